From an optimization exercise on the open Yosys and OpenROAD flow, aimed at small area, a short achievable clock period and few clock cycles per item; shortcuts taken in it are not production practice.
Where RTL was checked, it was by simulation tests only, not by an equivalence proof against the original.
The runs stand in the order in which they began. Some may have run side by side, so a run need not build on the results above it, and the first need not be the original design.
Not every run is shown, and edits may drop behaviour that the tests do not exercise.
No functional check of the RTL was part of runs 3 and 4.
No activity file was given, so power comes from the tool's default toggle rates.

--- flow/run.sh ---
#!/bin/bash
# synth_recipe.tcl (not shown) runs the flow's synth.tcl, then flattens the netlist and writes it again
# the make line also repeats each setting of config.mk as NAME=value (left out here)
make -C /OpenROAD-flow-scripts/flow DESIGN_CONFIG=/design/flow/config.mk WORK_HOME=/design/flow/orfs CLKGATE_MAP_FILE= SYNTH_SCRIPT=/design/flow/synth_recipe.tcl finish
--- flow/design.v ---
package ks_multiword_pkg;
    typedef enum logic [1:0] {IDLE, RUN, DONE} state_t;
    function automatic integer cnt_w(input integer words);
        cnt_w = $clog2(words);
    endfunction
endpackage
module KoggeStoneAdder #(
    parameter int N = 64
) (
    input  logic [N-1:0] A,
    input  logic [N-1:0] B,
    input  logic         Cin,
    output logic [N-1:0] S,
    output logic         Cout,
    output logic         overflowFlag
);
    localparam int L = $clog2(N);
    logic [N-1:0] x;
    logic [N-1:0] g;
    logic [N-1:0] p;
    always_comb begin
        x = A ^ B;
        g = A & B;
        p = x;
        g[0] = g[0] | (p[0] & Cin);
        for (int l = 0; l < L; l++) begin
            for (int i = N - 1; i >= (1 << l); i--) begin
                g[i] = g[i] | (p[i] & g[i - (1 << l)]);
                p[i] = p[i] & p[i - (1 << l)];
            end
        end
    end
    assign S            = x ^ {g[N-2:0], Cin};
    assign Cout         = g[N-1];
    assign overflowFlag = g[N-1] ^ g[N-2];
endmodule
module ks_multiword_adder #(
    parameter int N     = 64,
    parameter int WORDS = 4
) (
    input  logic                 clk,
    input  logic                 rst,
    input  logic                 inValid,
    output logic                 inReady,
    input  logic [N*WORDS-1:0]   A,
    input  logic [N*WORDS-1:0]   B,
    input  logic                 Cin,
    input  logic                 Sub,
    output logic                 outValid,
    input  logic                 outReady,
    output logic [N*WORDS-1:0]   S,
    output logic                 Cout,
    output logic                 overflowFlag
);
    localparam int W = N * WORDS;
    logic [W-1:0] bx, p, g0, sum;
    logic         c0, cout, ovf;
    logic         v_q, cout_q, ovf_q;
    logic [W-1:0] s_q;
    assign bx = B ^ {W{Sub}};
    assign c0 = Sub | Cin;
    assign p  = A ^ bx;
    assign g0 = A & bx;
    logic gc0;
    assign gc0 = g0[0] | (p[0] & c0);
    logic G0_1;
    assign G0_1 = g0[1] | (p[1] & gc0);
    logic G0_3;
    assign G0_3 = g0[3] | (p[3] & g0[2]);
    logic P0_3;
    assign P0_3 = p[3] & p[2];
    logic G0_5;
    assign G0_5 = g0[5] | (p[5] & g0[4]);
    logic P0_5;
    assign P0_5 = p[5] & p[4];
    logic G0_7;
    assign G0_7 = g0[7] | (p[7] & g0[6]);
    logic P0_7;
    assign P0_7 = p[7] & p[6];
    logic G0_9;
    assign G0_9 = g0[9] | (p[9] & g0[8]);
    logic P0_9;
    assign P0_9 = p[9] & p[8];
    logic G0_11;
    assign G0_11 = g0[11] | (p[11] & g0[10]);
    logic P0_11;
    assign P0_11 = p[11] & p[10];
    logic G0_13;
    assign G0_13 = g0[13] | (p[13] & g0[12]);
    logic P0_13;
    assign P0_13 = p[13] & p[12];
    logic G0_15;
    assign G0_15 = g0[15] | (p[15] & g0[14]);
    logic P0_15;
    assign P0_15 = p[15] & p[14];
    logic G0_17;
    assign G0_17 = g0[17] | (p[17] & g0[16]);
    logic P0_17;
    assign P0_17 = p[17] & p[16];
    logic G0_19;
    assign G0_19 = g0[19] | (p[19] & g0[18]);
    logic P0_19;
    assign P0_19 = p[19] & p[18];
    logic G0_21;
    assign G0_21 = g0[21] | (p[21] & g0[20]);
    logic P0_21;
    assign P0_21 = p[21] & p[20];
    logic G0_23;
    assign G0_23 = g0[23] | (p[23] & g0[22]);
    logic P0_23;
    assign P0_23 = p[23] & p[22];
    logic G0_25;
    assign G0_25 = g0[25] | (p[25] & g0[24]);
    logic P0_25;
    assign P0_25 = p[25] & p[24];
    logic G0_27;
    assign G0_27 = g0[27] | (p[27] & g0[26]);
    logic P0_27;
    assign P0_27 = p[27] & p[26];
    logic G0_29;
    assign G0_29 = g0[29] | (p[29] & g0[28]);
    logic P0_29;
    assign P0_29 = p[29] & p[28];
    logic G0_31;
    assign G0_31 = g0[31] | (p[31] & g0[30]);
    logic P0_31;
    assign P0_31 = p[31] & p[30];
    logic G0_33;
    assign G0_33 = g0[33] | (p[33] & g0[32]);
    logic P0_33;
    assign P0_33 = p[33] & p[32];
    logic G0_35;
    assign G0_35 = g0[35] | (p[35] & g0[34]);
    logic P0_35;
    assign P0_35 = p[35] & p[34];
    logic G0_37;
    assign G0_37 = g0[37] | (p[37] & g0[36]);
    logic P0_37;
    assign P0_37 = p[37] & p[36];
    logic G0_39;
    assign G0_39 = g0[39] | (p[39] & g0[38]);
    logic P0_39;
    assign P0_39 = p[39] & p[38];
    logic G0_41;
    assign G0_41 = g0[41] | (p[41] & g0[40]);
    logic P0_41;
    assign P0_41 = p[41] & p[40];
    logic G0_43;
    assign G0_43 = g0[43] | (p[43] & g0[42]);
    logic P0_43;
    assign P0_43 = p[43] & p[42];
    logic G0_45;
    assign G0_45 = g0[45] | (p[45] & g0[44]);
    logic P0_45;
    assign P0_45 = p[45] & p[44];
    logic G0_47;
    assign G0_47 = g0[47] | (p[47] & g0[46]);
    logic P0_47;
    assign P0_47 = p[47] & p[46];
    logic G0_49;
    assign G0_49 = g0[49] | (p[49] & g0[48]);
    logic P0_49;
    assign P0_49 = p[49] & p[48];
    logic G0_51;
    assign G0_51 = g0[51] | (p[51] & g0[50]);
    logic P0_51;
    assign P0_51 = p[51] & p[50];
    logic G0_53;
    assign G0_53 = g0[53] | (p[53] & g0[52]);
    logic P0_53;
    assign P0_53 = p[53] & p[52];
    logic G0_55;
    assign G0_55 = g0[55] | (p[55] & g0[54]);
    logic P0_55;
    assign P0_55 = p[55] & p[54];
    logic G0_57;
    assign G0_57 = g0[57] | (p[57] & g0[56]);
    logic P0_57;
    assign P0_57 = p[57] & p[56];
    logic G0_59;
    assign G0_59 = g0[59] | (p[59] & g0[58]);
    logic P0_59;
    assign P0_59 = p[59] & p[58];
    logic G0_61;
    assign G0_61 = g0[61] | (p[61] & g0[60]);
    logic P0_61;
    assign P0_61 = p[61] & p[60];
    logic G0_63;
    assign G0_63 = g0[63] | (p[63] & g0[62]);
    logic P0_63;
    assign P0_63 = p[63] & p[62];
    logic G0_65;
    assign G0_65 = g0[65] | (p[65] & g0[64]);
    logic P0_65;
    assign P0_65 = p[65] & p[64];
    logic G0_67;
    assign G0_67 = g0[67] | (p[67] & g0[66]);
    logic P0_67;
    assign P0_67 = p[67] & p[66];
    logic G0_69;
    assign G0_69 = g0[69] | (p[69] & g0[68]);
    logic P0_69;
    assign P0_69 = p[69] & p[68];
    logic G0_71;
    assign G0_71 = g0[71] | (p[71] & g0[70]);
    logic P0_71;
    assign P0_71 = p[71] & p[70];
    logic G0_73;
    assign G0_73 = g0[73] | (p[73] & g0[72]);
    logic P0_73;
    assign P0_73 = p[73] & p[72];
    logic G0_75;
    assign G0_75 = g0[75] | (p[75] & g0[74]);
    logic P0_75;
    assign P0_75 = p[75] & p[74];
    logic G0_77;
    assign G0_77 = g0[77] | (p[77] & g0[76]);
    logic P0_77;
    assign P0_77 = p[77] & p[76];
    logic G0_79;
    assign G0_79 = g0[79] | (p[79] & g0[78]);
    logic P0_79;
    assign P0_79 = p[79] & p[78];
    logic G0_81;
    assign G0_81 = g0[81] | (p[81] & g0[80]);
    logic P0_81;
    assign P0_81 = p[81] & p[80];
    logic G0_83;
    assign G0_83 = g0[83] | (p[83] & g0[82]);
    logic P0_83;
    assign P0_83 = p[83] & p[82];
    logic G0_85;
    assign G0_85 = g0[85] | (p[85] & g0[84]);
    logic P0_85;
    assign P0_85 = p[85] & p[84];
    logic G0_87;
    assign G0_87 = g0[87] | (p[87] & g0[86]);
    logic P0_87;
    assign P0_87 = p[87] & p[86];
    logic G0_89;
    assign G0_89 = g0[89] | (p[89] & g0[88]);
    logic P0_89;
    assign P0_89 = p[89] & p[88];
    logic G0_91;
    assign G0_91 = g0[91] | (p[91] & g0[90]);
    logic P0_91;
    assign P0_91 = p[91] & p[90];
    logic G0_93;
    assign G0_93 = g0[93] | (p[93] & g0[92]);
    logic P0_93;
    assign P0_93 = p[93] & p[92];
    logic G0_95;
    assign G0_95 = g0[95] | (p[95] & g0[94]);
    logic P0_95;
    assign P0_95 = p[95] & p[94];
    logic G0_97;
    assign G0_97 = g0[97] | (p[97] & g0[96]);
    logic P0_97;
    assign P0_97 = p[97] & p[96];
    logic G0_99;
    assign G0_99 = g0[99] | (p[99] & g0[98]);
    logic P0_99;
    assign P0_99 = p[99] & p[98];
    logic G0_101;
    assign G0_101 = g0[101] | (p[101] & g0[100]);
    logic P0_101;
    assign P0_101 = p[101] & p[100];
    logic G0_103;
    assign G0_103 = g0[103] | (p[103] & g0[102]);
    logic P0_103;
    assign P0_103 = p[103] & p[102];
    logic G0_105;
    assign G0_105 = g0[105] | (p[105] & g0[104]);
    logic P0_105;
    assign P0_105 = p[105] & p[104];
    logic G0_107;
    assign G0_107 = g0[107] | (p[107] & g0[106]);
    logic P0_107;
    assign P0_107 = p[107] & p[106];
    logic G0_109;
    assign G0_109 = g0[109] | (p[109] & g0[108]);
    logic P0_109;
    assign P0_109 = p[109] & p[108];
    logic G0_111;
    assign G0_111 = g0[111] | (p[111] & g0[110]);
    logic P0_111;
    assign P0_111 = p[111] & p[110];
    logic G0_113;
    assign G0_113 = g0[113] | (p[113] & g0[112]);
    logic P0_113;
    assign P0_113 = p[113] & p[112];
    logic G0_115;
    assign G0_115 = g0[115] | (p[115] & g0[114]);
    logic P0_115;
    assign P0_115 = p[115] & p[114];
    logic G0_117;
    assign G0_117 = g0[117] | (p[117] & g0[116]);
    logic P0_117;
    assign P0_117 = p[117] & p[116];
    logic G0_119;
    assign G0_119 = g0[119] | (p[119] & g0[118]);
    logic P0_119;
    assign P0_119 = p[119] & p[118];
    logic G0_121;
    assign G0_121 = g0[121] | (p[121] & g0[120]);
    logic P0_121;
    assign P0_121 = p[121] & p[120];
    logic G0_123;
    assign G0_123 = g0[123] | (p[123] & g0[122]);
    logic P0_123;
    assign P0_123 = p[123] & p[122];
    logic G0_125;
    assign G0_125 = g0[125] | (p[125] & g0[124]);
    logic P0_125;
    assign P0_125 = p[125] & p[124];
    logic G0_127;
    assign G0_127 = g0[127] | (p[127] & g0[126]);
    logic P0_127;
    assign P0_127 = p[127] & p[126];
    logic G0_129;
    assign G0_129 = g0[129] | (p[129] & g0[128]);
    logic P0_129;
    assign P0_129 = p[129] & p[128];
    logic G0_131;
    assign G0_131 = g0[131] | (p[131] & g0[130]);
    logic P0_131;
    assign P0_131 = p[131] & p[130];
    logic G0_133;
    assign G0_133 = g0[133] | (p[133] & g0[132]);
    logic P0_133;
    assign P0_133 = p[133] & p[132];
    logic G0_135;
    assign G0_135 = g0[135] | (p[135] & g0[134]);
    logic P0_135;
    assign P0_135 = p[135] & p[134];
    logic G0_137;
    assign G0_137 = g0[137] | (p[137] & g0[136]);
    logic P0_137;
    assign P0_137 = p[137] & p[136];
    logic G0_139;
    assign G0_139 = g0[139] | (p[139] & g0[138]);
    logic P0_139;
    assign P0_139 = p[139] & p[138];
    logic G0_141;
    assign G0_141 = g0[141] | (p[141] & g0[140]);
    logic P0_141;
    assign P0_141 = p[141] & p[140];
    logic G0_143;
    assign G0_143 = g0[143] | (p[143] & g0[142]);
    logic P0_143;
    assign P0_143 = p[143] & p[142];
    logic G0_145;
    assign G0_145 = g0[145] | (p[145] & g0[144]);
    logic P0_145;
    assign P0_145 = p[145] & p[144];
    logic G0_147;
    assign G0_147 = g0[147] | (p[147] & g0[146]);
    logic P0_147;
    assign P0_147 = p[147] & p[146];
    logic G0_149;
    assign G0_149 = g0[149] | (p[149] & g0[148]);
    logic P0_149;
    assign P0_149 = p[149] & p[148];
    logic G0_151;
    assign G0_151 = g0[151] | (p[151] & g0[150]);
    logic P0_151;
    assign P0_151 = p[151] & p[150];
    logic G0_153;
    assign G0_153 = g0[153] | (p[153] & g0[152]);
    logic P0_153;
    assign P0_153 = p[153] & p[152];
    logic G0_155;
    assign G0_155 = g0[155] | (p[155] & g0[154]);
    logic P0_155;
    assign P0_155 = p[155] & p[154];
    logic G0_157;
    assign G0_157 = g0[157] | (p[157] & g0[156]);
    logic P0_157;
    assign P0_157 = p[157] & p[156];
    logic G0_159;
    assign G0_159 = g0[159] | (p[159] & g0[158]);
    logic P0_159;
    assign P0_159 = p[159] & p[158];
    logic G0_161;
    assign G0_161 = g0[161] | (p[161] & g0[160]);
    logic P0_161;
    assign P0_161 = p[161] & p[160];
    logic G0_163;
    assign G0_163 = g0[163] | (p[163] & g0[162]);
    logic P0_163;
    assign P0_163 = p[163] & p[162];
    logic G0_165;
    assign G0_165 = g0[165] | (p[165] & g0[164]);
    logic P0_165;
    assign P0_165 = p[165] & p[164];
    logic G0_167;
    assign G0_167 = g0[167] | (p[167] & g0[166]);
    logic P0_167;
    assign P0_167 = p[167] & p[166];
    logic G0_169;
    assign G0_169 = g0[169] | (p[169] & g0[168]);
    logic P0_169;
    assign P0_169 = p[169] & p[168];
    logic G0_171;
    assign G0_171 = g0[171] | (p[171] & g0[170]);
    logic P0_171;
    assign P0_171 = p[171] & p[170];
    logic G0_173;
    assign G0_173 = g0[173] | (p[173] & g0[172]);
    logic P0_173;
    assign P0_173 = p[173] & p[172];
    logic G0_175;
    assign G0_175 = g0[175] | (p[175] & g0[174]);
    logic P0_175;
    assign P0_175 = p[175] & p[174];
    logic G0_177;
    assign G0_177 = g0[177] | (p[177] & g0[176]);
    logic P0_177;
    assign P0_177 = p[177] & p[176];
    logic G0_179;
    assign G0_179 = g0[179] | (p[179] & g0[178]);
    logic P0_179;
    assign P0_179 = p[179] & p[178];
    logic G0_181;
    assign G0_181 = g0[181] | (p[181] & g0[180]);
    logic P0_181;
    assign P0_181 = p[181] & p[180];
    logic G0_183;
    assign G0_183 = g0[183] | (p[183] & g0[182]);
    logic P0_183;
    assign P0_183 = p[183] & p[182];
    logic G0_185;
    assign G0_185 = g0[185] | (p[185] & g0[184]);
    logic P0_185;
    assign P0_185 = p[185] & p[184];
    logic G0_187;
    assign G0_187 = g0[187] | (p[187] & g0[186]);
    logic P0_187;
    assign P0_187 = p[187] & p[186];
    logic G0_189;
    assign G0_189 = g0[189] | (p[189] & g0[188]);
    logic P0_189;
    assign P0_189 = p[189] & p[188];
    logic G0_191;
    assign G0_191 = g0[191] | (p[191] & g0[190]);
    logic P0_191;
    assign P0_191 = p[191] & p[190];
    logic G0_193;
    assign G0_193 = g0[193] | (p[193] & g0[192]);
    logic P0_193;
    assign P0_193 = p[193] & p[192];
    logic G0_195;
    assign G0_195 = g0[195] | (p[195] & g0[194]);
    logic P0_195;
    assign P0_195 = p[195] & p[194];
    logic G0_197;
    assign G0_197 = g0[197] | (p[197] & g0[196]);
    logic P0_197;
    assign P0_197 = p[197] & p[196];
    logic G0_199;
    assign G0_199 = g0[199] | (p[199] & g0[198]);
    logic P0_199;
    assign P0_199 = p[199] & p[198];
    logic G0_201;
    assign G0_201 = g0[201] | (p[201] & g0[200]);
    logic P0_201;
    assign P0_201 = p[201] & p[200];
    logic G0_203;
    assign G0_203 = g0[203] | (p[203] & g0[202]);
    logic P0_203;
    assign P0_203 = p[203] & p[202];
    logic G0_205;
    assign G0_205 = g0[205] | (p[205] & g0[204]);
    logic P0_205;
    assign P0_205 = p[205] & p[204];
    logic G0_207;
    assign G0_207 = g0[207] | (p[207] & g0[206]);
    logic P0_207;
    assign P0_207 = p[207] & p[206];
    logic G0_209;
    assign G0_209 = g0[209] | (p[209] & g0[208]);
    logic P0_209;
    assign P0_209 = p[209] & p[208];
    logic G0_211;
    assign G0_211 = g0[211] | (p[211] & g0[210]);
    logic P0_211;
    assign P0_211 = p[211] & p[210];
    logic G0_213;
    assign G0_213 = g0[213] | (p[213] & g0[212]);
    logic P0_213;
    assign P0_213 = p[213] & p[212];
    logic G0_215;
    assign G0_215 = g0[215] | (p[215] & g0[214]);
    logic P0_215;
    assign P0_215 = p[215] & p[214];
    logic G0_217;
    assign G0_217 = g0[217] | (p[217] & g0[216]);
    logic P0_217;
    assign P0_217 = p[217] & p[216];
    logic G0_219;
    assign G0_219 = g0[219] | (p[219] & g0[218]);
    logic P0_219;
    assign P0_219 = p[219] & p[218];
    logic G0_221;
    assign G0_221 = g0[221] | (p[221] & g0[220]);
    logic P0_221;
    assign P0_221 = p[221] & p[220];
    logic G0_223;
    assign G0_223 = g0[223] | (p[223] & g0[222]);
    logic P0_223;
    assign P0_223 = p[223] & p[222];
    logic G0_225;
    assign G0_225 = g0[225] | (p[225] & g0[224]);
    logic P0_225;
    assign P0_225 = p[225] & p[224];
    logic G0_227;
    assign G0_227 = g0[227] | (p[227] & g0[226]);
    logic P0_227;
    assign P0_227 = p[227] & p[226];
    logic G0_229;
    assign G0_229 = g0[229] | (p[229] & g0[228]);
    logic P0_229;
    assign P0_229 = p[229] & p[228];
    logic G0_231;
    assign G0_231 = g0[231] | (p[231] & g0[230]);
    logic P0_231;
    assign P0_231 = p[231] & p[230];
    logic G0_233;
    assign G0_233 = g0[233] | (p[233] & g0[232]);
    logic P0_233;
    assign P0_233 = p[233] & p[232];
    logic G0_235;
    assign G0_235 = g0[235] | (p[235] & g0[234]);
    logic P0_235;
    assign P0_235 = p[235] & p[234];
    logic G0_237;
    assign G0_237 = g0[237] | (p[237] & g0[236]);
    logic P0_237;
    assign P0_237 = p[237] & p[236];
    logic G0_239;
    assign G0_239 = g0[239] | (p[239] & g0[238]);
    logic P0_239;
    assign P0_239 = p[239] & p[238];
    logic G0_241;
    assign G0_241 = g0[241] | (p[241] & g0[240]);
    logic P0_241;
    assign P0_241 = p[241] & p[240];
    logic G0_243;
    assign G0_243 = g0[243] | (p[243] & g0[242]);
    logic P0_243;
    assign P0_243 = p[243] & p[242];
    logic G0_245;
    assign G0_245 = g0[245] | (p[245] & g0[244]);
    logic P0_245;
    assign P0_245 = p[245] & p[244];
    logic G0_247;
    assign G0_247 = g0[247] | (p[247] & g0[246]);
    logic P0_247;
    assign P0_247 = p[247] & p[246];
    logic G0_249;
    assign G0_249 = g0[249] | (p[249] & g0[248]);
    logic P0_249;
    assign P0_249 = p[249] & p[248];
    logic G0_251;
    assign G0_251 = g0[251] | (p[251] & g0[250]);
    logic P0_251;
    assign P0_251 = p[251] & p[250];
    logic G0_253;
    assign G0_253 = g0[253] | (p[253] & g0[252]);
    logic P0_253;
    assign P0_253 = p[253] & p[252];
    logic G0_255;
    assign G0_255 = g0[255] | (p[255] & g0[254]);
    logic P0_255;
    assign P0_255 = p[255] & p[254];
    logic G1_3;
    assign G1_3 = G0_3 | (P0_3 & G0_1);
    logic G1_7;
    assign G1_7 = G0_7 | (P0_7 & G0_5);
    logic P1_7;
    assign P1_7 = P0_7 & P0_5;
    logic G1_11;
    assign G1_11 = G0_11 | (P0_11 & G0_9);
    logic P1_11;
    assign P1_11 = P0_11 & P0_9;
    logic G1_15;
    assign G1_15 = G0_15 | (P0_15 & G0_13);
    logic P1_15;
    assign P1_15 = P0_15 & P0_13;
    logic G1_19;
    assign G1_19 = G0_19 | (P0_19 & G0_17);
    logic P1_19;
    assign P1_19 = P0_19 & P0_17;
    logic G1_23;
    assign G1_23 = G0_23 | (P0_23 & G0_21);
    logic P1_23;
    assign P1_23 = P0_23 & P0_21;
    logic G1_27;
    assign G1_27 = G0_27 | (P0_27 & G0_25);
    logic P1_27;
    assign P1_27 = P0_27 & P0_25;
    logic G1_31;
    assign G1_31 = G0_31 | (P0_31 & G0_29);
    logic P1_31;
    assign P1_31 = P0_31 & P0_29;
    logic G1_35;
    assign G1_35 = G0_35 | (P0_35 & G0_33);
    logic P1_35;
    assign P1_35 = P0_35 & P0_33;
    logic G1_39;
    assign G1_39 = G0_39 | (P0_39 & G0_37);
    logic P1_39;
    assign P1_39 = P0_39 & P0_37;
    logic G1_43;
    assign G1_43 = G0_43 | (P0_43 & G0_41);
    logic P1_43;
    assign P1_43 = P0_43 & P0_41;
    logic G1_47;
    assign G1_47 = G0_47 | (P0_47 & G0_45);
    logic P1_47;
    assign P1_47 = P0_47 & P0_45;
    logic G1_51;
    assign G1_51 = G0_51 | (P0_51 & G0_49);
    logic P1_51;
    assign P1_51 = P0_51 & P0_49;
    logic G1_55;
    assign G1_55 = G0_55 | (P0_55 & G0_53);
    logic P1_55;
    assign P1_55 = P0_55 & P0_53;
    logic G1_59;
    assign G1_59 = G0_59 | (P0_59 & G0_57);
    logic P1_59;
    assign P1_59 = P0_59 & P0_57;
    logic G1_63;
    assign G1_63 = G0_63 | (P0_63 & G0_61);
    logic P1_63;
    assign P1_63 = P0_63 & P0_61;
    logic G1_67;
    assign G1_67 = G0_67 | (P0_67 & G0_65);
    logic P1_67;
    assign P1_67 = P0_67 & P0_65;
    logic G1_71;
    assign G1_71 = G0_71 | (P0_71 & G0_69);
    logic P1_71;
    assign P1_71 = P0_71 & P0_69;
    logic G1_75;
    assign G1_75 = G0_75 | (P0_75 & G0_73);
    logic P1_75;
    assign P1_75 = P0_75 & P0_73;
    logic G1_79;
    assign G1_79 = G0_79 | (P0_79 & G0_77);
    logic P1_79;
    assign P1_79 = P0_79 & P0_77;
    logic G1_83;
    assign G1_83 = G0_83 | (P0_83 & G0_81);
    logic P1_83;
    assign P1_83 = P0_83 & P0_81;
    logic G1_87;
    assign G1_87 = G0_87 | (P0_87 & G0_85);
    logic P1_87;
    assign P1_87 = P0_87 & P0_85;
    logic G1_91;
    assign G1_91 = G0_91 | (P0_91 & G0_89);
    logic P1_91;
    assign P1_91 = P0_91 & P0_89;
    logic G1_95;
    assign G1_95 = G0_95 | (P0_95 & G0_93);
    logic P1_95;
    assign P1_95 = P0_95 & P0_93;
    logic G1_99;
    assign G1_99 = G0_99 | (P0_99 & G0_97);
    logic P1_99;
    assign P1_99 = P0_99 & P0_97;
    logic G1_103;
    assign G1_103 = G0_103 | (P0_103 & G0_101);
    logic P1_103;
    assign P1_103 = P0_103 & P0_101;
    logic G1_107;
    assign G1_107 = G0_107 | (P0_107 & G0_105);
    logic P1_107;
    assign P1_107 = P0_107 & P0_105;
    logic G1_111;
    assign G1_111 = G0_111 | (P0_111 & G0_109);
    logic P1_111;
    assign P1_111 = P0_111 & P0_109;
    logic G1_115;
    assign G1_115 = G0_115 | (P0_115 & G0_113);
    logic P1_115;
    assign P1_115 = P0_115 & P0_113;
    logic G1_119;
    assign G1_119 = G0_119 | (P0_119 & G0_117);
    logic P1_119;
    assign P1_119 = P0_119 & P0_117;
    logic G1_123;
    assign G1_123 = G0_123 | (P0_123 & G0_121);
    logic P1_123;
    assign P1_123 = P0_123 & P0_121;
    logic G1_127;
    assign G1_127 = G0_127 | (P0_127 & G0_125);
    logic P1_127;
    assign P1_127 = P0_127 & P0_125;
    logic G1_131;
    assign G1_131 = G0_131 | (P0_131 & G0_129);
    logic P1_131;
    assign P1_131 = P0_131 & P0_129;
    logic G1_135;
    assign G1_135 = G0_135 | (P0_135 & G0_133);
    logic P1_135;
    assign P1_135 = P0_135 & P0_133;
    logic G1_139;
    assign G1_139 = G0_139 | (P0_139 & G0_137);
    logic P1_139;
    assign P1_139 = P0_139 & P0_137;
    logic G1_143;
    assign G1_143 = G0_143 | (P0_143 & G0_141);
    logic P1_143;
    assign P1_143 = P0_143 & P0_141;
    logic G1_147;
    assign G1_147 = G0_147 | (P0_147 & G0_145);
    logic P1_147;
    assign P1_147 = P0_147 & P0_145;
    logic G1_151;
    assign G1_151 = G0_151 | (P0_151 & G0_149);
    logic P1_151;
    assign P1_151 = P0_151 & P0_149;
    logic G1_155;
    assign G1_155 = G0_155 | (P0_155 & G0_153);
    logic P1_155;
    assign P1_155 = P0_155 & P0_153;
    logic G1_159;
    assign G1_159 = G0_159 | (P0_159 & G0_157);
    logic P1_159;
    assign P1_159 = P0_159 & P0_157;
    logic G1_163;
    assign G1_163 = G0_163 | (P0_163 & G0_161);
    logic P1_163;
    assign P1_163 = P0_163 & P0_161;
    logic G1_167;
    assign G1_167 = G0_167 | (P0_167 & G0_165);
    logic P1_167;
    assign P1_167 = P0_167 & P0_165;
    logic G1_171;
    assign G1_171 = G0_171 | (P0_171 & G0_169);
    logic P1_171;
    assign P1_171 = P0_171 & P0_169;
    logic G1_175;
    assign G1_175 = G0_175 | (P0_175 & G0_173);
    logic P1_175;
    assign P1_175 = P0_175 & P0_173;
    logic G1_179;
    assign G1_179 = G0_179 | (P0_179 & G0_177);
    logic P1_179;
    assign P1_179 = P0_179 & P0_177;
    logic G1_183;
    assign G1_183 = G0_183 | (P0_183 & G0_181);
    logic P1_183;
    assign P1_183 = P0_183 & P0_181;
    logic G1_187;
    assign G1_187 = G0_187 | (P0_187 & G0_185);
    logic P1_187;
    assign P1_187 = P0_187 & P0_185;
    logic G1_191;
    assign G1_191 = G0_191 | (P0_191 & G0_189);
    logic P1_191;
    assign P1_191 = P0_191 & P0_189;
    logic G1_195;
    assign G1_195 = G0_195 | (P0_195 & G0_193);
    logic P1_195;
    assign P1_195 = P0_195 & P0_193;
    logic G1_199;
    assign G1_199 = G0_199 | (P0_199 & G0_197);
    logic P1_199;
    assign P1_199 = P0_199 & P0_197;
    logic G1_203;
    assign G1_203 = G0_203 | (P0_203 & G0_201);
    logic P1_203;
    assign P1_203 = P0_203 & P0_201;
    logic G1_207;
    assign G1_207 = G0_207 | (P0_207 & G0_205);
    logic P1_207;
    assign P1_207 = P0_207 & P0_205;
    logic G1_211;
    assign G1_211 = G0_211 | (P0_211 & G0_209);
    logic P1_211;
    assign P1_211 = P0_211 & P0_209;
    logic G1_215;
    assign G1_215 = G0_215 | (P0_215 & G0_213);
    logic P1_215;
    assign P1_215 = P0_215 & P0_213;
    logic G1_219;
    assign G1_219 = G0_219 | (P0_219 & G0_217);
    logic P1_219;
    assign P1_219 = P0_219 & P0_217;
    logic G1_223;
    assign G1_223 = G0_223 | (P0_223 & G0_221);
    logic P1_223;
    assign P1_223 = P0_223 & P0_221;
    logic G1_227;
    assign G1_227 = G0_227 | (P0_227 & G0_225);
    logic P1_227;
    assign P1_227 = P0_227 & P0_225;
    logic G1_231;
    assign G1_231 = G0_231 | (P0_231 & G0_229);
    logic P1_231;
    assign P1_231 = P0_231 & P0_229;
    logic G1_235;
    assign G1_235 = G0_235 | (P0_235 & G0_233);
    logic P1_235;
    assign P1_235 = P0_235 & P0_233;
    logic G1_239;
    assign G1_239 = G0_239 | (P0_239 & G0_237);
    logic P1_239;
    assign P1_239 = P0_239 & P0_237;
    logic G1_243;
    assign G1_243 = G0_243 | (P0_243 & G0_241);
    logic P1_243;
    assign P1_243 = P0_243 & P0_241;
    logic G1_247;
    assign G1_247 = G0_247 | (P0_247 & G0_245);
    logic P1_247;
    assign P1_247 = P0_247 & P0_245;
    logic G1_251;
    assign G1_251 = G0_251 | (P0_251 & G0_249);
    logic P1_251;
    assign P1_251 = P0_251 & P0_249;
    logic G1_255;
    assign G1_255 = G0_255 | (P0_255 & G0_253);
    logic P1_255;
    assign P1_255 = P0_255 & P0_253;
    logic G2_7;
    assign G2_7 = G1_7 | (P1_7 & G1_3);
    logic G2_15;
    assign G2_15 = G1_15 | (P1_15 & G1_11);
    logic P2_15;
    assign P2_15 = P1_15 & P1_11;
    logic G2_23;
    assign G2_23 = G1_23 | (P1_23 & G1_19);
    logic P2_23;
    assign P2_23 = P1_23 & P1_19;
    logic G2_31;
    assign G2_31 = G1_31 | (P1_31 & G1_27);
    logic P2_31;
    assign P2_31 = P1_31 & P1_27;
    logic G2_39;
    assign G2_39 = G1_39 | (P1_39 & G1_35);
    logic P2_39;
    assign P2_39 = P1_39 & P1_35;
    logic G2_47;
    assign G2_47 = G1_47 | (P1_47 & G1_43);
    logic P2_47;
    assign P2_47 = P1_47 & P1_43;
    logic G2_55;
    assign G2_55 = G1_55 | (P1_55 & G1_51);
    logic P2_55;
    assign P2_55 = P1_55 & P1_51;
    logic G2_63;
    assign G2_63 = G1_63 | (P1_63 & G1_59);
    logic P2_63;
    assign P2_63 = P1_63 & P1_59;
    logic G2_71;
    assign G2_71 = G1_71 | (P1_71 & G1_67);
    logic P2_71;
    assign P2_71 = P1_71 & P1_67;
    logic G2_79;
    assign G2_79 = G1_79 | (P1_79 & G1_75);
    logic P2_79;
    assign P2_79 = P1_79 & P1_75;
    logic G2_87;
    assign G2_87 = G1_87 | (P1_87 & G1_83);
    logic P2_87;
    assign P2_87 = P1_87 & P1_83;
    logic G2_95;
    assign G2_95 = G1_95 | (P1_95 & G1_91);
    logic P2_95;
    assign P2_95 = P1_95 & P1_91;
    logic G2_103;
    assign G2_103 = G1_103 | (P1_103 & G1_99);
    logic P2_103;
    assign P2_103 = P1_103 & P1_99;
    logic G2_111;
    assign G2_111 = G1_111 | (P1_111 & G1_107);
    logic P2_111;
    assign P2_111 = P1_111 & P1_107;
    logic G2_119;
    assign G2_119 = G1_119 | (P1_119 & G1_115);
    logic P2_119;
    assign P2_119 = P1_119 & P1_115;
    logic G2_127;
    assign G2_127 = G1_127 | (P1_127 & G1_123);
    logic P2_127;
    assign P2_127 = P1_127 & P1_123;
    logic G2_135;
    assign G2_135 = G1_135 | (P1_135 & G1_131);
    logic P2_135;
    assign P2_135 = P1_135 & P1_131;
    logic G2_143;
    assign G2_143 = G1_143 | (P1_143 & G1_139);
    logic P2_143;
    assign P2_143 = P1_143 & P1_139;
    logic G2_151;
    assign G2_151 = G1_151 | (P1_151 & G1_147);
    logic P2_151;
    assign P2_151 = P1_151 & P1_147;
    logic G2_159;
    assign G2_159 = G1_159 | (P1_159 & G1_155);
    logic P2_159;
    assign P2_159 = P1_159 & P1_155;
    logic G2_167;
    assign G2_167 = G1_167 | (P1_167 & G1_163);
    logic P2_167;
    assign P2_167 = P1_167 & P1_163;
    logic G2_175;
    assign G2_175 = G1_175 | (P1_175 & G1_171);
    logic P2_175;
    assign P2_175 = P1_175 & P1_171;
    logic G2_183;
    assign G2_183 = G1_183 | (P1_183 & G1_179);
    logic P2_183;
    assign P2_183 = P1_183 & P1_179;
    logic G2_191;
    assign G2_191 = G1_191 | (P1_191 & G1_187);
    logic P2_191;
    assign P2_191 = P1_191 & P1_187;
    logic G2_199;
    assign G2_199 = G1_199 | (P1_199 & G1_195);
    logic P2_199;
    assign P2_199 = P1_199 & P1_195;
    logic G2_207;
    assign G2_207 = G1_207 | (P1_207 & G1_203);
    logic P2_207;
    assign P2_207 = P1_207 & P1_203;
    logic G2_215;
    assign G2_215 = G1_215 | (P1_215 & G1_211);
    logic P2_215;
    assign P2_215 = P1_215 & P1_211;
    logic G2_223;
    assign G2_223 = G1_223 | (P1_223 & G1_219);
    logic P2_223;
    assign P2_223 = P1_223 & P1_219;
    logic G2_231;
    assign G2_231 = G1_231 | (P1_231 & G1_227);
    logic P2_231;
    assign P2_231 = P1_231 & P1_227;
    logic G2_239;
    assign G2_239 = G1_239 | (P1_239 & G1_235);
    logic P2_239;
    assign P2_239 = P1_239 & P1_235;
    logic G2_247;
    assign G2_247 = G1_247 | (P1_247 & G1_243);
    logic P2_247;
    assign P2_247 = P1_247 & P1_243;
    logic G2_255;
    assign G2_255 = G1_255 | (P1_255 & G1_251);
    logic P2_255;
    assign P2_255 = P1_255 & P1_251;
    logic G3_11;
    assign G3_11 = G1_11 | (P1_11 & G2_7);
    logic G3_15;
    assign G3_15 = G2_15 | (P2_15 & G2_7);
    logic G3_27;
    assign G3_27 = G1_27 | (P1_27 & G2_23);
    logic P3_27;
    assign P3_27 = P1_27 & P2_23;
    logic G3_31;
    assign G3_31 = G2_31 | (P2_31 & G2_23);
    logic P3_31;
    assign P3_31 = P2_31 & P2_23;
    logic G3_43;
    assign G3_43 = G1_43 | (P1_43 & G2_39);
    logic P3_43;
    assign P3_43 = P1_43 & P2_39;
    logic G3_47;
    assign G3_47 = G2_47 | (P2_47 & G2_39);
    logic P3_47;
    assign P3_47 = P2_47 & P2_39;
    logic G3_59;
    assign G3_59 = G1_59 | (P1_59 & G2_55);
    logic P3_59;
    assign P3_59 = P1_59 & P2_55;
    logic G3_63;
    assign G3_63 = G2_63 | (P2_63 & G2_55);
    logic P3_63;
    assign P3_63 = P2_63 & P2_55;
    logic G3_75;
    assign G3_75 = G1_75 | (P1_75 & G2_71);
    logic P3_75;
    assign P3_75 = P1_75 & P2_71;
    logic G3_79;
    assign G3_79 = G2_79 | (P2_79 & G2_71);
    logic P3_79;
    assign P3_79 = P2_79 & P2_71;
    logic G3_91;
    assign G3_91 = G1_91 | (P1_91 & G2_87);
    logic P3_91;
    assign P3_91 = P1_91 & P2_87;
    logic G3_95;
    assign G3_95 = G2_95 | (P2_95 & G2_87);
    logic P3_95;
    assign P3_95 = P2_95 & P2_87;
    logic G3_107;
    assign G3_107 = G1_107 | (P1_107 & G2_103);
    logic P3_107;
    assign P3_107 = P1_107 & P2_103;
    logic G3_111;
    assign G3_111 = G2_111 | (P2_111 & G2_103);
    logic P3_111;
    assign P3_111 = P2_111 & P2_103;
    logic G3_123;
    assign G3_123 = G1_123 | (P1_123 & G2_119);
    logic P3_123;
    assign P3_123 = P1_123 & P2_119;
    logic G3_127;
    assign G3_127 = G2_127 | (P2_127 & G2_119);
    logic P3_127;
    assign P3_127 = P2_127 & P2_119;
    logic G3_139;
    assign G3_139 = G1_139 | (P1_139 & G2_135);
    logic P3_139;
    assign P3_139 = P1_139 & P2_135;
    logic G3_143;
    assign G3_143 = G2_143 | (P2_143 & G2_135);
    logic P3_143;
    assign P3_143 = P2_143 & P2_135;
    logic G3_155;
    assign G3_155 = G1_155 | (P1_155 & G2_151);
    logic P3_155;
    assign P3_155 = P1_155 & P2_151;
    logic G3_159;
    assign G3_159 = G2_159 | (P2_159 & G2_151);
    logic P3_159;
    assign P3_159 = P2_159 & P2_151;
    logic G3_171;
    assign G3_171 = G1_171 | (P1_171 & G2_167);
    logic P3_171;
    assign P3_171 = P1_171 & P2_167;
    logic G3_175;
    assign G3_175 = G2_175 | (P2_175 & G2_167);
    logic P3_175;
    assign P3_175 = P2_175 & P2_167;
    logic G3_187;
    assign G3_187 = G1_187 | (P1_187 & G2_183);
    logic P3_187;
    assign P3_187 = P1_187 & P2_183;
    logic G3_191;
    assign G3_191 = G2_191 | (P2_191 & G2_183);
    logic P3_191;
    assign P3_191 = P2_191 & P2_183;
    logic G3_203;
    assign G3_203 = G1_203 | (P1_203 & G2_199);
    logic P3_203;
    assign P3_203 = P1_203 & P2_199;
    logic G3_207;
    assign G3_207 = G2_207 | (P2_207 & G2_199);
    logic P3_207;
    assign P3_207 = P2_207 & P2_199;
    logic G3_219;
    assign G3_219 = G1_219 | (P1_219 & G2_215);
    logic P3_219;
    assign P3_219 = P1_219 & P2_215;
    logic G3_223;
    assign G3_223 = G2_223 | (P2_223 & G2_215);
    logic P3_223;
    assign P3_223 = P2_223 & P2_215;
    logic G3_235;
    assign G3_235 = G1_235 | (P1_235 & G2_231);
    logic P3_235;
    assign P3_235 = P1_235 & P2_231;
    logic G3_239;
    assign G3_239 = G2_239 | (P2_239 & G2_231);
    logic P3_239;
    assign P3_239 = P2_239 & P2_231;
    logic G3_251;
    assign G3_251 = G1_251 | (P1_251 & G2_247);
    logic P3_251;
    assign P3_251 = P1_251 & P2_247;
    logic G3_255;
    assign G3_255 = G2_255 | (P2_255 & G2_247);
    logic P3_255;
    assign P3_255 = P2_255 & P2_247;
    logic G4_19;
    assign G4_19 = G1_19 | (P1_19 & G3_15);
    logic G4_23;
    assign G4_23 = G2_23 | (P2_23 & G3_15);
    logic G4_27;
    assign G4_27 = G3_27 | (P3_27 & G3_15);
    logic G4_31;
    assign G4_31 = G3_31 | (P3_31 & G3_15);
    logic G4_51;
    assign G4_51 = G1_51 | (P1_51 & G3_47);
    logic P4_51;
    assign P4_51 = P1_51 & P3_47;
    logic G4_55;
    assign G4_55 = G2_55 | (P2_55 & G3_47);
    logic P4_55;
    assign P4_55 = P2_55 & P3_47;
    logic G4_59;
    assign G4_59 = G3_59 | (P3_59 & G3_47);
    logic P4_59;
    assign P4_59 = P3_59 & P3_47;
    logic G4_63;
    assign G4_63 = G3_63 | (P3_63 & G3_47);
    logic P4_63;
    assign P4_63 = P3_63 & P3_47;
    logic G4_83;
    assign G4_83 = G1_83 | (P1_83 & G3_79);
    logic P4_83;
    assign P4_83 = P1_83 & P3_79;
    logic G4_87;
    assign G4_87 = G2_87 | (P2_87 & G3_79);
    logic P4_87;
    assign P4_87 = P2_87 & P3_79;
    logic G4_91;
    assign G4_91 = G3_91 | (P3_91 & G3_79);
    logic P4_91;
    assign P4_91 = P3_91 & P3_79;
    logic G4_95;
    assign G4_95 = G3_95 | (P3_95 & G3_79);
    logic P4_95;
    assign P4_95 = P3_95 & P3_79;
    logic G4_115;
    assign G4_115 = G1_115 | (P1_115 & G3_111);
    logic P4_115;
    assign P4_115 = P1_115 & P3_111;
    logic G4_119;
    assign G4_119 = G2_119 | (P2_119 & G3_111);
    logic P4_119;
    assign P4_119 = P2_119 & P3_111;
    logic G4_123;
    assign G4_123 = G3_123 | (P3_123 & G3_111);
    logic P4_123;
    assign P4_123 = P3_123 & P3_111;
    logic G4_127;
    assign G4_127 = G3_127 | (P3_127 & G3_111);
    logic P4_127;
    assign P4_127 = P3_127 & P3_111;
    logic G4_147;
    assign G4_147 = G1_147 | (P1_147 & G3_143);
    logic P4_147;
    assign P4_147 = P1_147 & P3_143;
    logic G4_151;
    assign G4_151 = G2_151 | (P2_151 & G3_143);
    logic P4_151;
    assign P4_151 = P2_151 & P3_143;
    logic G4_155;
    assign G4_155 = G3_155 | (P3_155 & G3_143);
    logic P4_155;
    assign P4_155 = P3_155 & P3_143;
    logic G4_159;
    assign G4_159 = G3_159 | (P3_159 & G3_143);
    logic P4_159;
    assign P4_159 = P3_159 & P3_143;
    logic G4_179;
    assign G4_179 = G1_179 | (P1_179 & G3_175);
    logic P4_179;
    assign P4_179 = P1_179 & P3_175;
    logic G4_183;
    assign G4_183 = G2_183 | (P2_183 & G3_175);
    logic P4_183;
    assign P4_183 = P2_183 & P3_175;
    logic G4_187;
    assign G4_187 = G3_187 | (P3_187 & G3_175);
    logic P4_187;
    assign P4_187 = P3_187 & P3_175;
    logic G4_191;
    assign G4_191 = G3_191 | (P3_191 & G3_175);
    logic P4_191;
    assign P4_191 = P3_191 & P3_175;
    logic G4_211;
    assign G4_211 = G1_211 | (P1_211 & G3_207);
    logic P4_211;
    assign P4_211 = P1_211 & P3_207;
    logic G4_215;
    assign G4_215 = G2_215 | (P2_215 & G3_207);
    logic P4_215;
    assign P4_215 = P2_215 & P3_207;
    logic G4_219;
    assign G4_219 = G3_219 | (P3_219 & G3_207);
    logic P4_219;
    assign P4_219 = P3_219 & P3_207;
    logic G4_223;
    assign G4_223 = G3_223 | (P3_223 & G3_207);
    logic P4_223;
    assign P4_223 = P3_223 & P3_207;
    logic G4_243;
    assign G4_243 = G1_243 | (P1_243 & G3_239);
    logic P4_243;
    assign P4_243 = P1_243 & P3_239;
    logic G4_247;
    assign G4_247 = G2_247 | (P2_247 & G3_239);
    logic P4_247;
    assign P4_247 = P2_247 & P3_239;
    logic G4_251;
    assign G4_251 = G3_251 | (P3_251 & G3_239);
    logic P4_251;
    assign P4_251 = P3_251 & P3_239;
    logic G4_255;
    assign G4_255 = G3_255 | (P3_255 & G3_239);
    logic P4_255;
    assign P4_255 = P3_255 & P3_239;
    logic G5_35;
    assign G5_35 = G1_35 | (P1_35 & G4_31);
    logic G5_39;
    assign G5_39 = G2_39 | (P2_39 & G4_31);
    logic G5_43;
    assign G5_43 = G3_43 | (P3_43 & G4_31);
    logic G5_47;
    assign G5_47 = G3_47 | (P3_47 & G4_31);
    logic G5_51;
    assign G5_51 = G4_51 | (P4_51 & G4_31);
    logic G5_55;
    assign G5_55 = G4_55 | (P4_55 & G4_31);
    logic G5_59;
    assign G5_59 = G4_59 | (P4_59 & G4_31);
    logic G5_63;
    assign G5_63 = G4_63 | (P4_63 & G4_31);
    logic G5_99;
    assign G5_99 = G1_99 | (P1_99 & G4_95);
    logic P5_99;
    assign P5_99 = P1_99 & P4_95;
    logic G5_103;
    assign G5_103 = G2_103 | (P2_103 & G4_95);
    logic P5_103;
    assign P5_103 = P2_103 & P4_95;
    logic G5_107;
    assign G5_107 = G3_107 | (P3_107 & G4_95);
    logic P5_107;
    assign P5_107 = P3_107 & P4_95;
    logic G5_111;
    assign G5_111 = G3_111 | (P3_111 & G4_95);
    logic P5_111;
    assign P5_111 = P3_111 & P4_95;
    logic G5_115;
    assign G5_115 = G4_115 | (P4_115 & G4_95);
    logic P5_115;
    assign P5_115 = P4_115 & P4_95;
    logic G5_119;
    assign G5_119 = G4_119 | (P4_119 & G4_95);
    logic P5_119;
    assign P5_119 = P4_119 & P4_95;
    logic G5_123;
    assign G5_123 = G4_123 | (P4_123 & G4_95);
    logic P5_123;
    assign P5_123 = P4_123 & P4_95;
    logic G5_127;
    assign G5_127 = G4_127 | (P4_127 & G4_95);
    logic P5_127;
    assign P5_127 = P4_127 & P4_95;
    logic G5_163;
    assign G5_163 = G1_163 | (P1_163 & G4_159);
    logic P5_163;
    assign P5_163 = P1_163 & P4_159;
    logic G5_167;
    assign G5_167 = G2_167 | (P2_167 & G4_159);
    logic P5_167;
    assign P5_167 = P2_167 & P4_159;
    logic G5_171;
    assign G5_171 = G3_171 | (P3_171 & G4_159);
    logic P5_171;
    assign P5_171 = P3_171 & P4_159;
    logic G5_175;
    assign G5_175 = G3_175 | (P3_175 & G4_159);
    logic P5_175;
    assign P5_175 = P3_175 & P4_159;
    logic G5_179;
    assign G5_179 = G4_179 | (P4_179 & G4_159);
    logic P5_179;
    assign P5_179 = P4_179 & P4_159;
    logic G5_183;
    assign G5_183 = G4_183 | (P4_183 & G4_159);
    logic P5_183;
    assign P5_183 = P4_183 & P4_159;
    logic G5_187;
    assign G5_187 = G4_187 | (P4_187 & G4_159);
    logic P5_187;
    assign P5_187 = P4_187 & P4_159;
    logic G5_191;
    assign G5_191 = G4_191 | (P4_191 & G4_159);
    logic P5_191;
    assign P5_191 = P4_191 & P4_159;
    logic G5_227;
    assign G5_227 = G1_227 | (P1_227 & G4_223);
    logic P5_227;
    assign P5_227 = P1_227 & P4_223;
    logic G5_231;
    assign G5_231 = G2_231 | (P2_231 & G4_223);
    logic P5_231;
    assign P5_231 = P2_231 & P4_223;
    logic G5_235;
    assign G5_235 = G3_235 | (P3_235 & G4_223);
    logic P5_235;
    assign P5_235 = P3_235 & P4_223;
    logic G5_239;
    assign G5_239 = G3_239 | (P3_239 & G4_223);
    logic P5_239;
    assign P5_239 = P3_239 & P4_223;
    logic G5_243;
    assign G5_243 = G4_243 | (P4_243 & G4_223);
    logic P5_243;
    assign P5_243 = P4_243 & P4_223;
    logic G5_247;
    assign G5_247 = G4_247 | (P4_247 & G4_223);
    logic P5_247;
    assign P5_247 = P4_247 & P4_223;
    logic G5_251;
    assign G5_251 = G4_251 | (P4_251 & G4_223);
    logic P5_251;
    assign P5_251 = P4_251 & P4_223;
    logic G5_255;
    assign G5_255 = G4_255 | (P4_255 & G4_223);
    logic P5_255;
    assign P5_255 = P4_255 & P4_223;
    logic G6_67;
    assign G6_67 = G1_67 | (P1_67 & G5_63);
    logic G6_71;
    assign G6_71 = G2_71 | (P2_71 & G5_63);
    logic G6_75;
    assign G6_75 = G3_75 | (P3_75 & G5_63);
    logic G6_79;
    assign G6_79 = G3_79 | (P3_79 & G5_63);
    logic G6_83;
    assign G6_83 = G4_83 | (P4_83 & G5_63);
    logic G6_87;
    assign G6_87 = G4_87 | (P4_87 & G5_63);
    logic G6_91;
    assign G6_91 = G4_91 | (P4_91 & G5_63);
    logic G6_95;
    assign G6_95 = G4_95 | (P4_95 & G5_63);
    logic G6_99;
    assign G6_99 = G5_99 | (P5_99 & G5_63);
    logic G6_103;
    assign G6_103 = G5_103 | (P5_103 & G5_63);
    logic G6_107;
    assign G6_107 = G5_107 | (P5_107 & G5_63);
    logic G6_111;
    assign G6_111 = G5_111 | (P5_111 & G5_63);
    logic G6_115;
    assign G6_115 = G5_115 | (P5_115 & G5_63);
    logic G6_119;
    assign G6_119 = G5_119 | (P5_119 & G5_63);
    logic G6_123;
    assign G6_123 = G5_123 | (P5_123 & G5_63);
    logic G6_127;
    assign G6_127 = G5_127 | (P5_127 & G5_63);
    logic G6_195;
    assign G6_195 = G1_195 | (P1_195 & G5_191);
    logic P6_195;
    assign P6_195 = P1_195 & P5_191;
    logic G6_199;
    assign G6_199 = G2_199 | (P2_199 & G5_191);
    logic P6_199;
    assign P6_199 = P2_199 & P5_191;
    logic G6_203;
    assign G6_203 = G3_203 | (P3_203 & G5_191);
    logic P6_203;
    assign P6_203 = P3_203 & P5_191;
    logic G6_207;
    assign G6_207 = G3_207 | (P3_207 & G5_191);
    logic P6_207;
    assign P6_207 = P3_207 & P5_191;
    logic G6_211;
    assign G6_211 = G4_211 | (P4_211 & G5_191);
    logic P6_211;
    assign P6_211 = P4_211 & P5_191;
    logic G6_215;
    assign G6_215 = G4_215 | (P4_215 & G5_191);
    logic P6_215;
    assign P6_215 = P4_215 & P5_191;
    logic G6_219;
    assign G6_219 = G4_219 | (P4_219 & G5_191);
    logic P6_219;
    assign P6_219 = P4_219 & P5_191;
    logic G6_223;
    assign G6_223 = G4_223 | (P4_223 & G5_191);
    logic P6_223;
    assign P6_223 = P4_223 & P5_191;
    logic G6_227;
    assign G6_227 = G5_227 | (P5_227 & G5_191);
    logic P6_227;
    assign P6_227 = P5_227 & P5_191;
    logic G6_231;
    assign G6_231 = G5_231 | (P5_231 & G5_191);
    logic P6_231;
    assign P6_231 = P5_231 & P5_191;
    logic G6_235;
    assign G6_235 = G5_235 | (P5_235 & G5_191);
    logic P6_235;
    assign P6_235 = P5_235 & P5_191;
    logic G6_239;
    assign G6_239 = G5_239 | (P5_239 & G5_191);
    logic P6_239;
    assign P6_239 = P5_239 & P5_191;
    logic G6_243;
    assign G6_243 = G5_243 | (P5_243 & G5_191);
    logic P6_243;
    assign P6_243 = P5_243 & P5_191;
    logic G6_247;
    assign G6_247 = G5_247 | (P5_247 & G5_191);
    logic P6_247;
    assign P6_247 = P5_247 & P5_191;
    logic G6_251;
    assign G6_251 = G5_251 | (P5_251 & G5_191);
    logic P6_251;
    assign P6_251 = P5_251 & P5_191;
    logic G6_255;
    assign G6_255 = G5_255 | (P5_255 & G5_191);
    logic P6_255;
    assign P6_255 = P5_255 & P5_191;
    logic G7_131;
    assign G7_131 = G1_131 | (P1_131 & G6_127);
    logic G7_135;
    assign G7_135 = G2_135 | (P2_135 & G6_127);
    logic G7_139;
    assign G7_139 = G3_139 | (P3_139 & G6_127);
    logic G7_143;
    assign G7_143 = G3_143 | (P3_143 & G6_127);
    logic G7_147;
    assign G7_147 = G4_147 | (P4_147 & G6_127);
    logic G7_151;
    assign G7_151 = G4_151 | (P4_151 & G6_127);
    logic G7_155;
    assign G7_155 = G4_155 | (P4_155 & G6_127);
    logic G7_159;
    assign G7_159 = G4_159 | (P4_159 & G6_127);
    logic G7_163;
    assign G7_163 = G5_163 | (P5_163 & G6_127);
    logic G7_167;
    assign G7_167 = G5_167 | (P5_167 & G6_127);
    logic G7_171;
    assign G7_171 = G5_171 | (P5_171 & G6_127);
    logic G7_175;
    assign G7_175 = G5_175 | (P5_175 & G6_127);
    logic G7_179;
    assign G7_179 = G5_179 | (P5_179 & G6_127);
    logic G7_183;
    assign G7_183 = G5_183 | (P5_183 & G6_127);
    logic G7_187;
    assign G7_187 = G5_187 | (P5_187 & G6_127);
    logic G7_191;
    assign G7_191 = G5_191 | (P5_191 & G6_127);
    logic G7_195;
    assign G7_195 = G6_195 | (P6_195 & G6_127);
    logic G7_199;
    assign G7_199 = G6_199 | (P6_199 & G6_127);
    logic G7_203;
    assign G7_203 = G6_203 | (P6_203 & G6_127);
    logic G7_207;
    assign G7_207 = G6_207 | (P6_207 & G6_127);
    logic G7_211;
    assign G7_211 = G6_211 | (P6_211 & G6_127);
    logic G7_215;
    assign G7_215 = G6_215 | (P6_215 & G6_127);
    logic G7_219;
    assign G7_219 = G6_219 | (P6_219 & G6_127);
    logic G7_223;
    assign G7_223 = G6_223 | (P6_223 & G6_127);
    logic G7_227;
    assign G7_227 = G6_227 | (P6_227 & G6_127);
    logic G7_231;
    assign G7_231 = G6_231 | (P6_231 & G6_127);
    logic G7_235;
    assign G7_235 = G6_235 | (P6_235 & G6_127);
    logic G7_239;
    assign G7_239 = G6_239 | (P6_239 & G6_127);
    logic G7_243;
    assign G7_243 = G6_243 | (P6_243 & G6_127);
    logic G7_247;
    assign G7_247 = G6_247 | (P6_247 & G6_127);
    logic G7_251;
    assign G7_251 = G6_251 | (P6_251 & G6_127);
    logic G7_255;
    assign G7_255 = G6_255 | (P6_255 & G6_127);
    logic G8_5;
    assign G8_5 = G0_5 | (P0_5 & G1_3);
    logic G8_9;
    assign G8_9 = G0_9 | (P0_9 & G2_7);
    logic G8_13;
    assign G8_13 = G0_13 | (P0_13 & G3_11);
    logic G8_17;
    assign G8_17 = G0_17 | (P0_17 & G3_15);
    logic G8_21;
    assign G8_21 = G0_21 | (P0_21 & G4_19);
    logic G8_25;
    assign G8_25 = G0_25 | (P0_25 & G4_23);
    logic G8_29;
    assign G8_29 = G0_29 | (P0_29 & G4_27);
    logic G8_33;
    assign G8_33 = G0_33 | (P0_33 & G4_31);
    logic G8_37;
    assign G8_37 = G0_37 | (P0_37 & G5_35);
    logic G8_41;
    assign G8_41 = G0_41 | (P0_41 & G5_39);
    logic G8_45;
    assign G8_45 = G0_45 | (P0_45 & G5_43);
    logic G8_49;
    assign G8_49 = G0_49 | (P0_49 & G5_47);
    logic G8_53;
    assign G8_53 = G0_53 | (P0_53 & G5_51);
    logic G8_57;
    assign G8_57 = G0_57 | (P0_57 & G5_55);
    logic G8_61;
    assign G8_61 = G0_61 | (P0_61 & G5_59);
    logic G8_65;
    assign G8_65 = G0_65 | (P0_65 & G5_63);
    logic G8_69;
    assign G8_69 = G0_69 | (P0_69 & G6_67);
    logic G8_73;
    assign G8_73 = G0_73 | (P0_73 & G6_71);
    logic G8_77;
    assign G8_77 = G0_77 | (P0_77 & G6_75);
    logic G8_81;
    assign G8_81 = G0_81 | (P0_81 & G6_79);
    logic G8_85;
    assign G8_85 = G0_85 | (P0_85 & G6_83);
    logic G8_89;
    assign G8_89 = G0_89 | (P0_89 & G6_87);
    logic G8_93;
    assign G8_93 = G0_93 | (P0_93 & G6_91);
    logic G8_97;
    assign G8_97 = G0_97 | (P0_97 & G6_95);
    logic G8_101;
    assign G8_101 = G0_101 | (P0_101 & G6_99);
    logic G8_105;
    assign G8_105 = G0_105 | (P0_105 & G6_103);
    logic G8_109;
    assign G8_109 = G0_109 | (P0_109 & G6_107);
    logic G8_113;
    assign G8_113 = G0_113 | (P0_113 & G6_111);
    logic G8_117;
    assign G8_117 = G0_117 | (P0_117 & G6_115);
    logic G8_121;
    assign G8_121 = G0_121 | (P0_121 & G6_119);
    logic G8_125;
    assign G8_125 = G0_125 | (P0_125 & G6_123);
    logic G8_129;
    assign G8_129 = G0_129 | (P0_129 & G6_127);
    logic G8_133;
    assign G8_133 = G0_133 | (P0_133 & G7_131);
    logic G8_137;
    assign G8_137 = G0_137 | (P0_137 & G7_135);
    logic G8_141;
    assign G8_141 = G0_141 | (P0_141 & G7_139);
    logic G8_145;
    assign G8_145 = G0_145 | (P0_145 & G7_143);
    logic G8_149;
    assign G8_149 = G0_149 | (P0_149 & G7_147);
    logic G8_153;
    assign G8_153 = G0_153 | (P0_153 & G7_151);
    logic G8_157;
    assign G8_157 = G0_157 | (P0_157 & G7_155);
    logic G8_161;
    assign G8_161 = G0_161 | (P0_161 & G7_159);
    logic G8_165;
    assign G8_165 = G0_165 | (P0_165 & G7_163);
    logic G8_169;
    assign G8_169 = G0_169 | (P0_169 & G7_167);
    logic G8_173;
    assign G8_173 = G0_173 | (P0_173 & G7_171);
    logic G8_177;
    assign G8_177 = G0_177 | (P0_177 & G7_175);
    logic G8_181;
    assign G8_181 = G0_181 | (P0_181 & G7_179);
    logic G8_185;
    assign G8_185 = G0_185 | (P0_185 & G7_183);
    logic G8_189;
    assign G8_189 = G0_189 | (P0_189 & G7_187);
    logic G8_193;
    assign G8_193 = G0_193 | (P0_193 & G7_191);
    logic G8_197;
    assign G8_197 = G0_197 | (P0_197 & G7_195);
    logic G8_201;
    assign G8_201 = G0_201 | (P0_201 & G7_199);
    logic G8_205;
    assign G8_205 = G0_205 | (P0_205 & G7_203);
    logic G8_209;
    assign G8_209 = G0_209 | (P0_209 & G7_207);
    logic G8_213;
    assign G8_213 = G0_213 | (P0_213 & G7_211);
    logic G8_217;
    assign G8_217 = G0_217 | (P0_217 & G7_215);
    logic G8_221;
    assign G8_221 = G0_221 | (P0_221 & G7_219);
    logic G8_225;
    assign G8_225 = G0_225 | (P0_225 & G7_223);
    logic G8_229;
    assign G8_229 = G0_229 | (P0_229 & G7_227);
    logic G8_233;
    assign G8_233 = G0_233 | (P0_233 & G7_231);
    logic G8_237;
    assign G8_237 = G0_237 | (P0_237 & G7_235);
    logic G8_241;
    assign G8_241 = G0_241 | (P0_241 & G7_239);
    logic G8_245;
    assign G8_245 = G0_245 | (P0_245 & G7_243);
    logic G8_249;
    assign G8_249 = G0_249 | (P0_249 & G7_247);
    logic G8_253;
    assign G8_253 = G0_253 | (P0_253 & G7_251);
    logic G9_2;
    assign G9_2 = g0[2] | (p[2] & G0_1);
    logic G9_4;
    assign G9_4 = g0[4] | (p[4] & G1_3);
    logic G9_6;
    assign G9_6 = g0[6] | (p[6] & G8_5);
    logic G9_8;
    assign G9_8 = g0[8] | (p[8] & G2_7);
    logic G9_10;
    assign G9_10 = g0[10] | (p[10] & G8_9);
    logic G9_12;
    assign G9_12 = g0[12] | (p[12] & G3_11);
    logic G9_14;
    assign G9_14 = g0[14] | (p[14] & G8_13);
    logic G9_16;
    assign G9_16 = g0[16] | (p[16] & G3_15);
    logic G9_18;
    assign G9_18 = g0[18] | (p[18] & G8_17);
    logic G9_20;
    assign G9_20 = g0[20] | (p[20] & G4_19);
    logic G9_22;
    assign G9_22 = g0[22] | (p[22] & G8_21);
    logic G9_24;
    assign G9_24 = g0[24] | (p[24] & G4_23);
    logic G9_26;
    assign G9_26 = g0[26] | (p[26] & G8_25);
    logic G9_28;
    assign G9_28 = g0[28] | (p[28] & G4_27);
    logic G9_30;
    assign G9_30 = g0[30] | (p[30] & G8_29);
    logic G9_32;
    assign G9_32 = g0[32] | (p[32] & G4_31);
    logic G9_34;
    assign G9_34 = g0[34] | (p[34] & G8_33);
    logic G9_36;
    assign G9_36 = g0[36] | (p[36] & G5_35);
    logic G9_38;
    assign G9_38 = g0[38] | (p[38] & G8_37);
    logic G9_40;
    assign G9_40 = g0[40] | (p[40] & G5_39);
    logic G9_42;
    assign G9_42 = g0[42] | (p[42] & G8_41);
    logic G9_44;
    assign G9_44 = g0[44] | (p[44] & G5_43);
    logic G9_46;
    assign G9_46 = g0[46] | (p[46] & G8_45);
    logic G9_48;
    assign G9_48 = g0[48] | (p[48] & G5_47);
    logic G9_50;
    assign G9_50 = g0[50] | (p[50] & G8_49);
    logic G9_52;
    assign G9_52 = g0[52] | (p[52] & G5_51);
    logic G9_54;
    assign G9_54 = g0[54] | (p[54] & G8_53);
    logic G9_56;
    assign G9_56 = g0[56] | (p[56] & G5_55);
    logic G9_58;
    assign G9_58 = g0[58] | (p[58] & G8_57);
    logic G9_60;
    assign G9_60 = g0[60] | (p[60] & G5_59);
    logic G9_62;
    assign G9_62 = g0[62] | (p[62] & G8_61);
    logic G9_64;
    assign G9_64 = g0[64] | (p[64] & G5_63);
    logic G9_66;
    assign G9_66 = g0[66] | (p[66] & G8_65);
    logic G9_68;
    assign G9_68 = g0[68] | (p[68] & G6_67);
    logic G9_70;
    assign G9_70 = g0[70] | (p[70] & G8_69);
    logic G9_72;
    assign G9_72 = g0[72] | (p[72] & G6_71);
    logic G9_74;
    assign G9_74 = g0[74] | (p[74] & G8_73);
    logic G9_76;
    assign G9_76 = g0[76] | (p[76] & G6_75);
    logic G9_78;
    assign G9_78 = g0[78] | (p[78] & G8_77);
    logic G9_80;
    assign G9_80 = g0[80] | (p[80] & G6_79);
    logic G9_82;
    assign G9_82 = g0[82] | (p[82] & G8_81);
    logic G9_84;
    assign G9_84 = g0[84] | (p[84] & G6_83);
    logic G9_86;
    assign G9_86 = g0[86] | (p[86] & G8_85);
    logic G9_88;
    assign G9_88 = g0[88] | (p[88] & G6_87);
    logic G9_90;
    assign G9_90 = g0[90] | (p[90] & G8_89);
    logic G9_92;
    assign G9_92 = g0[92] | (p[92] & G6_91);
    logic G9_94;
    assign G9_94 = g0[94] | (p[94] & G8_93);
    logic G9_96;
    assign G9_96 = g0[96] | (p[96] & G6_95);
    logic G9_98;
    assign G9_98 = g0[98] | (p[98] & G8_97);
    logic G9_100;
    assign G9_100 = g0[100] | (p[100] & G6_99);
    logic G9_102;
    assign G9_102 = g0[102] | (p[102] & G8_101);
    logic G9_104;
    assign G9_104 = g0[104] | (p[104] & G6_103);
    logic G9_106;
    assign G9_106 = g0[106] | (p[106] & G8_105);
    logic G9_108;
    assign G9_108 = g0[108] | (p[108] & G6_107);
    logic G9_110;
    assign G9_110 = g0[110] | (p[110] & G8_109);
    logic G9_112;
    assign G9_112 = g0[112] | (p[112] & G6_111);
    logic G9_114;
    assign G9_114 = g0[114] | (p[114] & G8_113);
    logic G9_116;
    assign G9_116 = g0[116] | (p[116] & G6_115);
    logic G9_118;
    assign G9_118 = g0[118] | (p[118] & G8_117);
    logic G9_120;
    assign G9_120 = g0[120] | (p[120] & G6_119);
    logic G9_122;
    assign G9_122 = g0[122] | (p[122] & G8_121);
    logic G9_124;
    assign G9_124 = g0[124] | (p[124] & G6_123);
    logic G9_126;
    assign G9_126 = g0[126] | (p[126] & G8_125);
    logic G9_128;
    assign G9_128 = g0[128] | (p[128] & G6_127);
    logic G9_130;
    assign G9_130 = g0[130] | (p[130] & G8_129);
    logic G9_132;
    assign G9_132 = g0[132] | (p[132] & G7_131);
    logic G9_134;
    assign G9_134 = g0[134] | (p[134] & G8_133);
    logic G9_136;
    assign G9_136 = g0[136] | (p[136] & G7_135);
    logic G9_138;
    assign G9_138 = g0[138] | (p[138] & G8_137);
    logic G9_140;
    assign G9_140 = g0[140] | (p[140] & G7_139);
    logic G9_142;
    assign G9_142 = g0[142] | (p[142] & G8_141);
    logic G9_144;
    assign G9_144 = g0[144] | (p[144] & G7_143);
    logic G9_146;
    assign G9_146 = g0[146] | (p[146] & G8_145);
    logic G9_148;
    assign G9_148 = g0[148] | (p[148] & G7_147);
    logic G9_150;
    assign G9_150 = g0[150] | (p[150] & G8_149);
    logic G9_152;
    assign G9_152 = g0[152] | (p[152] & G7_151);
    logic G9_154;
    assign G9_154 = g0[154] | (p[154] & G8_153);
    logic G9_156;
    assign G9_156 = g0[156] | (p[156] & G7_155);
    logic G9_158;
    assign G9_158 = g0[158] | (p[158] & G8_157);
    logic G9_160;
    assign G9_160 = g0[160] | (p[160] & G7_159);
    logic G9_162;
    assign G9_162 = g0[162] | (p[162] & G8_161);
    logic G9_164;
    assign G9_164 = g0[164] | (p[164] & G7_163);
    logic G9_166;
    assign G9_166 = g0[166] | (p[166] & G8_165);
    logic G9_168;
    assign G9_168 = g0[168] | (p[168] & G7_167);
    logic G9_170;
    assign G9_170 = g0[170] | (p[170] & G8_169);
    logic G9_172;
    assign G9_172 = g0[172] | (p[172] & G7_171);
    logic G9_174;
    assign G9_174 = g0[174] | (p[174] & G8_173);
    logic G9_176;
    assign G9_176 = g0[176] | (p[176] & G7_175);
    logic G9_178;
    assign G9_178 = g0[178] | (p[178] & G8_177);
    logic G9_180;
    assign G9_180 = g0[180] | (p[180] & G7_179);
    logic G9_182;
    assign G9_182 = g0[182] | (p[182] & G8_181);
    logic G9_184;
    assign G9_184 = g0[184] | (p[184] & G7_183);
    logic G9_186;
    assign G9_186 = g0[186] | (p[186] & G8_185);
    logic G9_188;
    assign G9_188 = g0[188] | (p[188] & G7_187);
    logic G9_190;
    assign G9_190 = g0[190] | (p[190] & G8_189);
    logic G9_192;
    assign G9_192 = g0[192] | (p[192] & G7_191);
    logic G9_194;
    assign G9_194 = g0[194] | (p[194] & G8_193);
    logic G9_196;
    assign G9_196 = g0[196] | (p[196] & G7_195);
    logic G9_198;
    assign G9_198 = g0[198] | (p[198] & G8_197);
    logic G9_200;
    assign G9_200 = g0[200] | (p[200] & G7_199);
    logic G9_202;
    assign G9_202 = g0[202] | (p[202] & G8_201);
    logic G9_204;
    assign G9_204 = g0[204] | (p[204] & G7_203);
    logic G9_206;
    assign G9_206 = g0[206] | (p[206] & G8_205);
    logic G9_208;
    assign G9_208 = g0[208] | (p[208] & G7_207);
    logic G9_210;
    assign G9_210 = g0[210] | (p[210] & G8_209);
    logic G9_212;
    assign G9_212 = g0[212] | (p[212] & G7_211);
    logic G9_214;
    assign G9_214 = g0[214] | (p[214] & G8_213);
    logic G9_216;
    assign G9_216 = g0[216] | (p[216] & G7_215);
    logic G9_218;
    assign G9_218 = g0[218] | (p[218] & G8_217);
    logic G9_220;
    assign G9_220 = g0[220] | (p[220] & G7_219);
    logic G9_222;
    assign G9_222 = g0[222] | (p[222] & G8_221);
    logic G9_224;
    assign G9_224 = g0[224] | (p[224] & G7_223);
    logic G9_226;
    assign G9_226 = g0[226] | (p[226] & G8_225);
    logic G9_228;
    assign G9_228 = g0[228] | (p[228] & G7_227);
    logic G9_230;
    assign G9_230 = g0[230] | (p[230] & G8_229);
    logic G9_232;
    assign G9_232 = g0[232] | (p[232] & G7_231);
    logic G9_234;
    assign G9_234 = g0[234] | (p[234] & G8_233);
    logic G9_236;
    assign G9_236 = g0[236] | (p[236] & G7_235);
    logic G9_238;
    assign G9_238 = g0[238] | (p[238] & G8_237);
    logic G9_240;
    assign G9_240 = g0[240] | (p[240] & G7_239);
    logic G9_242;
    assign G9_242 = g0[242] | (p[242] & G8_241);
    logic G9_244;
    assign G9_244 = g0[244] | (p[244] & G7_243);
    logic G9_246;
    assign G9_246 = g0[246] | (p[246] & G8_245);
    logic G9_248;
    assign G9_248 = g0[248] | (p[248] & G7_247);
    logic G9_250;
    assign G9_250 = g0[250] | (p[250] & G8_249);
    logic G9_252;
    assign G9_252 = g0[252] | (p[252] & G7_251);
    logic G9_254;
    assign G9_254 = g0[254] | (p[254] & G8_253);
    logic [W:0] c;
    assign c[0] = c0;
    assign c[1] = gc0;
    assign c[2] = G0_1;
    assign c[3] = G9_2;
    assign c[4] = G1_3;
    assign c[5] = G9_4;
    assign c[6] = G8_5;
    assign c[7] = G9_6;
    assign c[8] = G2_7;
    assign c[9] = G9_8;
    assign c[10] = G8_9;
    assign c[11] = G9_10;
    assign c[12] = G3_11;
    assign c[13] = G9_12;
    assign c[14] = G8_13;
    assign c[15] = G9_14;
    assign c[16] = G3_15;
    assign c[17] = G9_16;
    assign c[18] = G8_17;
    assign c[19] = G9_18;
    assign c[20] = G4_19;
    assign c[21] = G9_20;
    assign c[22] = G8_21;
    assign c[23] = G9_22;
    assign c[24] = G4_23;
    assign c[25] = G9_24;
    assign c[26] = G8_25;
    assign c[27] = G9_26;
    assign c[28] = G4_27;
    assign c[29] = G9_28;
    assign c[30] = G8_29;
    assign c[31] = G9_30;
    assign c[32] = G4_31;
    assign c[33] = G9_32;
    assign c[34] = G8_33;
    assign c[35] = G9_34;
    assign c[36] = G5_35;
    assign c[37] = G9_36;
    assign c[38] = G8_37;
    assign c[39] = G9_38;
    assign c[40] = G5_39;
    assign c[41] = G9_40;
    assign c[42] = G8_41;
    assign c[43] = G9_42;
    assign c[44] = G5_43;
    assign c[45] = G9_44;
    assign c[46] = G8_45;
    assign c[47] = G9_46;
    assign c[48] = G5_47;
    assign c[49] = G9_48;
    assign c[50] = G8_49;
    assign c[51] = G9_50;
    assign c[52] = G5_51;
    assign c[53] = G9_52;
    assign c[54] = G8_53;
    assign c[55] = G9_54;
    assign c[56] = G5_55;
    assign c[57] = G9_56;
    assign c[58] = G8_57;
    assign c[59] = G9_58;
    assign c[60] = G5_59;
    assign c[61] = G9_60;
    assign c[62] = G8_61;
    assign c[63] = G9_62;
    assign c[64] = G5_63;
    assign c[65] = G9_64;
    assign c[66] = G8_65;
    assign c[67] = G9_66;
    assign c[68] = G6_67;
    assign c[69] = G9_68;
    assign c[70] = G8_69;
    assign c[71] = G9_70;
    assign c[72] = G6_71;
    assign c[73] = G9_72;
    assign c[74] = G8_73;
    assign c[75] = G9_74;
    assign c[76] = G6_75;
    assign c[77] = G9_76;
    assign c[78] = G8_77;
    assign c[79] = G9_78;
    assign c[80] = G6_79;
    assign c[81] = G9_80;
    assign c[82] = G8_81;
    assign c[83] = G9_82;
    assign c[84] = G6_83;
    assign c[85] = G9_84;
    assign c[86] = G8_85;
    assign c[87] = G9_86;
    assign c[88] = G6_87;
    assign c[89] = G9_88;
    assign c[90] = G8_89;
    assign c[91] = G9_90;
    assign c[92] = G6_91;
    assign c[93] = G9_92;
    assign c[94] = G8_93;
    assign c[95] = G9_94;
    assign c[96] = G6_95;
    assign c[97] = G9_96;
    assign c[98] = G8_97;
    assign c[99] = G9_98;
    assign c[100] = G6_99;
    assign c[101] = G9_100;
    assign c[102] = G8_101;
    assign c[103] = G9_102;
    assign c[104] = G6_103;
    assign c[105] = G9_104;
    assign c[106] = G8_105;
    assign c[107] = G9_106;
    assign c[108] = G6_107;
    assign c[109] = G9_108;
    assign c[110] = G8_109;
    assign c[111] = G9_110;
    assign c[112] = G6_111;
    assign c[113] = G9_112;
    assign c[114] = G8_113;
    assign c[115] = G9_114;
    assign c[116] = G6_115;
    assign c[117] = G9_116;
    assign c[118] = G8_117;
    assign c[119] = G9_118;
    assign c[120] = G6_119;
    assign c[121] = G9_120;
    assign c[122] = G8_121;
    assign c[123] = G9_122;
    assign c[124] = G6_123;
    assign c[125] = G9_124;
    assign c[126] = G8_125;
    assign c[127] = G9_126;
    assign c[128] = G6_127;
    assign c[129] = G9_128;
    assign c[130] = G8_129;
    assign c[131] = G9_130;
    assign c[132] = G7_131;
    assign c[133] = G9_132;
    assign c[134] = G8_133;
    assign c[135] = G9_134;
    assign c[136] = G7_135;
    assign c[137] = G9_136;
    assign c[138] = G8_137;
    assign c[139] = G9_138;
    assign c[140] = G7_139;
    assign c[141] = G9_140;
    assign c[142] = G8_141;
    assign c[143] = G9_142;
    assign c[144] = G7_143;
    assign c[145] = G9_144;
    assign c[146] = G8_145;
    assign c[147] = G9_146;
    assign c[148] = G7_147;
    assign c[149] = G9_148;
    assign c[150] = G8_149;
    assign c[151] = G9_150;
    assign c[152] = G7_151;
    assign c[153] = G9_152;
    assign c[154] = G8_153;
    assign c[155] = G9_154;
    assign c[156] = G7_155;
    assign c[157] = G9_156;
    assign c[158] = G8_157;
    assign c[159] = G9_158;
    assign c[160] = G7_159;
    assign c[161] = G9_160;
    assign c[162] = G8_161;
    assign c[163] = G9_162;
    assign c[164] = G7_163;
    assign c[165] = G9_164;
    assign c[166] = G8_165;
    assign c[167] = G9_166;
    assign c[168] = G7_167;
    assign c[169] = G9_168;
    assign c[170] = G8_169;
    assign c[171] = G9_170;
    assign c[172] = G7_171;
    assign c[173] = G9_172;
    assign c[174] = G8_173;
    assign c[175] = G9_174;
    assign c[176] = G7_175;
    assign c[177] = G9_176;
    assign c[178] = G8_177;
    assign c[179] = G9_178;
    assign c[180] = G7_179;
    assign c[181] = G9_180;
    assign c[182] = G8_181;
    assign c[183] = G9_182;
    assign c[184] = G7_183;
    assign c[185] = G9_184;
    assign c[186] = G8_185;
    assign c[187] = G9_186;
    assign c[188] = G7_187;
    assign c[189] = G9_188;
    assign c[190] = G8_189;
    assign c[191] = G9_190;
    assign c[192] = G7_191;
    assign c[193] = G9_192;
    assign c[194] = G8_193;
    assign c[195] = G9_194;
    assign c[196] = G7_195;
    assign c[197] = G9_196;
    assign c[198] = G8_197;
    assign c[199] = G9_198;
    assign c[200] = G7_199;
    assign c[201] = G9_200;
    assign c[202] = G8_201;
    assign c[203] = G9_202;
    assign c[204] = G7_203;
    assign c[205] = G9_204;
    assign c[206] = G8_205;
    assign c[207] = G9_206;
    assign c[208] = G7_207;
    assign c[209] = G9_208;
    assign c[210] = G8_209;
    assign c[211] = G9_210;
    assign c[212] = G7_211;
    assign c[213] = G9_212;
    assign c[214] = G8_213;
    assign c[215] = G9_214;
    assign c[216] = G7_215;
    assign c[217] = G9_216;
    assign c[218] = G8_217;
    assign c[219] = G9_218;
    assign c[220] = G7_219;
    assign c[221] = G9_220;
    assign c[222] = G8_221;
    assign c[223] = G9_222;
    assign c[224] = G7_223;
    assign c[225] = G9_224;
    assign c[226] = G8_225;
    assign c[227] = G9_226;
    assign c[228] = G7_227;
    assign c[229] = G9_228;
    assign c[230] = G8_229;
    assign c[231] = G9_230;
    assign c[232] = G7_231;
    assign c[233] = G9_232;
    assign c[234] = G8_233;
    assign c[235] = G9_234;
    assign c[236] = G7_235;
    assign c[237] = G9_236;
    assign c[238] = G8_237;
    assign c[239] = G9_238;
    assign c[240] = G7_239;
    assign c[241] = G9_240;
    assign c[242] = G8_241;
    assign c[243] = G9_242;
    assign c[244] = G7_243;
    assign c[245] = G9_244;
    assign c[246] = G8_245;
    assign c[247] = G9_246;
    assign c[248] = G7_247;
    assign c[249] = G9_248;
    assign c[250] = G8_249;
    assign c[251] = G9_250;
    assign c[252] = G7_251;
    assign c[253] = G9_252;
    assign c[254] = G8_253;
    assign c[255] = G9_254;
    assign c[256] = G7_255;
    assign sum  = p ^ c[W-1:0];
    assign cout = c[W];
    assign ovf  = c[W] ^ c[W-1];
    assign inReady = ~v_q | outReady;
    always_ff @(posedge clk) begin
        if (rst)          v_q <= 1'b0;
        else if (inReady) v_q <= inValid;
    end
    always_ff @(posedge clk) begin
        if (inReady) begin
            s_q    <= sum;
            cout_q <= cout;
            ovf_q  <= ovf;
        end
    end
    assign outValid     = v_q;
    assign S            = s_q;
    assign Cout         = cout_q;
    assign overflowFlag = ovf_q;
endmodule
--- flow/constraint.sdc ---
create_clock -name core_clock -period 5.0 [get_ports {clk}]
set_input_delay 1.0000 -clock core_clock [delete_from_list [all_inputs] [get_ports {clk}]]
set_output_delay 1.0000 -clock core_clock [all_outputs]
set_load 0.01 [all_outputs]
--- flow/config.mk ---
export PLATFORM = sky130hd
export DESIGN_NAME = ks_multiword_adder
export DESIGN_NICKNAME = ks_multiword_adder
export VERILOG_FILES = /design/flow/design.v
export SDC_FILE = /design/flow/constraint.sdc
export NUM_CORES = 4
export LEC_CHECK = 0
export ABC_AREA = 1
export CAP_MARGIN = 20
export CORE_MARGIN = 2
export CORE_UTILIZATION = 40
export SLEW_MARGIN = 20
==> impl_metrics.toml, run 1 <==
[clock_tree]
cts_tree = "built"
post_cts_buffers = 0
cts_root_buf = "clkbuf_16"
clock_sinks = 259
htreeDepth = 2
cts_resized = 0
clock_latency_ps = 570
path_clk_slew_ps = 50
clk_path_buf_depth = 3
numCtsBuffers = 37
cts_hold_buffers = 0

[die]
ios = 778
coreArea_sq_mm = 0.05781
num_rows = 88
die-area_sq_mm = 0.06054
initial_core_util_pct = 40.54
chipHeight_microns = 246.0
die_w_microns = 246.0

[worst_setup_path]
required_ps = 5290
path_max_fanout = 7
path_class = "input port to flip-flop"
critPathBufInv = 3
cp.arrival_ps = 4630
startpoint_type = "input port"
path_cells = "clkdlybuf4s50_1, xnor2_1, inv_1, ha_1, nand2_1, nor2_1, nand2_1, nor2_1, nand2_1, nor2_1, nand2_1, nor2_2, nand4_2, buf_4, nor2_1, nand2_1, nand2_1, a21oi_1, fa_1, xnor2_1"
path_delay_family = "simple AND/OR/NAND/NOR gates"
end_kind = "flip-flop"
max_stage_delay_ps = 410
crit_slowest_cell = "clkdlybuf4s50_1"
crit_top_cell = "nand2_1"

[drt]
drtIter0Drc = 963
postRouteAntennaNets = 0
vias = 20080
wirelength_microns = 89490
wl_per_cell_microns = 21.34
dr.pass1.iters = 5
vias_per_cell = 4.787
drc = 0

[cells_and_area]
instances_no_fill = 4194
layout-drive-gt1-share_pct = 3.467
nets = 4279
area_growth_pct = 42.91
fillers = 5181

[placed_design]
io_buffers = 777
gp_congestion = 0.9239
post-place-cells = 4104
dpl.hpwl_microns = 76060

[pwr]
peakVddDrop_mv = 0.2281
power_frac_comb_pct = 45.2
seqPwrFrac_pct = 32.1
clkPwrFrac_pct = 22.7
p_sw_mw = 3.851
p_int_mw = 7.159
power_density_mw_per_mm2 = 328.8
switching_share_pct = 34.98
leakagePower_nw = 15.71

[sta]
finalSetupViolCount = 0
layout_worst_path_cycle_share_pct = 86.78
period_minus_slack_ps = 4339
fmax_mhz = 230.5
finalClockSkew_ps = 13.23
worst-slew-pin-transition_ps = 853.8
rsz0062_at_grt = "no"
finalMaxSlewViolations = 0
hold-worst-slack_ps = 989.4
finalHoldViolations = 0
fin_setup_tns_ps = 0
slew_headroom_pct = 43.08

[synth]
ys_warn_count = 1
synthCells = 2567
synth_ff_type = "edfxtp_1"
synth_top_area_cell = "edfxtp_1"
synth_edf_count = 258
yosysSeqAreaShare_pct = 33.15
yosys.cell_types.count = 39
ys_async_sr_fraction_pct = 0
syn_avg_cell_area_sq_um = 9.129
syn_area_sq_mm = 0.02343
synth_area_leaders = "edfxtp_1, ha_1, fa_1"
synth_nets = 3468
ys_seq_elements = 259
yosysTopAreaCellShare_pct = 33.06

[global_route]
grt_max_degree = 107
grt.overflow.total = 0
grt.total_usage_pct = 28.99
antenna_found_initial = 37
grt_pass1_wl_microns = 129100
grt_pass1_vias = 20760

[min_path]
hp-class = "input port to flip-flop"

[job]
maxCapViolCount = 0

[outcome]
status = "finished clean"
## cells in the mapped netlist (2+ instances only)
cell type  count
inv_2          7
ha_1         254
edfxtp_1     258
nor3_1        16
nor2_2         7
a31o_2         4
xor2_1       177
a21boi_0       8
buf_6          5
nand3_1       61
buf_2         23
nand2_2       11
a21o_1        26
a21boi_1       2
o21ai_0        6
or2_1          2
buf_1          3
xnor2_1      206
o21bai_1       5
or2_2          2
nand2_4        5
a31oi_1       18
a21oi_1      165
clkbuf_1       3
nand4_1        4
a21oi_2        3
nor4_1         3
nand2_1      481
inv_1        559
nor2_1       106
fa_1         129
## kinds of logic (layout without fill, tap and decap cells)
kind of cell / Yosys count / after routing / synth area share [%]
compound gates: 238 / 238 / 5.745
flops: 259 / 259 / 33.15
buf+inv: 601 / 1438 / 9.910
xor+xnor: 383 / 383 / 14.31
other cells: 0 / 25 / 0
simple gates: 703 / 703 / 12.30
fa+ha+maj: 383 / 383 / 24.58
## worst paths after layout
check                         from            endpoint  slack [ps]  depth (start not counted)
hold reg to reg   v_q$_SDFFE_PP0P_  s_q[160]$_DFFE_PP_        1110                          2
hold / removal                 rst    v_q$_SDFFE_PP0P_         990                          2
setup / recovery            B[128]  s_q[243]$_DFFE_PP_         660                         20
setup reg to reg  v_q$_SDFFE_PP0P_   s_q[92]$_DFFE_PP_        2770                          3
## through the flow
| step | total power, mW | setup WS (ps) | instance area [sq um] | utilization [%] |
|---|---|---|---|---|
| 6_report | 11.01 | 660.8 | 33490 | 57.93 |
| 5_1_grt | 11.64 | 376.0 | 33490 | 57.93 |
| 4_1_cts | 11.10 | 717.0 | 33430 | 57.82 |
| 3_5_place_dp | 8.541 | 118.0 | 32340 | 55.94 |
| 3_3_place_gp | 8.450 | 70.00 | 32340 | 55.94 |
| 2_1_floorplan | 5.824 | 183.1 | 23440 | - |
## final cells by class
class                           count  area (sq um)  share of cell area (%)
Clock buffer                       53          1028                   3.071
Tap cell                          765         957.2                   2.858
Clock inverter                     12         58.81                  0.1756
Multi-Input combinational cell   1707         13360                   39.90
Sequential cell                   259          7767                   23.19
Inverter                          567          2128                   6.355
Antenna cell                       25         62.56                  0.1868
Timing Repair Buffer              806          8125                   24.26
## power groups by stage
| stage | sequential, mW | combinational, mW | clock [mW] |
|---|---|---|---|
| after floorplan | 3.87 | 1.96 | 0 |
| after global placement | 3.56 | 4.89 | 0 |
| after detailed placement | 3.57 | 4.97 | 0 |
| after CTS | 3.54 | 5.00 | 2.56 |
| after global routing | 3.59 | 5.41 | 2.64 |
| final | 3.53 | 4.97 | 2.50 |
## state kept, by name (all words and copies together) (netlist names)
register  flops
s_q         256
cout_q        1
ovf_q         1
v_q           1
## cells in the final DEF (no fill, tap or decap), types with 19 or more instances in the layout
cell,Yosys,final
xnor2_1,206,206
xor2_1,177,177
clkbuf_16,0,39
edfxtp_1,258,258
diode_2,0,25
nand2_1,481,480
buf_4,0,19
a21o_1,26,26
fa_1,129,129
clkdlybuf4s50_1,0,776
inv_1,559,559
nand3_1,61,61
ha_1,254,254
nor2_1,106,106
a21oi_1,165,165
## per-layer routing
layer / GRT usage [%] / part of all wire, % / up-vias
li1: - / - / 9692
met1: 33.22 / 38 / 9555
met2: 50.28 / 49 / 654
met3: 8.965 / 8.4 / 154
met4: 11.32 / 3.8 / 22
met5: 0 / 0.14 / -
Testbench counts, summed over its fixed seeds: cycles 2,408, items 2,400.
==> run 2, diff against run 1 <==
==> flow/flow/run.sh (new file) <==
#!/bin/bash
# Own layout flow: the standard ORFS flow, with the port buffers made of buf_1 cells
# (the standard flow's buffer_ports picks a slow clkdlybuf4s50_1 for every port).
set -euo pipefail
cat >> config.mk <<'EOT'
export BUFFER_PORTS_ARGS = -buffer_cell sky130_fd_sc_hd__buf_1
EOT
bash standard.sh finish > standard_flow.log 2>&1
==> flow/standard.sh (new file) <==
#!/bin/bash
# synth_recipe.tcl (not shown) runs the flow's synth.tcl, then flattens the netlist and writes it again
# the make line also repeats each setting of config.mk as NAME=value (left out here)
make -C /OpenROAD-flow-scripts/flow DESIGN_CONFIG=/design/flow/config.mk WORK_HOME=/design/flow/orfs CLKGATE_MAP_FILE= SYNTH_SCRIPT=/design/flow/synth_recipe.tcl "${@:-finish}"
--- a/flow/config.mk
+++ b/flow/config.mk
@@ -11,2 +11,3 @@
 export CORE_UTILIZATION = 40
 export SLEW_MARGIN = 20
+export BUFFER_PORTS_ARGS = -buffer_cell sky130_fd_sc_hd__buf_1
removed: flow/run.sh
==> impl_metrics.toml, run 2 <==
[outcome]
status = "finished clean"

[sta]
finalSetupViolCount = 0
slew_headroom_pct = 40.01
hold-worst-slack_ps = 592.3
fin_setup_tns_ps = 0
finalClockSkew_ps = 19.69
period_minus_slack_ps = 4317
fmax_mhz = 231.6
rsz0062_at_grt = "no"
worst-slew-pin-transition_ps = 899.9
finalHoldViolations = 0
finalMaxSlewViolations = 0
layout_worst_path_cycle_share_pct = 86.35

[global_route]
grt.total_usage_pct = 25.09
grt_pass1_wl_microns = 114500
grt_max_degree = 135
grt.overflow.total = 0
grt_pass1_vias = 19540
antenna_found_initial = 18

[synth]
synth_nets = 3468
synth_ff_type = "edfxtp_1"
syn_area_sq_mm = 0.02343
synth_top_area_cell = "edfxtp_1"
syn_avg_cell_area_sq_um = 9.129
yosysMostFrequentCell = "inv_1"
ys_seq_elements = 259
yosysTopAreaCellShare_pct = 33.06
synth_area_leaders = "edfxtp_1, ha_1, fa_1"
synth_top_cells_by_count = "inv_1, nand2_1, edfxtp_1, ha_1, xnor2_1"
synth_edf_count = 258
yosysSeqAreaShare_pct = 33.15
synthCells = 2567
ys_warn_count = 1
ys_async_sr_fraction_pct = 0
yosys.cell_types.count = 39

[die]
chipHeight_microns = 246.0
die-area_sq_mm = 0.06054
coreArea_sq_mm = 0.05781
ios = 778
num_rows = 88
die_w_microns = 246.0
initial_core_util_pct = 40.54

[drt]
drtIter0Drc = 1000
vias = 19680
dr.pass1.iters = 5
wirelength_microns = 77310
vias_per_cell = 4.680
postRouteAntennaNets = 0
wl_per_cell_microns = 18.38
drc = 0

[cells_and_area]
top_register = "s_q"
area_growth_pct = 23.08
largest_reg_flops = 256
nets = 4306
layout-drive-gt1-share_pct = 4.377
final_area_sq_mm = 0.02884
mostFrequentLayoutCells = "buf_1, inv_1, nand2_1"
utilization_pct = 49.90
layout.cells.most_common = "buf_1"

[min_path]
hp-class = "input port to flip-flop"

[clock_tree]
numCtsBuffers = 36
path_clk_slew_ps = 60
cts_tree = "built"
clk_path_buf_depth = 3
cts_root_buf = "clkbuf_16"
clock_latency_ps = 560
clock_sinks = 259
cts_resized = 0
post_cts_buffers = 0
htreeDepth = 2
cts_hold_buffers = 0

[worst_setup_path]
required_ps = 5310
cp.arrival_ps = 4620
crit_slowest_cell = "fa_1"
max_stage_delay_ps = 400
startpoint_type = "input port"
path_max_fanout = 27
crit_top_cell = "nand2_1"
end_kind = "flip-flop"
critPathBufInv = 9
path_delay_family = "buffers and inverters"
path_cells = "clkbuf_4, buf_12, buf_4, xnor2_1, inv_1, ha_1, nand2_1, inv_1, nand3_1, inv_1, nand2_1, nor2_1, nand2_1, nor2_2, nand4_2, buf_4, nor2_1, nand2_1, nand2_1, inv_1, fa_1, xnor2_1, buf_4"
path_class = "input port to flip-flop"

[placed_design]
placed_cell_area_sq_mm = 0.02770
gp_congestion = 0.9476
dpl.hpwl_microns = 65800
io_buffers = 777

[job]
maxCapViolCount = 0

[pwr]
leakagePower_nw = 13.75
peakVddDrop_mv = 0.2049
p_total_mw = 9.842
power_density_mw_per_mm2 = 341.2
[run 2: cell count changes in the layout (fill, tap and decap cells not counted), sizes merged]
| cell | delta |
|---|---|
| buf | +803 |
| bufinv | +3 |
| clkbuf | -12 |
| clkdlybuf4s50 | -776 |
| clkinv | +5 |
| diode | -11 |
[run 2: cell type report]
cell class	count	area [sq um]
fillers	5679	28960
multi-input cells	1707	13360
flip-flops and latches	259	7767
repair buffers	834	3486
inverters	567	2128
well taps	765	957.2
clock buffers	40	937.1
clock inverters	20	171.4
diodes	14	35.03
[run 2: metrics by stage]
stage	setup WS [ps]	instances
after floorplan	183.1	2567
after global placement	44.78	4132
after detailed placement	107.3	4132
after CTS	692.2	4192
after global routing	387.9	4205
final	682.5	4206
[run 2: power by group]
part / leakage, nW / total, mW / internal (mW) / switching (mW)
registers: 2.68 / 3.54 / 3.28 / 0.257
clock network: 0.549 / 2.53 / 1.49 / 1.04
logic: 10.5 / 3.78 / 1.40 / 2.38
total: 13.8 / 9.84 / 6.17 / 3.67
[run 2: worst reg2reg max path: stages (launching register included)]
cell and delay, ps:
dfxtp_1 370, nand2_8 260, buf_12 530
[run 2: routing by layer]
| layer | vias to the layer above | track usage, % | share of wire, % |
|---|---|---|---|
| met3 | 109 | 5.283 | 6.7 |
| li1 | 9732 | - | - |
| met1 | 9214 | 32.80 | 43 |
| met5 | - | 0 | 0.084 |
| met4 | 10 | 7.861 | 2.8 |
| met2 | 617 | 41.49 | 47 |
[run 2: kinds of logic after synthesis]
| kind of cell | count (synthesis) | synth area share [%] |
|---|---|---|
| adder cells (fa/ha/maj) | 383 | 24.58 |
| XOR/XNOR | 383 | 14.31 |
| AO/OA/AOI/OAI | 238 | 5.745 |
| buffers and inverters | 601 | 9.910 |
| flip-flops | 259 | 33.15 |
| AND/OR/NAND/NOR | 703 | 12.30 |
[run 2: final timing paths]
kind,depth (start not counted),start,endpoint,slack [ps]
setup / recovery,23,Sub,s_q[221]$_DFFE_PP_,680
hold / removal,2,rst,v_q$_SDFFE_PP0P_,590
setup reg to reg,2,v_q$_SDFFE_PP0P_,s_q[128]$_DFFE_PP_,3210
hold reg to reg,1,v_q$_SDFFE_PP0P_,s_q[27]$_DFFE_PP_,820
## Run 3: large edit since run 2, in outline
flow/design.v: 2129 -> 3929 lines; modules unchanged: 1
  ks_multiword_adder: edited, 2093 -> 3893 lines, shown in part
==> module ks_multiword_adder, changes in run 3, first 62 of 3908 lines <==
@@ -538,1537 +538,3337 @@
     logic P0_255;
     assign P0_255 = p[255] & p[254];
+    logic G1_2;
+    assign G1_2 = g0[2] | (p[2] & G0_1);
     logic G1_3;
     assign G1_3 = G0_3 | (P0_3 & G0_1);
+    logic G1_6;
+    assign G1_6 = g0[6] | (p[6] & G0_5);
+    logic P1_6;
+    assign P1_6 = p[6] & P0_5;
     logic G1_7;
     assign G1_7 = G0_7 | (P0_7 & G0_5);
     logic P1_7;
     assign P1_7 = P0_7 & P0_5;
+    logic G1_10;
+    assign G1_10 = g0[10] | (p[10] & G0_9);
+    logic P1_10;
+    assign P1_10 = p[10] & P0_9;
     logic G1_11;
     assign G1_11 = G0_11 | (P0_11 & G0_9);
     logic P1_11;
     assign P1_11 = P0_11 & P0_9;
+    logic G1_14;
+    assign G1_14 = g0[14] | (p[14] & G0_13);
+    logic P1_14;
+    assign P1_14 = p[14] & P0_13;
     logic G1_15;
     assign G1_15 = G0_15 | (P0_15 & G0_13);
     logic P1_15;
     assign P1_15 = P0_15 & P0_13;
+    logic G1_18;
+    assign G1_18 = g0[18] | (p[18] & G0_17);
+    logic P1_18;
+    assign P1_18 = p[18] & P0_17;
     logic G1_19;
     assign G1_19 = G0_19 | (P0_19 & G0_17);
     logic P1_19;
     assign P1_19 = P0_19 & P0_17;
+    logic G1_22;
+    assign G1_22 = g0[22] | (p[22] & G0_21);
+    logic P1_22;
+    assign P1_22 = p[22] & P0_21;
     logic G1_23;
     assign G1_23 = G0_23 | (P0_23 & G0_21);
     logic P1_23;
     assign P1_23 = P0_23 & P0_21;
+    logic G1_26;
+    assign G1_26 = g0[26] | (p[26] & G0_25);
+    logic P1_26;
+    assign P1_26 = p[26] & P0_25;
     logic G1_27;
     assign G1_27 = G0_27 | (P0_27 & G0_25);
     logic P1_27;
     assign P1_27 = P0_27 & P0_25;
+    logic G1_30;
+    assign G1_30 = g0[30] | (p[30] & G0_29);
+    logic P1_30;
+    assign P1_30 = p[30] & P0_29;
     logic G1_31;
     assign G1_31 = G0_31 | (P0_31 & G0_29);
     logic P1_31;
==> impl_metrics.toml, run 3 <==
[worst_setup_path]
r2r-end = "s_q[198]$_DFFE_PP_"
regToRegSetupSlack_ps = 2910
end_kind = "flip-flop"
path_max_fanout = 78
path_class = "input port to flip-flop"
r2r_cells = 2
startpoint_type = "input port"
r2r-start = "v_q$_SDFFE_PP0P_"
required_ps = 5290
cp.arrival_ps = 4420

[synth]
synth_top_area_cell = "edfxtp_1"
synth_area_leaders = "edfxtp_1, nand2_1, ha_1"
synth_ff_type = "edfxtp_1"
synth_nets = 4566
yosysMostFrequentCell = "nand2_1"
ys_warn_count = 1
ys_seq_elements = 259
ys_async_sr_fraction_pct = 0
yosysSeqAreaShare_pct = 28.70
yosysTopAreaCellShare_pct = 28.63
synth_edf_count = 258
synth_top_cells_by_count = "nand2_1, inv_1, xor2_1, a21oi_1, nor2_1"
syn_avg_cell_area_sq_um = 7.149
syn_area_sq_mm = 0.02706
yosys.cell_types.count = 54
synthCells = 3785

[global_route]
grt_pass1_vias = 25920
antenna_found_initial = 11
grt_max_degree = 81
grt.total_usage_pct = 27.23
grt.overflow.total = 0
grt_pass1_wl_microns = 148500

[placed_design]
gp_congestion = 0.9682
placed_cell_area_sq_mm = 0.03110
dp_slack_ps = 357.3
dpl.hpwl_microns = 80200
post-place-cells = 5403
io_buffers = 777

[die]
die-area_sq_mm = 0.06975
initial_core_util_pct = 40.36
ios = 778
coreArea_sq_mm = 0.06704
num_rows = 95
chipHeight_microns = 264.1
die_w_microns = 264.1

[sta]
hold-worst-slack_ps = 665.7
layout_setup_ws_ps = 874.0
finalMaxSlewViolations = 0
worst-slew-pin-transition_ps = 907.3
finalClockSkew_ps = 10.63
finalHoldViolations = 0
period_minus_slack_ps = 4126
rsz0062_at_grt = "no"
fin_setup_tns_ps = 0
layout_worst_path_cycle_share_pct = 82.52
finalSetupViolCount = 0
slew_headroom_pct = 39.51
fmax_mhz = 242.4

[clock_tree]
cts_tree = "built"
clock_sinks = 259
cts_root_buf = "clkbuf_16"
htreeDepth = 2
numCtsBuffers = 36
cts_resized = 0
clk_path_buf_depth = 3
path_clk_slew_ps = 60
post_cts_buffers = 0
cts_hold_buffers = 0
clock_latency_ps = 540

[drt]
highest_layer = "met5"
wl_per_cell_microns = 18.03
vias_per_cell = 5.066
postRouteAntennaNets = 0
wl_met1_microns = 39910
dr.pass1.iters = 6
drtIter0Drc = 1735
vias = 27700
wirelength_microns = 98610
drc = 0
wl_met2_microns = 47600
route.met3.wl_microns = 7875

[cells_and_area]
nets = 5349
layout.cells.most_common = "nand2_1"
area_growth_pct = 19.03
final_area_sq_mm = 0.03221
largest_reg_flops = 256
layout-drive-gt1-share_pct = 4.419
utilization_pct = 48.04
top_register = "s_q"
mostFrequentLayoutCells = "nand2_1, buf_1, inv_1"
fillers = 6961
instances_no_fill = 5468

[min_path]
hp-class = "input port to flip-flop"
worst_hold_path.endpoint = "v_q$_SDFFE_PP0P_"
min-delay-start = "rst"
hold_depth = 2

[job]
maxCapViolCount = 0

[outcome]
status = "finished clean"

[pwr]
peakVddDrop_mv = 0.2479
p_total_mw = 10.37
power_density_mw_per_mm2 = 322.1
leakagePower_nw = 15.36
[run 3: layer usage]
| layer | vias to the layer above | GRT usage, % |
|---|---|---|
| li1 | 13950 | - |
| met1 | 12520 | 33.47 |
| met5 | - | 0 |
| met4 | 18 | 8.062 |
| met2 | 1049 | 47.45 |
| met3 | 159 | 6.087 |
[run 3: power breakdown]
| part | internal, mW | total [mW] | switching, mW |
|---|---|---|---|
| Clock | 1.47 | 2.53 | 1.06 |
| Combinational | 1.46 | 4.39 | 2.93 |
| Sequential | 3.18 | 3.46 | 0.277 |
| Total | 6.11 | 10.4 | 4.26 |
[run 3: kinds of logic (layout without fill, tap and decap cells)]
kind of cell / Yosys count / count (layout) / synth area share [%]
simple gates: 1924 / 1924 / 30.14
buf+inv: 533 / 1342 / 7.962
compound gates: 448 / 448 / 9.197
xor+xnor: 358 / 358 / 11.59
fa+ha+maj: 263 / 263 / 12.41
flops: 259 / 259 / 28.70
other cells: 0 / 1 / 0
[run 3: how the worst max path moves through the flow]
stage	from	end	cells past startpoint
2_1_floorplan	Sub	s_q[129]$_DFFE_PP_	23
3_3_place_gp	Sub	s_q[254]$_DFFE_PP_	14
3_5_place_dp	Sub	s_q[161]$_DFFE_PP_	21
4_1_cts	Sub	s_q[191]$_DFFE_PP_	21
5_1_grt	Sub	s_q[255]$_DFFE_PP_	18
6_report	Sub	s_q[237]$_DFFE_PP_	17
[run 3: area by class of cell]
cell class | count | area [sq um] | area share (%)
timing repair buffer | 827 | 3383 | 10.50
antenna | 1 | 2.502 | 0.007769
sequential | 259 | 7767 | 24.12
clock buffer | 48 | 967.2 | 3.003
multi-input combinational | 2993 | 17160 | 53.28
clock inverter | 16 | 141.4 | 0.4390
tap | 873 | 1092 | 3.391
inverter | 451 | 1693 | 5.256
[run 3: critical path: stages]
cell and delay [ps]:
clkbuf_4 260, buf_12 420, xor2_1 190, ha_1 460, nand2_1 150, nor2_2 200
nand2_2 170, nor2_2 200, nand2_2 170, nor3_4 390, nand2_2 120, nor2_1 140
nand2_1 70, nor2_1 80, nand2_1 90, nand3_1 80, nand2_1 80
==> run 4, diff against run 3 <==
==> flow/design.v (replaced) <==
package ks_multiword_pkg;
    typedef enum logic [1:0] {IDLE, RUN, DONE} state_t;
    function automatic integer cnt_w(input integer words);
        cnt_w = $clog2(words);
    endfunction
endpackage
module KoggeStoneAdder #(
    parameter int N = 64
) (
    input  logic [N-1:0] A,
    input  logic [N-1:0] B,
    input  logic         Cin,
    output logic [N-1:0] S,
    output logic         Cout,
    output logic         overflowFlag
);
    localparam int L = $clog2(N);
    logic [N-1:0] x;
    logic [N-1:0] g;
    logic [N-1:0] p;
    always_comb begin
        x = A ^ B;
        g = A & B;
        p = x;
        g[0] = g[0] | (p[0] & Cin);
        for (int l = 0; l < L; l++) begin
            for (int i = N - 1; i >= (1 << l); i--) begin
                g[i] = g[i] | (p[i] & g[i - (1 << l)]);
                p[i] = p[i] & p[i - (1 << l)];
            end
        end
    end
    assign S            = x ^ {g[N-2:0], Cin};
    assign Cout         = g[N-1];
    assign overflowFlag = g[N-1] ^ g[N-2];
endmodule
module ks_multiword_adder #(
    parameter int N     = 64,
    parameter int WORDS = 4
) (
    input  logic                 clk,
    input  logic                 rst,
    input  logic                 inValid,
    output logic                 inReady,
    input  logic [N*WORDS-1:0]   A,
    input  logic [N*WORDS-1:0]   B,
    input  logic                 Cin,
    input  logic                 Sub,
    output logic                 outValid,
    input  logic                 outReady,
    output logic [N*WORDS-1:0]   S,
    output logic                 Cout,
    output logic                 overflowFlag
);
    localparam int W = N * WORDS;
    logic [W-1:0] bx, p, g0, sum;
    logic         c0, cout, ovf;
    logic         v_q, cout_q, ovf_q;
    logic [W-1:0] s_q;
    assign bx = B ^ {W{Sub}};
    assign c0 = Sub | Cin;
    assign p  = A ^ bx;
    assign g0 = A & bx;
    logic gc0;
    assign gc0 = g0[0] | (p[0] & c0);
    logic G0_1;
    assign G0_1 = g0[1] | (p[1] & gc0);
    logic G0_3;
    assign G0_3 = g0[3] | (p[3] & g0[2]);
    logic P0_3;
    assign P0_3 = p[3] & p[2];
    logic G0_5;
    assign G0_5 = g0[5] | (p[5] & g0[4]);
    logic P0_5;
    assign P0_5 = p[5] & p[4];
    logic G0_7;
    assign G0_7 = g0[7] | (p[7] & g0[6]);
    logic P0_7;
    assign P0_7 = p[7] & p[6];
    logic G0_9;
    assign G0_9 = g0[9] | (p[9] & g0[8]);
    logic P0_9;
    assign P0_9 = p[9] & p[8];
    logic G0_11;
    assign G0_11 = g0[11] | (p[11] & g0[10]);
    logic P0_11;
    assign P0_11 = p[11] & p[10];
    logic G0_13;
    assign G0_13 = g0[13] | (p[13] & g0[12]);
    logic P0_13;
    assign P0_13 = p[13] & p[12];
    logic G0_15;
    assign G0_15 = g0[15] | (p[15] & g0[14]);
    logic P0_15;
    assign P0_15 = p[15] & p[14];
    logic G0_17;
    assign G0_17 = g0[17] | (p[17] & g0[16]);
    logic P0_17;
    assign P0_17 = p[17] & p[16];
    logic G0_19;
    assign G0_19 = g0[19] | (p[19] & g0[18]);
    logic P0_19;
    assign P0_19 = p[19] & p[18];
    logic G0_21;
    assign G0_21 = g0[21] | (p[21] & g0[20]);
    logic P0_21;
    assign P0_21 = p[21] & p[20];
    logic G0_23;
    assign G0_23 = g0[23] | (p[23] & g0[22]);
    logic P0_23;
    assign P0_23 = p[23] & p[22];
    logic G0_25;
    assign G0_25 = g0[25] | (p[25] & g0[24]);
    logic P0_25;
    assign P0_25 = p[25] & p[24];
    logic G0_27;
    assign G0_27 = g0[27] | (p[27] & g0[26]);
    logic P0_27;
    assign P0_27 = p[27] & p[26];
    logic G0_29;
    assign G0_29 = g0[29] | (p[29] & g0[28]);
    logic P0_29;
    assign P0_29 = p[29] & p[28];
    logic G0_31;
    assign G0_31 = g0[31] | (p[31] & g0[30]);
    logic P0_31;
    assign P0_31 = p[31] & p[30];
    logic G0_33;
    assign G0_33 = g0[33] | (p[33] & g0[32]);
    logic P0_33;
    assign P0_33 = p[33] & p[32];
    logic G0_35;
    assign G0_35 = g0[35] | (p[35] & g0[34]);
    logic P0_35;
    assign P0_35 = p[35] & p[34];
    logic G0_37;
    assign G0_37 = g0[37] | (p[37] & g0[36]);
    logic P0_37;
    assign P0_37 = p[37] & p[36];
    logic G0_39;
    assign G0_39 = g0[39] | (p[39] & g0[38]);
    logic P0_39;
    assign P0_39 = p[39] & p[38];
    logic G0_41;
    assign G0_41 = g0[41] | (p[41] & g0[40]);
    logic P0_41;
    assign P0_41 = p[41] & p[40];
    logic G0_43;
    assign G0_43 = g0[43] | (p[43] & g0[42]);
    logic P0_43;
    assign P0_43 = p[43] & p[42];
    logic G0_45;
    assign G0_45 = g0[45] | (p[45] & g0[44]);
    logic P0_45;
    assign P0_45 = p[45] & p[44];
    logic G0_47;
    assign G0_47 = g0[47] | (p[47] & g0[46]);
    logic P0_47;
    assign P0_47 = p[47] & p[46];
    logic G0_49;
    assign G0_49 = g0[49] | (p[49] & g0[48]);
    logic P0_49;
    assign P0_49 = p[49] & p[48];
    logic G0_51;
    assign G0_51 = g0[51] | (p[51] & g0[50]);
    logic P0_51;
    assign P0_51 = p[51] & p[50];
    logic G0_53;
    assign G0_53 = g0[53] | (p[53] & g0[52]);
    logic P0_53;
    assign P0_53 = p[53] & p[52];
    logic G0_55;
    assign G0_55 = g0[55] | (p[55] & g0[54]);
    logic P0_55;
    assign P0_55 = p[55] & p[54];
    logic G0_57;
    assign G0_57 = g0[57] | (p[57] & g0[56]);
    logic P0_57;
    assign P0_57 = p[57] & p[56];
    logic G0_59;
    assign G0_59 = g0[59] | (p[59] & g0[58]);
    logic P0_59;
    assign P0_59 = p[59] & p[58];
    logic G0_61;
    assign G0_61 = g0[61] | (p[61] & g0[60]);
    logic P0_61;
    assign P0_61 = p[61] & p[60];
    logic G0_63;
    assign G0_63 = g0[63] | (p[63] & g0[62]);
    logic P0_63;
    assign P0_63 = p[63] & p[62];
    logic G0_65;
    assign G0_65 = g0[65] | (p[65] & g0[64]);
    logic P0_65;
    assign P0_65 = p[65] & p[64];
    logic G0_67;
    assign G0_67 = g0[67] | (p[67] & g0[66]);
    logic P0_67;
    assign P0_67 = p[67] & p[66];
    logic G0_69;
    assign G0_69 = g0[69] | (p[69] & g0[68]);
    logic P0_69;
    assign P0_69 = p[69] & p[68];
    logic G0_71;
    assign G0_71 = g0[71] | (p[71] & g0[70]);
    logic P0_71;
    assign P0_71 = p[71] & p[70];
    logic G0_73;
    assign G0_73 = g0[73] | (p[73] & g0[72]);
    logic P0_73;
    assign P0_73 = p[73] & p[72];
    logic G0_75;
    assign G0_75 = g0[75] | (p[75] & g0[74]);
    logic P0_75;
    assign P0_75 = p[75] & p[74];
    logic G0_77;
    assign G0_77 = g0[77] | (p[77] & g0[76]);
    logic P0_77;
    assign P0_77 = p[77] & p[76];
    logic G0_79;
    assign G0_79 = g0[79] | (p[79] & g0[78]);
    logic P0_79;
    assign P0_79 = p[79] & p[78];
    logic G0_81;
    assign G0_81 = g0[81] | (p[81] & g0[80]);
    logic P0_81;
    assign P0_81 = p[81] & p[80];
    logic G0_83;
    assign G0_83 = g0[83] | (p[83] & g0[82]);
    logic P0_83;
    assign P0_83 = p[83] & p[82];
    logic G0_85;
    assign G0_85 = g0[85] | (p[85] & g0[84]);
    logic P0_85;
    assign P0_85 = p[85] & p[84];
    logic G0_87;
    assign G0_87 = g0[87] | (p[87] & g0[86]);
    logic P0_87;
    assign P0_87 = p[87] & p[86];
    logic G0_89;
    assign G0_89 = g0[89] | (p[89] & g0[88]);
    logic P0_89;
    assign P0_89 = p[89] & p[88];
    logic G0_91;
    assign G0_91 = g0[91] | (p[91] & g0[90]);
    logic P0_91;
    assign P0_91 = p[91] & p[90];
    logic G0_93;
    assign G0_93 = g0[93] | (p[93] & g0[92]);
    logic P0_93;
    assign P0_93 = p[93] & p[92];
    logic G0_95;
    assign G0_95 = g0[95] | (p[95] & g0[94]);
    logic P0_95;
    assign P0_95 = p[95] & p[94];
    logic G0_97;
    assign G0_97 = g0[97] | (p[97] & g0[96]);
    logic P0_97;
    assign P0_97 = p[97] & p[96];
    logic G0_99;
    assign G0_99 = g0[99] | (p[99] & g0[98]);
    logic P0_99;
    assign P0_99 = p[99] & p[98];
    logic G0_101;
    assign G0_101 = g0[101] | (p[101] & g0[100]);
    logic P0_101;
    assign P0_101 = p[101] & p[100];
    logic G0_103;
    assign G0_103 = g0[103] | (p[103] & g0[102]);
    logic P0_103;
    assign P0_103 = p[103] & p[102];
    logic G0_105;
    assign G0_105 = g0[105] | (p[105] & g0[104]);
    logic P0_105;
    assign P0_105 = p[105] & p[104];
    logic G0_107;
    assign G0_107 = g0[107] | (p[107] & g0[106]);
    logic P0_107;
    assign P0_107 = p[107] & p[106];
    logic G0_109;
    assign G0_109 = g0[109] | (p[109] & g0[108]);
    logic P0_109;
    assign P0_109 = p[109] & p[108];
    logic G0_111;
    assign G0_111 = g0[111] | (p[111] & g0[110]);
    logic P0_111;
    assign P0_111 = p[111] & p[110];
    logic G0_113;
    assign G0_113 = g0[113] | (p[113] & g0[112]);
    logic P0_113;
    assign P0_113 = p[113] & p[112];
    logic G0_115;
    assign G0_115 = g0[115] | (p[115] & g0[114]);
    logic P0_115;
    assign P0_115 = p[115] & p[114];
    logic G0_117;
    assign G0_117 = g0[117] | (p[117] & g0[116]);
    logic P0_117;
    assign P0_117 = p[117] & p[116];
    logic G0_119;
    assign G0_119 = g0[119] | (p[119] & g0[118]);
    logic P0_119;
    assign P0_119 = p[119] & p[118];
    logic G0_121;
    assign G0_121 = g0[121] | (p[121] & g0[120]);
    logic P0_121;
    assign P0_121 = p[121] & p[120];
    logic G0_123;
    assign G0_123 = g0[123] | (p[123] & g0[122]);
    logic P0_123;
    assign P0_123 = p[123] & p[122];
    logic G0_125;
    assign G0_125 = g0[125] | (p[125] & g0[124]);
    logic P0_125;
    assign P0_125 = p[125] & p[124];
    logic G0_127;
    assign G0_127 = g0[127] | (p[127] & g0[126]);
    logic P0_127;
    assign P0_127 = p[127] & p[126];
    logic G0_129;
    assign G0_129 = g0[129] | (p[129] & g0[128]);
    logic P0_129;
    assign P0_129 = p[129] & p[128];
    logic G0_131;
    assign G0_131 = g0[131] | (p[131] & g0[130]);
    logic P0_131;
    assign P0_131 = p[131] & p[130];
    logic G0_133;
    assign G0_133 = g0[133] | (p[133] & g0[132]);
    logic P0_133;
    assign P0_133 = p[133] & p[132];
    logic G0_135;
    assign G0_135 = g0[135] | (p[135] & g0[134]);
    logic P0_135;
    assign P0_135 = p[135] & p[134];
    logic G0_137;
    assign G0_137 = g0[137] | (p[137] & g0[136]);
    logic P0_137;
    assign P0_137 = p[137] & p[136];
    logic G0_139;
    assign G0_139 = g0[139] | (p[139] & g0[138]);
    logic P0_139;
    assign P0_139 = p[139] & p[138];
    logic G0_141;
    assign G0_141 = g0[141] | (p[141] & g0[140]);
    logic P0_141;
    assign P0_141 = p[141] & p[140];
    logic G0_143;
    assign G0_143 = g0[143] | (p[143] & g0[142]);
    logic P0_143;
    assign P0_143 = p[143] & p[142];
    logic G0_145;
    assign G0_145 = g0[145] | (p[145] & g0[144]);
    logic P0_145;
    assign P0_145 = p[145] & p[144];
    logic G0_147;
    assign G0_147 = g0[147] | (p[147] & g0[146]);
    logic P0_147;
    assign P0_147 = p[147] & p[146];
    logic G0_149;
    assign G0_149 = g0[149] | (p[149] & g0[148]);
    logic P0_149;
    assign P0_149 = p[149] & p[148];
    logic G0_151;
    assign G0_151 = g0[151] | (p[151] & g0[150]);
    logic P0_151;
    assign P0_151 = p[151] & p[150];
    logic G0_153;
    assign G0_153 = g0[153] | (p[153] & g0[152]);
    logic P0_153;
    assign P0_153 = p[153] & p[152];
    logic G0_155;
    assign G0_155 = g0[155] | (p[155] & g0[154]);
    logic P0_155;
    assign P0_155 = p[155] & p[154];
    logic G0_157;
    assign G0_157 = g0[157] | (p[157] & g0[156]);
    logic P0_157;
    assign P0_157 = p[157] & p[156];
    logic G0_159;
    assign G0_159 = g0[159] | (p[159] & g0[158]);
    logic P0_159;
    assign P0_159 = p[159] & p[158];
    logic G0_161;
    assign G0_161 = g0[161] | (p[161] & g0[160]);
    logic P0_161;
    assign P0_161 = p[161] & p[160];
    logic G0_163;
    assign G0_163 = g0[163] | (p[163] & g0[162]);
    logic P0_163;
    assign P0_163 = p[163] & p[162];
    logic G0_165;
    assign G0_165 = g0[165] | (p[165] & g0[164]);
    logic P0_165;
    assign P0_165 = p[165] & p[164];
    logic G0_167;
    assign G0_167 = g0[167] | (p[167] & g0[166]);
    logic P0_167;
    assign P0_167 = p[167] & p[166];
    logic G0_169;
    assign G0_169 = g0[169] | (p[169] & g0[168]);
    logic P0_169;
    assign P0_169 = p[169] & p[168];
    logic G0_171;
    assign G0_171 = g0[171] | (p[171] & g0[170]);
    logic P0_171;
    assign P0_171 = p[171] & p[170];
    logic G0_173;
    assign G0_173 = g0[173] | (p[173] & g0[172]);
    logic P0_173;
    assign P0_173 = p[173] & p[172];
    logic G0_175;
    assign G0_175 = g0[175] | (p[175] & g0[174]);
    logic P0_175;
    assign P0_175 = p[175] & p[174];
    logic G0_177;
    assign G0_177 = g0[177] | (p[177] & g0[176]);
    logic P0_177;
    assign P0_177 = p[177] & p[176];
    logic G0_179;
    assign G0_179 = g0[179] | (p[179] & g0[178]);
    logic P0_179;
    assign P0_179 = p[179] & p[178];
    logic G0_181;
    assign G0_181 = g0[181] | (p[181] & g0[180]);
    logic P0_181;
    assign P0_181 = p[181] & p[180];
    logic G0_183;
    assign G0_183 = g0[183] | (p[183] & g0[182]);
    logic P0_183;
    assign P0_183 = p[183] & p[182];
    logic G0_185;
    assign G0_185 = g0[185] | (p[185] & g0[184]);
    logic P0_185;
    assign P0_185 = p[185] & p[184];
    logic G0_187;
    assign G0_187 = g0[187] | (p[187] & g0[186]);
    logic P0_187;
    assign P0_187 = p[187] & p[186];
    logic G0_189;
    assign G0_189 = g0[189] | (p[189] & g0[188]);
    logic P0_189;
    assign P0_189 = p[189] & p[188];
    logic G0_191;
    assign G0_191 = g0[191] | (p[191] & g0[190]);
    logic P0_191;
    assign P0_191 = p[191] & p[190];
    logic G0_193;
    assign G0_193 = g0[193] | (p[193] & g0[192]);
    logic P0_193;
    assign P0_193 = p[193] & p[192];
    logic G0_195;
    assign G0_195 = g0[195] | (p[195] & g0[194]);
    logic P0_195;
    assign P0_195 = p[195] & p[194];
    logic G0_197;
    assign G0_197 = g0[197] | (p[197] & g0[196]);
    logic P0_197;
    assign P0_197 = p[197] & p[196];
    logic G0_199;
    assign G0_199 = g0[199] | (p[199] & g0[198]);
    logic P0_199;
    assign P0_199 = p[199] & p[198];
    logic G0_201;
    assign G0_201 = g0[201] | (p[201] & g0[200]);
    logic P0_201;
    assign P0_201 = p[201] & p[200];
    logic G0_203;
    assign G0_203 = g0[203] | (p[203] & g0[202]);
    logic P0_203;
    assign P0_203 = p[203] & p[202];
    logic G0_205;
    assign G0_205 = g0[205] | (p[205] & g0[204]);
    logic P0_205;
    assign P0_205 = p[205] & p[204];
    logic G0_207;
    assign G0_207 = g0[207] | (p[207] & g0[206]);
    logic P0_207;
    assign P0_207 = p[207] & p[206];
    logic G0_209;
    assign G0_209 = g0[209] | (p[209] & g0[208]);
    logic P0_209;
    assign P0_209 = p[209] & p[208];
    logic G0_211;
    assign G0_211 = g0[211] | (p[211] & g0[210]);
    logic P0_211;
    assign P0_211 = p[211] & p[210];
    logic G0_213;
    assign G0_213 = g0[213] | (p[213] & g0[212]);
    logic P0_213;
    assign P0_213 = p[213] & p[212];
    logic G0_215;
    assign G0_215 = g0[215] | (p[215] & g0[214]);
    logic P0_215;
    assign P0_215 = p[215] & p[214];
    logic G0_217;
    assign G0_217 = g0[217] | (p[217] & g0[216]);
    logic P0_217;
    assign P0_217 = p[217] & p[216];
    logic G0_219;
    assign G0_219 = g0[219] | (p[219] & g0[218]);
    logic P0_219;
    assign P0_219 = p[219] & p[218];
    logic G0_221;
    assign G0_221 = g0[221] | (p[221] & g0[220]);
    logic P0_221;
    assign P0_221 = p[221] & p[220];
    logic G0_223;
    assign G0_223 = g0[223] | (p[223] & g0[222]);
    logic P0_223;
    assign P0_223 = p[223] & p[222];
    logic G0_225;
    assign G0_225 = g0[225] | (p[225] & g0[224]);
    logic P0_225;
    assign P0_225 = p[225] & p[224];
    logic G0_227;
    assign G0_227 = g0[227] | (p[227] & g0[226]);
    logic P0_227;
    assign P0_227 = p[227] & p[226];
    logic G0_229;
    assign G0_229 = g0[229] | (p[229] & g0[228]);
    logic P0_229;
    assign P0_229 = p[229] & p[228];
    logic G0_231;
    assign G0_231 = g0[231] | (p[231] & g0[230]);
    logic P0_231;
    assign P0_231 = p[231] & p[230];
    logic G0_233;
    assign G0_233 = g0[233] | (p[233] & g0[232]);
    logic P0_233;
    assign P0_233 = p[233] & p[232];
    logic G0_235;
    assign G0_235 = g0[235] | (p[235] & g0[234]);
    logic P0_235;
    assign P0_235 = p[235] & p[234];
    logic G0_237;
    assign G0_237 = g0[237] | (p[237] & g0[236]);
    logic P0_237;
    assign P0_237 = p[237] & p[236];
    logic G0_239;
    assign G0_239 = g0[239] | (p[239] & g0[238]);
    logic P0_239;
    assign P0_239 = p[239] & p[238];
    logic G0_241;
    assign G0_241 = g0[241] | (p[241] & g0[240]);
    logic P0_241;
    assign P0_241 = p[241] & p[240];
    logic G0_243;
    assign G0_243 = g0[243] | (p[243] & g0[242]);
    logic P0_243;
    assign P0_243 = p[243] & p[242];
    logic G0_245;
    assign G0_245 = g0[245] | (p[245] & g0[244]);
    logic P0_245;
    assign P0_245 = p[245] & p[244];
    logic G0_247;
    assign G0_247 = g0[247] | (p[247] & g0[246]);
    logic P0_247;
    assign P0_247 = p[247] & p[246];
    logic G0_249;
    assign G0_249 = g0[249] | (p[249] & g0[248]);
    logic P0_249;
    assign P0_249 = p[249] & p[248];
    logic G0_251;
    assign G0_251 = g0[251] | (p[251] & g0[250]);
    logic P0_251;
    assign P0_251 = p[251] & p[250];
    logic G0_253;
    assign G0_253 = g0[253] | (p[253] & g0[252]);
    logic P0_253;
    assign P0_253 = p[253] & p[252];
    logic G0_255;
    assign G0_255 = g0[255] | (p[255] & g0[254]);
    logic P0_255;
    assign P0_255 = p[255] & p[254];
    logic G1_3;
    assign G1_3 = G0_3 | (P0_3 & G0_1);
    logic G1_7;
    assign G1_7 = G0_7 | (P0_7 & G0_5);
    logic P1_7;
    assign P1_7 = P0_7 & P0_5;
    logic G1_11;
    assign G1_11 = G0_11 | (P0_11 & G0_9);
    logic P1_11;
    assign P1_11 = P0_11 & P0_9;
    logic G1_15;
    assign G1_15 = G0_15 | (P0_15 & G0_13);
    logic P1_15;
    assign P1_15 = P0_15 & P0_13;
    logic G1_19;
    assign G1_19 = G0_19 | (P0_19 & G0_17);
    logic P1_19;
    assign P1_19 = P0_19 & P0_17;
    logic G1_23;
    assign G1_23 = G0_23 | (P0_23 & G0_21);
    logic P1_23;
    assign P1_23 = P0_23 & P0_21;
    logic G1_27;
    assign G1_27 = G0_27 | (P0_27 & G0_25);
    logic P1_27;
    assign P1_27 = P0_27 & P0_25;
    logic G1_31;
    assign G1_31 = G0_31 | (P0_31 & G0_29);
    logic P1_31;
    assign P1_31 = P0_31 & P0_29;
    logic G1_35;
    assign G1_35 = G0_35 | (P0_35 & G0_33);
    logic P1_35;
    assign P1_35 = P0_35 & P0_33;
    logic G1_39;
    assign G1_39 = G0_39 | (P0_39 & G0_37);
    logic P1_39;
    assign P1_39 = P0_39 & P0_37;
    logic G1_43;
    assign G1_43 = G0_43 | (P0_43 & G0_41);
    logic P1_43;
    assign P1_43 = P0_43 & P0_41;
    logic G1_47;
    assign G1_47 = G0_47 | (P0_47 & G0_45);
    logic P1_47;
    assign P1_47 = P0_47 & P0_45;
    logic G1_51;
    assign G1_51 = G0_51 | (P0_51 & G0_49);
    logic P1_51;
    assign P1_51 = P0_51 & P0_49;
    logic G1_55;
    assign G1_55 = G0_55 | (P0_55 & G0_53);
    logic P1_55;
    assign P1_55 = P0_55 & P0_53;
    logic G1_59;
    assign G1_59 = G0_59 | (P0_59 & G0_57);
    logic P1_59;
    assign P1_59 = P0_59 & P0_57;
    logic G1_63;
    assign G1_63 = G0_63 | (P0_63 & G0_61);
    logic P1_63;
    assign P1_63 = P0_63 & P0_61;
    logic G1_67;
    assign G1_67 = G0_67 | (P0_67 & G0_65);
    logic P1_67;
    assign P1_67 = P0_67 & P0_65;
    logic G1_71;
    assign G1_71 = G0_71 | (P0_71 & G0_69);
    logic P1_71;
    assign P1_71 = P0_71 & P0_69;
    logic G1_75;
    assign G1_75 = G0_75 | (P0_75 & G0_73);
    logic P1_75;
    assign P1_75 = P0_75 & P0_73;
    logic G1_79;
    assign G1_79 = G0_79 | (P0_79 & G0_77);
    logic P1_79;
    assign P1_79 = P0_79 & P0_77;
    logic G1_83;
    assign G1_83 = G0_83 | (P0_83 & G0_81);
    logic P1_83;
    assign P1_83 = P0_83 & P0_81;
    logic G1_87;
    assign G1_87 = G0_87 | (P0_87 & G0_85);
    logic P1_87;
    assign P1_87 = P0_87 & P0_85;
    logic G1_91;
    assign G1_91 = G0_91 | (P0_91 & G0_89);
    logic P1_91;
    assign P1_91 = P0_91 & P0_89;
    logic G1_95;
    assign G1_95 = G0_95 | (P0_95 & G0_93);
    logic P1_95;
    assign P1_95 = P0_95 & P0_93;
    logic G1_99;
    assign G1_99 = G0_99 | (P0_99 & G0_97);
    logic P1_99;
    assign P1_99 = P0_99 & P0_97;
    logic G1_103;
    assign G1_103 = G0_103 | (P0_103 & G0_101);
    logic P1_103;
    assign P1_103 = P0_103 & P0_101;
    logic G1_107;
    assign G1_107 = G0_107 | (P0_107 & G0_105);
    logic P1_107;
    assign P1_107 = P0_107 & P0_105;
    logic G1_111;
    assign G1_111 = G0_111 | (P0_111 & G0_109);
    logic P1_111;
    assign P1_111 = P0_111 & P0_109;
    logic G1_115;
    assign G1_115 = G0_115 | (P0_115 & G0_113);
    logic P1_115;
    assign P1_115 = P0_115 & P0_113;
    logic G1_119;
    assign G1_119 = G0_119 | (P0_119 & G0_117);
    logic P1_119;
    assign P1_119 = P0_119 & P0_117;
    logic G1_123;
    assign G1_123 = G0_123 | (P0_123 & G0_121);
    logic P1_123;
    assign P1_123 = P0_123 & P0_121;
    logic G1_127;
    assign G1_127 = G0_127 | (P0_127 & G0_125);
    logic P1_127;
    assign P1_127 = P0_127 & P0_125;
    logic G1_131;
    assign G1_131 = G0_131 | (P0_131 & G0_129);
    logic P1_131;
    assign P1_131 = P0_131 & P0_129;
    logic G1_135;
    assign G1_135 = G0_135 | (P0_135 & G0_133);
    logic P1_135;
    assign P1_135 = P0_135 & P0_133;
    logic G1_139;
    assign G1_139 = G0_139 | (P0_139 & G0_137);
    logic P1_139;
    assign P1_139 = P0_139 & P0_137;
    logic G1_143;
    assign G1_143 = G0_143 | (P0_143 & G0_141);
    logic P1_143;
    assign P1_143 = P0_143 & P0_141;
    logic G1_147;
    assign G1_147 = G0_147 | (P0_147 & G0_145);
    logic P1_147;
    assign P1_147 = P0_147 & P0_145;
    logic G1_151;
    assign G1_151 = G0_151 | (P0_151 & G0_149);
    logic P1_151;
    assign P1_151 = P0_151 & P0_149;
    logic G1_155;
    assign G1_155 = G0_155 | (P0_155 & G0_153);
    logic P1_155;
    assign P1_155 = P0_155 & P0_153;
    logic G1_159;
    assign G1_159 = G0_159 | (P0_159 & G0_157);
    logic P1_159;
    assign P1_159 = P0_159 & P0_157;
    logic G1_163;
    assign G1_163 = G0_163 | (P0_163 & G0_161);
    logic P1_163;
    assign P1_163 = P0_163 & P0_161;
    logic G1_167;
    assign G1_167 = G0_167 | (P0_167 & G0_165);
    logic P1_167;
    assign P1_167 = P0_167 & P0_165;
    logic G1_171;
    assign G1_171 = G0_171 | (P0_171 & G0_169);
    logic P1_171;
    assign P1_171 = P0_171 & P0_169;
    logic G1_175;
    assign G1_175 = G0_175 | (P0_175 & G0_173);
    logic P1_175;
    assign P1_175 = P0_175 & P0_173;
    logic G1_179;
    assign G1_179 = G0_179 | (P0_179 & G0_177);
    logic P1_179;
    assign P1_179 = P0_179 & P0_177;
    logic G1_183;
    assign G1_183 = G0_183 | (P0_183 & G0_181);
    logic P1_183;
    assign P1_183 = P0_183 & P0_181;
    logic G1_187;
    assign G1_187 = G0_187 | (P0_187 & G0_185);
    logic P1_187;
    assign P1_187 = P0_187 & P0_185;
    logic G1_191;
    assign G1_191 = G0_191 | (P0_191 & G0_189);
    logic P1_191;
    assign P1_191 = P0_191 & P0_189;
    logic G1_195;
    assign G1_195 = G0_195 | (P0_195 & G0_193);
    logic P1_195;
    assign P1_195 = P0_195 & P0_193;
    logic G1_199;
    assign G1_199 = G0_199 | (P0_199 & G0_197);
    logic P1_199;
    assign P1_199 = P0_199 & P0_197;
    logic G1_203;
    assign G1_203 = G0_203 | (P0_203 & G0_201);
    logic P1_203;
    assign P1_203 = P0_203 & P0_201;
    logic G1_207;
    assign G1_207 = G0_207 | (P0_207 & G0_205);
    logic P1_207;
    assign P1_207 = P0_207 & P0_205;
    logic G1_211;
    assign G1_211 = G0_211 | (P0_211 & G0_209);
    logic P1_211;
    assign P1_211 = P0_211 & P0_209;
    logic G1_215;
    assign G1_215 = G0_215 | (P0_215 & G0_213);
    logic P1_215;
    assign P1_215 = P0_215 & P0_213;
    logic G1_219;
    assign G1_219 = G0_219 | (P0_219 & G0_217);
    logic P1_219;
    assign P1_219 = P0_219 & P0_217;
    logic G1_223;
    assign G1_223 = G0_223 | (P0_223 & G0_221);
    logic P1_223;
    assign P1_223 = P0_223 & P0_221;
    logic G1_227;
    assign G1_227 = G0_227 | (P0_227 & G0_225);
    logic P1_227;
    assign P1_227 = P0_227 & P0_225;
    logic G1_231;
    assign G1_231 = G0_231 | (P0_231 & G0_229);
    logic P1_231;
    assign P1_231 = P0_231 & P0_229;
    logic G1_235;
    assign G1_235 = G0_235 | (P0_235 & G0_233);
    logic P1_235;
    assign P1_235 = P0_235 & P0_233;
    logic G1_239;
    assign G1_239 = G0_239 | (P0_239 & G0_237);
    logic P1_239;
    assign P1_239 = P0_239 & P0_237;
    logic G1_243;
    assign G1_243 = G0_243 | (P0_243 & G0_241);
    logic P1_243;
    assign P1_243 = P0_243 & P0_241;
    logic G1_247;
    assign G1_247 = G0_247 | (P0_247 & G0_245);
    logic P1_247;
    assign P1_247 = P0_247 & P0_245;
    logic G1_251;
    assign G1_251 = G0_251 | (P0_251 & G0_249);
    logic P1_251;
    assign P1_251 = P0_251 & P0_249;
    logic G1_255;
    assign G1_255 = G0_255 | (P0_255 & G0_253);
    logic P1_255;
    assign P1_255 = P0_255 & P0_253;
    logic G2_7;
    assign G2_7 = G1_7 | (P1_7 & G1_3);
    logic G2_15;
    assign G2_15 = G1_15 | (P1_15 & G1_11);
    logic P2_15;
    assign P2_15 = P1_15 & P1_11;
    logic G2_23;
    assign G2_23 = G1_23 | (P1_23 & G1_19);
    logic P2_23;
    assign P2_23 = P1_23 & P1_19;
    logic G2_31;
    assign G2_31 = G1_31 | (P1_31 & G1_27);
    logic P2_31;
    assign P2_31 = P1_31 & P1_27;
    logic G2_39;
    assign G2_39 = G1_39 | (P1_39 & G1_35);
    logic P2_39;
    assign P2_39 = P1_39 & P1_35;
    logic G2_47;
    assign G2_47 = G1_47 | (P1_47 & G1_43);
    logic P2_47;
    assign P2_47 = P1_47 & P1_43;
    logic G2_55;
    assign G2_55 = G1_55 | (P1_55 & G1_51);
    logic P2_55;
    assign P2_55 = P1_55 & P1_51;
    logic G2_63;
    assign G2_63 = G1_63 | (P1_63 & G1_59);
    logic P2_63;
    assign P2_63 = P1_63 & P1_59;
    logic G2_71;
    assign G2_71 = G1_71 | (P1_71 & G1_67);
    logic P2_71;
    assign P2_71 = P1_71 & P1_67;
    logic G2_79;
    assign G2_79 = G1_79 | (P1_79 & G1_75);
    logic P2_79;
    assign P2_79 = P1_79 & P1_75;
    logic G2_87;
    assign G2_87 = G1_87 | (P1_87 & G1_83);
    logic P2_87;
    assign P2_87 = P1_87 & P1_83;
    logic G2_95;
    assign G2_95 = G1_95 | (P1_95 & G1_91);
    logic P2_95;
    assign P2_95 = P1_95 & P1_91;
    logic G2_103;
    assign G2_103 = G1_103 | (P1_103 & G1_99);
    logic P2_103;
    assign P2_103 = P1_103 & P1_99;
    logic G2_111;
    assign G2_111 = G1_111 | (P1_111 & G1_107);
    logic P2_111;
    assign P2_111 = P1_111 & P1_107;
    logic G2_119;
    assign G2_119 = G1_119 | (P1_119 & G1_115);
    logic P2_119;
    assign P2_119 = P1_119 & P1_115;
    logic G2_127;
    assign G2_127 = G1_127 | (P1_127 & G1_123);
    logic P2_127;
    assign P2_127 = P1_127 & P1_123;
    logic G2_135;
    assign G2_135 = G1_135 | (P1_135 & G1_131);
    logic P2_135;
    assign P2_135 = P1_135 & P1_131;
    logic G2_143;
    assign G2_143 = G1_143 | (P1_143 & G1_139);
    logic P2_143;
    assign P2_143 = P1_143 & P1_139;
    logic G2_151;
    assign G2_151 = G1_151 | (P1_151 & G1_147);
    logic P2_151;
    assign P2_151 = P1_151 & P1_147;
    logic G2_159;
    assign G2_159 = G1_159 | (P1_159 & G1_155);
    logic P2_159;
    assign P2_159 = P1_159 & P1_155;
    logic G2_167;
    assign G2_167 = G1_167 | (P1_167 & G1_163);
    logic P2_167;
    assign P2_167 = P1_167 & P1_163;
    logic G2_175;
    assign G2_175 = G1_175 | (P1_175 & G1_171);
    logic P2_175;
    assign P2_175 = P1_175 & P1_171;
    logic G2_183;
    assign G2_183 = G1_183 | (P1_183 & G1_179);
    logic P2_183;
    assign P2_183 = P1_183 & P1_179;
    logic G2_191;
    assign G2_191 = G1_191 | (P1_191 & G1_187);
    logic P2_191;
    assign P2_191 = P1_191 & P1_187;
    logic G2_199;
    assign G2_199 = G1_199 | (P1_199 & G1_195);
    logic P2_199;
    assign P2_199 = P1_199 & P1_195;
    logic G2_207;
    assign G2_207 = G1_207 | (P1_207 & G1_203);
    logic P2_207;
    assign P2_207 = P1_207 & P1_203;
    logic G2_215;
    assign G2_215 = G1_215 | (P1_215 & G1_211);
    logic P2_215;
    assign P2_215 = P1_215 & P1_211;
    logic G2_223;
    assign G2_223 = G1_223 | (P1_223 & G1_219);
    logic P2_223;
    assign P2_223 = P1_223 & P1_219;
    logic G2_231;
    assign G2_231 = G1_231 | (P1_231 & G1_227);
    logic P2_231;
    assign P2_231 = P1_231 & P1_227;
    logic G2_239;
    assign G2_239 = G1_239 | (P1_239 & G1_235);
    logic P2_239;
    assign P2_239 = P1_239 & P1_235;
    logic G2_247;
    assign G2_247 = G1_247 | (P1_247 & G1_243);
    logic P2_247;
    assign P2_247 = P1_247 & P1_243;
    logic G2_255;
    assign G2_255 = G1_255 | (P1_255 & G1_251);
    logic P2_255;
    assign P2_255 = P1_255 & P1_251;
    logic G3_15;
    assign G3_15 = G2_15 | (P2_15 & G2_7);
    logic G3_31;
    assign G3_31 = G2_31 | (P2_31 & G2_23);
    logic P3_31;
    assign P3_31 = P2_31 & P2_23;
    logic G3_47;
    assign G3_47 = G2_47 | (P2_47 & G2_39);
    logic P3_47;
    assign P3_47 = P2_47 & P2_39;
    logic G3_63;
    assign G3_63 = G2_63 | (P2_63 & G2_55);
    logic P3_63;
    assign P3_63 = P2_63 & P2_55;
    logic G3_79;
    assign G3_79 = G2_79 | (P2_79 & G2_71);
    logic P3_79;
    assign P3_79 = P2_79 & P2_71;
    logic G3_95;
    assign G3_95 = G2_95 | (P2_95 & G2_87);
    logic P3_95;
    assign P3_95 = P2_95 & P2_87;
    logic G3_111;
    assign G3_111 = G2_111 | (P2_111 & G2_103);
    logic P3_111;
    assign P3_111 = P2_111 & P2_103;
    logic G3_127;
    assign G3_127 = G2_127 | (P2_127 & G2_119);
    logic P3_127;
    assign P3_127 = P2_127 & P2_119;
    logic G3_143;
    assign G3_143 = G2_143 | (P2_143 & G2_135);
    logic P3_143;
    assign P3_143 = P2_143 & P2_135;
    logic G3_159;
    assign G3_159 = G2_159 | (P2_159 & G2_151);
    logic P3_159;
    assign P3_159 = P2_159 & P2_151;
    logic G3_175;
    assign G3_175 = G2_175 | (P2_175 & G2_167);
    logic P3_175;
    assign P3_175 = P2_175 & P2_167;
    logic G3_191;
    assign G3_191 = G2_191 | (P2_191 & G2_183);
    logic P3_191;
    assign P3_191 = P2_191 & P2_183;
    logic G3_207;
    assign G3_207 = G2_207 | (P2_207 & G2_199);
    logic P3_207;
    assign P3_207 = P2_207 & P2_199;
    logic G3_223;
    assign G3_223 = G2_223 | (P2_223 & G2_215);
    logic P3_223;
    assign P3_223 = P2_223 & P2_215;
    logic G3_239;
    assign G3_239 = G2_239 | (P2_239 & G2_231);
    logic P3_239;
    assign P3_239 = P2_239 & P2_231;
    logic G3_255;
    assign G3_255 = G2_255 | (P2_255 & G2_247);
    logic P3_255;
    assign P3_255 = P2_255 & P2_247;
    logic G4_23;
    assign G4_23 = G2_23 | (P2_23 & G3_15);
    logic G4_31;
    assign G4_31 = G3_31 | (P3_31 & G3_15);
    logic G4_55;
    assign G4_55 = G2_55 | (P2_55 & G3_47);
    logic P4_55;
    assign P4_55 = P2_55 & P3_47;
    logic G4_63;
    assign G4_63 = G3_63 | (P3_63 & G3_47);
    logic P4_63;
    assign P4_63 = P3_63 & P3_47;
    logic G4_87;
    assign G4_87 = G2_87 | (P2_87 & G3_79);
    logic P4_87;
    assign P4_87 = P2_87 & P3_79;
    logic G4_95;
    assign G4_95 = G3_95 | (P3_95 & G3_79);
    logic P4_95;
    assign P4_95 = P3_95 & P3_79;
    logic G4_119;
    assign G4_119 = G2_119 | (P2_119 & G3_111);
    logic P4_119;
    assign P4_119 = P2_119 & P3_111;
    logic G4_127;
    assign G4_127 = G3_127 | (P3_127 & G3_111);
    logic P4_127;
    assign P4_127 = P3_127 & P3_111;
    logic G4_151;
    assign G4_151 = G2_151 | (P2_151 & G3_143);
    logic P4_151;
    assign P4_151 = P2_151 & P3_143;
    logic G4_159;
    assign G4_159 = G3_159 | (P3_159 & G3_143);
    logic P4_159;
    assign P4_159 = P3_159 & P3_143;
    logic G4_183;
    assign G4_183 = G2_183 | (P2_183 & G3_175);
    logic P4_183;
    assign P4_183 = P2_183 & P3_175;
    logic G4_191;
    assign G4_191 = G3_191 | (P3_191 & G3_175);
    logic P4_191;
    assign P4_191 = P3_191 & P3_175;
    logic G4_215;
    assign G4_215 = G2_215 | (P2_215 & G3_207);
    logic P4_215;
    assign P4_215 = P2_215 & P3_207;
    logic G4_223;
    assign G4_223 = G3_223 | (P3_223 & G3_207);
    logic P4_223;
    assign P4_223 = P3_223 & P3_207;
    logic G4_247;
    assign G4_247 = G2_247 | (P2_247 & G3_239);
    logic P4_247;
    assign P4_247 = P2_247 & P3_239;
    logic G4_255;
    assign G4_255 = G3_255 | (P3_255 & G3_239);
    logic P4_255;
    assign P4_255 = P3_255 & P3_239;
    logic G5_39;
    assign G5_39 = G2_39 | (P2_39 & G4_31);
    logic G5_47;
    assign G5_47 = G3_47 | (P3_47 & G4_31);
    logic G5_55;
    assign G5_55 = G4_55 | (P4_55 & G4_31);
    logic G5_63;
    assign G5_63 = G4_63 | (P4_63 & G4_31);
    logic G5_103;
    assign G5_103 = G2_103 | (P2_103 & G4_95);
    logic P5_103;
    assign P5_103 = P2_103 & P4_95;
    logic G5_111;
    assign G5_111 = G3_111 | (P3_111 & G4_95);
    logic P5_111;
    assign P5_111 = P3_111 & P4_95;
    logic G5_119;
    assign G5_119 = G4_119 | (P4_119 & G4_95);
    logic P5_119;
    assign P5_119 = P4_119 & P4_95;
    logic G5_127;
    assign G5_127 = G4_127 | (P4_127 & G4_95);
    logic P5_127;
    assign P5_127 = P4_127 & P4_95;
    logic G5_167;
    assign G5_167 = G2_167 | (P2_167 & G4_159);
    logic P5_167;
    assign P5_167 = P2_167 & P4_159;
    logic G5_175;
    assign G5_175 = G3_175 | (P3_175 & G4_159);
    logic P5_175;
    assign P5_175 = P3_175 & P4_159;
    logic G5_183;
    assign G5_183 = G4_183 | (P4_183 & G4_159);
    logic P5_183;
    assign P5_183 = P4_183 & P4_159;
    logic G5_191;
    assign G5_191 = G4_191 | (P4_191 & G4_159);
    logic P5_191;
    assign P5_191 = P4_191 & P4_159;
    logic G5_231;
    assign G5_231 = G2_231 | (P2_231 & G4_223);
    logic P5_231;
    assign P5_231 = P2_231 & P4_223;
    logic G5_239;
    assign G5_239 = G3_239 | (P3_239 & G4_223);
    logic P5_239;
    assign P5_239 = P3_239 & P4_223;
    logic G5_247;
    assign G5_247 = G4_247 | (P4_247 & G4_223);
    logic P5_247;
    assign P5_247 = P4_247 & P4_223;
    logic G5_255;
    assign G5_255 = G4_255 | (P4_255 & G4_223);
    logic P5_255;
    assign P5_255 = P4_255 & P4_223;
    logic G6_71;
    assign G6_71 = G2_71 | (P2_71 & G5_63);
    logic G6_79;
    assign G6_79 = G3_79 | (P3_79 & G5_63);
    logic G6_87;
    assign G6_87 = G4_87 | (P4_87 & G5_63);
    logic G6_95;
    assign G6_95 = G4_95 | (P4_95 & G5_63);
    logic G6_103;
    assign G6_103 = G5_103 | (P5_103 & G5_63);
    logic G6_111;
    assign G6_111 = G5_111 | (P5_111 & G5_63);
    logic G6_119;
    assign G6_119 = G5_119 | (P5_119 & G5_63);
    logic G6_127;
    assign G6_127 = G5_127 | (P5_127 & G5_63);
    logic G6_199;
    assign G6_199 = G2_199 | (P2_199 & G5_191);
    logic P6_199;
    assign P6_199 = P2_199 & P5_191;
    logic G6_207;
    assign G6_207 = G3_207 | (P3_207 & G5_191);
    logic P6_207;
    assign P6_207 = P3_207 & P5_191;
    logic G6_215;
    assign G6_215 = G4_215 | (P4_215 & G5_191);
    logic P6_215;
    assign P6_215 = P4_215 & P5_191;
    logic G6_223;
    assign G6_223 = G4_223 | (P4_223 & G5_191);
    logic P6_223;
    assign P6_223 = P4_223 & P5_191;
    logic G6_231;
    assign G6_231 = G5_231 | (P5_231 & G5_191);
    logic P6_231;
    assign P6_231 = P5_231 & P5_191;
    logic G6_239;
    assign G6_239 = G5_239 | (P5_239 & G5_191);
    logic P6_239;
    assign P6_239 = P5_239 & P5_191;
    logic G6_247;
    assign G6_247 = G5_247 | (P5_247 & G5_191);
    logic P6_247;
    assign P6_247 = P5_247 & P5_191;
    logic G6_255;
    assign G6_255 = G5_255 | (P5_255 & G5_191);
    logic P6_255;
    assign P6_255 = P5_255 & P5_191;
    logic G7_135;
    assign G7_135 = G2_135 | (P2_135 & G6_127);
    logic G7_143;
    assign G7_143 = G3_143 | (P3_143 & G6_127);
    logic G7_151;
    assign G7_151 = G4_151 | (P4_151 & G6_127);
    logic G7_159;
    assign G7_159 = G4_159 | (P4_159 & G6_127);
    logic G7_167;
    assign G7_167 = G5_167 | (P5_167 & G6_127);
    logic G7_175;
    assign G7_175 = G5_175 | (P5_175 & G6_127);
    logic G7_183;
    assign G7_183 = G5_183 | (P5_183 & G6_127);
    logic G7_191;
    assign G7_191 = G5_191 | (P5_191 & G6_127);
    logic G7_199;
    assign G7_199 = G6_199 | (P6_199 & G6_127);
    logic G7_207;
    assign G7_207 = G6_207 | (P6_207 & G6_127);
    logic G7_215;
    assign G7_215 = G6_215 | (P6_215 & G6_127);
    logic G7_223;
    assign G7_223 = G6_223 | (P6_223 & G6_127);
    logic G7_231;
    assign G7_231 = G6_231 | (P6_231 & G6_127);
    logic G7_239;
    assign G7_239 = G6_239 | (P6_239 & G6_127);
    logic G7_247;
    assign G7_247 = G6_247 | (P6_247 & G6_127);
    logic G7_255;
    assign G7_255 = G6_255 | (P6_255 & G6_127);
    logic G8_11;
    assign G8_11 = G1_11 | (P1_11 & G2_7);
    logic G8_19;
    assign G8_19 = G1_19 | (P1_19 & G3_15);
    logic G8_27;
    assign G8_27 = G1_27 | (P1_27 & G4_23);
    logic G8_35;
    assign G8_35 = G1_35 | (P1_35 & G4_31);
    logic G8_43;
    assign G8_43 = G1_43 | (P1_43 & G5_39);
    logic G8_51;
    assign G8_51 = G1_51 | (P1_51 & G5_47);
    logic G8_59;
    assign G8_59 = G1_59 | (P1_59 & G5_55);
    logic G8_67;
    assign G8_67 = G1_67 | (P1_67 & G5_63);
    logic G8_75;
    assign G8_75 = G1_75 | (P1_75 & G6_71);
    logic G8_83;
    assign G8_83 = G1_83 | (P1_83 & G6_79);
    logic G8_91;
    assign G8_91 = G1_91 | (P1_91 & G6_87);
    logic G8_99;
    assign G8_99 = G1_99 | (P1_99 & G6_95);
    logic G8_107;
    assign G8_107 = G1_107 | (P1_107 & G6_103);
    logic G8_115;
    assign G8_115 = G1_115 | (P1_115 & G6_111);
    logic G8_123;
    assign G8_123 = G1_123 | (P1_123 & G6_119);
    logic G8_131;
    assign G8_131 = G1_131 | (P1_131 & G6_127);
    logic G8_139;
    assign G8_139 = G1_139 | (P1_139 & G7_135);
    logic G8_147;
    assign G8_147 = G1_147 | (P1_147 & G7_143);
    logic G8_155;
    assign G8_155 = G1_155 | (P1_155 & G7_151);
    logic G8_163;
    assign G8_163 = G1_163 | (P1_163 & G7_159);
    logic G8_171;
    assign G8_171 = G1_171 | (P1_171 & G7_167);
    logic G8_179;
    assign G8_179 = G1_179 | (P1_179 & G7_175);
    logic G8_187;
    assign G8_187 = G1_187 | (P1_187 & G7_183);
    logic G8_195;
    assign G8_195 = G1_195 | (P1_195 & G7_191);
    logic G8_203;
    assign G8_203 = G1_203 | (P1_203 & G7_199);
    logic G8_211;
    assign G8_211 = G1_211 | (P1_211 & G7_207);
    logic G8_219;
    assign G8_219 = G1_219 | (P1_219 & G7_215);
    logic G8_227;
    assign G8_227 = G1_227 | (P1_227 & G7_223);
    logic G8_235;
    assign G8_235 = G1_235 | (P1_235 & G7_231);
    logic G8_243;
    assign G8_243 = G1_243 | (P1_243 & G7_239);
    logic G8_251;
    assign G8_251 = G1_251 | (P1_251 & G7_247);
    logic G9_5;
    assign G9_5 = G0_5 | (P0_5 & G1_3);
    logic G9_9;
    assign G9_9 = G0_9 | (P0_9 & G2_7);
    logic G9_13;
    assign G9_13 = G0_13 | (P0_13 & G8_11);
    logic G9_17;
    assign G9_17 = G0_17 | (P0_17 & G3_15);
    logic G9_21;
    assign G9_21 = G0_21 | (P0_21 & G8_19);
    logic G9_25;
    assign G9_25 = G0_25 | (P0_25 & G4_23);
    logic G9_29;
    assign G9_29 = G0_29 | (P0_29 & G8_27);
    logic G9_33;
    assign G9_33 = G0_33 | (P0_33 & G4_31);
    logic G9_37;
    assign G9_37 = G0_37 | (P0_37 & G8_35);
    logic G9_41;
    assign G9_41 = G0_41 | (P0_41 & G5_39);
    logic G9_45;
    assign G9_45 = G0_45 | (P0_45 & G8_43);
    logic G9_49;
    assign G9_49 = G0_49 | (P0_49 & G5_47);
    logic G9_53;
    assign G9_53 = G0_53 | (P0_53 & G8_51);
    logic G9_57;
    assign G9_57 = G0_57 | (P0_57 & G5_55);
    logic G9_61;
    assign G9_61 = G0_61 | (P0_61 & G8_59);
    logic G9_65;
    assign G9_65 = G0_65 | (P0_65 & G5_63);
    logic G9_69;
    assign G9_69 = G0_69 | (P0_69 & G8_67);
    logic G9_73;
    assign G9_73 = G0_73 | (P0_73 & G6_71);
    logic G9_77;
    assign G9_77 = G0_77 | (P0_77 & G8_75);
    logic G9_81;
    assign G9_81 = G0_81 | (P0_81 & G6_79);
    logic G9_85;
    assign G9_85 = G0_85 | (P0_85 & G8_83);
    logic G9_89;
    assign G9_89 = G0_89 | (P0_89 & G6_87);
    logic G9_93;
    assign G9_93 = G0_93 | (P0_93 & G8_91);
    logic G9_97;
    assign G9_97 = G0_97 | (P0_97 & G6_95);
    logic G9_101;
    assign G9_101 = G0_101 | (P0_101 & G8_99);
    logic G9_105;
    assign G9_105 = G0_105 | (P0_105 & G6_103);
    logic G9_109;
    assign G9_109 = G0_109 | (P0_109 & G8_107);
    logic G9_113;
    assign G9_113 = G0_113 | (P0_113 & G6_111);
    logic G9_117;
    assign G9_117 = G0_117 | (P0_117 & G8_115);
    logic G9_121;
    assign G9_121 = G0_121 | (P0_121 & G6_119);
    logic G9_125;
    assign G9_125 = G0_125 | (P0_125 & G8_123);
    logic G9_129;
    assign G9_129 = G0_129 | (P0_129 & G6_127);
    logic G9_133;
    assign G9_133 = G0_133 | (P0_133 & G8_131);
    logic G9_137;
    assign G9_137 = G0_137 | (P0_137 & G7_135);
    logic G9_141;
    assign G9_141 = G0_141 | (P0_141 & G8_139);
    logic G9_145;
    assign G9_145 = G0_145 | (P0_145 & G7_143);
    logic G9_149;
    assign G9_149 = G0_149 | (P0_149 & G8_147);
    logic G9_153;
    assign G9_153 = G0_153 | (P0_153 & G7_151);
    logic G9_157;
    assign G9_157 = G0_157 | (P0_157 & G8_155);
    logic G9_161;
    assign G9_161 = G0_161 | (P0_161 & G7_159);
    logic G9_165;
    assign G9_165 = G0_165 | (P0_165 & G8_163);
    logic G9_169;
    assign G9_169 = G0_169 | (P0_169 & G7_167);
    logic G9_173;
    assign G9_173 = G0_173 | (P0_173 & G8_171);
    logic G9_177;
    assign G9_177 = G0_177 | (P0_177 & G7_175);
    logic G9_181;
    assign G9_181 = G0_181 | (P0_181 & G8_179);
    logic G9_185;
    assign G9_185 = G0_185 | (P0_185 & G7_183);
    logic G9_189;
    assign G9_189 = G0_189 | (P0_189 & G8_187);
    logic G9_193;
    assign G9_193 = G0_193 | (P0_193 & G7_191);
    logic G9_197;
    assign G9_197 = G0_197 | (P0_197 & G8_195);
    logic G9_201;
    assign G9_201 = G0_201 | (P0_201 & G7_199);
    logic G9_205;
    assign G9_205 = G0_205 | (P0_205 & G8_203);
    logic G9_209;
    assign G9_209 = G0_209 | (P0_209 & G7_207);
    logic G9_213;
    assign G9_213 = G0_213 | (P0_213 & G8_211);
    logic G9_217;
    assign G9_217 = G0_217 | (P0_217 & G7_215);
    logic G9_221;
    assign G9_221 = G0_221 | (P0_221 & G8_219);
    logic G9_225;
    assign G9_225 = G0_225 | (P0_225 & G7_223);
    logic G9_229;
    assign G9_229 = G0_229 | (P0_229 & G8_227);
    logic G9_233;
    assign G9_233 = G0_233 | (P0_233 & G7_231);
    logic G9_237;
    assign G9_237 = G0_237 | (P0_237 & G8_235);
    logic G9_241;
    assign G9_241 = G0_241 | (P0_241 & G7_239);
    logic G9_245;
    assign G9_245 = G0_245 | (P0_245 & G8_243);
    logic G9_249;
    assign G9_249 = G0_249 | (P0_249 & G7_247);
    logic G9_253;
    assign G9_253 = G0_253 | (P0_253 & G8_251);
    logic G10_2;
    assign G10_2 = g0[2] | (p[2] & G0_1);
    logic G10_4;
    assign G10_4 = g0[4] | (p[4] & G1_3);
    logic G10_6;
    assign G10_6 = g0[6] | (p[6] & G9_5);
    logic G10_8;
    assign G10_8 = g0[8] | (p[8] & G2_7);
    logic G10_10;
    assign G10_10 = g0[10] | (p[10] & G9_9);
    logic G10_12;
    assign G10_12 = g0[12] | (p[12] & G8_11);
    logic G10_14;
    assign G10_14 = g0[14] | (p[14] & G9_13);
    logic G10_16;
    assign G10_16 = g0[16] | (p[16] & G3_15);
    logic G10_18;
    assign G10_18 = g0[18] | (p[18] & G9_17);
    logic G10_20;
    assign G10_20 = g0[20] | (p[20] & G8_19);
    logic G10_22;
    assign G10_22 = g0[22] | (p[22] & G9_21);
    logic G10_24;
    assign G10_24 = g0[24] | (p[24] & G4_23);
    logic G10_26;
    assign G10_26 = g0[26] | (p[26] & G9_25);
    logic G10_28;
    assign G10_28 = g0[28] | (p[28] & G8_27);
    logic G10_30;
    assign G10_30 = g0[30] | (p[30] & G9_29);
    logic G10_32;
    assign G10_32 = g0[32] | (p[32] & G4_31);
    logic G10_34;
    assign G10_34 = g0[34] | (p[34] & G9_33);
    logic G10_36;
    assign G10_36 = g0[36] | (p[36] & G8_35);
    logic G10_38;
    assign G10_38 = g0[38] | (p[38] & G9_37);
    logic G10_40;
    assign G10_40 = g0[40] | (p[40] & G5_39);
    logic G10_42;
    assign G10_42 = g0[42] | (p[42] & G9_41);
    logic G10_44;
    assign G10_44 = g0[44] | (p[44] & G8_43);
    logic G10_46;
    assign G10_46 = g0[46] | (p[46] & G9_45);
    logic G10_48;
    assign G10_48 = g0[48] | (p[48] & G5_47);
    logic G10_50;
    assign G10_50 = g0[50] | (p[50] & G9_49);
    logic G10_52;
    assign G10_52 = g0[52] | (p[52] & G8_51);
    logic G10_54;
    assign G10_54 = g0[54] | (p[54] & G9_53);
    logic G10_56;
    assign G10_56 = g0[56] | (p[56] & G5_55);
    logic G10_58;
    assign G10_58 = g0[58] | (p[58] & G9_57);
    logic G10_60;
    assign G10_60 = g0[60] | (p[60] & G8_59);
    logic G10_62;
    assign G10_62 = g0[62] | (p[62] & G9_61);
    logic G10_64;
    assign G10_64 = g0[64] | (p[64] & G5_63);
    logic G10_66;
    assign G10_66 = g0[66] | (p[66] & G9_65);
    logic G10_68;
    assign G10_68 = g0[68] | (p[68] & G8_67);
    logic G10_70;
    assign G10_70 = g0[70] | (p[70] & G9_69);
    logic G10_72;
    assign G10_72 = g0[72] | (p[72] & G6_71);
    logic G10_74;
    assign G10_74 = g0[74] | (p[74] & G9_73);
    logic G10_76;
    assign G10_76 = g0[76] | (p[76] & G8_75);
    logic G10_78;
    assign G10_78 = g0[78] | (p[78] & G9_77);
    logic G10_80;
    assign G10_80 = g0[80] | (p[80] & G6_79);
    logic G10_82;
    assign G10_82 = g0[82] | (p[82] & G9_81);
    logic G10_84;
    assign G10_84 = g0[84] | (p[84] & G8_83);
    logic G10_86;
    assign G10_86 = g0[86] | (p[86] & G9_85);
    logic G10_88;
    assign G10_88 = g0[88] | (p[88] & G6_87);
    logic G10_90;
    assign G10_90 = g0[90] | (p[90] & G9_89);
    logic G10_92;
    assign G10_92 = g0[92] | (p[92] & G8_91);
    logic G10_94;
    assign G10_94 = g0[94] | (p[94] & G9_93);
    logic G10_96;
    assign G10_96 = g0[96] | (p[96] & G6_95);
    logic G10_98;
    assign G10_98 = g0[98] | (p[98] & G9_97);
    logic G10_100;
    assign G10_100 = g0[100] | (p[100] & G8_99);
    logic G10_102;
    assign G10_102 = g0[102] | (p[102] & G9_101);
    logic G10_104;
    assign G10_104 = g0[104] | (p[104] & G6_103);
    logic G10_106;
    assign G10_106 = g0[106] | (p[106] & G9_105);
    logic G10_108;
    assign G10_108 = g0[108] | (p[108] & G8_107);
    logic G10_110;
    assign G10_110 = g0[110] | (p[110] & G9_109);
    logic G10_112;
    assign G10_112 = g0[112] | (p[112] & G6_111);
    logic G10_114;
    assign G10_114 = g0[114] | (p[114] & G9_113);
    logic G10_116;
    assign G10_116 = g0[116] | (p[116] & G8_115);
    logic G10_118;
    assign G10_118 = g0[118] | (p[118] & G9_117);
    logic G10_120;
    assign G10_120 = g0[120] | (p[120] & G6_119);
    logic G10_122;
    assign G10_122 = g0[122] | (p[122] & G9_121);
    logic G10_124;
    assign G10_124 = g0[124] | (p[124] & G8_123);
    logic G10_126;
    assign G10_126 = g0[126] | (p[126] & G9_125);
    logic G10_128;
    assign G10_128 = g0[128] | (p[128] & G6_127);
    logic G10_130;
    assign G10_130 = g0[130] | (p[130] & G9_129);
    logic G10_132;
    assign G10_132 = g0[132] | (p[132] & G8_131);
    logic G10_134;
    assign G10_134 = g0[134] | (p[134] & G9_133);
    logic G10_136;
    assign G10_136 = g0[136] | (p[136] & G7_135);
    logic G10_138;
    assign G10_138 = g0[138] | (p[138] & G9_137);
    logic G10_140;
    assign G10_140 = g0[140] | (p[140] & G8_139);
    logic G10_142;
    assign G10_142 = g0[142] | (p[142] & G9_141);
    logic G10_144;
    assign G10_144 = g0[144] | (p[144] & G7_143);
    logic G10_146;
    assign G10_146 = g0[146] | (p[146] & G9_145);
    logic G10_148;
    assign G10_148 = g0[148] | (p[148] & G8_147);
    logic G10_150;
    assign G10_150 = g0[150] | (p[150] & G9_149);
    logic G10_152;
    assign G10_152 = g0[152] | (p[152] & G7_151);
    logic G10_154;
    assign G10_154 = g0[154] | (p[154] & G9_153);
    logic G10_156;
    assign G10_156 = g0[156] | (p[156] & G8_155);
    logic G10_158;
    assign G10_158 = g0[158] | (p[158] & G9_157);
    logic G10_160;
    assign G10_160 = g0[160] | (p[160] & G7_159);
    logic G10_162;
    assign G10_162 = g0[162] | (p[162] & G9_161);
    logic G10_164;
    assign G10_164 = g0[164] | (p[164] & G8_163);
    logic G10_166;
    assign G10_166 = g0[166] | (p[166] & G9_165);
    logic G10_168;
    assign G10_168 = g0[168] | (p[168] & G7_167);
    logic G10_170;
    assign G10_170 = g0[170] | (p[170] & G9_169);
    logic G10_172;
    assign G10_172 = g0[172] | (p[172] & G8_171);
    logic G10_174;
    assign G10_174 = g0[174] | (p[174] & G9_173);
    logic G10_176;
    assign G10_176 = g0[176] | (p[176] & G7_175);
    logic G10_178;
    assign G10_178 = g0[178] | (p[178] & G9_177);
    logic G10_180;
    assign G10_180 = g0[180] | (p[180] & G8_179);
    logic G10_182;
    assign G10_182 = g0[182] | (p[182] & G9_181);
    logic G10_184;
    assign G10_184 = g0[184] | (p[184] & G7_183);
    logic G10_186;
    assign G10_186 = g0[186] | (p[186] & G9_185);
    logic G10_188;
    assign G10_188 = g0[188] | (p[188] & G8_187);
    logic G10_190;
    assign G10_190 = g0[190] | (p[190] & G9_189);
    logic G10_192;
    assign G10_192 = g0[192] | (p[192] & G7_191);
    logic G10_194;
    assign G10_194 = g0[194] | (p[194] & G9_193);
    logic G10_196;
    assign G10_196 = g0[196] | (p[196] & G8_195);
    logic G10_198;
    assign G10_198 = g0[198] | (p[198] & G9_197);
    logic G10_200;
    assign G10_200 = g0[200] | (p[200] & G7_199);
    logic G10_202;
    assign G10_202 = g0[202] | (p[202] & G9_201);
    logic G10_204;
    assign G10_204 = g0[204] | (p[204] & G8_203);
    logic G10_206;
    assign G10_206 = g0[206] | (p[206] & G9_205);
    logic G10_208;
    assign G10_208 = g0[208] | (p[208] & G7_207);
    logic G10_210;
    assign G10_210 = g0[210] | (p[210] & G9_209);
    logic G10_212;
    assign G10_212 = g0[212] | (p[212] & G8_211);
    logic G10_214;
    assign G10_214 = g0[214] | (p[214] & G9_213);
    logic G10_216;
    assign G10_216 = g0[216] | (p[216] & G7_215);
    logic G10_218;
    assign G10_218 = g0[218] | (p[218] & G9_217);
    logic G10_220;
    assign G10_220 = g0[220] | (p[220] & G8_219);
    logic G10_222;
    assign G10_222 = g0[222] | (p[222] & G9_221);
    logic G10_224;
    assign G10_224 = g0[224] | (p[224] & G7_223);
    logic G10_226;
    assign G10_226 = g0[226] | (p[226] & G9_225);
    logic G10_228;
    assign G10_228 = g0[228] | (p[228] & G8_227);
    logic G10_230;
    assign G10_230 = g0[230] | (p[230] & G9_229);
    logic G10_232;
    assign G10_232 = g0[232] | (p[232] & G7_231);
    logic G10_234;
    assign G10_234 = g0[234] | (p[234] & G9_233);
    logic G10_236;
    assign G10_236 = g0[236] | (p[236] & G8_235);
    logic G10_238;
    assign G10_238 = g0[238] | (p[238] & G9_237);
    logic G10_240;
    assign G10_240 = g0[240] | (p[240] & G7_239);
    logic G10_242;
    assign G10_242 = g0[242] | (p[242] & G9_241);
    logic G10_244;
    assign G10_244 = g0[244] | (p[244] & G8_243);
    logic G10_246;
    assign G10_246 = g0[246] | (p[246] & G9_245);
    logic G10_248;
    assign G10_248 = g0[248] | (p[248] & G7_247);
    logic G10_250;
    assign G10_250 = g0[250] | (p[250] & G9_249);
    logic G10_252;
    assign G10_252 = g0[252] | (p[252] & G8_251);
    logic G10_254;
    assign G10_254 = g0[254] | (p[254] & G9_253);
    logic [W:0] c;
    assign c[0] = c0;
    assign c[1] = gc0;
    assign c[2] = G0_1;
    assign c[3] = G10_2;
    assign c[4] = G1_3;
    assign c[5] = G10_4;
    assign c[6] = G9_5;
    assign c[7] = G10_6;
    assign c[8] = G2_7;
    assign c[9] = G10_8;
    assign c[10] = G9_9;
    assign c[11] = G10_10;
    assign c[12] = G8_11;
    assign c[13] = G10_12;
    assign c[14] = G9_13;
    assign c[15] = G10_14;
    assign c[16] = G3_15;
    assign c[17] = G10_16;
    assign c[18] = G9_17;
    assign c[19] = G10_18;
    assign c[20] = G8_19;
    assign c[21] = G10_20;
    assign c[22] = G9_21;
    assign c[23] = G10_22;
    assign c[24] = G4_23;
    assign c[25] = G10_24;
    assign c[26] = G9_25;
    assign c[27] = G10_26;
    assign c[28] = G8_27;
    assign c[29] = G10_28;
    assign c[30] = G9_29;
    assign c[31] = G10_30;
    assign c[32] = G4_31;
    assign c[33] = G10_32;
    assign c[34] = G9_33;
    assign c[35] = G10_34;
    assign c[36] = G8_35;
    assign c[37] = G10_36;
    assign c[38] = G9_37;
    assign c[39] = G10_38;
    assign c[40] = G5_39;
    assign c[41] = G10_40;
    assign c[42] = G9_41;
    assign c[43] = G10_42;
    assign c[44] = G8_43;
    assign c[45] = G10_44;
    assign c[46] = G9_45;
    assign c[47] = G10_46;
    assign c[48] = G5_47;
    assign c[49] = G10_48;
    assign c[50] = G9_49;
    assign c[51] = G10_50;
    assign c[52] = G8_51;
    assign c[53] = G10_52;
    assign c[54] = G9_53;
    assign c[55] = G10_54;
    assign c[56] = G5_55;
    assign c[57] = G10_56;
    assign c[58] = G9_57;
    assign c[59] = G10_58;
    assign c[60] = G8_59;
    assign c[61] = G10_60;
    assign c[62] = G9_61;
    assign c[63] = G10_62;
    assign c[64] = G5_63;
    assign c[65] = G10_64;
    assign c[66] = G9_65;
    assign c[67] = G10_66;
    assign c[68] = G8_67;
    assign c[69] = G10_68;
    assign c[70] = G9_69;
    assign c[71] = G10_70;
    assign c[72] = G6_71;
    assign c[73] = G10_72;
    assign c[74] = G9_73;
    assign c[75] = G10_74;
    assign c[76] = G8_75;
    assign c[77] = G10_76;
    assign c[78] = G9_77;
    assign c[79] = G10_78;
    assign c[80] = G6_79;
    assign c[81] = G10_80;
    assign c[82] = G9_81;
    assign c[83] = G10_82;
    assign c[84] = G8_83;
    assign c[85] = G10_84;
    assign c[86] = G9_85;
    assign c[87] = G10_86;
    assign c[88] = G6_87;
    assign c[89] = G10_88;
    assign c[90] = G9_89;
    assign c[91] = G10_90;
    assign c[92] = G8_91;
    assign c[93] = G10_92;
    assign c[94] = G9_93;
    assign c[95] = G10_94;
    assign c[96] = G6_95;
    assign c[97] = G10_96;
    assign c[98] = G9_97;
    assign c[99] = G10_98;
    assign c[100] = G8_99;
    assign c[101] = G10_100;
    assign c[102] = G9_101;
    assign c[103] = G10_102;
    assign c[104] = G6_103;
    assign c[105] = G10_104;
    assign c[106] = G9_105;
    assign c[107] = G10_106;
    assign c[108] = G8_107;
    assign c[109] = G10_108;
    assign c[110] = G9_109;
    assign c[111] = G10_110;
    assign c[112] = G6_111;
    assign c[113] = G10_112;
    assign c[114] = G9_113;
    assign c[115] = G10_114;
    assign c[116] = G8_115;
    assign c[117] = G10_116;
    assign c[118] = G9_117;
    assign c[119] = G10_118;
    assign c[120] = G6_119;
    assign c[121] = G10_120;
    assign c[122] = G9_121;
    assign c[123] = G10_122;
    assign c[124] = G8_123;
    assign c[125] = G10_124;
    assign c[126] = G9_125;
    assign c[127] = G10_126;
    assign c[128] = G6_127;
    assign c[129] = G10_128;
    assign c[130] = G9_129;
    assign c[131] = G10_130;
    assign c[132] = G8_131;
    assign c[133] = G10_132;
    assign c[134] = G9_133;
    assign c[135] = G10_134;
    assign c[136] = G7_135;
    assign c[137] = G10_136;
    assign c[138] = G9_137;
    assign c[139] = G10_138;
    assign c[140] = G8_139;
    assign c[141] = G10_140;
    assign c[142] = G9_141;
    assign c[143] = G10_142;
    assign c[144] = G7_143;
    assign c[145] = G10_144;
    assign c[146] = G9_145;
    assign c[147] = G10_146;
    assign c[148] = G8_147;
    assign c[149] = G10_148;
    assign c[150] = G9_149;
    assign c[151] = G10_150;
    assign c[152] = G7_151;
    assign c[153] = G10_152;
    assign c[154] = G9_153;
    assign c[155] = G10_154;
    assign c[156] = G8_155;
    assign c[157] = G10_156;
    assign c[158] = G9_157;
    assign c[159] = G10_158;
    assign c[160] = G7_159;
    assign c[161] = G10_160;
    assign c[162] = G9_161;
    assign c[163] = G10_162;
    assign c[164] = G8_163;
    assign c[165] = G10_164;
    assign c[166] = G9_165;
    assign c[167] = G10_166;
    assign c[168] = G7_167;
    assign c[169] = G10_168;
    assign c[170] = G9_169;
    assign c[171] = G10_170;
    assign c[172] = G8_171;
    assign c[173] = G10_172;
    assign c[174] = G9_173;
    assign c[175] = G10_174;
    assign c[176] = G7_175;
    assign c[177] = G10_176;
    assign c[178] = G9_177;
    assign c[179] = G10_178;
    assign c[180] = G8_179;
    assign c[181] = G10_180;
    assign c[182] = G9_181;
    assign c[183] = G10_182;
    assign c[184] = G7_183;
    assign c[185] = G10_184;
    assign c[186] = G9_185;
    assign c[187] = G10_186;
    assign c[188] = G8_187;
    assign c[189] = G10_188;
    assign c[190] = G9_189;
    assign c[191] = G10_190;
    assign c[192] = G7_191;
    assign c[193] = G10_192;
    assign c[194] = G9_193;
    assign c[195] = G10_194;
    assign c[196] = G8_195;
    assign c[197] = G10_196;
    assign c[198] = G9_197;
    assign c[199] = G10_198;
    assign c[200] = G7_199;
    assign c[201] = G10_200;
    assign c[202] = G9_201;
    assign c[203] = G10_202;
    assign c[204] = G8_203;
    assign c[205] = G10_204;
    assign c[206] = G9_205;
    assign c[207] = G10_206;
    assign c[208] = G7_207;
    assign c[209] = G10_208;
    assign c[210] = G9_209;
    assign c[211] = G10_210;
    assign c[212] = G8_211;
    assign c[213] = G10_212;
    assign c[214] = G9_213;
    assign c[215] = G10_214;
    assign c[216] = G7_215;
    assign c[217] = G10_216;
    assign c[218] = G9_217;
    assign c[219] = G10_218;
    assign c[220] = G8_219;
    assign c[221] = G10_220;
    assign c[222] = G9_221;
    assign c[223] = G10_222;
    assign c[224] = G7_223;
    assign c[225] = G10_224;
    assign c[226] = G9_225;
    assign c[227] = G10_226;
    assign c[228] = G8_227;
    assign c[229] = G10_228;
    assign c[230] = G9_229;
    assign c[231] = G10_230;
    assign c[232] = G7_231;
    assign c[233] = G10_232;
    assign c[234] = G9_233;
    assign c[235] = G10_234;
    assign c[236] = G8_235;
    assign c[237] = G10_236;
    assign c[238] = G9_237;
    assign c[239] = G10_238;
    assign c[240] = G7_239;
    assign c[241] = G10_240;
    assign c[242] = G9_241;
    assign c[243] = G10_242;
    assign c[244] = G8_243;
    assign c[245] = G10_244;
    assign c[246] = G9_245;
    assign c[247] = G10_246;
    assign c[248] = G7_247;
    assign c[249] = G10_248;
    assign c[250] = G9_249;
    assign c[251] = G10_250;
    assign c[252] = G8_251;
    assign c[253] = G10_252;
    assign c[254] = G9_253;
    assign c[255] = G10_254;
    assign c[256] = G7_255;
    assign sum  = p ^ c[W-1:0];
    assign cout = c[W];
    assign ovf  = c[W] ^ c[W-1];
    assign inReady = ~v_q | outReady;
    always_ff @(posedge clk) begin
        if (rst)          v_q <= 1'b0;
        else if (inReady) v_q <= inValid;
    end
    always_ff @(posedge clk) begin
        if (inReady) begin
            s_q    <= sum;
            cout_q <= cout;
            ovf_q  <= ovf;
        end
    end
    assign outValid     = v_q;
    assign S            = s_q;
    assign Cout         = cout_q;
    assign overflowFlag = ovf_q;
endmodule
==> impl_metrics.toml, run 4 <==
[drt]
drtIter0Drc = 686
wl_per_cell_microns = 17.97
wirelength_microns = 72110
dr.pass1.iters = 5
drc = 0
vias_per_cell = 4.629
postRouteAntennaNets = 0
vias = 18570

[sta]
finalClockSkew_ps = 15.27
rsz0062_at_grt = "no"
slew_headroom_pct = 49.19
finalSetupViolCount = 0
layout_worst_path_cycle_share_pct = 88.09
period_minus_slack_ps = 4405
finalMaxSlewViolations = 0
hold-worst-slack_ps = 618.4
layout_setup_ws_ps = 595.3
worst-slew-pin-transition_ps = 762.2
fmax_mhz = 227.0
fin_setup_tns_ps = 0
finalHoldViolations = 0

[die]
ios = 778
die-area_sq_mm = 0.05959
num_rows = 88
initial_core_util_pct = 40.20
coreArea_sq_mm = 0.05737
chipHeight_microns = 244.1
die_w_microns = 244.1

[worst_setup_path]
path_max_fanout = 19
path_class = "input port to flip-flop"
crit_slowest_cell = "fa_1"
path_cells = "clkbuf_4, buf_12, buf_12, xnor2_1, inv_1, ha_1, nand4_1, nor2_1, nand2_1, nor2_1, nand3_1, nor2_1, nand3_1, nor2_1, nand2_1, nand2_1, nand2_1, nand2_1, a21oi_1, fa_1, xnor2_1"
crit_top_cell = "nand2_1"
startpoint_type = "input port"
max_stage_delay_ps = 410
end_kind = "flip-flop"
required_ps = 5290
cp.arrival_ps = 4690

[pwr]
peakVddDrop_mv = 0.2876
power_density_mw_per_mm2 = 344.9
leakagePower_nw = 13.23
p_total_mw = 9.779

[cells_and_area]
instances_no_fill = 4012
layout.cells.most_common = "buf_1"
final_area_sq_mm = 0.02836
mostFrequentLayoutCells = "buf_1, inv_1, nand2_1"
fillers = 5670
area_growth_pct = 22.95
nets = 4119
largest_reg_flops = 256
layout-drive-gt1-share_pct = 6.885
utilization_pct = 49.43
top_register = "s_q"

[global_route]
grt.total_usage_pct = 23.71
grt.overflow.total = 0
grt_pass1_vias = 18760
grt_max_degree = 102
grt_pass1_wl_microns = 107400
antenna_found_initial = 13

[clock_tree]
clock_latency_ps = 540
numCtsBuffers = 35
clk_path_buf_depth = 3
clock_sinks = 259
cts_resized = 0
cts_hold_buffers = 0
cts_root_buf = "clkbuf_16"
post_cts_buffers = 0
htreeDepth = 2
path_clk_slew_ps = 60
cts_tree = "built"

[synth]
synth_top_area_cell = "edfxtp_1"
synth_area_leaders = "edfxtp_1, ha_1, fa_1"
syn_area_sq_mm = 0.02306
synth_ff_type = "edfxtp_1"
yosysMostFrequentCell = "inv_1"
synth_edf_count = 258
synth_nets = 3297
yosysTopAreaCellShare_pct = 33.59
yosysSeqAreaShare_pct = 33.68
ys_async_sr_fraction_pct = 0
synth_top_cells_by_count = "inv_1, nand2_1, edfxtp_1, ha_1, xnor2_1"
ys_seq_elements = 259
syn_avg_cell_area_sq_um = 9.625
ys_warn_count = 1
synthCells = 2396
yosys.cell_types.count = 42

[job]
maxCapViolCount = 0

[placed_design]
dpl.hpwl_microns = 61630
post-place-cells = 3946
io_buffers = 777
placed_cell_area_sq_mm = 0.02720
gp_congestion = 0.9504
dp_slack_ps = 48.78

[outcome]
status = "finished clean"

[min_path]
hp-class = "input port to flip-flop"
run 4: report_power, final:
| part | internal [mW] | switching, mW | leakage [nW] |
|---|---|---|---|
| clock network | 1.56 | 1.02 | 0.561 |
| logic | 1.38 | 2.30 | 9.99 |
| registers | 3.28 | 0.243 | 2.68 |
| total | 6.22 | 3.56 | 13.2 |
run 4: routing by layer:
metal | routed length [microns] | vias to the layer above | GRT usage [%]
li1 | - | 9208 | -
met1 | 28070 | 8672 | 27.07
met2 | 36850 | 586 | 43.19
met3 | 5336 | 93 | 6.716
met4 | 1779 | 12 | 6.313
met5 | 75 | - | 0
run 4: layout make-up:
| class | instances | area, sq um | area share [%] |
|---|---|---|---|
| multi-input combinational | 1587 | 13200 | 46.55 |
| sequential | 259 | 7767 | 27.39 |
| timing repair buffer | 816 | 3326 | 11.73 |
| inverter | 519 | 1948 | 6.870 |
| tap | 765 | 957.2 | 3.376 |
| clock buffer | 41 | 950.9 | 3.353 |
| clock inverter | 17 | 186.4 | 0.6575 |
| antenna | 8 | 20.02 | 0.07060 |
run 4: final timing paths:
path	from	endpoint	slack, ps	depth (start not counted)
min	rst	v_q$_SDFFE_PP0P_	620	2
min reg2reg	v_q$_SDFFE_PP0P_	v_q$_SDFFE_PP0P_	890	2
max	Sub	s_q[207]$_DFFE_PP_	600	21
max reg2reg	v_q$_SDFFE_PP0P_	s_q[32]$_DFFE_PP_	3140	2
run 4: critical path: cells and delay by family:
family	cells	cell delay (ps)
AND/OR/NAND/NOR	12	1810
adder cells (fa/ha/maj)	2	700
buffers and inverters	4	680
XOR/XNOR	2	390
AO/OA/AOI/OAI	1	90
run 4: kinds of logic after synthesis:
| family | after synthesis | share of synthesized area [%] |
|---|---|---|
| DFF | 259 | 33.68 |
| xor gates and xnor gates | 383 | 14.55 |
| and+or+nand+nor | 603 | 11.68 |
| buffers and inverters | 550 | 9.153 |
| adders and majority gates | 383 | 24.98 |
| AOI/OAI and AO/OA | 218 | 5.968 |

## port drivers added, routing unchanged
The results above use ideal ports. As a check the final layouts listed here were re-extracted and re-timed, cells and wires unchanged. Step 1, drivers: a clkbuf_16 drives clk and a buf_2 each remaining input, both assumed. Step 2, shift: input delay + t, output delay - t, t = (earliest + latest rising clock arrival at the registers) / 2. This alone moves slack from input paths to output paths. Slacks: ideal ports / drivers / drivers and shift; pairs: ideal ports / drivers.
| run | shift t [ns] | slack for setup (ns) | hold WS [ns] | worst data-port slew with drivers (ns) |
|---|---|---|---|---|
| run 1 | 0.613 | 0.661 / 0.684 / 0.071 | 0.989 / 0.964 / 1.105 | 0.16 |
| run 2 | 0.599 | 0.683 / 0.707 / 0.109 | 0.592 / 0.565 / 0.823 | 0.13 |
| run 3 | 0.601 | 0.874 / 0.905 / 0.304 | 0.666 / 0.648 / 1.101 | 0.21 |
| run 4 | 0.598 | 0.595 / 0.635 / 0.037 | 0.618 / 0.578 / 0.891 | 0.14 |
After both steps every run listed still meets setup and hold. For run 1, which loses most, drivers alone change the setup slack by +0.023 ns; drivers and shift together by -0.590 ns.
